This design comes from an exercise in tuning for small area, a short achievable clock period and few clock cycles per item on the open sky130 flow, not from production work. The RTL was checked by simulation tests, not by an equivalence proof against the original design. Runs are listed by start time; runs that overlapped did not see each other's results, and the first one shown may already differ from the original design. The series may have gaps, and a smaller design here may also do less where the tests do not look.

===== flow/design.v =====
package sbpp_pkg;
  localparam int CFG_INDEX_W = 4;
  localparam int CFG_DATA_W  = 10;
  localparam int LENGTH_W    = 8;
  localparam int FACTOR_W    = 10;
  localparam int OFFSET_W    = 7;
  localparam int THRESH_SHIFT = 16;
  localparam logic [CFG_INDEX_W-1:0] REG_SECTION_LENGTH = 4'd0;
  localparam logic [CFG_INDEX_W-1:0] REG_STD_FACTOR     = 4'd1;
  localparam logic [LENGTH_W-1:0] LENGTH_RESET = 8'd128;
  localparam logic [FACTOR_W-1:0] FACTOR_RESET = 10'd256;
  typedef struct packed {
    logic [OFFSET_W-1:0] offset;
    logic                valid;
    logic                done;
  } beat_t;
endpackage
module sbpp_store #(
  parameter int DEPTH = 130,
  parameter int AW    = 8,
  parameter int DW    = 16
) (
  input  logic          clk,
  input  logic          wr_en,
  input  logic [AW-1:0] wr_addr,
  input  logic [DW-1:0] wr_data,
  input  logic          rd_en,
  input  logic [AW-1:0] rd_addr,
  output logic [DW-1:0] rd_data
);
  logic [DW-1:0] mem [DEPTH];
  always_ff @(posedge clk) begin
    if (wr_en) begin
      mem[wr_addr] <= wr_data;
    end
  end
  always_ff @(posedge clk) begin
    if (rd_en) begin
      rd_data <= mem[rd_addr];
    end
  end
endmodule
module sbpp_smul #(
  parameter int A_W = 48,
  parameter int B_W = 24,
  parameter int P_W = 68
) (
  input  logic           clk,
  input  logic           rst,
  input  logic           start,
  input  logic [A_W-1:0] a,
  input  logic [B_W-1:0] b,
  output logic [P_W-1:0] p,
  output logic           done
);
  logic           busy;
  logic [P_W-1:0] ma;
  logic [B_W-1:0] mb;
  logic [P_W-1:0] acc;
  assign p = acc;
  always_ff @(posedge clk) begin
    if (rst) begin
      busy <= 1'b0;
      done <= 1'b0;
    end else begin
      done <= 1'b0;
      if (start) begin
        ma   <= P_W'(a);
        mb   <= b;
        acc  <= '0;
        busy <= 1'b1;
      end else if (busy) begin
        if (mb == '0) begin
          busy <= 1'b0;
          done <= 1'b1;
        end else begin
          if (mb[0]) begin
            acc <= acc + ma;
          end
          ma <= ma << 1;
          mb <= mb >> 1;
        end
      end
    end
  end
endmodule
module sbpp_scan #(
  parameter int SAMPLE_BITS = 16,
  parameter int AW = 8,
  parameter int CW = 8,
  parameter int SW = 24,
  parameter int RW = 68
) (
  input  logic                          clk,
  input  logic                          rst,
  input  logic                          start,
  input  logic                          adv,
  input  logic [CW-1:0]                 n,
  input  logic signed [SW-1:0]          run_sum,
  input  logic [RW-1:0]                 thresh,
  output logic                          rd_en,
  output logic [AW-1:0]                 rd_addr,
  input  logic signed [SAMPLE_BITS-1:0] rd_data,
  output logic                          emit,
  output sbpp_pkg::beat_t               beat,
  output logic                          done
);
  localparam int OW   = sbpp_pkg::OFFSET_W;
  localparam int NCW  = SAMPLE_BITS + CW + 1;
  localparam int DMW  = SAMPLE_BITS + CW;
  localparam int D2W  = 2 * DMW;
  localparam int L2W  = (D2W > 64) ? 64 : D2W;
  localparam int LHW  = L2W + sbpp_pkg::THRESH_SHIFT;
  localparam int CMPW = (LHW > RW) ? LHW : RW;
  logic                          active;
  logic [AW-1:0]                 rd_cnt;
  logic                          v1;
  logic [AW-1:0]                 idx1;
  logic signed [SAMPLE_BITS-1:0] w0;
  logic signed [SAMPLE_BITS-1:0] w1;
  logic                          v2;
  logic                          peak2;
  logic [AW-1:0]                 off2;
  logic                          last2;
  logic signed [NCW-1:0]         nc2;
  logic                          v3;
  logic                          cand3;
  logic [AW-1:0]                 off3;
  logic                          last3;
  logic [DMW-1:0]                ad3;
  logic                          v4;
  logic                          cand4;
  logic [AW-1:0]                 off4;
  logic                          last4;
  logic [D2W-1:0]                d2_4;
  logic                          pend_valid;
  logic [AW-1:0]                 pend;
  logic                          flush;
  logic signed [NCW-1:0]         dev;
  logic                          dev_pos;
  logic [CMPW-1:0]               lhs;
  logic                          hit;
  assign rd_en   = active && adv;
  assign rd_addr = rd_cnt;
  assign dev     = nc2 - NCW'(run_sum);
  assign dev_pos = !dev[NCW-1] && (dev != '0);
  assign lhs     = CMPW'({d2_4[L2W-1:0], {sbpp_pkg::THRESH_SHIFT{1'b0}}});
  assign hit     = cand4 && (lhs > CMPW'(thresh));
  assign done    = adv && flush;
  always_comb begin
    emit = 1'b0;
    beat = '0;
    if (adv) begin
      if (flush) begin
        emit        = 1'b1;
        beat.offset = pend_valid ? OW'(pend) : '0;
        beat.valid  = pend_valid;
        beat.done   = 1'b1;
      end else if (v4 && hit && pend_valid) begin
        emit        = 1'b1;
        beat.offset = OW'(pend);
        beat.valid  = 1'b1;
        beat.done   = 1'b0;
      end
    end
  end
  always_ff @(posedge clk) begin
    if (rst) begin
      active     <= 1'b0;
      v1         <= 1'b0;
      v2         <= 1'b0;
      v3         <= 1'b0;
      v4         <= 1'b0;
      pend_valid <= 1'b0;
      flush      <= 1'b0;
    end else if (start) begin
      active     <= 1'b1;
      rd_cnt     <= '0;
      pend_valid <= 1'b0;
      flush      <= 1'b0;
    end else if (adv) begin
      if (active) begin
        rd_cnt <= rd_cnt + AW'(1);
        if (CW'(rd_cnt) == n - CW'(1)) begin
          active <= 1'b0;
        end
      end
      v1   <= active;
      idx1 <= rd_cnt;
      if (v1) begin
        w0 <= w1;
        w1 <= rd_data;
      end
      v2    <= v1 && (idx1 >= AW'(2));
      peak2 <= (w0 < w1) && (rd_data < w1);
      off2  <= idx1 - AW'(2);
      last2 <= CW'(idx1) == n - CW'(1);
      nc2   <= NCW'($signed({1'b0, n})) * NCW'(w1);
      v3    <= v2;
      cand3 <= peak2 && dev_pos;
      ad3   <= DMW'(dev);
      off3  <= off2;
      last3 <= last2;
      v4    <= v3;
      cand4 <= cand3;
      d2_4  <= D2W'(ad3) * D2W'(ad3);
      off4  <= off3;
      last4 <= last3;
      if (v4) begin
        if (hit) begin
          pend       <= off4;
          pend_valid <= 1'b1;
        end
        if (last4) begin
          flush <= 1'b1;
        end
      end
      if (flush) begin
        flush      <= 1'b0;
        pend_valid <= 1'b0;
      end
    end
  end
endmodule
module section_beat_peak_picker #(
  parameter int SECTION_MAX = 128,
  parameter int SAMPLE_BITS = 16
) (
  input  logic                                   clk,
  input  logic                                   rst,
  input  logic                                   s_tvalid,
  output logic                                   s_tready,
  input  logic [((SAMPLE_BITS + 7) / 8) * 8-1:0] s_tdata,    
  output logic                                   m_tvalid,
  input  logic                                   m_tready,
  output logic [7:0]                             m_tdata,    
  output logic                                   m_tuser,    
  output logic                                   m_tlast,    
  input  logic                                   cfg_valid,
  output logic                                   cfg_ready,
  input  logic [sbpp_pkg::CFG_INDEX_W-1:0]       cfg_index,
  input  logic [sbpp_pkg::CFG_DATA_W-1:0]        cfg_data
);
  localparam int STORE_DEPTH = SECTION_MAX + 2;
  localparam int AW  = $clog2(STORE_DEPTH);
  localparam int CW  = $clog2(STORE_DEPTH + 1);
  localparam int SW  = SAMPLE_BITS + CW;                  
  localparam int MW  = SW - 1;                            
  localparam int QW  = 2 * SAMPLE_BITS - 2 + CW;          
  localparam int VW  = 2 * SAMPLE_BITS - 2 + 2 * CW;      
  localparam int KKW = 2 * sbpp_pkg::FACTOR_W;            
  localparam int RW  = VW + KKW;                          
  localparam int MBW = (MW > KKW) ? MW : KKW;
  localparam int LW  = sbpp_pkg::LENGTH_W;
  localparam int FW  = sbpp_pkg::FACTOR_W;
  typedef enum logic [2:0] {
    ST_LOAD,
    ST_PREP,
    ST_MUL_NQ,
    ST_MUL_SS,
    ST_MUL_KV,
    ST_SCAN
  } state_t;
  state_t                        state;
  logic [LW-1:0]                 section_length;
  logic [FW-1:0]                 std_factor_q8;
  logic [AW-1:0]                 load_cnt;
  logic signed [SW-1:0]          run_sum;
  logic [QW-1:0]                 run_sq;
  logic [VW-1:0]                 var_q;
  logic [RW-1:0]                 thresh;
  logic [CW-1:0]                 len_eff;
  logic [CW-1:0]                 n_eff;
  logic signed [SAMPLE_BITS-1:0] sample;
  logic signed [2*SAMPLE_BITS-1:0] sq_term;
  logic                          s_accept;
  logic                          load_last;
  logic signed [SW-1:0]          sum_neg;
  logic [MW-1:0]                 sum_abs;
  logic [KKW-1:0]                kk;
  logic [VW-1:0]                 var_next;
  logic                          adv;
  logic                          mul_start;
  logic [VW-1:0]                 mul_a;
  logic [MBW-1:0]                mul_b;
  logic [RW-1:0]                 mul_p;
  logic                          mul_done;
  logic                          scan_start;
  logic                          rd_en;
  logic [AW-1:0]                 rd_addr;
  logic [SAMPLE_BITS-1:0]        rd_data;
  logic                          scan_emit;
  sbpp_pkg::beat_t               scan_beat;
  logic                          scan_done;
  always_comb begin
    if (section_length == '0) begin
      len_eff = CW'(1);
    end else if (int'(section_length) > SECTION_MAX) begin
      len_eff = CW'(SECTION_MAX);
    end else begin
      len_eff = CW'(section_length);
    end
  end
  assign n_eff     = len_eff + CW'(2);
  assign sample    = s_tdata[SAMPLE_BITS-1:0];
  assign sq_term   = sample * sample;
  assign s_tready  = (state == ST_LOAD);
  assign s_accept  = s_tvalid && s_tready;
  assign load_last = CW'(load_cnt) == n_eff - CW'(1);
  assign cfg_ready = 1'b1;
  assign sum_neg   = -run_sum;
  assign sum_abs   = run_sum[SW-1] ? MW'(sum_neg) : MW'(run_sum);
  assign kk        = KKW'(std_factor_q8) * KKW'(std_factor_q8);
  assign var_next  = var_q - VW'(mul_p);
  assign adv        = !m_tvalid || m_tready;
  assign scan_start = (state == ST_MUL_KV) && mul_done;
  always_comb begin
    mul_start = 1'b0;
    mul_a     = '0;
    mul_b     = '0;
    case (state)
      ST_PREP: begin
        mul_start = 1'b1;
        mul_a     = VW'(run_sq);
        mul_b     = MBW'(n_eff);
      end
      ST_MUL_NQ: begin
        mul_start = mul_done;
        mul_a     = VW'(sum_abs);
        mul_b     = MBW'(sum_abs);
      end
      ST_MUL_SS: begin
        mul_start = mul_done;
        mul_a     = var_next;
        mul_b     = MBW'(kk);
      end
      default: begin
        mul_start = 1'b0;
      end
    endcase
  end
  always_ff @(posedge clk) begin
    if (rst) begin
      state          <= ST_LOAD;
      section_length <= sbpp_pkg::LENGTH_RESET;
      std_factor_q8  <= sbpp_pkg::FACTOR_RESET;
      load_cnt       <= '0;
      run_sum        <= '0;
      run_sq         <= '0;
      m_tvalid       <= 1'b0;
    end else begin
      if (scan_emit) begin
        m_tvalid <= 1'b1;
        m_tdata  <= 8'(scan_beat.offset);
        m_tuser  <= scan_beat.valid;
        m_tlast  <= scan_beat.done;
      end else if (m_tready) begin
        m_tvalid <= 1'b0;
      end
      case (state)
        ST_LOAD: begin
          if (s_accept) begin
            run_sum <= run_sum + SW'(sample);
            run_sq  <= run_sq + QW'(sq_term[2*SAMPLE_BITS-2:0]);
            if (load_last) begin
              load_cnt <= '0;
              state    <= ST_PREP;
            end else begin
              load_cnt <= load_cnt + AW'(1);
            end
          end
        end
        ST_PREP: begin
          state <= ST_MUL_NQ;
        end
        ST_MUL_NQ: begin
          if (mul_done) begin
            var_q <= VW'(mul_p);
            state <= ST_MUL_SS;
          end
        end
        ST_MUL_SS: begin
          if (mul_done) begin
            var_q <= var_next;
            state <= ST_MUL_KV;
          end
        end
        ST_MUL_KV: begin
          if (mul_done) begin
            thresh <= mul_p;
            state  <= ST_SCAN;
          end
        end
        ST_SCAN: begin
          if (scan_done) begin
            run_sum <= '0;
            run_sq  <= '0;
            state   <= ST_LOAD;
          end
        end
        default: begin
          state <= ST_LOAD;
        end
      endcase
      if (cfg_valid && cfg_index == sbpp_pkg::REG_SECTION_LENGTH) begin
        section_length <= cfg_data[LW-1:0];
        load_cnt       <= '0;
        run_sum        <= '0;
        run_sq         <= '0;
      end
      if (cfg_valid && cfg_index == sbpp_pkg::REG_STD_FACTOR) begin
        std_factor_q8 <= cfg_data[FW-1:0];
      end
    end
  end
  sbpp_store #(
    .DEPTH (STORE_DEPTH),
    .AW    (AW),
    .DW    (SAMPLE_BITS)
  ) u_store (
    .clk     (clk),
    .wr_en   (s_accept),
    .wr_addr (load_cnt),
    .wr_data (sample),
    .rd_en   (rd_en),
    .rd_addr (rd_addr),
    .rd_data (rd_data)
  );
  sbpp_smul #(
    .A_W (VW),
    .B_W (MBW),
    .P_W (RW)
  ) u_smul (
    .clk   (clk),
    .rst   (rst),
    .start (mul_start),
    .a     (mul_a),
    .b     (mul_b),
    .p     (mul_p),
    .done  (mul_done)
  );
  sbpp_scan #(
    .SAMPLE_BITS (SAMPLE_BITS),
    .AW          (AW),
    .CW          (CW),
    .SW          (SW),
    .RW          (RW)
  ) u_scan (
    .clk     (clk),
    .rst     (rst),
    .start   (scan_start),
    .adv     (adv),
    .n       (n_eff),
    .run_sum (run_sum),
    .thresh  (thresh),
    .rd_en   (rd_en),
    .rd_addr (rd_addr),
    .rd_data (rd_data),
    .emit    (scan_emit),
    .beat    (scan_beat),
    .done    (scan_done)
  );
endmodule

===== flow/run.sh =====
#!/bin/bash
# synth_recipe.tcl (not shown) runs the flow's synth.tcl, then flattens the netlist and writes it again
# the make line also repeats each setting of config.mk as NAME=value (left out here)
make -C /OpenROAD-flow-scripts/flow DESIGN_CONFIG=/design/flow/config.mk WORK_HOME=/design/flow/orfs CLKGATE_MAP_FILE= SYNTH_SCRIPT=/design/flow/synth_recipe.tcl finish

===== flow/config.mk =====
export PLATFORM = sky130hd
export DESIGN_NAME = section_beat_peak_picker
export DESIGN_NICKNAME = section_beat_peak_picker
export VERILOG_FILES = /design/flow/design.v
export SDC_FILE = /design/flow/constraint.sdc
export NUM_CORES = 4
export LEC_CHECK = 0
export CAP_MARGIN = 20
export CORE_MARGIN = 2
export CORE_UTILIZATION = 40
export SLEW_MARGIN = 20

===== flow/constraint.sdc =====
create_clock -name core_clock -period 10.5 [get_ports {clk}]
set_input_delay 2.1000 -clock core_clock [delete_from_list [all_inputs] [get_ports {clk}]]
set_output_delay 2.1000 -clock core_clock [all_outputs]
set_load 0.01 [all_outputs]

==> results of run 1 <==
## cells by family after synthesis
family	synth area share
buffers and inverters	0.0426
AO/OA/AOI/OAI	0.0519
other	0.0000523
flip-flops	0.548
XOR/XNOR	0.0223
AND/OR/NAND/NOR	0.0597
adder cells (fa/ha/maj)	0.167
multiplexers	0.108
## area by class of cell
cell class	count	area, um^2
Sequential cell	2651	78600
Multi-Input combinational cell	5523	58900
Fill cell	31231	196000
Clock inverter	147	1480
Clock buffer	359	7740
Timing Repair Buffer	325	2700
Tap cell	4751	5940
Inverter	1265	4750
Antenna cell	13	32.5
## worst max-delay path, delay by kind of cell
family	cells	cell delay, ns
compound gates	12	2.78
xor+xnor	2	0.28
fa+ha+maj	8	3.80
buf+inv	5	0.57
simple gates	7	0.95
## metrics by stage
| step | hold slack [ns] | setup WS (ns) | cell area (um^2) |
|---|---|---|---|
| 2_1_floorplan | 0.400 | 0.604 | 144000 |
| 3_3_place_gp | 0.409 | -0.0483 | 151000 |
| 3_5_place_dp | 0.410 | -0.125 | 151000 |
| 4_1_cts | 0.412 | 0.796 | 160000 |
| 5_1_grt | 0.432 | 0.236 | 160000 |
| 6_report | 0.412 | 0.732 | 160000 |
## cell usage in the layout, fill, tap and decap left out, types with 52 or more instances in the layout
master and instances:
sky130_fd_sc_hd__edfxtp_1 2550, sky130_fd_sc_hd__inv_1 1263, sky130_fd_sc_hd__fa_1 799, sky130_fd_sc_hd__mux4_2 672
sky130_fd_sc_hd__ha_1 642, sky130_fd_sc_hd__nor2_1 581, sky130_fd_sc_hd__nand2_1 476, sky130_fd_sc_hd__a21oi_1 366
sky130_fd_sc_hd__clkbuf_16 298, sky130_fd_sc_hd__buf_4 277, sky130_fd_sc_hd__and2_1 270, sky130_fd_sc_hd__o21ai_0 238
sky130_fd_sc_hd__xnor2_1 235, sky130_fd_sc_hd__a21o_1 188, sky130_fd_sc_hd__xor2_1 129, sky130_fd_sc_hd__nor3_1 104
sky130_fd_sc_hd__dfxtp_1 101, sky130_fd_sc_hd__nand3_1 78, sky130_fd_sc_hd__nor2b_1 67, sky130_fd_sc_hd__clkbuf_1 56
sky130_fd_sc_hd__a211oi_1 54, sky130_fd_sc_hd__clkinv_2 52
## metal layers
metal  vias up  GRT usage  share of wire
li1      36027          -              -
met1     43282      0.286           0.42
met2      2908      0.336           0.48
met3       525     0.0325          0.072
met4         2     0.0560          0.030
met5         -          0       0.000035
## sequential cells by signal, indices dropped and copies added (netlist names), 10 cells and up
signal / count
u_store.mem: 2080
thresh: 66
u_smul.acc: 66
u_smul.ma: 66
u_scan.d2_4: 47
var_q: 46
run_sq: 38
u_scan.nc2: 25
run_sum: 24
u_scan.ad3: 24
u_smul.mb: 23
u_scan.w0: 16
u_scan.w1: 16
u_store.rd_data: 16
std_factor_q8: 10
## path summary, 6_finish.rpt
path,startpoint,to,depth (start not counted)
worst max-delay path,s_tdata[2],run_sq[37],34
worst min-delay path,u_scan.off2[0],u_scan.off3[0],0
worst max register to register,u_scan.ad3[12],u_scan.d2_4[47],25
worst min register to register,u_scan.off2[0],u_scan.off3[0],0
==> run notes, run 1 <==
----------------------------------------------------
[Critical path]
  Launching element type of the critical path ... primary input
  Slack of the worst reg-to-reg path ... 2.01 ns
  Highest net fanout along the worst path ... 32
  Worst EP required ... approximately 11 ns
  Type of the setup path with the least slack ... in -> reg
  Max stage delay on crit path ... 0.57 ns
  Capturing element type of the critical path ... flip-flop
  Slowest cell on crit path ... sky130_fd_sc_hd__fa_1
  Most frequent CP cell ... sky130_fd_sc_hd__fa_1
  Critical path arrival ... roughly 11 ns

[STA]
  Setup violators final ... 0
  Relative slew margins ... 0.226
  Unrepaired setup endpoints after global routing ... false
  Worst Skew ... roughly 0.056 ns
  Highest achievable clock rate ... between 100 and 150 MHz
  Final slew viol count ... 0
  Count of final hold-check violations ... 0
  Min cycle time layout ... 9.77 ns
  Post-route fraction of the period consumed by the critical path ... 0.930
  Setup TNS after final layout ... 0 ns
  Slew of the pin with the lowest slew margin ... 1.16 ns

[Logic synthesis]
  Number of instances in the synthesized netlist ... roughly 10,000
  Top cells by area in the synthesized netlist ... sky130_fd_sc_hd__edfxtp_1 (53%), sky130_fd_sc_hd__fa_1 (11%), sky130_fd_sc_hd__mux4_2 (11%)
  Synth cell count leaders ... sky130_fd_sc_hd__edfxtp_1 (2,550), sky130_fd_sc_hd__inv_1 (1,263), sky130_fd_sc_hd__fa_1 (799)
  Post-synthesis sequential area ratio ... 0.548
  Number of enable-type register cells in the synthesized netlist ... between 2,000 and 3,000
  Share of flip-flops with an asynchronous set or reset ... 0
  Count of distinct cell types in the synthesized netlist ... 81
  Cell taking the most area after synthesis ... sky130_fd_sc_hd__edfxtp_1
  Count of yosys warnings during synthesis ... 4
  Area share of the leading cell type in the synthesized netlist ... 0.533
  Avg Synthesized Cell Area ... around 15 um^2
  Leading register cell type out of synthesis ... sky130_fd_sc_hd__edfxtp_1
  Area of the mapped netlist ... approximately 140,000 um^2
  Cell with the most instances after synthesis ... sky130_fd_sc_hd__edfxtp_1
  Synthesized flop and latch total ... ~2,700

[Run]
  Number of max-cap violations ... 0

[CTS]
  Clock latency on the worst-skew pair ... around 0.9 ns
  TritonCTS Buffers ... approximately 290
  Number of buffers inserted to repair setup after CTS ... 0
  Root Driver ... sky130_fd_sc_hd__clkbuf_16
  Clock Sink Count ... 2,651
  Clock tree from TritonCTS ... done
  Clock slew at reported path FFs ... about 0.06 ns
  Total number of H-tree levels ... 5
  # hold bufs at CTS ... 0
  Maximum clock path buffer count ... 4
  Post-CTS Resized ... 0

[Finish]
  Area grow syn2layout ... 11.6%
  Core Util, Final ... 0.449
  Total Nets Final ... around 12,000
  Number of standard cells in the layout, taps in and fillers out ... 15,034
  Fraction of layout instances using a drive strength above 1 ... 0.141

[Die]
  Effective utilization at floorplan ... 0.403
  Count of standard-cell rows ... ~220
  Chip width ... 603 um
  Die Outline Area ... 364,000 um^2
  Area of the core region ... between 300,000 and 400,000 um^2
  Number of I/O pins ... 48
  Die Span Y ... 603 um

[Place]
  Total placed cells including tap cells ... around 15,000
  Count of input and output buffers ... 45
  Detail Placement HPWL ... approximately 250 mm
  Routability congestion estimate ... approximately 0.9

[Global routing]
  Pin count of the biggest net entering global routing ... between 100 and 150
  Via count of the first global-routing pass ... about 86,000
  Overall global routing resource usage ... 0.206
  First-pass GRT wire length ... 558 mm
  Initial antenna violation count ... 40
  Final global-route overflow total ... 0

[Worst hold path]
  Worst hold-check path type ... reg -> reg

[Route]
  Iter 0 DRT Violations ... about 8,000
  Vias per Instance ... around 5.5
  Remaining design rule violation count ... 0
  Total routed wirelength ... 376 mm
  DR WL/cell ... about 25 um
  Antenna Violating Nets Remaining ... 0
  Drt pass-1 iters ... 6
  Via count of the routed design ... around 83,000

[Outcome]
  Status ... no timing/DRC/antenna violations

----------------------------------------------------
Testbench counts, summed over its fixed seeds: cycles 39,151, sections 192.
Power of run 1 is left out: the tool's default activity adds up to more than one toggle a clock period on the data nets, which glitch-free logic cannot reach.
==> run 2, diff against run 1 <==
==> flow/design.v (replaced) <==
package sbpp_pkg;
  localparam int CFG_INDEX_W = 4;
  localparam int CFG_DATA_W  = 10;
  localparam int LENGTH_W    = 8;
  localparam int FACTOR_W    = 10;
  localparam int OFFSET_W    = 7;
  localparam int THRESH_SHIFT = 16;
  localparam logic [CFG_INDEX_W-1:0] REG_SECTION_LENGTH = 4'd0;
  localparam logic [CFG_INDEX_W-1:0] REG_STD_FACTOR     = 4'd1;
  localparam logic [LENGTH_W-1:0] LENGTH_RESET = 8'd128;
  localparam logic [FACTOR_W-1:0] FACTOR_RESET = 10'd256;
  typedef struct packed {
    logic [OFFSET_W-1:0] offset;
    logic                valid;
    logic                done;
  } beat_t;
endpackage
module section_beat_peak_picker #(
  parameter int SECTION_MAX = 128,
  parameter int SAMPLE_BITS = 16
) (
  input  logic                                   clk,
  input  logic                                   rst,
  input  logic                                   s_tvalid,
  output logic                                   s_tready,
  input  logic [((SAMPLE_BITS + 7) / 8) * 8-1:0] s_tdata,    
  output logic                                   m_tvalid,
  input  logic                                   m_tready,
  output logic [7:0]                             m_tdata,    
  output logic                                   m_tuser,    
  output logic                                   m_tlast,    
  input  logic                                   cfg_valid,
  output logic                                   cfg_ready,
  input  logic [sbpp_pkg::CFG_INDEX_W-1:0]       cfg_index,
  input  logic [sbpp_pkg::CFG_DATA_W-1:0]        cfg_data
);
  logic               in_v;
  logic signed [15:0] in_x;
  logic               cf_v;
  logic [3:0]         cf_i;
  logic [9:0]         cf_d;
  logic               in_v_nx;
  assign in_v_nx   = s_tvalid && s_tready;
  assign cfg_ready = 1'b1;
  always_ff @(posedge clk) begin
    in_x <= s_tdata[15:0];
    cf_i <= cfg_index;
    cf_d <= cfg_data;
    if (rst) begin
      in_v <= 1'b0;
      cf_v <= 1'b0;
    end else begin
      in_v <= in_v_nx;
      cf_v <= cfg_valid;
    end
  end
  logic [7:0] n_r, n_m1, n_m2;
  logic [9:0] k_r;
  logic [7:0] leff;
  logic       wr_len, wr_fac;
  assign wr_len = cf_v && (cf_i == 4'd0);
  assign wr_fac = cf_v && (cf_i == 4'd1);
  always_comb begin
    if (cf_d[7:0] == 8'd0)        leff = 8'd1;
    else if (cf_d[7:0] > 8'd128)  leff = 8'd128;
    else                          leff = cf_d[7:0];
  end
  always_ff @(posedge clk) begin
    if (rst) begin
      n_r  <= 8'd130;
      n_m1 <= 8'd129;
      n_m2 <= 8'd128;
      k_r  <= 10'd256;
    end else begin
      if (wr_len) begin
        n_r  <= leff + 8'd2;
        n_m1 <= leff + 8'd1;
        n_m2 <= leff;
      end
      if (wr_fac) k_r <= cf_d;
    end
  end
  logic [7:0]         pos;
  logic signed [15:0] xa, xb;
  logic signed [23:0] s_sum;
  logic [31:0]        sq_s, sq_c;     
  logic               sq_v, sq_first, sq_last;
  logic [37:0]        q_sum;
  logic [6:0]         wptr, rptr, sec_base;
  logic [22:0]        fifo0 [32];
  logic [22:0]        fifo1 [32];
  logic               ld_first, ld_last, pk_wr, sec_done;
  logic [6:0]         wptr_inc, end_ptr;
  logic [7:0]         pos_nx;
  logic [6:0]         wptr_nx;
  logic [31:0]        x_sq_s, x_sq_c;
  assign ld_first = (pos == 8'd0);
  assign ld_last  = (pos == n_m1);
  assign pk_wr    = in_v && (pos >= 8'd2) && (xa < xb) && (in_x < xb);
  assign sec_done = in_v && ld_last;
  assign wptr_inc = wptr + 7'd1;
  assign end_ptr  = pk_wr ? wptr_inc : wptr;
  function automatic logic [63:0] csa(input logic [31:0] a, input logic [31:0] b,
                                      input logic [31:0] c);
    csa = {a ^ b ^ c, ((a & b) | (a & c) | (b & c)) << 1};
  endfunction
  logic [14:0] sq_y;
  logic [31:0] pp [16];
  logic [31:0] l1 [11];
  logic [31:0] l2 [8];
  logic [31:0] l3 [6];
  logic [31:0] l4 [4];
  logic [31:0] l5 [3];
  assign sq_y = in_x[14:0] ^ {15{in_x[15]}};
  always_comb begin
    for (int i = 0; i < 15; i++) begin
      pp[i] = '0;
      pp[i][2*i] = sq_y[i];
      for (int j = i + 1; j < 15; j++) pp[i][i+j+1] = sq_y[i] & sq_y[j];
    end
    pp[15] = in_x[15] ? {16'd0, sq_y, 1'b1} : 32'd0;
    {l1[0], l1[1]} = csa(pp[0], pp[1], pp[2]);
    {l1[2], l1[3]} = csa(pp[3], pp[4], pp[5]);
    {l1[4], l1[5]} = csa(pp[6], pp[7], pp[8]);
    {l1[6], l1[7]} = csa(pp[9], pp[10], pp[11]);
    {l1[8], l1[9]} = csa(pp[12], pp[13], pp[14]);
    l1[10] = pp[15];
    {l2[0], l2[1]} = csa(l1[0], l1[1], l1[2]);
    {l2[2], l2[3]} = csa(l1[3], l1[4], l1[5]);
    {l2[4], l2[5]} = csa(l1[6], l1[7], l1[8]);
    l2[6] = l1[9];
    l2[7] = l1[10];
    {l3[0], l3[1]} = csa(l2[0], l2[1], l2[2]);
    {l3[2], l3[3]} = csa(l2[3], l2[4], l2[5]);
    l3[4] = l2[6];
    l3[5] = l2[7];
    {l4[0], l4[1]} = csa(l3[0], l3[1], l3[2]);
    {l4[2], l4[3]} = csa(l3[3], l3[4], l3[5]);
    {l5[0], l5[1]} = csa(l4[0], l4[1], l4[2]);
    l5[2] = l4[3];
    {x_sq_s, x_sq_c} = csa(l5[0], l5[1], l5[2]);
  end
  always_comb begin
    pos_nx  = pos;
    wptr_nx = wptr;
    if (in_v) begin
      pos_nx  = ld_last ? 8'd0 : pos + 8'd1;
      wptr_nx = end_ptr;
    end
    if (wr_len) begin
      pos_nx  = 8'd0;
      wptr_nx = sec_base;
    end
  end
  always_ff @(posedge clk) begin
    if (pk_wr && !wptr[0]) fifo0[wptr[5:1]] <= {xb, 7'(pos - 8'd2)};
    if (pk_wr &&  wptr[0]) fifo1[wptr[5:1]] <= {xb, 7'(pos - 8'd2)};
  end
  always_ff @(posedge clk) begin
    if (rst) begin
      pos      <= 8'd0;
      wptr     <= 7'd0;
      sec_base <= 7'd0;
      sq_v     <= 1'b0;
    end else begin
      pos  <= pos_nx;
      wptr <= wptr_nx;
      sq_v <= in_v;
      if (sec_done) sec_base <= end_ptr;
    end
  end
  always_ff @(posedge clk) begin
    if (in_v) begin
      xa       <= xb;
      xb       <= in_x;
      s_sum    <= (ld_first ? 24'sd0 : s_sum) + 24'(in_x);
      sq_s     <= x_sq_s;
      sq_c     <= x_sq_c;
      sq_first <= ld_first;
      sq_last  <= ld_last;
    end
    if (sq_v) begin
      q_sum <= (sq_first ? 38'd0 : q_sum) + 38'(sq_s) + 38'(sq_c);
    end
  end
  typedef enum logic [2:0] {
    TA_IDLE, TA_CAP, TA_M1, TA_V1, TA_V2, TA_KV, TA_DONE
  } ta_t;
  ta_t                ta_st;
  logic [3:0]         ta_cnt;
  logic signed [23:0] ta_s;
  logic [7:0]         ta_n;
  logic [9:0]         ta_k;
  logic [6:0]         ta_end;
  logic [37:0]        ta_q;
  logic [23:0]        ta_a;
  logic signed [25:0] aa_hi;
  logic [25:0]        aa_lo;
  logic               aa_pb;
  logic signed [25:0] na_hi;
  logic [9:0]         na_lo;
  logic               na_pb;
  logic [37:0]        nq_hi;
  logic [7:0]         nq_lo;
  logic [7:0]         nn_hi;
  logic [7:0]         nn_lo;
  logic [9:0]         kk_hi;
  logic [9:0]         kk_lo;
  logic signed [48:0] v1;
  logic signed [32:0] v2;
  logic [44:0]        vv;
  logic signed [46:0] kv_hi;
  logic [21:0]        kv_lo;
  logic               kv_pb;
  logic               ta_take;    
  logic               ta_busy, ta_busy_nx;
  function automatic logic [2:0] booth(input logic [2:0] b);
    case (b)
      3'b001, 3'b010: booth = 3'b001;
      3'b011:         booth = 3'b010;
      3'b100:         booth = 3'b110;
      3'b101, 3'b110: booth = 3'b101;
      default:        booth = 3'b000;
    endcase
  endfunction
  logic [2:0]         aa_d, na_d, kv_d;
  logic [25:0]        aa_m, na_m;
  logic [46:0]        kv_m;
  logic signed [26:0] aa_s, na_s;
  logic signed [47:0] kv_s;
  logic [23:0]        a_new;
  assign a_new = 24'(ta_s) + {1'b0, ta_n, 15'd0};
  assign aa_d  = booth({aa_lo[1:0], aa_pb});
  assign na_d  = booth({na_lo[1:0], na_pb});
  assign kv_d  = booth({kv_lo[1:0], kv_pb});
  always_comb begin
    aa_m = aa_d[1] ? {1'b0, ta_a, 1'b0} : aa_d[0] ? {2'b0, ta_a} : 26'd0;
    na_m = na_d[1] ? {1'b0, ta_a, 1'b0} : na_d[0] ? {2'b0, ta_a} : 26'd0;
    kv_m = kv_d[1] ? {1'b0, vv, 1'b0}   : kv_d[0] ? {2'b0, vv}   : 47'd0;
    aa_s = 27'(aa_hi) + (aa_d[2] ? ~{1'b0, aa_m} : {1'b0, aa_m}) + 27'(aa_d[2]);
    na_s = 27'(na_hi) + (na_d[2] ? ~{1'b0, na_m} : {1'b0, na_m}) + 27'(na_d[2]);
    kv_s = 48'(kv_hi) + (kv_d[2] ? ~{1'b0, kv_m} : {1'b0, kv_m}) + 48'(kv_d[2]);
  end
  assign ta_busy    = (ta_st != TA_IDLE);
  assign ta_busy_nx = (ta_busy && !ta_take) || sec_done;
  logic [38:0] nq_s;
  logic [8:0]  nn_s;
  logic [10:0] kk_s;
  assign nq_s = {1'b0, nq_hi} + (nq_lo[0] ? {1'b0, ta_q} : 39'd0);
  assign nn_s = {1'b0, nn_hi} + (nn_lo[0] ? {1'b0, ta_n} : 9'd0);
  assign kk_s = {1'b0, kk_hi} + (kk_lo[0] ? {1'b0, ta_k} : 11'd0);
  always_ff @(posedge clk) begin
    if (rst) begin
      ta_st <= TA_IDLE;
    end else begin
      case (ta_st)
        TA_IDLE: if (sec_done) ta_st <= TA_CAP;
        TA_CAP:  ta_st <= TA_M1;
        TA_M1:   if (ta_cnt == 4'd12) ta_st <= TA_V1;
        TA_V1:   ta_st <= TA_V2;
        TA_V2:   ta_st <= TA_KV;
        TA_KV:   if (ta_cnt == 4'd10) ta_st <= TA_DONE;
        TA_DONE: if (ta_take) ta_st <= TA_IDLE;
        default: ta_st <= TA_IDLE;
      endcase
    end
  end
  always_ff @(posedge clk) begin
    case (ta_st)
      TA_IDLE: begin
        ta_s   <= s_sum + 24'(in_x);
        ta_n   <= n_r;
        ta_k   <= k_r;
        ta_end <= end_ptr;
      end
      TA_CAP: begin
        ta_q   <= q_sum + 38'(sq_s) + 38'(sq_c);
        ta_a   <= a_new;
        ta_cnt <= 4'd0;
        aa_hi  <= '0;
        aa_lo  <= {2'b00, a_new};
        aa_pb  <= 1'b0;
        na_hi  <= '0;
        na_lo  <= {2'b00, ta_n};
        na_pb  <= 1'b0;
        nq_hi  <= '0;
        nq_lo  <= ta_n;
        nn_hi  <= '0;
        nn_lo  <= ta_n;
        kk_hi  <= '0;
        kk_lo  <= ta_k;
      end
      TA_M1: begin
        ta_cnt <= ta_cnt + 4'd1;
        {aa_hi, aa_lo} <= {aa_s[26], aa_s[26:2], aa_s[1:0], aa_lo[25:2]};
        aa_pb  <= aa_lo[1];
        if (ta_cnt < 4'd5) begin
          {na_hi, na_lo} <= {na_s[26], na_s[26:2], na_s[1:0], na_lo[9:2]};
          na_pb <= na_lo[1];
        end
        if (ta_cnt < 4'd8) begin
          {nq_hi, nq_lo} <= {nq_s, nq_lo[7:1]};
          {nn_hi, nn_lo} <= {nn_s, nn_lo[7:1]};
        end
        if (ta_cnt < 4'd10) begin
          {kk_hi, kk_lo} <= {kk_s, kk_lo[9:1]};
        end
      end
      TA_V1: begin
        v1 <= $signed({3'b0, nq_hi, nq_lo}) - $signed({1'b0, aa_hi[21:0], aa_lo});
        v2 <= $signed({2'b0, na_val}) - $signed({3'b0, nn_val, 14'd0});
        ta_cnt <= 4'd0;
      end
      TA_V2: begin
        vv    <= 45'(v1 + $signed({v2, 16'd0}));
        kv_hi <= '0;
        kv_lo <= {2'b00, kk_hi, kk_lo};
        kv_pb <= 1'b0;
      end
      TA_KV: begin
        ta_cnt <= ta_cnt + 4'd1;
        {kv_hi, kv_lo} <= {kv_s[47], kv_s[47:2], kv_s[1:0], kv_lo[21:2]};
        kv_pb <= kv_lo[1];
      end
      default: ;
    endcase
  end
  logic [48:0] w_val;     
  logic [47:0] aa_val;    
  logic [30:0] na_val;    
  logic [15:0] nn_val;    
  assign w_val  = {kv_hi[42:0], kv_lo[21:16]};
  assign aa_val = {aa_hi[21:0], aa_lo};
  assign na_val = {na_hi[20:0], na_lo};
  assign nn_val = {nn_hi, nn_lo};
  typedef enum logic [1:0] {TB_IDLE, TB_SRCH, TB_DONE} tb_t;
  tb_t                tb_st;
  logic [3:0]         tb_cnt;
  logic signed [49:0] sr_r;
  logic signed [47:0] sr_x;
  logic [44:0]        sr_y;
  logic [22:0]        sr_z;
  logic signed [24:0] sr_dm;
  logic [15:0]        sr_u;
  logic [6:0]         tb_end;
  logic               tb_take;    
  logic signed [24:0] sr_dc;
  logic signed [49:0] sr_rc;
  logic               sr_acc;
  logic signed [47:0] sr_x2;
  assign ta_take = (ta_st == TA_DONE) && (tb_st == TB_IDLE);
  assign sr_dc   = sr_dm + $signed({2'b0, sr_z});
  assign sr_rc   = sr_r - 50'(sr_x) - $signed({5'b0, sr_y});
  assign sr_acc  = sr_dc[24] || !sr_rc[49];
  assign sr_x2   = sr_x + $signed({2'b0, sr_y, 1'b0});
  always_ff @(posedge clk) begin
    if (rst) begin
      tb_st <= TB_IDLE;
    end else begin
      case (tb_st)
        TB_IDLE: if (ta_take) tb_st <= TB_SRCH;
        TB_SRCH: if (tb_cnt == 4'd15) tb_st <= TB_DONE;
        TB_DONE: if (tb_take) tb_st <= TB_IDLE;
        default: tb_st <= TB_IDLE;
      endcase
    end
  end
  always_ff @(posedge clk) begin
    case (tb_st)
      TB_IDLE: begin
        sr_r   <= $signed({1'b0, w_val}) - $signed({2'b0, aa_val});
        sr_x   <= -$signed({1'b0, na_val, 16'd0});
        sr_y   <= {nn_val[14:0], 30'd0};
        sr_z   <= {ta_n, 15'd0};
        sr_dm  <= ~$signed({1'b0, ta_a});
        tb_end <= ta_end;
        tb_cnt <= 4'd0;
      end
      TB_SRCH: begin
        tb_cnt <= tb_cnt + 4'd1;
        sr_u   <= {sr_u[14:0], sr_acc};
        if (sr_acc) begin
          sr_dm <= sr_dc;
          sr_r  <= sr_rc;
          sr_x  <= sr_x2 >>> 1;
        end else begin
          sr_x  <= sr_x >>> 1;
        end
        sr_y <= sr_y >> 2;
        sr_z <= sr_z >> 1;
      end
      default: ;
    endcase
  end
  logic               sc_act;
  logic signed [15:0] sc_tx;
  logic [6:0]         sc_end;
  logic               adv, go;
  logic               is_ent, is_two, is_cls;
  logic [6:0]         rptr1;
  logic [4:0]         row0;
  logic [22:0]        rd0, rd1, rda, rdb;
  logic               p_v0, p_v1, p_cls, p_half;
  logic signed [15:0] p_val0, p_val1;
  logic [6:0]         p_off0, p_off1;
  logic signed [15:0] p_tx;
  logic               pend_v;
  logic [6:0]         pend_off;
  logic               h0, h1, need2;
  logic               emit, emit_last;
  logic [6:0]         emit_off;
  assign adv     = !m_tvalid || m_tready;
  assign tb_take = (tb_st == TB_DONE) && !sc_act;
  assign rptr1   = rptr + 7'd1;
  assign is_ent  = sc_act && (rptr != sc_end);
  assign is_two  = is_ent && (rptr1 != sc_end);
  assign is_cls  = sc_act && (rptr == sc_end);
  assign row0    = rptr[5:1] + 5'(rptr[0]);
  assign rd0     = fifo0[row0];
  assign rd1     = fifo1[rptr[5:1]];
  assign rda     = rptr[0] ? rd1 : rd0;
  assign rdb     = rptr[0] ? rd0 : rd1;
  assign h0    = p_v0 && !p_half && (p_val0 > p_tx);
  assign h1    = p_v1 && (p_val1 > p_tx);
  assign need2 = h0 && h1 && pend_v;
  assign go    = adv && !need2;
  always_comb begin
    emit      = 1'b0;
    emit_last = 1'b0;
    emit_off  = pend_off;
    if (p_cls) begin
      emit      = 1'b1;
      emit_last = 1'b1;
    end else if (h0 && h1) begin
      emit     = 1'b1;
      emit_off = pend_v ? pend_off : p_off0;
    end else if (h0 || h1) begin
      emit     = pend_v;
    end
  end
  always_ff @(posedge clk) begin
    if (rst) begin
      sc_act   <= 1'b0;
      rptr     <= 7'd0;
      p_v0     <= 1'b0;
      p_v1     <= 1'b0;
      p_cls    <= 1'b0;
      p_half   <= 1'b0;
      pend_v   <= 1'b0;
      m_tvalid <= 1'b0;
    end else begin
      if (tb_take) begin
        sc_act <= 1'b1;
        sc_tx  <= $signed({~sr_u[15], sr_u[14:0]});
        sc_end <= tb_end;
      end
      if (adv) begin
        if (need2) begin
          p_half   <= 1'b1;
          pend_off <= p_off0;
        end else begin
          p_v0   <= is_ent;
          p_v1   <= is_two;
          p_cls  <= is_cls;
          p_half <= 1'b0;
          if (is_ent) rptr <= is_two ? rptr + 7'd2 : rptr1;
          if (is_cls) sc_act <= 1'b0;
          if (p_cls) begin
            pend_v <= 1'b0;
          end else if (h1) begin
            pend_v   <= 1'b1;
            pend_off <= p_off1;
          end else if (h0) begin
            pend_v   <= 1'b1;
            pend_off <= p_off0;
          end
        end
        m_tvalid <= emit;
        m_tdata  <= {1'b0, (emit_last && !pend_v) ? 7'd0 : emit_off};
        m_tuser  <= !emit_last || pend_v;
        m_tlast  <= emit_last;
      end
    end
  end
  always_ff @(posedge clk) begin
    if (go) begin
      p_val0 <= rda[22:7];
      p_off0 <= rda[6:0];
      p_val1 <= rdb[22:7];
      p_off1 <= rdb[6:0];
      p_tx   <= sc_tx;
    end
  end
  logic [6:0] fill_nx, cur_nx, base_nx;
  logic       hold_last;
  assign fill_nx   = wptr_nx - rptr;
  assign base_nx   = sec_done ? end_ptr : sec_base;
  assign cur_nx    = wptr_nx - base_nx;
  assign hold_last = ta_busy_nx && (in_v_nx ? (pos_nx == n_m2) : (pos_nx == n_m1));
  always_ff @(posedge clk) begin
    if (rst) s_tready <= 1'b0;
    else     s_tready <= (!fill_nx[6] || cur_nx[6]) && !hold_last;
  end
endmodule
==> run 2 against run 1 <==
Effect of this change: critical path depth decreased by 14; still clean on timing, DRC and antenna; cell count down 4.6%; area after synthesis down 9.0%; register-to-register slack gained 2.5 ns; highest routed layer is now met4.
==> run notes, run 2 <==
----------------------------------------------------
[Outcome]
  Status ... no timing/DRC/antenna violations (unchanged)

[Critical path]
  Slack of the worst reg-to-reg path ... 4.53 ns (was 2.01 ns)
  Most frequent CP cell ... sky130_fd_sc_hd__ha_1 (was sky130_fd_sc_hd__fa_1)
  Type of the setup path with the least slack ... reg -> reg (was in -> reg)
  Capturing element type of the critical path ... flip-flop (unchanged)
  Max stage delay on crit path ... 0.83 ns (was 0.57 ns)
  Cell family with the largest share of critical-path delay ... compound AO/OA/AOI/OAI gates (was adder cells)
  Highest net fanout along the worst path ... 66 (was 32)
  Slowest cell on crit path ... sky130_fd_sc_hd__a311oi_2 (was sky130_fd_sc_hd__fa_1)
  Worst EP required ... 11.31 ns (was 11.27 ns)
  Critical path arrival ... 6.77 ns (was 10.54 ns)
  Launching element type of the critical path ... flip-flop (was primary input)
  Critical path, cell by cell ... buf_4 -> inv_1 -> ha_1 -> a21o_1 -> a211oi_1 -> o311ai_1 -> a221o_1 -> a311oi_2 -> and4_1 -> nand3_1 -> xnor2_1 -> mux2_2 -> ha_1 -> a2111oi_0 -> a31o_2 -> mux2i_1 -> nor2_1 -> o21a_1 -> a311o_1 -> a221oi_1
  Startpoint of the worst setup timing path ... xb[1] (was s_tdata[2])
  Beginning of the worst register-to-register path ... xb[1] (was u_scan.ad3[12])
  Count of buffering cells on the critical path with inverters included ... 2 (was 5)

[Finish]
  Core Util, Final ... 0.449 (about the same)
  Most common cell after layout, fill and taps aside ... sky130_fd_sc_hd__edfxtp_1 (unchanged)
  Commonest cells after routing, fill and taps aside ... sky130_fd_sc_hd__edfxtp_1 (2,416), sky130_fd_sc_hd__ha_1 (721), sky130_fd_sc_hd__nor2_1 (710), sky130_fd_sc_hd__a21oi_1 (555), sky130_fd_sc_hd__nand2_1 (539) (was sky130_fd_sc_hd__edfxtp_1 (2,550), sky130_fd_sc_hd__inv_1 (1,263), sky130_fd_sc_hd__fa_1 (799), sky130_fd_sc_hd__mux4_2 (672), sky130_fd_sc_hd__ha_1 (642))
  Area occupied by registers ... 74,800 um^2 (was 78,600 um^2)
  Fraction of layout instances using a drive strength above 1 ... 0.119 (was 0.141)
  Area grow syn2layout ... 11.6% (about the same)
  Area of combinational cells with multiple inputs ... 52,800 um^2 (was 58,900 um^2)
  Total Nets Final ... 10,728 (was 11,528)
  FILL cells ... 28,591 (was 31,231)

[Die]
  Number of I/O pins ... 48 (unchanged)
  Die Span Y ... 575 um (was 603 um)
  Effective utilization at floorplan ... 0.402 (was 0.403)
  Area of the core region ... 325,000 um^2 (was 356,000 um^2)
  Die Outline Area ... 331,000 um^2 (was 364,000 um^2)
  Chip width ... 575 um (was 603 um)
  Count of standard-cell rows ... 209 (was 219)

[Route]
  Iter 0 DRT Violations ... 7,431 (was 8,157)
  Antenna Violating Nets Remaining ... 0 (unchanged)
  Vias per Instance ... 5.64 (was 5.50)
  Remaining design rule violation count ... 0 (unchanged)
  Drt pass-1 iters ... 6 (unchanged)
  DR WL/cell ... 24.6 um (was 25.0 um)
  Total routed wirelength ... 353 mm (was 376 mm)
  Via count of the routed design ... 80,881 (was 82,744)

[Logic synthesis]
  Post-synthesis sequential area ratio ... 0.573 (was 0.548)
  Avg Synthesized Cell Area ... 13.5 um^2 (was 14.6 um^2)
  Synth cell count leaders ... sky130_fd_sc_hd__edfxtp_1 (2,416), sky130_fd_sc_hd__nor2_1 (775), sky130_fd_sc_hd__ha_1 (723) (was sky130_fd_sc_hd__edfxtp_1 (2,550), sky130_fd_sc_hd__inv_1 (1,263), sky130_fd_sc_hd__fa_1 (799))
  Cell taking the most area after synthesis ... sky130_fd_sc_hd__edfxtp_1 (unchanged)
  Count of yosys warnings during synthesis ... 7 (was 4)
  Leading register cell type out of synthesis ... sky130_fd_sc_hd__edfxtp_1 (unchanged)
  Area share of the leading cell type in the synthesized netlist ... 0.556 (was 0.533)
  Area of the mapped netlist ... 131,000 um^2 (was 144,000 um^2)
  Count of distinct cell types in the synthesized netlist ... 91 (was 81)
  Number of enable-type register cells in the synthesized netlist ... 2,416 (was 2,550)
  Number of instances in the synthesized netlist ... 9,679 (was 9,800)
  Share of flip-flops with an asynchronous set or reset ... 0 (unchanged)
  Cell with the most instances after synthesis ... sky130_fd_sc_hd__edfxtp_1 (unchanged)
  Top cells by area in the synthesized netlist ... sky130_fd_sc_hd__edfxtp_1 (56%), sky130_fd_sc_hd__mux4_2 (7.9%), sky130_fd_sc_hd__ha_1 (6.9%) (was sky130_fd_sc_hd__edfxtp_1 (53%), sky130_fd_sc_hd__fa_1 (11%), sky130_fd_sc_hd__mux4_2 (11%))
  Synthesized flop and latch total ... 2,529 (was 2,651)

[STA]
  Slew of the pin with the lowest slew margin ... 1.21 ns (was 1.16 ns)
  Final slew viol count ... 0 (unchanged)
  Unrepaired setup endpoints after global routing ... false (unchanged)
  Min cycle time layout ... 5.97 ns (was 9.77 ns)
  Setup violators final ... 0 (unchanged)
  Worst Skew ... 0.0886 ns (was 0.0564 ns)
  Count of final hold-check violations ... 0 (unchanged)
  Relative slew margins ... 0.191 (was 0.226)
  Post-route fraction of the period consumed by the critical path ... 0.568 (was 0.930)
  Highest achievable clock rate ... 168 MHz (was 102 MHz)
  Setup TNS after final layout ... 0 ns (unchanged)
  Final setup margin ... 4.53 ns (was 0.732 ns)

[Place]
  Placement-stage worst setup slack ... 4.52 ns (was -0.125 ns)
  Detail Placement HPWL ... 233 mm (was 253 mm)
  Routability congestion estimate ... 0.906 (was 0.886)
  Count of input and output buffers ... 45 (unchanged)

[Global routing]
  Via count of the first global-routing pass ... 80,860 (was 85,515)
  First-pass GRT wire length ... 524 mm (was 558 mm)
  Overall global routing resource usage ... 0.210 (was 0.206)
  Initial antenna violation count ... 22 (was 40)
  Pin count of the biggest net entering global routing ... 165 (was 134)
  Final global-route overflow total ... 0 (unchanged)

[CTS]
  Clock latency on the worst-skew pair ... 0.92 ns (was 0.91 ns)
  Clock slew at reported path FFs ... 0.06 ns (about the same)
  Post-CTS Resized ... 0 (unchanged)
  Clock Sink Count ... 2,529 (was 2,651)
  Total number of H-tree levels ... 5 (unchanged)
  Number of buffers inserted to repair setup after CTS ... 0 (unchanged)
  Clock tree from TritonCTS ... done (unchanged)
  Root Driver ... sky130_fd_sc_hd__clkbuf_16 (unchanged)
  Maximum clock path buffer count ... 4 (unchanged)
  TritonCTS Buffers ... 286 (unchanged)
  # hold bufs at CTS ... 0 (unchanged)

[Run]
  Number of max-cap violations ... 0 (unchanged)

[Worst hold path]
  Worst hold-check path type ... reg -> reg (unchanged)
  Beginning of the worst hold path ... ta_end[6] (was u_scan.off2[0])

----------------------------------------------------
## run 2: metal layers
layer | track usage | part of all wire | vias up
li1 | - | - | 36732
met1 | 0.284 | 0.42 | 41071
met2 | 0.343 | 0.47 | 2489
met3 | 0.0276 | 0.061 | 589
met4 | 0.0803 | 0.041 | 0
met5 | 0 | 0 | -
## run 2: final cells by class
type / count / share of cell area
Sequential cell: 2529 / 0.514
Clock inverter: 157 / 0.0103
Multi-Input combinational cell: 6246 / 0.362
Timing Repair Buffer: 200 / 0.0113
Clock buffer: 356 / 0.0520
Antenna cell: 10 / 0.000172
Inverter: 518 / 0.0134
Tap cell: 4325 / 0.0371
## run 2: path summary, 6_finish.rpt
path                     to  depth (start not counted)
setup / recovery   s_tready                         20
hold / removal    tb_end[6]                          0
setup reg to reg   s_tready                         20
hold reg to reg   tb_end[6]                          0
## run 2: logic make-up after synthesis
family          share of synthesized area
flops                               0.573
simple gates                       0.0808
compound gates                     0.0956
fa+ha+maj                          0.0983
buf+inv                            0.0262
xor+xnor                           0.0416
mux                                0.0845
other cells                     0.0000575
## run 2: through the flow
step	instance area [um^2]	hold WS, ns	std cells
floorplan	131000	0.400	9681
global placement	137000	0.402	13818
detailed placement	137000	0.405	13818
CTS	146000	0.403	14331
global route	146000	0.409	14334
finish	146000	0.396	14341
Testbench counts for the RTL of run 2, summed over its fixed seeds: cycles 18,427, sections 192.
Power of run 2 is not shown: the default activity estimate is doubtful for this run.
==> run 3, diff against run 2 <==
--- a/flow/config.mk
+++ b/flow/config.mk
@@ -7,2 +7,3 @@
 export LEC_CHECK = 0
+export ABC_CLOCK_PERIOD_IN_PS = 4000
 export CAP_MARGIN = 20
@@ -10,2 +11,3 @@
 export CORE_UTILIZATION = 40
+export SETUP_SLACK_MARGIN = 5
 export SLEW_MARGIN = 20
==> run 3 against run 2 <==
Effect of this change: still clean on timing, DRC and antenna; clock skew about the same; register-to-register slack better by 0.60 ns; sequential cell count unchanged; count of clock-buffer cells in the layout down 12; routed wire length down 0.45%; core utilization up 0.062 points; die area unchanged; worst hold slack better by 0.0033 ns; worst setup slack better by 0.60 ns; critical path type unchanged; largest cell class unchanged; highest routed layer is now met5.
==> run notes, run 3 <==
----------------------------------------------------
[Global routing]
  Pin count of the biggest net entering global routing ... 152 (was 165)
  Final global-route overflow total ... 0 (unchanged)
  Met3 Resource Use GR ... 0.0256 (was 0.0276)
  Met2 capacity usage during global routing ... 0.337 (was 0.343)
  GR Util met1 ... 0.285 (was 0.284)
  Via count of the first global-routing pass ... 80,284 (was 80,860)
  Initial antenna violation count ... 12 (was 22)
  First-pass GRT wire length ... 519 mm (was 524 mm)
  Top Usage Layer GRT ... met2 (unchanged)
  Overall global routing resource usage ... 0.208 (was 0.210)

[CTS]
  Total number of H-tree levels ... 5 (unchanged)
  Maximum clock path buffer count ... 4 (unchanged)
  TritonCTS Buffers ... 287 (was 286)
  Clock slew at reported path FFs ... 0.06 ns (about the same)
  # hold bufs at CTS ... 0 (unchanged)
  Clock latency on the worst-skew pair ... 0.92 ns (about the same)
  Clock Sink Count ... 2,529 (unchanged)
  Clock tree from TritonCTS ... done (unchanged)
  Root Driver ... sky130_fd_sc_hd__clkbuf_16 (unchanged)

[Place]
  Detail Placement HPWL ... 234 mm (was 233 mm)
  Count of input and output buffers ... 45 (unchanged)
  Routability congestion estimate ... 0.904 (was 0.906)
  Total placed cells including tap cells ... 13,814 (was 13,818)

[Critical path]
  Cell family with the largest share of critical-path delay ... compound AO/OA/AOI/OAI gates (unchanged)
  Worst EP required ... 11.33 ns (was 11.31 ns)
  Type of the setup path with the least slack ... reg -> reg (unchanged)
  Critical path, cell by cell ... buf_4 -> inv_1 -> ha_1 -> a21o_1 -> a21oi_1 -> o311ai_1 -> a221o_1 -> a311oi_2 -> buf_4 -> and4_1 -> nand3_1 -> xnor2_1 -> mux2_2 -> ha_1 -> a2111oi_0 -> a31o_2 -> mux2i_1 -> nor2_1 -> o21a_1 -> a311o_1 -> a221oi_1 (was buf_4 -> inv_1 -> ha_1 -> a21o_1 -> a211oi_1 -> o311ai_1 -> a221o_1 -> a311oi_2 -> and4_1 -> nand3_1 -> xnor2_1 -> mux2_2 -> ha_1 -> a2111oi_0 -> a31o_2 -> mux2i_1 -> nor2_1 -> o21a_1 -> a311o_1 -> a221oi_1)
  Critical path arrival ... 6.20 ns (was 6.77 ns)
  Slowest cell on crit path ... sky130_fd_sc_hd__buf_4 (was sky130_fd_sc_hd__a311oi_2)
  Number of cells on the critical path ... 21 (was 20)
  Capturing element type of the critical path ... flip-flop (unchanged)
  Count of buffering cells on the critical path with inverters included ... 3 (was 2)
  Max stage delay on crit path ... 0.52 ns (was 0.83 ns)
  Worst R2R Path Depth ... 21 (was 20)
  Launching element type of the critical path ... flip-flop (unchanged)
  Highest net fanout along the worst path ... 66 (unchanged)

[STA]
  Setup violators final ... 0 (unchanged)
  Count of final hold-check violations ... 0 (unchanged)
  Relative slew margins ... 0.215 (was 0.191)
  Unrepaired setup endpoints after global routing ... true (was false)
  Worst hold slack across all endpoints ... 0.400 ns (was 0.396 ns)
  Min cycle time layout ... 5.37 ns (was 5.97 ns)
  Slew of the pin with the lowest slew margin ... 1.17 ns (was 1.21 ns)
  Worst Skew ... 0.0882 ns (was 0.0886 ns)
  Highest achievable clock rate ... 186 MHz (was 168 MHz)
  Setup TNS after final layout ... 0 ns (unchanged)
  Post-route fraction of the period consumed by the critical path ... 0.511 (was 0.568)
  Final slew viol count ... 0 (unchanged)

[Finish]
  Most common cell after layout, fill and taps aside ... sky130_fd_sc_hd__edfxtp_1 (unchanged)
  Core Util, Final ... 0.450 (was 0.449)
  Fraction of layout instances using a drive strength above 1 ... 0.120 (was 0.119)
  FILL cells ... 28,655 (was 28,591)
  Area of combinational cells with multiple inputs ... 52,800 um^2 (about the same)
  Area grow syn2layout ... 11.7% (was 11.6%)
  Total Nets Final ... 10,732 (was 10,728)
  Area occupied by registers ... 74,800 um^2 (unchanged)
  Commonest cells after routing, fill and taps aside ... sky130_fd_sc_hd__edfxtp_1 (2,416), sky130_fd_sc_hd__ha_1 (721), sky130_fd_sc_hd__nor2_1 (709), sky130_fd_sc_hd__a21oi_1 (554), sky130_fd_sc_hd__nand2_1 (539) (was sky130_fd_sc_hd__edfxtp_1 (2,416), sky130_fd_sc_hd__ha_1 (721), sky130_fd_sc_hd__nor2_1 (710), sky130_fd_sc_hd__a21oi_1 (555), sky130_fd_sc_hd__nand2_1 (539))
  Number of standard cells in the layout, taps in and fillers out ... 14,323 (was 14,341)

[Route]
  Via count of the routed design ... 80,988 (was 80,881)
  Total routed wirelength ... 351 mm (was 353 mm)
  DR WL/cell ... 24.5 um (was 24.6 um)
  Antenna Violating Nets Remaining ... 0 (unchanged)
  Iter 0 DRT Violations ... 7,626 (was 7,431)
  Drt pass-1 iters ... 8 (was 6)
  Vias per Instance ... 5.65 (was 5.64)
  Remaining design rule violation count ... 0 (unchanged)

[Logic synthesis]
  Synth cell count leaders ... sky130_fd_sc_hd__edfxtp_1 (2,416), sky130_fd_sc_hd__nor2_1 (775), sky130_fd_sc_hd__ha_1 (723) (unchanged)
  Area share of the leading cell type in the synthesized netlist ... 0.556 (unchanged)
  Number of instances in the synthesized netlist ... 9,679 (unchanged)
  Share of flip-flops with an asynchronous set or reset ... 0 (unchanged)
  Synthesized flop and latch total ... 2,529 (unchanged)
  Cell taking the most area after synthesis ... sky130_fd_sc_hd__edfxtp_1 (unchanged)
  Avg Synthesized Cell Area ... 13.5 um^2 (unchanged)
  Count of distinct cell types in the synthesized netlist ... 91 (unchanged)
  Leading register cell type out of synthesis ... sky130_fd_sc_hd__edfxtp_1 (unchanged)
  Count of yosys warnings during synthesis ... 7 (unchanged)
  Area of the mapped netlist ... 131,000 um^2 (unchanged)
  Top cells by area in the synthesized netlist ... sky130_fd_sc_hd__edfxtp_1 (56%), sky130_fd_sc_hd__mux4_2 (7.9%), sky130_fd_sc_hd__ha_1 (6.9%) (unchanged)
  Cell with the most instances after synthesis ... sky130_fd_sc_hd__edfxtp_1 (unchanged)
  Number of enable-type register cells in the synthesized netlist ... 2,416 (unchanged)
  Post-synthesis sequential area ratio ... 0.573 (unchanged)

[Die]
  Die Outline Area ... 331,000 um^2 (unchanged)
  Effective utilization at floorplan ... 0.402 (unchanged)
  Count of standard-cell rows ... 209 (unchanged)
  Chip width ... 575 um (unchanged)
  Area of the core region ... 325,000 um^2 (unchanged)
  Number of I/O pins ... 48 (unchanged)
  Die Span Y ... 575 um (unchanged)

[Worst hold path]
  Worst hold-check path type ... reg -> reg (unchanged)
  Hold Path Depth ... 0 (unchanged)

[Run]
  Number of max-cap violations ... 0 (unchanged)

[Outcome]
  Status ... no timing/DRC/antenna violations (unchanged)

----------------------------------------------------
-- run 3: cell counts after synthesis --
Identical to the previous run, type by type.
-- run 3: timing repair --
action	CTS	global route
pin swaps	0	3
cloned	0	2
setup buffers	0	3
gates resized for setup	6	12
setup endpoints to repair	77	93
-- run 3: worst paths after layout --
path                   from        end  slack (ns)
hold / removal    tb_end[5]  sc_end[5]        0.40
setup / recovery      xb[8]   s_tready        5.13
hold reg to reg   tb_end[5]  sc_end[5]        0.40
setup reg to reg      xb[8]   s_tready        5.13
-- run 3: area by class of cell --
class	instances	share of cell area
flip-flops and latches	2529	0.513
multi-input cells	6248	0.362
clock buffers	344	0.0520
well taps	4325	0.0371
inverters	518	0.0134
repair buffers	201	0.0117
clock inverters	154	0.0108
diodes	4	0.0000686
-- run 3: through the flow --
stage               worst slack (ns)  area [um^2]
CTS                             5.02       146000
floorplan                       5.04       131000
global route                    4.61       146000
detailed placement              4.71       137000
finish                          5.13       146000
global placement                4.81       137000
-- run 3: cells by family after synthesis --
| group | share of synthesized area |
|---|---|
| AOI/OAI and AO/OA | 0.0956 |
| DFF | 0.573 |
| other | 0.0000575 |
| adders and majority gates | 0.0983 |
| and+or+nand+nor | 0.0808 |
| muxes | 0.0845 |
| xor gates and xnor gates | 0.0416 |
| buffers and inverters | 0.0262 |
-- run 3: routing by layer --
metal,part of all wire,vias to the layer above,wire length [um]
met5,0.000043,-,15
met4,0.041,2,14400
met3,0.061,572,21500
met2,0.47,2668,165000
met1,0.43,41033,150000
li1,-,36713,-
Power of run 3 is not shown: the default activity estimate is doubtful for this run.
==> run 4, diff against run 3 <==
--- a/flow/design.v
+++ b/flow/design.v
@@ -91,2 +91,5 @@
   logic [22:0]        fifo1 [32];
+  logic               pk_q;
+  logic [5:0]         pk_addr;
+  logic [22:0]        pk_data;
   logic               ld_first, ld_last, pk_wr, sec_done;
@@ -155,4 +158,7 @@
   always_ff @(posedge clk) begin
-    if (pk_wr && !wptr[0]) fifo0[wptr[5:1]] <= {xb, 7'(pos - 8'd2)};
-    if (pk_wr &&  wptr[0]) fifo1[wptr[5:1]] <= {xb, 7'(pos - 8'd2)};
+    pk_q    <= pk_wr;
+    pk_addr <= wptr[5:0];
+    pk_data <= {xb, 7'(pos - 8'd2)};
+    if (pk_q && !pk_addr[0]) fifo0[pk_addr[5:1]] <= pk_data;
+    if (pk_q &&  pk_addr[0]) fifo1[pk_addr[5:1]] <= pk_data;
   end
@@ -400,3 +406,4 @@
   logic [6:0]         rptr1;
-  logic [4:0]         row0;
+  logic [4:0]         row0, row1;
+  logic [6:0]         rptr_nx;
   logic [22:0]        rd0, rd1, rda, rdb;
@@ -417,5 +424,5 @@
   assign is_cls  = sc_act && (rptr == sc_end);
-  assign row0    = rptr[5:1] + 5'(rptr[0]);
   assign rd0     = fifo0[row0];
-  assign rd1     = fifo1[rptr[5:1]];
+  assign rd1     = fifo1[row1];
+  assign rptr_nx = !is_ent ? rptr : is_two ? rptr + 7'd2 : rptr1;
   assign rda     = rptr[0] ? rd1 : rd0;
@@ -444,2 +451,4 @@
       rptr     <= 7'd0;
+      row0     <= 5'd0;
+      row1     <= 5'd0;
       p_v0     <= 1'b0;
@@ -465,3 +474,5 @@
           p_half <= 1'b0;
-          if (is_ent) rptr <= is_two ? rptr + 7'd2 : rptr1;
+          rptr <= rptr_nx;
+          row0 <= rptr_nx[5:1] + 5'(rptr_nx[0]);
+          row1 <= rptr_nx[5:1];
           if (is_cls) sc_act <= 1'b0;
@@ -493,11 +504,10 @@
   end
-  logic [6:0] fill_nx, cur_nx, base_nx;
-  logic       hold_last;
-  assign fill_nx   = wptr_nx - rptr;
-  assign base_nx   = sec_done ? end_ptr : sec_base;
-  assign cur_nx    = wptr_nx - base_nx;
-  assign hold_last = ta_busy_nx && (in_v_nx ? (pos_nx == n_m2) : (pos_nx == n_m1));
+  logic [6:0] fill;
+  logic       room, hold_last;
+  assign fill      = wptr - rptr;
+  assign room      = (fill < 7'd63) || (rptr == sec_base);
+  assign hold_last = ta_busy_nx && ((pos_nx == n_m1) || (pos_nx == n_m2));
   always_ff @(posedge clk) begin
     if (rst) s_tready <= 1'b0;
-    else     s_tready <= (!fill_nx[6] || cur_nx[6]) && !hold_last;
+    else     s_tready <= room && !hold_last;
   end
--- a/flow/config.mk
+++ b/flow/config.mk
@@ -7,3 +7,2 @@
 export LEC_CHECK = 0
-export ABC_CLOCK_PERIOD_IN_PS = 4000
 export CAP_MARGIN = 20
==> run 4 against run 3 <==
Effect of this change: clock skew is 0.024 ns lower; core utilization down 0.074 points; sequential share of layout area is 0.21 points higher; via count shrank 0.17%; sequential cell count rose by 40; largest cell class unchanged; routed wire length shrank 0.79%; area after synthesis rose by 0.81%; synthesized cell count up 0.15%; critical path depth is 3 lower; die area up 0.81%.
==> run notes, run 4 <==
----------------------------------------------------
[Outcome]
  Status ... no timing/DRC/antenna violations (unchanged)

[Finish]
  Total Nets Final ... 10,754 (was 10,732)
  Number of standard cells in the layout, taps in and fillers out ... 14,415 (was 14,323)
  Area grow syn2layout ... 11.6% (was 11.7%)
  Post-route standard cell area excluding fillers ... 147,000 um^2 (was 146,000 um^2)
  Commonest cells after routing, fill and taps aside ... sky130_fd_sc_hd__edfxtp_1 (2,416), sky130_fd_sc_hd__nor2_1 (721), sky130_fd_sc_hd__ha_1 (721), sky130_fd_sc_hd__inv_1 (516), sky130_fd_sc_hd__nand2_1 (515) (was sky130_fd_sc_hd__edfxtp_1 (2,416), sky130_fd_sc_hd__ha_1 (721), sky130_fd_sc_hd__nor2_1 (709), sky130_fd_sc_hd__a21oi_1 (554), sky130_fd_sc_hd__nand2_1 (539))
  Most common cell after layout, fill and taps aside ... sky130_fd_sc_hd__edfxtp_1 (unchanged)
  Fraction of layout instances using a drive strength above 1 ... 0.122 (was 0.120)

[CTS]
  Maximum clock path buffer count ... 4 (unchanged)
  TritonCTS Buffers ... 286 (was 287)
  Clock latency on the worst-skew pair ... 0.93 ns (was 0.92 ns)
  Clock Sink Count ... 2,569 (was 2,529)
  Total number of H-tree levels ... 5 (unchanged)
  Clock tree from TritonCTS ... done (unchanged)
  Root Driver ... sky130_fd_sc_hd__clkbuf_16 (unchanged)
  # hold bufs at CTS ... 0 (unchanged)
  Clock slew at reported path FFs ... 0.06 ns (about the same)

[Logic synthesis]
  Synth cell count leaders ... sky130_fd_sc_hd__edfxtp_1 (2,416), sky130_fd_sc_hd__nor2_1 (787), sky130_fd_sc_hd__ha_1 (721) (was sky130_fd_sc_hd__edfxtp_1 (2,416), sky130_fd_sc_hd__nor2_1 (775), sky130_fd_sc_hd__ha_1 (723))
  Synthesized flop and latch total ... 2,569 (was 2,529)
  Area of the mapped netlist ... 132,000 um^2 (was 131,000 um^2)
  Post-synthesis simple-gate area fraction ... 0.0795 (was 0.0808)
  Area share of the leading cell type in the synthesized netlist ... 0.551 (was 0.556)
  Count of yosys warnings during synthesis ... 7 (unchanged)
  Count of distinct cell types in the synthesized netlist ... 103 (was 91)
  Xor/xnor share of the synthesized area ... 0.0429 (was 0.0416)
  Number of instances in the synthesized netlist ... 9,694 (was 9,679)
  Avg Synthesized Cell Area ... 13.6 um^2 (was 13.5 um^2)
  Post-synthesis sequential area ratio ... 0.574 (was 0.573)
  Number of enable-type register cells in the synthesized netlist ... 2,416 (unchanged)
  Cell with the most instances after synthesis ... sky130_fd_sc_hd__edfxtp_1 (unchanged)
  Top cells by area in the synthesized netlist ... sky130_fd_sc_hd__edfxtp_1 (55%), sky130_fd_sc_hd__mux4_2 (7.9%), sky130_fd_sc_hd__ha_1 (6.9%) (was sky130_fd_sc_hd__edfxtp_1 (56%), sky130_fd_sc_hd__mux4_2 (7.9%), sky130_fd_sc_hd__ha_1 (6.9%))
  Cell taking the most area after synthesis ... sky130_fd_sc_hd__edfxtp_1 (unchanged)
  Post-synthesis compound-gate area fraction ... 0.0906 (was 0.0956)
  Synthesized-area fraction occupied by adder cells ... 0.0975 (was 0.0983)
  Largest family of logic cells by synthesized area ... adder cells (unchanged)
  Share of flip-flops with an asynchronous set or reset ... 0 (unchanged)
  Mux contribution to synthesized area ... 0.0894 (was 0.0845)
  Leading register cell type out of synthesis ... sky130_fd_sc_hd__edfxtp_1 (unchanged)

[STA]
  Setup TNS after final layout ... 0 ns (unchanged)
  Slew of the pin with the lowest slew margin ... 1.09 ns (was 1.17 ns)
  Unrepaired setup endpoints after global routing ... true (unchanged)
  Relative slew margins ... 0.271 (was 0.215)
  Post-route fraction of the period consumed by the critical path ... 0.500 (was 0.511)
  Highest achievable clock rate ... 190 MHz (was 186 MHz)
  Final slew viol count ... 0 (unchanged)
  Count of final hold-check violations ... 0 (unchanged)
  Setup violators final ... 0 (unchanged)
  Min cycle time layout ... 5.25 ns (was 5.37 ns)
  Worst Skew ... 0.0641 ns (was 0.0882 ns)

[Die]
  Effective utilization at floorplan ... 0.402 (about the same)
  Number of I/O pins ... 48 (unchanged)
  Area of the core region ... 327,000 um^2 (was 325,000 um^2)
  Count of standard-cell rows ... 210 (was 209)
  Chip width ... 578 um (was 575 um)
  Die Outline Area ... 334,000 um^2 (was 331,000 um^2)
  Die Span Y ... 578 um (was 575 um)

[Global routing]
  Pin count of the biggest net entering global routing ... 100 (was 152)
  Final global-route overflow total ... 0 (unchanged)
  Via count of the first global-routing pass ... 80,793 (was 80,284)
  Initial antenna violation count ... 22 (was 12)
  First-pass GRT wire length ... 516 mm (was 519 mm)
  Overall global routing resource usage ... 0.205 (was 0.208)

[Worst hold path]
  Worst hold-check path type ... reg -> reg (unchanged)
  Beginning of the worst hold path ... xb[9] (was tb_end[5])

[Route]
  Via count of the routed design ... 80,854 (was 80,988)
  Antenna Violating Nets Remaining ... 0 (unchanged)
  Total routed wirelength ... 348 mm (was 351 mm)
  DR WL/cell ... 24.2 um (was 24.5 um)
  Drt pass-1 iters ... 6 (was 8)
  Remaining design rule violation count ... 0 (unchanged)
  Vias per Instance ... 5.61 (was 5.65)
  Iter 0 DRT Violations ... 7,375 (was 7,626)

[Critical path]
  Beginning of the worst register-to-register path ... kv_lo[1] (was xb[8])
  Launching element type of the critical path ... flip-flop (unchanged)
  Capturing element type of the critical path ... flip-flop (unchanged)
  Highest net fanout along the worst path ... 50 (was 66)
  Startpoint of the worst setup timing path ... kv_lo[1] (was xb[8])
  Critical path arrival ... 5.98 ns (was 6.20 ns)
  Slack of the worst reg-to-reg path ... 5.25 ns (was 5.13 ns)
  Type of the setup path with the least slack ... reg -> reg (unchanged)
  Worst EP required ... 11.23 ns (was 11.33 ns)

[Place]
  Placement-stage cell area ... 138,000 um^2 (was 137,000 um^2)
  Total placed cells including tap cells ... 13,864 (was 13,814)
  Count of input and output buffers ... 45 (unchanged)
  Routability congestion estimate ... 0.913 (was 0.904)
  Detail Placement HPWL ... 234 mm (about the same)

[Run]
  Number of max-cap violations ... 0 (unchanged)

----------------------------------------------------
-- run 4: cell types whose count changed after synthesis, sizes merged, moves of 16 or more --
| cell | previous run | this run |
|---|---|---|
| mux2i | 61 | 131 |
| nor2b | 168 | 119 |
| a21oi | 558 | 513 |
| dfxtp | 113 | 153 |
| nand2 | 542 | 518 |
| clkbuf | 303 | 280 |
| o21ai | 428 | 451 |
| o21a | 82 | 61 |
| o31a | 32 | 11 |
| xnor2 | 334 | 354 |
| nand3 | 140 | 156 |
| o311ai | 9 | 25 |
-- run 4: worst paths after layout --
kind / end / cells past startpoint
setup / recovery: kv_hi[44] / 18
hold / removal: pk_data[16] / 0
setup reg to reg: kv_hi[44] / 18
hold reg to reg: pk_data[16] / 0
-- run 4: stage by stage --
step                      hold WS, ns  setup WS, ns   util
after floorplan                 0.365          5.34      -
after global placement          0.378          4.86  0.420
after detailed placement        0.378          4.80  0.420
after CTS                       0.384          5.06  0.449
after global routing            0.399          4.96  0.449
final                           0.384          5.25  0.449
-- run 4: cell type report --
cell class | count | area [um^2]
clock buffer | 374 | 7780
inverter | 520 | 1960
tap | 4346 | 5440
fill | 29055 | 180000
timing repair buffer | 192 | 1590
sequential | 2569 | 75700
antenna | 32 | 80.1
multi-input combinational | 6239 | 53000
clock inverter | 143 | 1430
-- run 4: worst max-delay path, stage by stage (launching register included) --
cell                        delay [ns]
sky130_fd_sc_hd__edfxtp_1         0.35
sky130_fd_sc_hd__buf_8            0.37
sky130_fd_sc_hd__nand2b_1         0.11
sky130_fd_sc_hd__or2_2            0.55
sky130_fd_sc_hd__nor2_1           0.17
sky130_fd_sc_hd__a221o_1          0.14
sky130_fd_sc_hd__inv_1            0.06
sky130_fd_sc_hd__fa_1             0.38
sky130_fd_sc_hd__nor2b_1          0.22
sky130_fd_sc_hd__o2111ai_1        0.16
sky130_fd_sc_hd__and3_1           0.22
sky130_fd_sc_hd__o31a_1           0.31
sky130_fd_sc_hd__or3_1            0.42
sky130_fd_sc_hd__o311ai_1         0.47
sky130_fd_sc_hd__a221oi_1         0.25
sky130_fd_sc_hd__o21ai_2          0.36
sky130_fd_sc_hd__a211oi_1         0.13
sky130_fd_sc_hd__o21bai_1         0.17
sky130_fd_sc_hd__mux2i_1          0.20
-- run 4: repair_timing --
action,4_1_cts,5_1_grt
endpoints found under the setup margin,51,51
pin swaps,1,1
gates resized for setup,1,5
setup buffers,0,1
cloned,1,0
-- run 4: layer usage --
layer  vias to the layer above  global-route usage  wire (um)
met2                      2545               0.340     167000
met4                         2              0.0727      12600
met3                       556              0.0257      19600
li1                      36818                   -          -
met1                     40933               0.278     149000
met5                         -                   0         13
-- run 4: kinds of logic after synthesis --
group           count (synthesis)
flops                        2569
simple gates                 2212
mux                           600
fa+ha+maj                     912
compound gates               1865
buf+inv                       889
xor+xnor                      645
other cells                     2
Testbench counts for the RTL of run 4, summed over its fixed seeds: cycles 18,446, sections 192.
Power of run 4 is not shown: the default activity estimate is doubtful for this run.
==> run 5, diff against run 4 <==
--- a/flow/config.mk
+++ b/flow/config.mk
@@ -9,3 +9,3 @@
 export CORE_MARGIN = 2
-export CORE_UTILIZATION = 40
+export CORE_UTILIZATION = 60
 export SETUP_SLACK_MARGIN = 5
==> run 5 against run 4 <==
Effect of this change: count of clock-buffer cells in the layout decreased by 23; synthesized cell count is the same; non-clock buffer count is 16 lower; area after synthesis unchanged; cell count fell by 11%; worst setup slack better by 0.081 ns.
==> run notes, run 5 <==
----------------------------------------------------
[Outcome]
  Status ... no timing/DRC/antenna violations (unchanged)

[Critical path]
  Startpoint of the worst setup timing path ... kv_lo[1] (unchanged)
  Beginning of the worst register-to-register path ... kv_lo[1] (unchanged)
  Type of the setup path with the least slack ... reg -> reg (unchanged)
  Critical path arrival ... 5.88 ns (was 5.98 ns)
  Highest net fanout along the worst path ... 50 (unchanged)
  Launching element type of the critical path ... flip-flop (unchanged)
  Worst R2R Path Depth ... 18 (unchanged)
  Capturing element type of the critical path ... flip-flop (unchanged)
  Worst R2R End ... kv_hi[44] (unchanged)
  Endpoint of the worst setup timing path ... kv_hi[44] (unchanged)
  Slack of the worst reg-to-reg path ... 5.33 ns (was 5.25 ns)
  Worst EP required ... 11.21 ns (was 11.23 ns)

[Finish]
  Number of standard cells in the layout, taps in and fillers out ... 12,856 (was 14,415)
  Most common cell after layout, fill and taps aside ... sky130_fd_sc_hd__edfxtp_1 (unchanged)
  Core Util, Final ... 0.664 (was 0.449)
  Commonest cells after routing, fill and taps aside ... sky130_fd_sc_hd__edfxtp_1 (2,416), sky130_fd_sc_hd__nor2_1 (721), sky130_fd_sc_hd__ha_1 (721), sky130_fd_sc_hd__inv_1 (516), sky130_fd_sc_hd__nand2_1 (515) (unchanged)
  Post-route standard cell area excluding fillers ... 144,000 um^2 (was 147,000 um^2)
  Total Nets Final ... 10,739 (was 10,754)
  Area grow syn2layout ... 9.75% (was 11.6%)
  Fraction of layout instances using a drive strength above 1 ... 0.118 (was 0.122)

[Die]
  Effective utilization at floorplan ... 0.605 (was 0.402)
  Number of I/O pins ... 48 (unchanged)
  Die Outline Area ... 223,000 um^2 (was 334,000 um^2)
  Chip width ... 472 um (was 578 um)
  Count of standard-cell rows ... 171 (was 210)
  Die Span Y ... 472 um (was 578 um)
  Area of the core region ... 218,000 um^2 (was 327,000 um^2)

[Place]
  Detail Placement HPWL ... 223 mm (was 234 mm)
  Total placed cells including tap cells ... 12,356 (was 13,864)
  Placement-stage cell area ... 136,000 um^2 (was 138,000 um^2)
  Routability congestion estimate ... 0.935 (was 0.913)
  Count of input and output buffers ... 45 (unchanged)

[STA]
  Count of final hold-check violations ... 0 (unchanged)
  Setup violators final ... 0 (unchanged)
  Highest achievable clock rate ... 193 MHz (was 190 MHz)
  Setup TNS after final layout ... 0 ns (unchanged)
  Min cycle time layout ... 5.17 ns (was 5.25 ns)
  Relative slew margins ... 0.270 (was 0.271)
  Post-route fraction of the period consumed by the critical path ... 0.493 (was 0.500)
  Unrepaired setup endpoints after global routing ... false (was true)
  Final slew viol count ... 0 (unchanged)
  Worst Skew ... 0.0848 ns (was 0.0641 ns)
  Slew of the pin with the lowest slew margin ... 1.09 ns (about the same)

[Global routing]
  First-pass GRT wire length ... 498 mm (was 516 mm)
  Final global-route overflow total ... 0 (unchanged)
  Via count of the first global-routing pass ... 79,801 (was 80,793)
  Overall global routing resource usage ... 0.297 (was 0.205)
  Initial antenna violation count ... 9 (was 22)
  Pin count of the biggest net entering global routing ... 141 (was 100)

[CTS]
  Total number of H-tree levels ... 5 (unchanged)
  Clock Sink Count ... 2,569 (unchanged)
  Maximum clock path buffer count ... 4 (unchanged)
  Clock latency on the worst-skew pair ... 0.94 ns (was 0.93 ns)
  Clock tree from TritonCTS ... done (unchanged)
  Clock slew at reported path FFs ... 0.07 ns (was 0.06 ns)
  TritonCTS Buffers ... 288 (was 286)
  Number of buffers inserted to repair setup after CTS ... 0 (unchanged)
  # hold bufs at CTS ... 0 (unchanged)
  Root Driver ... sky130_fd_sc_hd__clkbuf_16 (unchanged)

[Route]
  Remaining design rule violation count ... 0 (unchanged)
  Total routed wirelength ... 330 mm (was 348 mm)
  Via count of the routed design ... 80,940 (was 80,854)
  DR WL/cell ... 25.7 um (was 24.2 um)
  Drt pass-1 iters ... 6 (unchanged)
  Vias per Instance ... 6.30 (was 5.61)
  Iter 0 DRT Violations ... 8,482 (was 7,375)
  Antenna Violating Nets Remaining ... 0 (unchanged)

[Worst hold path]
  Beginning of the worst hold path ... xb[6] (was xb[9])
  Worst hold-check path type ... reg -> reg (unchanged)

[Logic synthesis]
  Leading register cell type out of synthesis ... sky130_fd_sc_hd__edfxtp_1 (unchanged)
  Avg Synthesized Cell Area ... 13.6 um^2 (unchanged)
  Count of yosys warnings during synthesis ... 7 (unchanged)
  Number of instances in the synthesized netlist ... 9,694 (unchanged)
  Number of enable-type register cells in the synthesized netlist ... 2,416 (unchanged)
  Area share of the leading cell type in the synthesized netlist ... 0.551 (unchanged)
  Synthesized flop and latch total ... 2,569 (unchanged)
  Share of flip-flops with an asynchronous set or reset ... 0 (unchanged)
  Top cells by area in the synthesized netlist ... sky130_fd_sc_hd__edfxtp_1 (55%), sky130_fd_sc_hd__mux4_2 (7.9%), sky130_fd_sc_hd__ha_1 (6.9%) (unchanged)
  Post-synthesis sequential area ratio ... 0.574 (unchanged)
  Synth cell count leaders ... sky130_fd_sc_hd__edfxtp_1 (2,416), sky130_fd_sc_hd__nor2_1 (787), sky130_fd_sc_hd__ha_1 (721) (unchanged)
  Area of the mapped netlist ... 132,000 um^2 (unchanged)
  Cell with the most instances after synthesis ... sky130_fd_sc_hd__edfxtp_1 (unchanged)
  Cell taking the most area after synthesis ... sky130_fd_sc_hd__edfxtp_1 (unchanged)
  Count of distinct cell types in the synthesized netlist ... 103 (unchanged)

[Run]
  Number of max-cap violations ... 0 (unchanged)

----------------------------------------------------
## run 5: cell counts after synthesis
No cell type changed its count.
## run 5: logic make-up after synthesis
logic type,after synthesis,share of synthesized area
AO/OA/AOI/OAI,1865,0.0906
XOR/XNOR,645,0.0429
adder cells (fa/ha/maj),912,0.0975
buffers and inverters,889,0.0256
flip-flops,2569,0.574
multiplexers,600,0.0894
other,2,0.0000570
AND/OR/NAND/NOR,2212,0.0795
## run 5: how the worst min path moves through the flow
stage | end | slack [ns] | cells past startpoint
after floorplan | pk_data[10] | 0.37 | 0
after CTS | pk_data[13] | 0.36 | 0
after global placement | pk_data[20] | 0.39 | 0
after detailed placement | pk_data[17] | 0.39 | 0
final | pk_data[13] | 0.36 | 0
after global routing | pk_data[13] | 0.36 | 0
## run 5: cell type report
cell class / instances / area, um^2
Sequential cell: 2569 / 75700
Fill cell: 15698 / 73100
Multi-Input combinational cell: 6238 / 53000
Clock buffer: 351 / 7620
Tap cell: 2854 / 3570
Inverter: 520 / 1960
Timing Repair Buffer: 176 / 1500
Clock inverter: 141 / 1150
Antenna cell: 7 / 17.5
## run 5: per-layer routing
metal | part of all wire | track usage | vias to the layer above
li1 | - | - | 36768
met1 | 0.44 | 0.450 | 40675
met2 | 0.45 | 0.454 | 3047
met3 | 0.084 | 0.0485 | 446
met4 | 0.021 | 0.0665 | 4
met5 | 0.000079 | 0 | -
## run 5: metrics by stage
step	hold WS [ns]	setup WS (ns)
detailed placement	0.393	4.99
global route	0.364	5.09
CTS	0.359	5.10
finish	0.357	5.33
floorplan	0.365	5.34
global placement	0.392	5.12
## run 5: critical path: stages, from the launching register on
cell and delay (ns):
sky130_fd_sc_hd__edfxtp_1 0.36, sky130_fd_sc_hd__buf_8 0.36, sky130_fd_sc_hd__nand2b_1 0.13, sky130_fd_sc_hd__or2_4 0.39
sky130_fd_sc_hd__nor2_1 0.17, sky130_fd_sc_hd__a221o_1 0.16, sky130_fd_sc_hd__inv_1 0.06, sky130_fd_sc_hd__fa_1 0.38
sky130_fd_sc_hd__nor2b_1 0.20, sky130_fd_sc_hd__o2111ai_1 0.16, sky130_fd_sc_hd__and3_1 0.23, sky130_fd_sc_hd__o31a_1 0.32
sky130_fd_sc_hd__or3_1 0.41, sky130_fd_sc_hd__o311ai_1 0.46, sky130_fd_sc_hd__a221oi_1 0.25, sky130_fd_sc_hd__o21ai_2 0.38
sky130_fd_sc_hd__a211oi_1 0.13, sky130_fd_sc_hd__o21bai_1 0.17, sky130_fd_sc_hd__mux2i_1 0.21
## run 5: repair_timing
action | in CTS | in global routing
pin swaps | 0 | 0
endpoints found under the setup margin | 4 | 5
gates resized for setup | 1 | 3
Power of run 5 is not shown: the default activity estimate is doubtful for this run.
==> run 6, diff against run 5 <==
==> flow/flow/run.sh (new file) <==
#!/bin/bash
set -euo pipefail
bash standard.sh SETUP_SLACK_MARGIN=6.5 finish > layout.log 2>&1
==> flow/standard.sh (new file) <==
#!/bin/bash
# synth_recipe.tcl (not shown) runs the flow's synth.tcl, then flattens the netlist and writes it again
# the make line also repeats each setting of config.mk as NAME=value (left out here)
make -C /OpenROAD-flow-scripts/flow DESIGN_CONFIG=/design/flow/config.mk WORK_HOME=/design/flow/orfs CLKGATE_MAP_FILE= SYNTH_SCRIPT=/design/flow/synth_recipe.tcl "${@:-finish}"
--- a/flow/config.mk
+++ b/flow/config.mk
@@ -9,4 +9,3 @@
 export CORE_MARGIN = 2
-export CORE_UTILIZATION = 60
-export SETUP_SLACK_MARGIN = 5
+export CORE_UTILIZATION = 40
 export SLEW_MARGIN = 20
removed: flow/run.sh
==> run 6 against run 5 <==
Effect of this change: synthesized cell count stayed put; sequential cell count stayed put; via count is 2.8% higher; sequential share of layout area is 3.3 points lower; critical path depth is 1 lower; maximum frequency is 21% higher; worst hold slack worse by 0.015 ns; cell count is 15% higher.
==> run notes, run 6 <==
----------------------------------------------------
[Route]
  Via count of the routed design ... 83,187 (was 80,940)
  Antenna Violating Nets Remaining ... 0 (unchanged)
  Drt pass-1 iters ... 7 (was 6)
  DR WL/cell ... 24.7 um (was 25.7 um)
  Total routed wirelength ... 364 mm (was 330 mm)
  Remaining design rule violation count ... 0 (unchanged)
  Iter 0 DRT Violations ... 7,884 (was 8,482)
  Vias per Instance ... 5.64 (was 6.30)

[Logic synthesis]
  Avg Synthesized Cell Area ... 13.6 um^2 (unchanged)
  Leading register cell type out of synthesis ... sky130_fd_sc_hd__edfxtp_1 (unchanged)
  Top cells by area in the synthesized netlist ... sky130_fd_sc_hd__edfxtp_1 (55%), sky130_fd_sc_hd__mux4_2 (7.9%), sky130_fd_sc_hd__ha_1 (6.9%) (unchanged)
  Synth cell count leaders ... sky130_fd_sc_hd__edfxtp_1 (2,416), sky130_fd_sc_hd__nor2_1 (787), sky130_fd_sc_hd__ha_1 (721) (unchanged)
  Synthesized flop and latch total ... 2,569 (unchanged)
  Share of flip-flops with an asynchronous set or reset ... 0 (unchanged)
  Cell taking the most area after synthesis ... sky130_fd_sc_hd__edfxtp_1 (unchanged)
  Number of instances in the synthesized netlist ... 9,694 (unchanged)
  Post-synthesis sequential area ratio ... 0.574 (unchanged)
  Area of the mapped netlist ... 132,000 um^2 (unchanged)
  Count of yosys warnings during synthesis ... 7 (unchanged)
  Cell with the most instances after synthesis ... sky130_fd_sc_hd__edfxtp_1 (unchanged)
  Count of distinct cell types in the synthesized netlist ... 103 (unchanged)
  Number of enable-type register cells in the synthesized netlist ... 2,416 (unchanged)
  Area share of the leading cell type in the synthesized netlist ... 0.551 (unchanged)

[Finish]
  FILL cells ... 28,561 (was 15,698)
  Commonest cells after routing, fill and taps aside ... sky130_fd_sc_hd__edfxtp_1 (2,416), sky130_fd_sc_hd__nor2_1 (673), sky130_fd_sc_hd__ha_1 (622), sky130_fd_sc_hd__nand2_1 (506), sky130_fd_sc_hd__a21oi_1 (463) (was sky130_fd_sc_hd__edfxtp_1 (2,416), sky130_fd_sc_hd__nor2_1 (721), sky130_fd_sc_hd__ha_1 (721), sky130_fd_sc_hd__inv_1 (516), sky130_fd_sc_hd__nand2_1 (515))
  Number of standard cells in the layout, taps in and fillers out ... 14,753 (was 12,856)
  Total Nets Final ... 11,101 (was 10,739)
  Most common cell after layout, fill and taps aside ... sky130_fd_sc_hd__edfxtp_1 (unchanged)
  Fraction of layout instances using a drive strength above 1 ... 0.201 (was 0.118)
  Area grow syn2layout ... 17.1% (was 9.75%)

[Die]
  Die Outline Area ... 334,000 um^2 (was 223,000 um^2)
  Number of I/O pins ... 48 (unchanged)
  Die Span Y ... 578 um (was 472 um)
  Area of the core region ... 327,000 um^2 (was 218,000 um^2)
  Chip width ... 578 um (was 472 um)
  Count of standard-cell rows ... 210 (was 171)
  Effective utilization at floorplan ... 0.402 (was 0.605)

[CTS]
  Clock latency on the worst-skew pair ... 0.93 ns (was 0.94 ns)
  Clock slew at reported path FFs ... 0.06 ns (was 0.07 ns)
  TritonCTS Buffers ... 288 (unchanged)
  Root Driver ... sky130_fd_sc_hd__clkbuf_16 (unchanged)
  Clock Sink Count ... 2,569 (unchanged)
  Clock tree from TritonCTS ... done (unchanged)
  # hold bufs at CTS ... 0 (unchanged)
  Total number of H-tree levels ... 5 (unchanged)
  Maximum clock path buffer count ... 4 (unchanged)

[Worst hold path]
  Worst hold-check path type ... reg -> reg (unchanged)

[Global routing]
  Final global-route overflow total ... 0 (unchanged)
  Via count of the first global-routing pass ... 82,343 (was 79,801)
  Pin count of the biggest net entering global routing ... 126 (was 141)
  Initial antenna violation count ... 26 (was 9)
  First-pass GRT wire length ... 532 mm (was 498 mm)
  Overall global routing resource usage ... 0.212 (was 0.297)

[STA]
  Highest achievable clock rate ... 234 MHz (was 193 MHz)
  Post-route fraction of the period consumed by the critical path ... 0.407 (was 0.493)
  Worst Skew ... 0.0876 ns (was 0.0848 ns)
  Final slew viol count ... 0 (unchanged)
  Unrepaired setup endpoints after global routing ... true (was false)
  Min cycle time layout ... 4.27 ns (was 5.17 ns)
  Slew of the pin with the lowest slew margin ... 1.13 ns (was 1.09 ns)
  Setup TNS after final layout ... 0 ns (unchanged)
  Relative slew margins ... 0.249 (was 0.270)
  Setup violators final ... 0 (unchanged)
  Count of final hold-check violations ... 0 (unchanged)

[Critical path]
  Count of buffering cells on the critical path with inverters included ... 2 (unchanged)
  Critical path arrival ... 4.90 ns (was 5.88 ns)
  Max stage delay on crit path ... 0.53 ns (was 0.46 ns)
  Slowest cell on crit path ... sky130_fd_sc_hd__fa_1 (was sky130_fd_sc_hd__o311ai_1)
  Type of the setup path with the least slack ... reg -> reg (unchanged)
  Cell family with the largest share of critical-path delay ... compound AO/OA/AOI/OAI gates (unchanged)
  Capturing element type of the critical path ... flip-flop (unchanged)
  Worst EP required ... 11.13 ns (was 11.21 ns)
  Critical path, cell by cell ... inv_2 -> fa_1 -> inv_1 -> ha_2 -> or2_4 -> fa_2 -> a211oi_4 -> o21ai_4 -> a41oi_2 -> a21oi_2 -> o221a_4 -> nand4_1 -> a32oi_2 -> a221o_1 -> a31oi_1 -> xor2_1 -> mux2i_1 (was buf_8 -> nand2b_1 -> or2_4 -> nor2_1 -> a221o_1 -> inv_1 -> fa_1 -> nor2b_1 -> o2111ai_1 -> and3_1 -> o31a_1 -> or3_1 -> o311ai_1 -> a221oi_1 -> o21ai_2 -> a211oi_1 -> o21bai_1 -> mux2i_1)
  Highest net fanout along the worst path ... 3 (was 50)
  Launching element type of the critical path ... flip-flop (unchanged)

[Place]
  Routability congestion estimate ... 0.920 (was 0.935)
  Total placed cells including tap cells ... 13,862 (was 12,356)
  Count of input and output buffers ... 45 (unchanged)
  Detail Placement HPWL ... 231 mm (was 223 mm)

[Run]
  Number of max-cap violations ... 0 (unchanged)

[Outcome]
  Status ... no timing/DRC/antenna violations (unchanged)

----------------------------------------------------
[run 6: cell families (layout without fill, tap and decap cells)]
kind of cell | Yosys count | after routing | share of synthesized area
compound gates | 1865 | 1879 | 0.0906
xor+xnor | 645 | 645 | 0.0429
fa+ha+maj | 912 | 912 | 0.0975
buf+inv | 889 | 1562 | 0.0256
flops | 2569 | 2569 | 0.574
mux | 600 | 600 | 0.0894
other cells | 2 | 22 | 0.0000570
simple gates | 2212 | 2218 | 0.0795
[run 6: worst paths after layout]
path                               endpoint  startpoint  slack (ns)  cells past startpoint
worst min register to register  pk_data[19]      xb[12]        0.34                      0
worst max register to register     sr_r[46]     sr_y[0]        6.23                     17
worst max-delay path               sr_r[46]     sr_y[0]        6.23                     17
worst min-delay path            pk_data[19]      xb[12]        0.34                      0
[run 6: cell type report]
| cell class | instances | area (um^2) | area share |
|---|---|---|---|
| Multi-Input combinational cell | 6258 | 56300 | 0.365 |
| Sequential cell | 2569 | 75700 | 0.491 |
| Inverter | 520 | 1990 | 0.0129 |
| Antenna cell | 18 | 45.0 | 0.000292 |
| Clock inverter | 151 | 1440 | 0.00937 |
| Tap cell | 4346 | 5440 | 0.0353 |
| Timing Repair Buffer | 518 | 5400 | 0.0350 |
| Clock buffer | 373 | 7820 | 0.0507 |
[run 6: through the flow]
step	area [um^2]	utilization	setup WS [ns]	hold WS, ns
after CTS	151000	0.462	6.17	0.341
after global routing	154000	0.471	6.14	0.366
after global placement	138000	0.422	5.21	0.373
final	154000	0.471	6.23	0.342
after floorplan	133000	-	5.42	0.365
after detailed placement	138000	0.422	5.25	0.379
[run 6: layer usage]
| metal | global-route usage | vias to the layer above | part of all wire |
|---|---|---|---|
| met4 | 0.0674 | 4 | 0.032 |
| met2 | 0.349 | 2739 | 0.48 |
| li1 | - | 37599 | - |
| met5 | 0 | - | 0.000074 |
| met1 | 0.291 | 42297 | 0.43 |
| met3 | 0.0265 | 548 | 0.060 |
[run 6: timing repair]
action                                  CTS  global route
setup buffers                           196           103
endpoints found under the setup margin  415           290
pin swaps                               168           233
cloned                                   32            17
gates resized for setup                 399           385
Power of run 6 is not shown: the default activity estimate is doubtful for this run.
==> run 7, diff against run 6 <==
==> flow/run.sh (new file) <==
#!/bin/bash
# synth_recipe.tcl (not shown) runs the flow's synth.tcl, then flattens the netlist and writes it again
# the make line also repeats each setting of config.mk as NAME=value (left out here)
make -C /OpenROAD-flow-scripts/flow DESIGN_CONFIG=/design/flow/config.mk WORK_HOME=/design/flow/orfs CLKGATE_MAP_FILE= SYNTH_SCRIPT=/design/flow/synth_recipe.tcl finish
--- a/flow/config.mk
+++ b/flow/config.mk
@@ -7,2 +7,3 @@
 export LEC_CHECK = 0
+export ABC_AREA = 1
 export CAP_MARGIN = 20
@@ -10,2 +11,3 @@
 export CORE_UTILIZATION = 40
+export SETUP_SLACK_MARGIN = 5
 export SLEW_MARGIN = 20
removed: flow/flow/run.sh
removed: flow/standard.sh
==> run 7 against run 6 <==
Effect of this change: non-clock buffer count decreased by 309; critical path depth shrank 5; area after synthesis up 5.9%; sequential share of layout area down 0.13 points; synthesized cell count rose by 47%; routed wire length up 21%; sequential cell count stayed put; die area is 5.9% higher; count of clock-buffer cells in the layout decreased by 9; critical endpoint is now sq_s[15]; highest routed layer unchanged.
==> run notes, run 7 <==
----------------------------------------------------
[Outcome]
  Status ... no timing/DRC/antenna violations (unchanged)

[STA]
  Setup violators final ... 0 (unchanged)
  Unrepaired setup endpoints after global routing ... false (was true)
  Setup TNS after final layout ... 0 ns (unchanged)
  Final slew viol count ... 0 (unchanged)
  Final setup margin ... 5.42 ns (was 6.23 ns)
  Slew of the pin with the lowest slew margin ... 1.08 ns (was 1.13 ns)
  Relative slew margins ... 0.273 (was 0.249)
  Post-route fraction of the period consumed by the critical path ... 0.484 (was 0.407)
  Worst hold slack across all endpoints ... 0.414 ns (was 0.342 ns)
  Count of final hold-check violations ... 0 (unchanged)
  Min cycle time layout ... 5.08 ns (was 4.27 ns)
  Worst Skew ... 0.0801 ns (was 0.0876 ns)
  Highest achievable clock rate ... 197 MHz (was 234 MHz)

[Route]
  Antenna Violating Nets Remaining ... 0 (unchanged)
  DR WL/cell ... 23.1 um (was 24.7 um)
  Remaining design rule violation count ... 0 (unchanged)
  Iter 0 DRT Violations ... 11,716 (was 7,884)
  Via count of the routed design ... 106,241 (was 83,187)
  Total routed wirelength ... 439 mm (was 364 mm)
  Drt pass-1 iters ... 7 (unchanged)
  Vias per Instance ... 5.57 (was 5.64)

[Place]
  Placement-stage worst setup slack ... 5.40 ns (was 5.25 ns)
  Detail Placement HPWL ... 305 mm (was 231 mm)
  Total placed cells including tap cells ... 18,531 (was 13,862)
  Routability congestion estimate ... 1.01 (was 0.920)
  Count of input and output buffers ... 45 (unchanged)

[Logic synthesis]
  Number of enable-type register cells in the synthesized netlist ... 2,416 (unchanged)
  Mux contribution to synthesized area ... 0 (was 0.0894)
  Share of flip-flops with an asynchronous set or reset ... 0 (unchanged)
  Cell taking the most area after synthesis ... sky130_fd_sc_hd__edfxtp_1 (unchanged)
  Largest family of logic cells by synthesized area ... simple AND/OR/NAND/NOR gates (was adder cells)
  Count of yosys warnings during synthesis ... 7 (unchanged)
  Synthesized-area fraction occupied by adder cells ... 0.0920 (was 0.0975)
  Synthesized flop and latch total ... 2,569 (unchanged)
  Synth cell count leaders ... sky130_fd_sc_hd__edfxtp_1 (2,416), sky130_fd_sc_hd__nand2_1 (2,009), sky130_fd_sc_hd__nor2_1 (1,919) (was sky130_fd_sc_hd__edfxtp_1 (2,416), sky130_fd_sc_hd__nor2_1 (787), sky130_fd_sc_hd__ha_1 (721))
  Avg Synthesized Cell Area ... 9.79 um^2 (was 13.6 um^2)
  Number of instances in the synthesized netlist ... 14,238 (was 9,694)
  Post-synthesis sequential area ratio ... 0.542 (was 0.574)
  Post-synthesis simple-gate area fraction ... 0.142 (was 0.0795)
  Xor/xnor share of the synthesized area ... 0.0261 (was 0.0429)
  Area share of the leading cell type in the synthesized netlist ... 0.520 (was 0.551)
  Area of the mapped netlist ... 139,000 um^2 (was 132,000 um^2)
  Leading register cell type out of synthesis ... sky130_fd_sc_hd__edfxtp_1 (unchanged)
  Cell with the most instances after synthesis ... sky130_fd_sc_hd__edfxtp_1 (unchanged)
  Count of distinct cell types in the synthesized netlist ... 66 (was 103)
  Post-synthesis compound-gate area fraction ... 0.140 (was 0.0906)
  Top cells by area in the synthesized netlist ... sky130_fd_sc_hd__edfxtp_1 (52%), sky130_fd_sc_hd__ha_1 (6.5%), sky130_fd_sc_hd__nand2_1 (5.4%) (was sky130_fd_sc_hd__edfxtp_1 (55%), sky130_fd_sc_hd__mux4_2 (7.9%), sky130_fd_sc_hd__ha_1 (6.9%))

[Global routing]
  First-pass GRT wire length ... 646 mm (was 532 mm)
  Final global-route overflow total ... 0 (unchanged)
  Overall global routing resource usage ... 0.241 (was 0.212)
  Pin count of the biggest net entering global routing ... 206 (was 126)
  Via count of the first global-routing pass ... 100,373 (was 82,343)
  Initial antenna violation count ... 31 (was 26)

[Critical path]
  Critical path arrival ... 5.69 ns (was 4.90 ns)
  Highest net fanout along the worst path ... 36 (was 3)
  Capturing element type of the critical path ... flip-flop (unchanged)
  Type of the setup path with the least slack ... reg -> reg (unchanged)
  Worst EP required ... 11.11 ns (was 11.13 ns)
  Slack of the worst reg-to-reg path ... 5.42 ns (was 6.23 ns)
  Launching element type of the critical path ... flip-flop (unchanged)

[CTS]
  Post-CTS Resized ... 0 (was 399)
  TritonCTS Buffers ... 290 (was 288)
  # hold bufs at CTS ... 0 (unchanged)
  Clock Sink Count ... 2,569 (unchanged)
  Clock latency on the worst-skew pair ... 0.94 ns (was 0.93 ns)
  Maximum clock path buffer count ... 4 (unchanged)
  Number of buffers inserted to repair setup after CTS ... 0 (was 196)
  Root Driver ... sky130_fd_sc_hd__clkbuf_16 (unchanged)
  Clock tree from TritonCTS ... done (unchanged)
  Total number of H-tree levels ... 5 (unchanged)
  Clock slew at reported path FFs ... 0.06 ns (about the same)

[Die]
  Effective utilization at floorplan ... 0.402 (about the same)
  Number of I/O pins ... 48 (unchanged)
  Area of the core region ... 346,000 um^2 (was 327,000 um^2)
  Die Span Y ... 594 um (was 578 um)
  Die Outline Area ... 353,000 um^2 (was 334,000 um^2)
  Count of standard-cell rows ... 216 (was 210)
  Chip width ... 594 um (was 578 um)

[Run]
  Number of max-cap violations ... 0 (unchanged)

[Finish]
  Commonest cells after routing, fill and taps aside ... sky130_fd_sc_hd__edfxtp_1 (2,416), sky130_fd_sc_hd__nand2_1 (2,006), sky130_fd_sc_hd__nor2_1 (1,879), sky130_fd_sc_hd__inv_1 (1,515), sky130_fd_sc_hd__o21ai_0 (1,502) (was sky130_fd_sc_hd__edfxtp_1 (2,416), sky130_fd_sc_hd__nor2_1 (673), sky130_fd_sc_hd__ha_1 (622), sky130_fd_sc_hd__nand2_1 (506), sky130_fd_sc_hd__a21oi_1 (463))
  Fraction of layout instances using a drive strength above 1 ... 0.0553 (was 0.201)
  Total Nets Final ... 15,192 (was 11,101)
  Area grow syn2layout ... 10.8% (was 17.1%)
  Number of standard cells in the layout, taps in and fillers out ... 19,060 (was 14,753)
  Most common cell after layout, fill and taps aside ... sky130_fd_sc_hd__edfxtp_1 (unchanged)

[Worst hold path]
  Worst hold-check path type ... reg -> reg (unchanged)

----------------------------------------------------
## run 7: cell types whose count changed after synthesis, sizes merged, moves of 195 or more
cell,delta
nand2,+1508
nor2,+1148
o21ai,+1136
inv,+1024
mux4,-460
nand3,+418
a21oi,+392
o221ai,+270
xnor2,-250
o22ai,+195
## run 7: logic make-up (layout without fill, tap and decap cells)
family,after synthesis,in the layout
buffers and inverters,2044,2279
AND/OR/NAND/NOR,4869,4869
AO/OA/AOI/OAI,3427,3427
flip-flops,2569,2569
XOR/XNOR,416,416
other,2,11
adder cells (fa/ha/maj),911,911
## run 7: critical path, stage by stage (launching register included)
cell	delay [ns]
sky130_fd_sc_hd__dfxtp_2	0.87
sky130_fd_sc_hd__ha_1	0.63
sky130_fd_sc_hd__nor2_1	0.16
sky130_fd_sc_hd__fa_1	0.56
sky130_fd_sc_hd__inv_1	0.06
sky130_fd_sc_hd__fa_1	0.53
sky130_fd_sc_hd__inv_1	0.06
sky130_fd_sc_hd__fa_1	0.51
sky130_fd_sc_hd__fa_1	0.54
sky130_fd_sc_hd__inv_1	0.05
sky130_fd_sc_hd__fa_1	0.53
sky130_fd_sc_hd__inv_1	0.04
sky130_fd_sc_hd__ha_1	0.28
## run 7: metrics by stage
| step | area (um^2) | util |
|---|---|---|
| after global routing | 154000 | 0.446 |
| after detailed placement | 145000 | 0.419 |
| final | 154000 | 0.446 |
| after floorplan | 139000 | - |
| after global placement | 145000 | 0.419 |
| after CTS | 154000 | 0.446 |
## run 7: layout make-up
cell class                 instances  area, um^2
sequential                      2569       75700
antenna                            7        17.5
inverter                        1549        5860
clock inverter                   157        1330
multi-input combinational       9627       56200
timing repair buffer             209        1730
fill                           33163      192000
clock buffer                     364        7860
tap                             4578        5730
## run 7: worst paths after layout
path | from | end | cells after the start
min | xb[12] | pk_data[19] | 0
max reg2reg | in_x[15] | sq_s[15] | 12
max | in_x[15] | sq_s[15] | 12
min reg2reg | xb[12] | pk_data[19] | 0
## run 7: per-layer routing
| metal | wire, um | global-route usage |
|---|---|---|
| met3 | 34100 | 0.0330 |
| met4 | 13700 | 0.0701 |
| met1 | 197000 | 0.349 |
| met5 | 57 | 0 |
| met2 | 195000 | 0.375 |
Power of run 7 is not shown: the default activity estimate is doubtful for this run.
==> run 8, diff against run 7 <==
--- a/flow/design.v
+++ b/flow/design.v
@@ -192,3 +192,3 @@
   typedef enum logic [2:0] {
-    TA_IDLE, TA_CAP, TA_M1, TA_V1, TA_V2, TA_KV, TA_DONE
+    TA_IDLE, TA_M1, TA_V, TA_KV, TA_DONE
   } ta_t;
@@ -196,5 +196,2 @@
   logic [3:0]         ta_cnt;
-  logic signed [23:0] ta_s;
-  logic [7:0]         ta_n;
-  logic [9:0]         ta_k;
   logic [6:0]         ta_end;
@@ -214,4 +211,2 @@
   logic [9:0]         kk_lo;
-  logic signed [48:0] v1;
-  logic signed [32:0] v2;
   logic [44:0]        vv;
@@ -237,3 +232,3 @@
   logic [23:0]        a_new;
-  assign a_new = 24'(ta_s) + {1'b0, ta_n, 15'd0};
+  assign a_new = 24'(s_sum) + 24'(in_x) + {1'b0, n_r, 15'd0};
   assign aa_d  = booth({aa_lo[1:0], aa_pb});
@@ -255,4 +250,4 @@
   assign nq_s = {1'b0, nq_hi} + (nq_lo[0] ? {1'b0, ta_q} : 39'd0);
-  assign nn_s = {1'b0, nn_hi} + (nn_lo[0] ? {1'b0, ta_n} : 9'd0);
-  assign kk_s = {1'b0, kk_hi} + (kk_lo[0] ? {1'b0, ta_k} : 11'd0);
+  assign nn_s = {1'b0, nn_hi} + (nn_lo[0] ? {1'b0, n_r} : 9'd0);
+  assign kk_s = {1'b0, kk_hi} + (kk_lo[0] ? {1'b0, k_r} : 11'd0);
   always_ff @(posedge clk) begin
@@ -262,7 +257,5 @@
       case (ta_st)
-        TA_IDLE: if (sec_done) ta_st <= TA_CAP;
-        TA_CAP:  ta_st <= TA_M1;
-        TA_M1:   if (ta_cnt == 4'd12) ta_st <= TA_V1;
-        TA_V1:   ta_st <= TA_V2;
-        TA_V2:   ta_st <= TA_KV;
+        TA_IDLE: if (sec_done) ta_st <= TA_M1;
+        TA_M1:   if (ta_cnt == 4'd12) ta_st <= TA_V;
+        TA_V:    ta_st <= TA_KV;
         TA_KV:   if (ta_cnt == 4'd10) ta_st <= TA_DONE;
@@ -276,9 +269,3 @@
       TA_IDLE: begin
-        ta_s   <= s_sum + 24'(in_x);
-        ta_n   <= n_r;
-        ta_k   <= k_r;
         ta_end <= end_ptr;
-      end
-      TA_CAP: begin
-        ta_q   <= q_sum + 38'(sq_s) + 38'(sq_c);
         ta_a   <= a_new;
@@ -289,10 +276,10 @@
         na_hi  <= '0;
-        na_lo  <= {2'b00, ta_n};
+        na_lo  <= {2'b00, n_r};
         na_pb  <= 1'b0;
         nq_hi  <= '0;
-        nq_lo  <= ta_n;
+        nq_lo  <= n_r;
         nn_hi  <= '0;
-        nn_lo  <= ta_n;
+        nn_lo  <= n_r;
         kk_hi  <= '0;
-        kk_lo  <= ta_k;
+        kk_lo  <= k_r;
       end
@@ -306,4 +293,7 @@
         end
-        if (ta_cnt < 4'd8) begin
+        if (ta_cnt == 4'd0) ta_q <= q_sum + 38'(sq_s) + 38'(sq_c);
+        if (ta_cnt != 4'd0 && ta_cnt < 4'd9) begin
           {nq_hi, nq_lo} <= {nq_s, nq_lo[7:1]};
+        end
+        if (ta_cnt < 4'd8) begin
           {nn_hi, nn_lo} <= {nn_s, nn_lo[7:1]};
@@ -314,9 +304,6 @@
       end
-      TA_V1: begin
-        v1 <= $signed({3'b0, nq_hi, nq_lo}) - $signed({1'b0, aa_hi[21:0], aa_lo});
-        v2 <= $signed({2'b0, na_val}) - $signed({3'b0, nn_val, 14'd0});
+      TA_V: begin
+        vv    <= 45'($signed({3'b0, nq_hi, nq_lo}) - $signed({1'b0, aa_val})
+                     + $signed({2'b0, na_val, 16'd0}) - $signed({3'b0, nn_val[14:0], 30'd0}));
         ta_cnt <= 4'd0;
-      end
-      TA_V2: begin
-        vv    <= 45'(v1 + $signed({v2, 16'd0}));
         kv_hi <= '0;
@@ -379,3 +366,3 @@
         sr_y   <= {nn_val[14:0], 30'd0};
-        sr_z   <= {ta_n, 15'd0};
+        sr_z   <= {n_r, 15'd0};
         sr_dm  <= ~$signed({1'b0, ta_a});
@@ -412,3 +399,2 @@
   logic [6:0]         p_off0, p_off1;
-  logic signed [15:0] p_tx;
   logic               pend_v;
@@ -429,4 +415,4 @@
   assign rdb     = rptr[0] ? rd0 : rd1;
-  assign h0    = p_v0 && !p_half && (p_val0 > p_tx);
-  assign h1    = p_v1 && (p_val1 > p_tx);
+  assign h0    = p_v0 && !p_half && (p_val0 > sc_tx);
+  assign h1    = p_v1 && (p_val1 > sc_tx);
   assign need2 = h0 && h1 && pend_v;
@@ -501,3 +487,2 @@
       p_off1 <= rdb[6:0];
-      p_tx   <= sc_tx;
     end
==> flow/flow/run.sh (new file) <==
#!/bin/bash
set -euo pipefail
bash standard.sh SETUP_SLACK_MARGIN=7.5 finish > layout.log 2>&1
==> flow/standard.sh (new file) <==
#!/bin/bash
# synth_recipe.tcl (not shown) runs the flow's synth.tcl, then flattens the netlist and writes it again
# the make line also repeats each setting of config.mk as NAME=value (left out here)
make -C /OpenROAD-flow-scripts/flow DESIGN_CONFIG=/design/flow/config.mk WORK_HOME=/design/flow/orfs CLKGATE_MAP_FILE= SYNTH_SCRIPT=/design/flow/synth_recipe.tcl "${@:-finish}"
--- a/flow/config.mk
+++ b/flow/config.mk
@@ -7,7 +7,5 @@
 export LEC_CHECK = 0
-export ABC_AREA = 1
 export CAP_MARGIN = 20
 export CORE_MARGIN = 2
-export CORE_UTILIZATION = 40
-export SETUP_SLACK_MARGIN = 5
+export CORE_UTILIZATION = 60
 export SLEW_MARGIN = 20
removed: flow/run.sh
==> run 8 against run 7 <==
Effect of this change: still clean; first-iteration DRC count decreased by 14%; global-route usage up 9.3 points; clock skew is 0.0098 ns higher; worst hold slack got worse by 0.011 ns; critical path depth rose by 6; critical path type unchanged.
==> run notes, run 8 <==
----------------------------------------------------
[STA]
  Post-route fraction of the period consumed by the critical path ... 0.408 (was 0.484)
  Final setup margin ... 6.21 ns (was 5.42 ns)
  Setup violators final ... 0 (unchanged)
  Slew of the pin with the lowest slew margin ... 1.07 ns (was 1.08 ns)
  Min cycle time layout ... 4.29 ns (was 5.08 ns)
  Relative slew margins ... 0.282 (was 0.273)
  Unrepaired setup endpoints after global routing ... true (was false)
  Worst Skew ... 0.0899 ns (was 0.0801 ns)
  Final slew viol count ... 0 (unchanged)
  Count of final hold-check violations ... 0 (unchanged)
  Setup TNS after final layout ... 0 ns (unchanged)
  Highest achievable clock rate ... 233 MHz (was 197 MHz)
  Worst hold slack across all endpoints ... 0.403 ns (was 0.414 ns)

[Place]
  Routability congestion estimate ... 0.937 (was 1.01)
  Placement-stage worst setup slack ... 4.95 ns (was 5.40 ns)
  Count of input and output buffers ... 45 (unchanged)
  Detail Placement HPWL ... 224 mm (was 305 mm)

[Finish]
  Fraction of layout instances using a drive strength above 1 ... 0.308 (was 0.0553)
  Commonest cells after routing, fill and taps aside ... sky130_fd_sc_hd__edfxtp_1 (2,284), sky130_fd_sc_hd__buf_4 (570), sky130_fd_sc_hd__nor2_1 (566), sky130_fd_sc_hd__ha_1 (512), sky130_fd_sc_hd__inv_1 (473) (was sky130_fd_sc_hd__edfxtp_1 (2,416), sky130_fd_sc_hd__nand2_1 (2,006), sky130_fd_sc_hd__nor2_1 (1,879), sky130_fd_sc_hd__inv_1 (1,515), sky130_fd_sc_hd__o21ai_0 (1,502))
  Most common cell after layout, fill and taps aside ... sky130_fd_sc_hd__edfxtp_1 (unchanged)
  Area occupied by registers ... 71,800 um^2 (was 75,700 um^2)
  Area of combinational cells with multiple inputs ... 60,100 um^2 (was 56,200 um^2)
  Total Nets Final ... 11,274 (was 15,192)
  FILL cells ... 13,104 (was 33,163)
  Area grow syn2layout ... 23.4% (was 10.8%)

[Critical path]
  Type of the setup path with the least slack ... reg -> reg (unchanged)
  Worst EP required ... 11.14 ns (was 11.11 ns)
  Critical path, cell by cell ... fa_1 -> inv_2 -> ha_4 -> o211ai_1 -> a21oi_2 -> nor3b_4 -> nor4_4 -> o211ai_2 -> a41oi_4 -> buf_6 -> nor3_4 -> nor4_4 -> buf_4 -> buf_6 -> a21oi_4 -> buf_12 -> buf_12 -> buf_16 (was ha_1 -> nor2_1 -> fa_1 -> inv_1 -> fa_1 -> inv_1 -> fa_1 -> fa_1 -> inv_1 -> fa_1 -> inv_1 -> ha_1)
  Worst R2R Path Depth ... 18 (was 12)
  Highest net fanout along the worst path ... 7 (was 36)
  Launching element type of the critical path ... flip-flop (unchanged)
  Max stage delay on crit path ... 0.59 ns (was 0.87 ns)
  Critical path arrival ... 4.93 ns (was 5.69 ns)
  Slowest cell on crit path ... sky130_fd_sc_hd__fa_1 (was sky130_fd_sc_hd__dfxtp_2)
  Capturing element type of the critical path ... flip-flop (unchanged)
  Count of buffering cells on the critical path with inverters included ... 7 (was 4)
  Number of cells on the critical path ... 18 (was 12)
  Cell family with the largest share of critical-path delay ... buffers and inverters (was adder cells)

[Die]
  Chip width ... 464 um (was 594 um)
  Count of standard-cell rows ... 168 (was 216)
  Die Span Y ... 464 um (was 594 um)
  Number of I/O pins ... 48 (unchanged)
  Die Outline Area ... 215,000 um^2 (was 353,000 um^2)
  Area of the core region ... 210,000 um^2 (was 346,000 um^2)
  Effective utilization at floorplan ... 0.605 (was 0.402)

[Route]
  Total routed wirelength ... 369 mm (was 439 mm)
  Antenna Violating Nets Remaining ... 0 (unchanged)
  Via count of the routed design ... 84,876 (was 106,241)
  Vias per Instance ... 6.39 (was 5.57)
  Drt pass-1 iters ... 6 (was 7)
  Iter 0 DRT Violations ... 10,071 (was 11,716)
  DR WL/cell ... 27.7 um (was 23.1 um)
  Remaining design rule violation count ... 0 (unchanged)

[Global routing]
  Final global-route overflow total ... 0 (unchanged)
  Overall global routing resource usage ... 0.333 (was 0.241)
  Via count of the first global-routing pass ... 83,224 (was 100,373)
  First-pass GRT wire length ... 533 mm (was 646 mm)
  Pin count of the biggest net entering global routing ... 87 (was 206)
  Initial antenna violation count ... 17 (was 31)

[Logic synthesis]
  Area of the mapped netlist ... 127,000 um^2 (was 139,000 um^2)
  Count of yosys warnings during synthesis ... 7 (unchanged)
  Synthesized flop and latch total ... 2,437 (was 2,569)
  Synthesized-area fraction occupied by adder cells ... 0.109 (was 0.0920)
  Post-synthesis sequential area ratio ... 0.564 (was 0.542)
  Area share of the leading cell type in the synthesized netlist ... 0.540 (was 0.520)
  Leading register cell type out of synthesis ... sky130_fd_sc_hd__edfxtp_1 (unchanged)
  Share of flip-flops with an asynchronous set or reset ... 0 (unchanged)
  Number of instances in the synthesized netlist ... 9,370 (was 14,238)
  Post-synthesis simple-gate area fraction ... 0.0771 (was 0.142)
  Number of enable-type register cells in the synthesized netlist ... 2,284 (was 2,416)
  Mux contribution to synthesized area ... 0.0887 (was 0)
  Cell with the most instances after synthesis ... sky130_fd_sc_hd__edfxtp_1 (unchanged)
  Cell taking the most area after synthesis ... sky130_fd_sc_hd__edfxtp_1 (unchanged)
  Xor/xnor share of the synthesized area ... 0.0427 (was 0.0261)
  Largest family of logic cells by synthesized area ... adder cells (was simple AND/OR/NAND/NOR gates)
  Synth cell count leaders ... sky130_fd_sc_hd__edfxtp_1 (2,284), sky130_fd_sc_hd__nor2_1 (735), sky130_fd_sc_hd__ha_1 (724) (was sky130_fd_sc_hd__edfxtp_1 (2,416), sky130_fd_sc_hd__nand2_1 (2,009), sky130_fd_sc_hd__nor2_1 (1,919))
  Post-synthesis compound-gate area fraction ... 0.0903 (was 0.140)
  Avg Synthesized Cell Area ... 13.5 um^2 (was 9.79 um^2)
  Count of distinct cell types in the synthesized netlist ... 98 (was 66)
  Top cells by area in the synthesized netlist ... sky130_fd_sc_hd__edfxtp_1 (54%), sky130_fd_sc_hd__mux4_2 (8.2%), sky130_fd_sc_hd__ha_1 (7.1%) (was sky130_fd_sc_hd__edfxtp_1 (52%), sky130_fd_sc_hd__ha_1 (6.5%), sky130_fd_sc_hd__nand2_1 (5.4%))

[Outcome]
  Status ... no timing/DRC/antenna violations (unchanged)

[CTS]
  Clock slew at reported path FFs ... 0.06 ns (about the same)
  Maximum clock path buffer count ... 4 (unchanged)
  Total number of H-tree levels ... 5 (unchanged)
  TritonCTS Buffers ... 275 (was 290)
  Clock latency on the worst-skew pair ... 0.97 ns (was 0.94 ns)
  Clock tree from TritonCTS ... done (unchanged)
  Clock Sink Count ... 2,437 (was 2,569)
  Root Driver ... sky130_fd_sc_hd__clkbuf_16 (unchanged)

[Worst hold path]
  Hold Path Depth ... 0 (unchanged)
  Worst hold-check path type ... reg -> reg (unchanged)

[Run]
  Number of max-cap violations ... 0 (unchanged)

----------------------------------------------------
## run 8: path summary, 6_finish.rpt
check          start          end  slack, ns
min            xb[4]  pk_data[11]       0.40
min reg2reg    xb[4]  pk_data[11]       0.40
max reg2reg  sr_x[2]     sr_r[35]       6.21
max          sr_x[2]     sr_r[35]       6.21
## run 8: layout make-up
cell class / instances / share of cell area
clock inverter: 122 / 0.00750
timing repair buffer: 979 / 0.0655
timing repair inverter: 1 / 0.000104
tap: 2805 / 0.0224
multi-input combinational: 6013 / 0.384
clock buffer: 352 / 0.0479
inverter: 570 / 0.0142
antenna: 6 / 0.0000959
sequential: 2437 / 0.458
## run 8: per-stage QoR
stage               area, um^2  utilization  instances
floorplan               130000            -       9372
global placement        133000        0.636      12014
detailed placement      134000        0.636      12015
CTS                     152000        0.722      13021
global route            157000        0.746      13281
finish                  157000        0.746      13285
## run 8: metal layers
metal,track usage,wire length (um),share of wire,vias to the layer above
met2,0.504,169000,0.46,4110
met4,0.0921,10400,0.028,8
li1,-,-,-,37031
met3,0.0715,38700,0.10,619
met1,0.491,150000,0.41,43108
met5,0.00602,286,0.00078,-
## run 8: cell families after synthesis
| logic type | after synthesis |
|---|---|
| compound gates | 1816 |
| xor+xnor | 619 |
| fa+ha+maj | 963 |
| buf+inv | 931 |
| flops | 2437 |
| mux | 547 |
| other cells | 2 |
| simple gates | 2055 |
## run 8: worst register-to-register path, delay by kind of cell, from the launching register on
family / cells / cell delay [ns]
flops: 1 / 0.42
buf+inv: 7 / 0.99
compound gates: 5 / 0.87
fa+ha+maj: 2 / 0.87
simple gates: 4 / 0.86
## run 8: timing repair
action,4_1_cts,5_1_grt
setup endpoints to repair,814,622
hold buffers,0,0
cloned,51,10
gates resized for setup,1037,597
pin swaps,437,451
setup buffers,481,248
hold endpoints to repair,0,0
Testbench counts for the RTL of run 8, summed over its fixed seeds: cycles 18,283, sections 192.
Power of run 8 is not shown: the default activity estimate is doubtful for this run.
==> run 9, diff against run 8 <==
--- a/flow/design.v
+++ b/flow/design.v
@@ -38,2 +38,3 @@
   logic signed [15:0] in_x;
+  logic [14:0]        in_y;      
   logic               cf_v;
@@ -46,2 +47,3 @@
     in_x <= s_tdata[15:0];
+    in_y <= s_tdata[14:0] ^ {15{s_tdata[15]}};
     cf_i <= cfg_index;
@@ -116,3 +118,3 @@
   logic [31:0] l5 [3];
-  assign sq_y = in_x[14:0] ^ {15{in_x[15]}};
+  assign sq_y = in_y;
   always_comb begin
@@ -201,6 +203,4 @@
   logic [25:0]        aa_lo;
-  logic               aa_pb;
   logic signed [25:0] na_hi;
   logic [9:0]         na_lo;
-  logic               na_pb;
   logic [37:0]        nq_hi;
@@ -214,3 +214,2 @@
   logic [21:0]        kv_lo;
-  logic               kv_pb;
   logic               ta_take;    
@@ -233,5 +232,2 @@
   assign a_new = 24'(s_sum) + 24'(in_x) + {1'b0, n_r, 15'd0};
-  assign aa_d  = booth({aa_lo[1:0], aa_pb});
-  assign na_d  = booth({na_lo[1:0], na_pb});
-  assign kv_d  = booth({kv_lo[1:0], kv_pb});
   always_comb begin
@@ -274,6 +270,6 @@
         aa_lo  <= {2'b00, a_new};
-        aa_pb  <= 1'b0;
+        aa_d   <= booth({a_new[1:0], 1'b0});
         na_hi  <= '0;
         na_lo  <= {2'b00, n_r};
-        na_pb  <= 1'b0;
+        na_d   <= booth({n_r[1:0], 1'b0});
         nq_hi  <= '0;
@@ -288,6 +284,6 @@
         {aa_hi, aa_lo} <= {aa_s[26], aa_s[26:2], aa_s[1:0], aa_lo[25:2]};
-        aa_pb  <= aa_lo[1];
+        aa_d   <= booth({aa_lo[3:1]});
         if (ta_cnt < 4'd5) begin
           {na_hi, na_lo} <= {na_s[26], na_s[26:2], na_s[1:0], na_lo[9:2]};
-          na_pb <= na_lo[1];
+          na_d  <= booth({na_lo[3:1]});
         end
@@ -310,3 +306,3 @@
         kv_lo <= {2'b00, kk_hi, kk_lo};
-        kv_pb <= 1'b0;
+        kv_d  <= booth({kk_lo[1:0], 1'b0});
       end
@@ -315,3 +311,3 @@
         {kv_hi, kv_lo} <= {kv_s[47], kv_s[47:2], kv_s[1:0], kv_lo[21:2]};
-        kv_pb <= kv_lo[1];
+        kv_d  <= booth({kv_lo[3:1]});
       end
==> flow/flow/run.sh (replaced) <==
#!/bin/bash
set -euo pipefail
bash standard.sh SETUP_SLACK_MARGIN=6.5 finish > layout.log 2>&1
==> run 9 against run 8 <==
Effect of this change: synthesized cell count up 0.59%; non-clock buffer count down 560; via count down 5.3%; first-iteration DRC count down 15%; critical path type unchanged; global-route usage down 2.6 points; highest routed layer unchanged; clock skew down 0.021 ns; count of clock-buffer cells in the layout down 6; worst hold slack worse by 0.011 ns; register-to-register slack better by 0.07 ns; core utilization down 5.8 points; maximum frequency up 1.6%.
==> run notes, run 9 <==
----------------------------------------------------
[Outcome]
  Status ... no timing/DRC/antenna violations (unchanged)

[Critical path]
  Critical path arrival ... 4.79 ns (was 4.93 ns)
  Highest net fanout along the worst path ... 7 (unchanged)
  Endpoint of the worst setup timing path ... sr_x[28] (was sr_r[35])
  Slack of the worst reg-to-reg path ... 6.28 ns (was 6.21 ns)
  Worst R2R End ... sr_x[28] (was sr_r[35])
  Worst R2R Path Depth ... 17 (was 18)
  Type of the setup path with the least slack ... reg -> reg (unchanged)
  Launching element type of the critical path ... flip-flop (unchanged)
  Worst EP required ... 11.08 ns (was 11.14 ns)
  Startpoint of the worst setup timing path ... sr_x[11] (was sr_x[2])
  Beginning of the worst register-to-register path ... sr_x[11] (was sr_x[2])
  Capturing element type of the critical path ... flip-flop (unchanged)

[Finish]
  Area grow syn2layout ... 14.0% (was 23.4%)
  FILL cells ... 14,758 (was 13,104)
  Total Nets Final ... 10,765 (was 11,274)
  Post-route standard cell area excluding fillers ... 146,000 um^2 (was 157,000 um^2)
  Core Util, Final ... 0.688 (was 0.746)
  Most common cell after layout, fill and taps aside ... sky130_fd_sc_hd__edfxtp_1 (unchanged)
  Fraction of layout instances using a drive strength above 1 ... 0.176 (was 0.308)
  Commonest cells after routing, fill and taps aside ... sky130_fd_sc_hd__edfxtp_1 (2,289), sky130_fd_sc_hd__ha_1 (666), sky130_fd_sc_hd__inv_1 (630), sky130_fd_sc_hd__nand2_1 (575), sky130_fd_sc_hd__nor2_1 (513) (was sky130_fd_sc_hd__edfxtp_1 (2,284), sky130_fd_sc_hd__buf_4 (570), sky130_fd_sc_hd__nor2_1 (566), sky130_fd_sc_hd__ha_1 (512), sky130_fd_sc_hd__inv_1 (473))

[Place]
  Routability congestion estimate ... 0.984 (was 0.937)
  Detail Placement HPWL ... 221 mm (was 224 mm)
  Count of input and output buffers ... 45 (unchanged)
  Placement-stage cell area ... 132,000 um^2 (was 134,000 um^2)

[Logic synthesis]
  Synthesized flop and latch total ... 2,457 (was 2,437)
  Post-synthesis sequential area ratio ... 0.563 (was 0.564)
  Share of flip-flops with an asynchronous set or reset ... 0 (unchanged)
  Count of distinct cell types in the synthesized netlist ... 102 (was 98)
  Number of enable-type register cells in the synthesized netlist ... 2,289 (was 2,284)
  Cell taking the most area after synthesis ... sky130_fd_sc_hd__edfxtp_1 (unchanged)
  Avg Synthesized Cell Area ... 13.6 um^2 (was 13.5 um^2)
  Number of instances in the synthesized netlist ... 9,425 (was 9,370)
  Synth cell count leaders ... sky130_fd_sc_hd__edfxtp_1 (2,289), sky130_fd_sc_hd__ha_1 (708), sky130_fd_sc_hd__inv_1 (651) (was sky130_fd_sc_hd__edfxtp_1 (2,284), sky130_fd_sc_hd__nor2_1 (735), sky130_fd_sc_hd__ha_1 (724))
  Cell with the most instances after synthesis ... sky130_fd_sc_hd__edfxtp_1 (unchanged)
  Leading register cell type out of synthesis ... sky130_fd_sc_hd__edfxtp_1 (unchanged)
  Count of yosys warnings during synthesis ... 7 (unchanged)
  Top cells by area in the synthesized netlist ... sky130_fd_sc_hd__edfxtp_1 (54%), sky130_fd_sc_hd__mux4_2 (8.1%), sky130_fd_sc_hd__ha_1 (6.9%) (was sky130_fd_sc_hd__edfxtp_1 (54%), sky130_fd_sc_hd__mux4_2 (8.2%), sky130_fd_sc_hd__ha_1 (7.1%))
  Area share of the leading cell type in the synthesized netlist ... 0.537 (was 0.540)
  Area of the mapped netlist ... 128,000 um^2 (was 127,000 um^2)

[STA]
  Relative slew margins ... 0.262 (was 0.282)
  Post-route fraction of the period consumed by the critical path ... 0.402 (was 0.408)
  Unrepaired setup endpoints after global routing ... true (unchanged)
  Final slew viol count ... 0 (unchanged)
  Highest achievable clock rate ... 237 MHz (was 233 MHz)
  Setup violators final ... 0 (unchanged)
  Min cycle time layout ... 4.22 ns (was 4.29 ns)
  Setup TNS after final layout ... 0 ns (unchanged)
  Worst Skew ... 0.0690 ns (was 0.0899 ns)
  Slew of the pin with the lowest slew margin ... 1.11 ns (was 1.07 ns)
  Count of final hold-check violations ... 0 (unchanged)

[CTS]
  Total number of H-tree levels ... 5 (unchanged)
  Clock tree from TritonCTS ... done (unchanged)
  Root Driver ... sky130_fd_sc_hd__clkbuf_16 (unchanged)
  Clock Sink Count ... 2,457 (was 2,437)
  TritonCTS Buffers ... 276 (was 275)
  Maximum clock path buffer count ... 4 (unchanged)
  Clock slew at reported path FFs ... 0.06 ns (about the same)
  Clock latency on the worst-skew pair ... 0.92 ns (was 0.97 ns)

[Worst hold path]
  Worst hold-check path type ... reg -> reg (unchanged)
  Beginning of the worst hold path ... ta_end[0] (was xb[4])

[Global routing]
  Pin count of the biggest net entering global routing ... 115 (was 87)
  Via count of the first global-routing pass ... 77,866 (was 83,224)
  Overall global routing resource usage ... 0.307 (was 0.333)
  Initial antenna violation count ... 15 (was 17)
  Met3 Resource Use GR ... 0.0601 (was 0.0715)
  GR Util met1 ... 0.469 (was 0.491)
  Met2 capacity usage during global routing ... 0.457 (was 0.504)
  Top Usage Layer GRT ... met1 (was met2)
  Final global-route overflow total ... 0 (unchanged)
  First-pass GRT wire length ... 496 mm (was 533 mm)

[Die]
  Chip width ... 466 um (was 464 um)
  Die Outline Area ... 217,000 um^2 (was 215,000 um^2)
  Die Span Y ... 466 um (was 464 um)
  Area of the core region ... 212,000 um^2 (was 210,000 um^2)
  Effective utilization at floorplan ... 0.603 (was 0.605)
  Count of standard-cell rows ... 169 (was 168)
  Number of I/O pins ... 48 (unchanged)

[Run]
  Number of max-cap violations ... 0 (unchanged)

[Route]
  Drt pass-1 iters ... 6 (unchanged)
  Vias per Instance ... 6.28 (was 6.39)
  Via count of the routed design ... 80,377 (was 84,876)
  Remaining design rule violation count ... 0 (unchanged)
  DR WL/cell ... 26.4 um (was 27.7 um)
  Total routed wirelength ... 338 mm (was 369 mm)
  Iter 0 DRT Violations ... 8,605 (was 10,071)
  Antenna Violating Nets Remaining ... 0 (unchanged)

----------------------------------------------------
[run 9: worst max-delay path: stages (launching register included)]
cell	delay, ns
sky130_fd_sc_hd__edfxtp_1	0.42
sky130_fd_sc_hd__inv_2	0.08
sky130_fd_sc_hd__fa_1	0.45
sky130_fd_sc_hd__ha_4	0.32
sky130_fd_sc_hd__nand4_1	0.19
sky130_fd_sc_hd__nor3_2	0.24
sky130_fd_sc_hd__nand3_1	0.15
sky130_fd_sc_hd__o21ai_4	0.27
sky130_fd_sc_hd__o21ai_4	0.11
sky130_fd_sc_hd__a21oi_4	0.19
sky130_fd_sc_hd__o211ai_1	0.10
sky130_fd_sc_hd__buf_4	0.17
sky130_fd_sc_hd__mux2i_4	0.19
sky130_fd_sc_hd__a21boi_4	0.26
sky130_fd_sc_hd__buf_8	0.21
sky130_fd_sc_hd__clkbuf_16	0.20
sky130_fd_sc_hd__mux2i_1	0.22
sky130_fd_sc_hd__a21oi_1	0.09
[run 9: metrics by stage]
stage / instances / hold WS (ns) / setup slack (ns)
detailed placement: 12098 / 0.379 / 5.37
floorplan: 9427 / 0.354 / 5.39
global route: 12797 / 0.406 / 6.13
CTS: 12676 / 0.394 / 6.27
finish: 12800 / 0.392 / 6.28
global placement: 12097 / 0.373 / 5.07
[run 9: area by class of cell]
cell class	instances	area, um^2	area share
antenna	6	15.0	0.000103
clock buffer	346	7450	0.0511
clock inverter	121	1340	0.00916
inverter	651	2450	0.0168
multi-input combinational	5979	54500	0.374
sequential	2457	72300	0.495
tap	2821	3530	0.0242
timing repair buffer	419	4280	0.0294
[run 9: worst min-delay path by stage]
| stage | to | slack [ns] | cells past startpoint |
|---|---|---|---|
| finish | tb_end[0] | 0.39 | 0 |
| floorplan | pk_data[0] | 0.35 | 0 |
| CTS | pk_addr[0] | 0.39 | 0 |
| global route | pk_addr[0] | 0.41 | 0 |
| detailed placement | pk_data[18] | 0.38 | 0 |
| global placement | pk_data[18] | 0.37 | 0 |
[run 9: logic make-up after synthesis]
group,Yosys count,share of synthesized area
buf+inv,993,0.0298
compound gates,1676,0.0842
flops,2457,0.563
mux,648,0.0959
other cells,2,0.0000587
xor+xnor,608,0.0417
simple gates,2094,0.0785
fa+ha+maj,947,0.107
[run 9: metal layers]
layer  vias to the layer above  wire [um]
li1                      35907          -
met1                     40605     147000
met2                      3364     151000
met3                       491      32300
met4                        10       8650
met5                         -         67
[run 9: timing repair]
action                                  in CTS  in global routing
gates resized for setup                    234                303
hold buffers                                 0                  0
pin swaps                                   78                201
gates cloned                                17                 11
setup buffers                               94                107
endpoints found under the setup margin     331                279
Testbench counts for the RTL of run 9, summed over its fixed seeds: cycles 18,283, sections 192.
Power of run 9 is not shown: the default activity estimate is doubtful for this run.
==> run 10, diff against run 9 <==
--- a/flow/design.v
+++ b/flow/design.v
@@ -86,3 +86,3 @@
   logic signed [15:0] xa, xb;
-  logic signed [23:0] s_sum;
+  logic [23:0]        s_sum;     
   logic [31:0]        sq_s, sq_c;     
@@ -183,3 +183,3 @@
       xb       <= in_x;
-      s_sum    <= (ld_first ? 24'sd0 : s_sum) + 24'(in_x);
+      s_sum    <= (ld_first ? {1'b0, n_r, 15'd0} : s_sum) + 24'(in_x);
       sq_s     <= x_sq_s;
@@ -231,3 +231,3 @@
   logic [23:0]        a_new;
-  assign a_new = 24'(s_sum) + 24'(in_x) + {1'b0, n_r, 15'd0};
+  assign a_new = s_sum + 24'(in_x);
   always_comb begin
@@ -264,3 +264,3 @@
     case (ta_st)
-      TA_IDLE: begin
+      TA_IDLE: if (sec_done) begin
         ta_end <= end_ptr;
@@ -289,4 +289,4 @@
         end
-        if (ta_cnt == 4'd0) ta_q <= q_sum + 38'(sq_s) + 38'(sq_c);
-        if (ta_cnt != 4'd0 && ta_cnt < 4'd9) begin
+        if (ta_cnt == 4'd1) ta_q <= q_sum;
+        if (ta_cnt >= 4'd2 && ta_cnt < 4'd10) begin
           {nq_hi, nq_lo} <= {nq_s, nq_lo[7:1]};
@@ -324,3 +324,3 @@
   assign nn_val = {nn_hi, nn_lo};
-  typedef enum logic [1:0] {TB_IDLE, TB_SRCH, TB_DONE} tb_t;
+  typedef enum logic [1:0] {TB_IDLE, TB_INIT, TB_SRCH, TB_DONE} tb_t;
   tb_t                tb_st;
@@ -329,3 +329,3 @@
   logic signed [47:0] sr_x;
-  logic [44:0]        sr_y;
+  logic [46:0]        sr_y;
   logic [22:0]        sr_z;
@@ -341,5 +341,5 @@
   assign sr_dc   = sr_dm + $signed({2'b0, sr_z});
-  assign sr_rc   = sr_r - 50'(sr_x) - $signed({5'b0, sr_y});
+  assign sr_rc   = sr_r + 50'(sr_x) - $signed({3'b0, sr_y});
   assign sr_acc  = sr_dc[24] || !sr_rc[49];
-  assign sr_x2   = sr_x + $signed({2'b0, sr_y, 1'b0});
+  assign sr_x2   = sr_x - $signed({sr_y[46:0], 1'b0});
   always_ff @(posedge clk) begin
@@ -349,3 +349,4 @@
       case (tb_st)
-        TB_IDLE: if (ta_take) tb_st <= TB_SRCH;
+        TB_IDLE: if (ta_take) tb_st <= TB_INIT;
+        TB_INIT: tb_st <= TB_SRCH;
         TB_SRCH: if (tb_cnt == 4'd15) tb_st <= TB_DONE;
@@ -359,6 +360,6 @@
       TB_IDLE: begin
-        sr_r   <= $signed({1'b0, w_val}) - $signed({2'b0, aa_val});
-        sr_x   <= -$signed({1'b0, na_val, 16'd0});
-        sr_y   <= {nn_val[14:0], 30'd0};
-        sr_z   <= {n_r, 15'd0};
+        sr_r   <= $signed({1'b0, w_val});
+        sr_x   <= '0;
+        sr_y   <= aa_val[46:0];
+        sr_u   <= nn_val;
         sr_dm  <= ~$signed({1'b0, ta_a});
@@ -367,2 +368,8 @@
       end
+      TB_INIT: begin
+        sr_r   <= sr_rc;
+        sr_x   <= $signed({1'b0, na_val, 16'd0});
+        sr_y   <= {2'b0, sr_u[14:0], 30'd0};
+        sr_z   <= {n_r, 15'd0};
+      end
       TB_SRCH: begin
==> run 10 against run 9 <==
Effect of this change: worst hold slack improved by 0.012 ns; global-route usage decreased by 0.44 points; highest routed layer unchanged; critical path type unchanged; critical endpoint is now sr_x[45]; sequential share of layout area increased by 2.2 points.
==> run notes, run 10 <==
----------------------------------------------------
[Critical path]
  Max stage delay on crit path ... 0.55 ns (was 0.45 ns)
  Critical path, cell by cell ... inv_2 -> fa_1 -> inv_2 -> ha_4 -> o21ai_4 -> or4_4 -> a21bo_4 -> a22oi_4 -> a31oi_4 -> o21ai_4 -> a31oi_4 -> xnor2_2 -> buf_6 -> nor3_4 -> buf_12 -> buf_16 -> buf_12 -> nand2b_4 -> o21ai_1 (was inv_2 -> fa_1 -> ha_4 -> nand4_1 -> nor3_2 -> nand3_1 -> o21ai_4 -> o21ai_4 -> a21oi_4 -> o211ai_1 -> buf_4 -> mux2i_4 -> a21boi_4 -> buf_8 -> clkbuf_16 -> mux2i_1 -> a21oi_1)
  Critical path arrival ... 5.16 ns (was 4.79 ns)
  Launching element type of the critical path ... flip-flop (unchanged)
  Capturing element type of the critical path ... flip-flop (unchanged)
  Slowest cell on crit path ... sky130_fd_sc_hd__or4_4 (was sky130_fd_sc_hd__fa_1)
  Type of the setup path with the least slack ... reg -> reg (unchanged)
  Worst EP required ... 11.10 ns (was 11.08 ns)
  Highest net fanout along the worst path ... 6 (was 7)

[Die]
  Die Span Y ... 457 um (was 466 um)
  Effective utilization at floorplan ... 0.603 (about the same)
  Number of I/O pins ... 48 (unchanged)
  Die Outline Area ... 209,000 um^2 (was 217,000 um^2)
  Chip width ... 457 um (was 466 um)
  Count of standard-cell rows ... 166 (was 169)
  Area of the core region ... 204,000 um^2 (was 212,000 um^2)

[Global routing]
  Via count of the first global-routing pass ... 73,478 (was 77,866)
  Final global-route overflow total ... 0 (unchanged)
  Pin count of the biggest net entering global routing ... 86 (was 115)
  Overall global routing resource usage ... 0.303 (was 0.307)
  Initial antenna violation count ... 5 (was 15)
  First-pass GRT wire length ... 470 mm (was 496 mm)

[Logic synthesis]
  Cell taking the most area after synthesis ... sky130_fd_sc_hd__edfxtp_1 (unchanged)
  Leading register cell type out of synthesis ... sky130_fd_sc_hd__edfxtp_1 (unchanged)
  Share of flip-flops with an asynchronous set or reset ... 0 (unchanged)
  Number of enable-type register cells in the synthesized netlist ... 2,291 (was 2,289)
  Synthesized flop and latch total ... 2,459 (was 2,457)
  Area share of the leading cell type in the synthesized netlist ... 0.558 (was 0.537)
  Post-synthesis sequential area ratio ... 0.585 (was 0.563)
  Top cells by area in the synthesized netlist ... sky130_fd_sc_hd__edfxtp_1 (56%), sky130_fd_sc_hd__mux4_2 (8.4%), sky130_fd_sc_hd__ha_1 (6.3%) (was sky130_fd_sc_hd__edfxtp_1 (54%), sky130_fd_sc_hd__mux4_2 (8.1%), sky130_fd_sc_hd__ha_1 (6.9%))
  Cell with the most instances after synthesis ... sky130_fd_sc_hd__edfxtp_1 (unchanged)
  Synth cell count leaders ... sky130_fd_sc_hd__edfxtp_1 (2,291), sky130_fd_sc_hd__inv_1 (633), sky130_fd_sc_hd__ha_1 (617) (was sky130_fd_sc_hd__edfxtp_1 (2,289), sky130_fd_sc_hd__ha_1 (708), sky130_fd_sc_hd__inv_1 (651))
  Count of distinct cell types in the synthesized netlist ... 96 (was 102)
  Avg Synthesized Cell Area ... 14.1 um^2 (was 13.6 um^2)
  Count of yosys warnings during synthesis ... 7 (unchanged)
  Area of the mapped netlist ... 123,000 um^2 (was 128,000 um^2)
  Number of instances in the synthesized netlist ... 8,754 (was 9,425)

[STA]
  Relative slew margins ... 0.284 (was 0.262)
  Unrepaired setup endpoints after global routing ... true (unchanged)
  Final slew viol count ... 0 (unchanged)
  Highest achievable clock rate ... 219 MHz (was 237 MHz)
  Min cycle time layout ... 4.56 ns (was 4.22 ns)
  Final setup margin ... 5.94 ns (was 6.28 ns)
  Count of final hold-check violations ... 0 (unchanged)
  Setup violators final ... 0 (unchanged)
  Post-route fraction of the period consumed by the critical path ... 0.434 (was 0.402)
  Worst Skew ... 0.0813 ns (was 0.0690 ns)
  Slew of the pin with the lowest slew margin ... 1.07 ns (was 1.11 ns)
  Setup TNS after final layout ... 0 ns (unchanged)

[Route]
  Vias per Instance ... 6.19 (was 6.28)
  Remaining design rule violation count ... 0 (unchanged)
  Drt pass-1 iters ... 5 (was 6)
  DR WL/cell ... 26.7 um (was 26.4 um)
  Antenna Violating Nets Remaining ... 0 (unchanged)
  Total routed wirelength ... 321 mm (was 338 mm)
  Via count of the routed design ... 74,260 (was 80,377)
  Iter 0 DRT Violations ... 7,212 (was 8,605)

[Finish]
  Area grow syn2layout ... 13.4% (was 14.0%)
  Area of combinational cells with multiple inputs ... 49,200 um^2 (was 54,500 um^2)
  FILL cells ... 14,181 (was 14,758)
  Total Nets Final ... 9,975 (was 10,765)
  Area occupied by registers ... 72,300 um^2 (about the same)
  Most common cell after layout, fill and taps aside ... sky130_fd_sc_hd__edfxtp_1 (unchanged)
  Number of standard cells in the layout, taps in and fillers out ... 12,001 (was 12,800)
  Fraction of layout instances using a drive strength above 1 ... 0.178 (was 0.176)
  Commonest cells after routing, fill and taps aside ... sky130_fd_sc_hd__edfxtp_1 (2,291), sky130_fd_sc_hd__inv_1 (617), sky130_fd_sc_hd__ha_1 (587), sky130_fd_sc_hd__nand2_1 (531), sky130_fd_sc_hd__mux4_2 (460) (was sky130_fd_sc_hd__edfxtp_1 (2,289), sky130_fd_sc_hd__ha_1 (666), sky130_fd_sc_hd__inv_1 (630), sky130_fd_sc_hd__nand2_1 (575), sky130_fd_sc_hd__nor2_1 (513))

[CTS]
  Clock tree from TritonCTS ... done (unchanged)
  TritonCTS Buffers ... 277 (was 276)
  Clock slew at reported path FFs ... 0.06 ns (about the same)
  Maximum clock path buffer count ... 4 (unchanged)
  Total number of H-tree levels ... 5 (unchanged)
  Root Driver ... sky130_fd_sc_hd__clkbuf_16 (unchanged)
  # hold bufs at CTS ... 0 (unchanged)
  Clock latency on the worst-skew pair ... 0.94 ns (was 0.92 ns)
  Clock Sink Count ... 2,459 (was 2,457)

[Outcome]
  Status ... no timing/DRC/antenna violations (unchanged)

[Place]
  Total placed cells including tap cells ... 11,313 (was 12,098)
  Detail Placement HPWL ... 208 mm (was 221 mm)
  Routability congestion estimate ... 0.916 (was 0.984)
  Placement-stage worst setup slack ... 4.59 ns (was 5.37 ns)
  Count of input and output buffers ... 45 (unchanged)

[Worst hold path]
  Worst hold-check path type ... reg -> reg (unchanged)

[Run]
  Number of max-cap violations ... 0 (unchanged)

----------------------------------------------------
-- run 10: changes by cell type in the layout (fill, tap and decap cells not counted), sizes merged, moves of 28 or more --
cell    before  now
a21oi      498  385
fa         238  204
ha         708  617
mux2        17   58
mux2i      171  142
nand2      583  534
nand2b     105   73
nand3      133  100
nor2       584  493
o21ai      351  318
or3         45   17
xor2       243  190
-- run 10: cell type report --
cell class | instances | area share
Timing Repair Buffer | 413 | 0.0285
Inverter | 634 | 0.0171
Timing Repair inverter | 1 | 0.0000358
Antenna cell | 5 | 0.0000895
Tap cell | 2688 | 0.0241
Multi-Input combinational cell | 5333 | 0.352
Clock buffer | 355 | 0.0532
Clock inverter | 113 | 0.00724
Sequential cell | 2459 | 0.517
-- run 10: routing by layer --
| layer | global-route usage | vias to the layer above | routed length (um) |
|---|---|---|---|
| met2 | 0.506 | 2467 | 158000 |
| met4 | 0.122 | 2 | 14400 |
| li1 | - | 33497 | - |
| met5 | 0 | - | 13 |
| met3 | 0.0388 | 566 | 18900 |
| met1 | 0.406 | 37728 | 129000 |
-- run 10: logic make-up (layout without fill, tap and decap cells) --
kind of cell,Yosys count,in the layout,synth area share
buffers and inverters,966,1516,0.0297
and+or+nand+nor,1824,1826,0.0709
other,2,9,0.0000609
adders and majority gates,821,821,0.0958
AOI/OAI and AO/OA,1488,1488,0.0793
DFF,2459,2459,0.585
muxes,660,660,0.101
xor gates and xnor gates,534,534,0.0380
-- run 10: critical path, delay by kind of cell (launching register included) --
family                   cells  cell delay (ns)
AND/OR/NAND/NOR              3             1.01
flip-flops                   1             0.38
buffers and inverters        6             0.67
AO/OA/AOI/OAI                7             1.22
XOR/XNOR                     1             0.16
adder cells (fa/ha/maj)      2             0.80
-- run 10: timing repair --
| item | 4_1_cts | 5_1_grt |
|---|---|---|
| setup buffers | 85 | 105 |
| cloned | 13 | 11 |
| endpoints found under the setup margin | 352 | 230 |
| pin swaps | 63 | 115 |
| gates resized for setup | 216 | 207 |
-- run 10: worst paths after layout --
path | cells past startpoint | endpoint | start | slack [ns]
setup / recovery | 19 | sr_x[45] | sr_x[3] | 5.94
hold / removal | 0 | pk_data[12] | xb[5] | 0.40
setup reg to reg | 19 | sr_x[45] | sr_x[3] | 5.94
hold reg to reg | 0 | pk_data[12] | xb[5] | 0.40
-- run 10: metrics by stage --
stage               utilization  hold slack (ns)  cell area [um^2]
finish                    0.684            0.404            140000
global route              0.684            0.418            140000
global placement          0.624            0.381            127000
detailed placement        0.624            0.387            127000
floorplan                     -            0.354            124000
CTS                       0.674            0.405            138000
Testbench counts for the RTL of run 10, summed over its fixed seeds: cycles 18,343, sections 192.
Power of run 10 is not shown: the default activity estimate is doubtful for this run.
==> run 11, diff against run 10 <==
--- a/flow/design.v
+++ b/flow/design.v
@@ -89,2 +89,4 @@
   logic               sq_v, sq_first, sq_last;
+  logic [30:0]        sq_t;           
+  logic               sq2_v, sq2_first;
   logic [37:0]        q_sum;
@@ -172,2 +174,3 @@
       sq_v     <= 1'b0;
+      sq2_v    <= 1'b0;
     end else begin
@@ -176,2 +179,3 @@
       sq_v <= in_v;
+      sq2_v <= sq_v;
       if (sec_done) sec_base <= end_ptr;
@@ -190,3 +194,7 @@
     if (sq_v) begin
-      q_sum <= (sq_first ? 38'd0 : q_sum) + 38'(sq_s) + 38'(sq_c);
+      sq_t      <= 31'(sq_s + sq_c);
+      sq2_first <= sq_first;
+    end
+    if (sq2_v) begin
+      q_sum <= (sq2_first ? 38'd0 : q_sum) + 38'(sq_t);
     end
@@ -289,4 +297,4 @@
         end
-        if (ta_cnt == 4'd1) ta_q <= q_sum;
-        if (ta_cnt >= 4'd2 && ta_cnt < 4'd10) begin
+        if (ta_cnt == 4'd2) ta_q <= q_sum;
+        if (ta_cnt >= 4'd3 && ta_cnt < 4'd11) begin
           {nq_hi, nq_lo} <= {nq_s, nq_lo[7:1]};
@@ -328,3 +336,3 @@
   logic signed [49:0] sr_r;
-  logic signed [47:0] sr_x;
+  logic signed [47:0] sr_x;     
   logic [46:0]        sr_y;
@@ -338,8 +346,9 @@
   logic               sr_acc;
-  logic signed [47:0] sr_x2;
+  logic signed [47:0] sr_xa, sr_xb;
   assign ta_take = (ta_st == TA_DONE) && (tb_st == TB_IDLE);
   assign sr_dc   = sr_dm + $signed({2'b0, sr_z});
-  assign sr_rc   = sr_r + 50'(sr_x) - $signed({3'b0, sr_y});
+  assign sr_rc   = sr_r + 50'(sr_x) + 50'(tb_st == TB_INIT);
   assign sr_acc  = sr_dc[24] || !sr_rc[49];
-  assign sr_x2   = sr_x - $signed({sr_y[46:0], 1'b0});
+  assign sr_xa   = (sr_x >>> 1) + $signed({3'b0, sr_y[46:2]});
+  assign sr_xb   = sr_xa - $signed({1'b0, sr_y});
   always_ff @(posedge clk) begin
@@ -361,4 +370,3 @@
         sr_r   <= $signed({1'b0, w_val});
-        sr_x   <= '0;
-        sr_y   <= aa_val[46:0];
+        sr_x   <= ~$signed({1'b0, aa_val[46:0]});
         sr_u   <= nn_val;
@@ -370,3 +378,3 @@
         sr_r   <= sr_rc;
-        sr_x   <= $signed({1'b0, na_val, 16'd0});
+        sr_x   <= $signed({1'b0, na_val, 16'd0}) - $signed({3'b0, sr_u[14:0], 30'd0});
         sr_y   <= {2'b0, sr_u[14:0], 30'd0};
@@ -380,6 +388,4 @@
           sr_r  <= sr_rc;
-          sr_x  <= sr_x2 >>> 1;
-        end else begin
-          sr_x  <= sr_x >>> 1;
         end
+        sr_x <= sr_acc ? sr_xb : sr_xa;
         sr_y <= sr_y >> 2;
==> run 11 against run 10 <==
Effect of this change: still clean; sequential share of layout area down 1.6 points; count of clock-buffer cells in the layout is 11 higher; worst setup slack worse by 0.67 ns; clock skew is 0.0047 ns higher; core utilization rose by 1.5 points; cell count rose by 5.6%; die area is 2.0% higher; maximum frequency shrank 13%; global-route usage is 2.1 points higher; routed wire length is 8.2% higher.
==> run notes, run 11 <==
----------------------------------------------------
[Outcome]
  Status ... no timing/DRC/antenna violations (unchanged)

[Logic synthesis]
  Top cells by area in the synthesized netlist ... sky130_fd_sc_hd__edfxtp_1 (55%), sky130_fd_sc_hd__mux4_2 (8.2%), sky130_fd_sc_hd__ha_1 (6.9%) (was sky130_fd_sc_hd__edfxtp_1 (56%), sky130_fd_sc_hd__mux4_2 (8.4%), sky130_fd_sc_hd__ha_1 (6.3%))
  Area of the mapped netlist ... 126,000 um^2 (was 123,000 um^2)
  Count of distinct cell types in the synthesized netlist ... 95 (was 96)
  Number of instances in the synthesized netlist ... 9,139 (was 8,754)
  Number of enable-type register cells in the synthesized netlist ... 2,320 (was 2,291)
  Leading register cell type out of synthesis ... sky130_fd_sc_hd__edfxtp_1 (unchanged)
  Count of yosys warnings during synthesis ... 7 (unchanged)
  Area share of the leading cell type in the synthesized netlist ... 0.554 (was 0.558)
  Post-synthesis sequential area ratio ... 0.581 (was 0.585)
  Avg Synthesized Cell Area ... 13.8 um^2 (was 14.1 um^2)
  Synth cell count leaders ... sky130_fd_sc_hd__edfxtp_1 (2,320), sky130_fd_sc_hd__ha_1 (694), sky130_fd_sc_hd__nor2_1 (586) (was sky130_fd_sc_hd__edfxtp_1 (2,291), sky130_fd_sc_hd__inv_1 (633), sky130_fd_sc_hd__ha_1 (617))
  Synthesized flop and latch total ... 2,489 (was 2,459)
  Cell taking the most area after synthesis ... sky130_fd_sc_hd__edfxtp_1 (unchanged)
  Share of flip-flops with an asynchronous set or reset ... 0 (unchanged)
  Cell with the most instances after synthesis ... sky130_fd_sc_hd__edfxtp_1 (unchanged)

[CTS]
  TritonCTS Buffers ... 283 (was 277)
  # hold bufs at CTS ... 0 (unchanged)
  Maximum clock path buffer count ... 4 (unchanged)
  Clock slew at reported path FFs ... 0.06 ns (about the same)
  Total number of H-tree levels ... 5 (unchanged)
  Root Driver ... sky130_fd_sc_hd__clkbuf_16 (unchanged)
  Clock Sink Count ... 2,489 (was 2,459)
  Clock tree from TritonCTS ... done (unchanged)
  Clock latency on the worst-skew pair ... 0.94 ns (about the same)

[Die]
  Area of the core region ... 209,000 um^2 (was 204,000 um^2)
  Chip width ... 462 um (was 457 um)
  Count of standard-cell rows ... 168 (was 166)
  Die Outline Area ... 213,000 um^2 (was 209,000 um^2)
  Effective utilization at floorplan ... 0.602 (was 0.603)
  Number of I/O pins ... 48 (unchanged)
  Die Span Y ... 462 um (was 457 um)

[Global routing]
  Final global-route overflow total ... 0 (unchanged)
  First-pass GRT wire length ... 509 mm (was 470 mm)
  Via count of the first global-routing pass ... 79,178 (was 73,478)
  Pin count of the biggest net entering global routing ... 145 (was 86)
  Initial antenna violation count ... 13 (was 5)
  Overall global routing resource usage ... 0.324 (was 0.303)

[Finish]
  Number of standard cells in the layout, taps in and fillers out ... 12,679 (was 12,001)
  Most common cell after layout, fill and taps aside ... sky130_fd_sc_hd__edfxtp_1 (unchanged)
  Fraction of layout instances using a drive strength above 1 ... 0.210 (was 0.178)
  Post-route standard cell area excluding fillers ... 146,000 um^2 (was 140,000 um^2)
  Total Nets Final ... 10,529 (was 9,975)
  Commonest cells after routing, fill and taps aside ... sky130_fd_sc_hd__edfxtp_1 (2,320), sky130_fd_sc_hd__ha_1 (637), sky130_fd_sc_hd__nand2_1 (556), sky130_fd_sc_hd__nor2_1 (495), sky130_fd_sc_hd__inv_1 (476) (was sky130_fd_sc_hd__edfxtp_1 (2,291), sky130_fd_sc_hd__inv_1 (617), sky130_fd_sc_hd__ha_1 (587), sky130_fd_sc_hd__nand2_1 (531), sky130_fd_sc_hd__mux4_2 (460))
  Area grow syn2layout ... 16.0% (was 13.4%)

[STA]
  Count of final hold-check violations ... 0 (unchanged)
  Setup violators final ... 0 (unchanged)
  Relative slew margins ... 0.275 (was 0.284)
  Worst Skew ... 0.0859 ns (was 0.0813 ns)
  Post-route fraction of the period consumed by the critical path ... 0.498 (was 0.434)
  Min cycle time layout ... 5.23 ns (was 4.56 ns)
  Setup TNS after final layout ... 0 ns (unchanged)
  Unrepaired setup endpoints after global routing ... true (unchanged)
  Final setup margin ... 5.27 ns (was 5.94 ns)
  Highest achievable clock rate ... 191 MHz (was 219 MHz)
  Slew of the pin with the lowest slew margin ... 1.09 ns (was 1.07 ns)
  Final slew viol count ... 0 (unchanged)

[Critical path]
  Slowest cell on crit path ... sky130_fd_sc_hd__or4b_4 (was sky130_fd_sc_hd__or4_4)
  Count of buffering cells on the critical path with inverters included ... 1 (was 6)
  Critical path arrival ... 5.82 ns (was 5.16 ns)
  Type of the setup path with the least slack ... reg -> reg (unchanged)
  Worst R2R End ... sr_x[31] (was sr_x[45])
  Critical path, cell by cell ... ha_4 -> nand2_1 -> or4b_4 -> o21a_4 -> a41oi_4 -> nor2_4 -> xnor2_2 -> ha_1 -> a21o_1 -> a21o_1 -> a21oi_1 -> o221ai_1 -> nor4_2 -> buf_4 -> a211oi_4 -> o211ai_1 -> a21boi_1 -> o21a_1 -> or3_1 -> a31oi_1 -> o221ai_1 (was inv_2 -> fa_1 -> inv_2 -> ha_4 -> o21ai_4 -> or4_4 -> a21bo_4 -> a22oi_4 -> a31oi_4 -> o21ai_4 -> a31oi_4 -> xnor2_2 -> buf_6 -> nor3_4 -> buf_12 -> buf_16 -> buf_12 -> nand2b_4 -> o21ai_1)
  Max stage delay on crit path ... 0.49 ns (was 0.55 ns)
  Highest net fanout along the worst path ... 4 (was 6)
  Capturing element type of the critical path ... flip-flop (unchanged)
  Launching element type of the critical path ... flip-flop (unchanged)
  Beginning of the worst register-to-register path ... sr_y[7] (was sr_x[3])
  Slack of the worst reg-to-reg path ... 5.27 ns (was 5.94 ns)
  Worst EP required ... 11.09 ns (was 11.10 ns)
  Cell family with the largest share of critical-path delay ... compound AO/OA/AOI/OAI gates (unchanged)
  Worst R2R Path Depth ... 21 (was 19)
  Number of cells on the critical path ... 21 (was 19)

[Route]
  Total routed wirelength ... 347 mm (was 321 mm)
  Drt pass-1 iters ... 6 (was 5)
  Iter 0 DRT Violations ... 7,399 (was 7,212)
  DR WL/cell ... 27.4 um (was 26.7 um)
  Remaining design rule violation count ... 0 (unchanged)
  Antenna Violating Nets Remaining ... 0 (unchanged)
  Via count of the routed design ... 79,612 (was 74,260)
  Vias per Instance ... 6.28 (was 6.19)

[Run]
  Number of max-cap violations ... 0 (unchanged)

[Worst hold path]
  Worst hold-check path type ... reg -> reg (unchanged)
  Beginning of the worst hold path ... xb[6] (was xb[5])
  Worst min-delay path endpoint ... pk_data[13] (was pk_data[12])
  Hold Path Depth ... 0 (unchanged)

[Place]
  Placement-stage worst setup slack ... 4.80 ns (was 4.59 ns)
  Detail Placement HPWL ... 220 mm (was 208 mm)
  Count of input and output buffers ... 45 (unchanged)
  Routability congestion estimate ... 0.928 (was 0.916)
  Placement-stage cell area ... 130,000 um^2 (was 127,000 um^2)
  Total placed cells including tap cells ... 11,809 (was 11,313)

----------------------------------------------------
[run 11: changes by cell type in the layout (fill, tap and decap cells not counted), sizes merged, moves of 31 or more]
| cell | previous run | this run |
|---|---|---|
| buf | 355 | 513 |
| inv | 635 | 501 |
| nor2 | 493 | 587 |
| ha | 617 | 694 |
| fa | 204 | 133 |
| a21oi | 385 | 455 |
| nor3 | 92 | 139 |
| o21ai | 318 | 358 |
| nand2 | 534 | 572 |
| and3 | 28 | 59 |
[run 11: worst max-delay path by stage]
stage,start,endpoint
floorplan,sr_x[1],sr_x[45]
global placement,sr_x[1],sr_x[45]
detailed placement,sr_x[6],sr_x[43]
CTS,sr_y[2],sr_x[31]
global route,sr_x[1],sr_x[31]
finish,sr_y[7],sr_x[31]
[run 11: stage by stage]
step	util	hold slack [ns]
final	0.698	0.411
after floorplan	-	0.365
after CTS	0.686	0.412
after global routing	0.698	0.423
after detailed placement	0.623	0.393
after global placement	0.623	0.384
[run 11: area by class of cell]
class	count	area, um^2
multi-input combinational	5830	53100
antenna	7	17.5
clock inverter	119	1000
inverter	495	1870
tap	2805	3510
timing repair buffer	568	5570
sequential	2489	73200
clock buffer	366	7670
fill	14252	63000
[run 11: routing by layer]
metal / GRT usage / part of all wire
met3: 0.0440 / 0.066
met5: 0 / 0.000058
met1: 0.427 / 0.39
met4: 0.158 / 0.057
met2: 0.534 / 0.48
[run 11: cell families after synthesis]
logic type | count (synthesis) | share of synthesized area
simple gates | 2122 | 0.0811
compound gates | 1649 | 0.0845
xor+xnor | 574 | 0.0400
fa+ha+maj | 828 | 0.0903
buf+inv | 822 | 0.0248
mux | 653 | 0.0984
other cells | 2 | 0.0000597
flops | 2489 | 0.581
[run 11: worst reg2reg max path, stage by stage, from the launching register on]
cell and delay (ns):
sky130_fd_sc_hd__edfxtp_1 0.44, sky130_fd_sc_hd__ha_4 0.27, sky130_fd_sc_hd__nand2_1 0.07, sky130_fd_sc_hd__or4b_4 0.49, sky130_fd_sc_hd__o21a_4 0.24, sky130_fd_sc_hd__a41oi_4 0.33, sky130_fd_sc_hd__nor2_4 0.08, sky130_fd_sc_hd__xnor2_2 0.16
sky130_fd_sc_hd__ha_1 0.38, sky130_fd_sc_hd__a21o_1 0.19, sky130_fd_sc_hd__a21o_1 0.17, sky130_fd_sc_hd__a21oi_1 0.20, sky130_fd_sc_hd__o221ai_1 0.17, sky130_fd_sc_hd__nor4_2 0.26, sky130_fd_sc_hd__buf_4 0.20, sky130_fd_sc_hd__a211oi_4 0.07
sky130_fd_sc_hd__o211ai_1 0.25, sky130_fd_sc_hd__a21boi_1 0.12, sky130_fd_sc_hd__o21a_1 0.20, sky130_fd_sc_hd__or3_1 0.30, sky130_fd_sc_hd__a31oi_1 0.16, sky130_fd_sc_hd__o221ai_1 0.15
[run 11: what timing repair did]
action | in CTS | in global routing
setup buffers | 228 | 120
resized for setup | 424 | 328
pin swaps | 203 | 285
cloned | 25 | 4
setup endpoints to repair | 321 | 252
Testbench counts for the RTL of run 11, summed over its fixed seeds: cycles 18,343, sections 192.
Power of run 11 is not shown: the default activity estimate is doubtful for this run.
==> run 12, diff against run 11 <==
--- a/flow/design.v
+++ b/flow/design.v
@@ -217,5 +217,4 @@
   logic [7:0]         nn_lo;
-  logic [9:0]         kk_hi;
-  logic [9:0]         kk_lo;
-  logic [44:0]        vv;
+  logic [44:0]        vv;         
+  logic [9:0]         kk_hi, kk_lo;   
   logic signed [46:0] kv_hi;
@@ -255,2 +254,5 @@
   assign nn_s = {1'b0, nn_hi} + (nn_lo[0] ? {1'b0, n_r} : 9'd0);
+  assign vv    = 45'({nq_hi, nq_lo});
+  assign kk_hi = kv_lo[19:10];
+  assign kk_lo = kv_lo[9:0];
   assign kk_s = {1'b0, kk_hi} + (kk_lo[0] ? {1'b0, k_r} : 11'd0);
@@ -286,4 +288,3 @@
         nn_lo  <= n_r;
-        kk_hi  <= '0;
-        kk_lo  <= k_r;
+        kv_lo  <= {12'd0, k_r};
       end
@@ -304,4 +305,7 @@
         end
+        if (ta_cnt == 4'd9) begin
+          {na_hi, na_lo} <= 36'($signed({2'b0, na_val}) - $signed({3'b0, nn_val[14:0], 14'd0}));
+        end
         if (ta_cnt < 4'd10) begin
-          {kk_hi, kk_lo} <= {kk_s, kk_lo[9:1]};
+          kv_lo[19:0] <= {kk_s, kk_lo[9:1]};
         end
@@ -309,7 +313,6 @@
       TA_V: begin
-        vv    <= 45'($signed({3'b0, nq_hi, nq_lo}) - $signed({1'b0, aa_val})
-                     + $signed({2'b0, na_val, 16'd0}) - $signed({3'b0, nn_val[14:0], 30'd0}));
+        {nq_hi, nq_lo} <= 46'($signed({3'b0, nq_hi, nq_lo}) - $signed({1'b0, aa_val})
+                     + $signed({t_val, 16'd0}));
         ta_cnt <= 4'd0;
         kv_hi <= '0;
-        kv_lo <= {2'b00, kk_hi, kk_lo};
         kv_d  <= booth({kk_lo[1:0], 1'b0});
@@ -327,2 +330,3 @@
   logic [30:0] na_val;    
+  logic [32:0] t_val;     
   logic [15:0] nn_val;    
@@ -331,2 +335,3 @@
   assign na_val = {na_hi[20:0], na_lo};
+  assign t_val  = {na_hi[22:0], na_lo};
   assign nn_val = {nn_hi, nn_lo};
@@ -352,3 +357,3 @@
   assign sr_xa   = (sr_x >>> 1) + $signed({3'b0, sr_y[46:2]});
-  assign sr_xb   = sr_xa - $signed({1'b0, sr_y});
+  assign sr_xb   = (sr_x >>> 1) + $signed({3'b0, sr_y[46:2]}) - $signed({1'b0, sr_y});
   always_ff @(posedge clk) begin
@@ -371,3 +376,2 @@
         sr_x   <= ~$signed({1'b0, aa_val[46:0]});
-        sr_u   <= nn_val;
         sr_dm  <= ~$signed({1'b0, ta_a});
@@ -378,4 +382,4 @@
         sr_r   <= sr_rc;
-        sr_x   <= $signed({1'b0, na_val, 16'd0}) - $signed({3'b0, sr_u[14:0], 30'd0});
-        sr_y   <= {2'b0, sr_u[14:0], 30'd0};
+        sr_x   <= 48'($signed({t_val, 16'd0}));
+        sr_y   <= {2'b0, nn_val[14:0], 30'd0};
         sr_z   <= {n_r, 15'd0};
==> run 12 against run 11 <==
Effect of this change: worst setup slack worse by 0.70 ns; maximum frequency fell by 12%; clock skew fell by 0.027 ns; first-iteration DRC count up 1.5%; area after synthesis down 1.9%; highest routed layer unchanged; sequential share of layout area increased by 0.32 points.
==> run notes, run 12 <==
----------------------------------------------------
[CTS]
  # hold bufs at CTS ... 0 (unchanged)
  Total number of H-tree levels ... 5 (unchanged)
  Clock slew at reported path FFs ... 0.06 ns (about the same)
  Clock tree from TritonCTS ... done (unchanged)
  TritonCTS Buffers ... 275 (was 283)
  Root Driver ... sky130_fd_sc_hd__clkbuf_16 (unchanged)
  Clock Sink Count ... 2,425 (was 2,489)
  Clock latency on the worst-skew pair ... 0.93 ns (was 0.94 ns)
  Maximum clock path buffer count ... 4 (unchanged)

[Die]
  Area of the core region ... 204,000 um^2 (was 209,000 um^2)
  Count of standard-cell rows ... 166 (was 168)
  Number of I/O pins ... 48 (unchanged)
  Die Span Y ... 457 um (was 462 um)
  Chip width ... 457 um (was 462 um)
  Die Outline Area ... 209,000 um^2 (was 213,000 um^2)
  Effective utilization at floorplan ... 0.603 (was 0.602)

[Worst hold path]
  Worst hold-check path type ... reg -> reg (unchanged)
  Hold Path Depth ... 0 (unchanged)

[Route]
  Remaining design rule violation count ... 0 (unchanged)
  Iter 0 DRT Violations ... 7,510 (was 7,399)
  Vias per Instance ... 6.33 (was 6.28)
  Via count of the routed design ... 77,926 (was 79,612)
  Total routed wirelength ... 345 mm (was 347 mm)
  Antenna Violating Nets Remaining ... 0 (unchanged)
  DR WL/cell ... 28.0 um (was 27.4 um)
  Drt pass-1 iters ... 8 (was 6)

[STA]
  Post-route fraction of the period consumed by the critical path ... 0.565 (was 0.498)
  Highest achievable clock rate ... 169 MHz (was 191 MHz)
  Setup violators final ... 0 (unchanged)
  Setup TNS after final layout ... 0 ns (unchanged)
  Slew of the pin with the lowest slew margin ... 1.17 ns (was 1.09 ns)
  Count of final hold-check violations ... 0 (unchanged)
  Final slew viol count ... 0 (unchanged)
  Unrepaired setup endpoints after global routing ... true (unchanged)
  Min cycle time layout ... 5.93 ns (was 5.23 ns)
  Worst Skew ... 0.0590 ns (was 0.0859 ns)
  Relative slew margins ... 0.217 (was 0.275)

[Global routing]
  Pin count of the biggest net entering global routing ... 127 (was 145)
  Initial antenna violation count ... 9 (was 13)
  Overall global routing resource usage ... 0.324 (about the same)
  Via count of the first global-routing pass ... 76,559 (was 79,178)
  Final global-route overflow total ... 0 (unchanged)
  First-pass GRT wire length ... 499 mm (was 509 mm)

[Finish]
  Area grow syn2layout ... 14.4% (was 16.0%)
  FILL cells ... 14,056 (was 14,252)
  Fraction of layout instances using a drive strength above 1 ... 0.195 (was 0.210)
  Most common cell after layout, fill and taps aside ... sky130_fd_sc_hd__edfxtp_1 (unchanged)
  Commonest cells after routing, fill and taps aside ... sky130_fd_sc_hd__edfxtp_1 (2,256), sky130_fd_sc_hd__ha_1 (641), sky130_fd_sc_hd__nand2_1 (578), sky130_fd_sc_hd__inv_1 (473), sky130_fd_sc_hd__mux4_2 (460) (was sky130_fd_sc_hd__edfxtp_1 (2,320), sky130_fd_sc_hd__ha_1 (637), sky130_fd_sc_hd__nand2_1 (556), sky130_fd_sc_hd__nor2_1 (495), sky130_fd_sc_hd__inv_1 (476))
  Total Nets Final ... 10,258 (was 10,529)

[Critical path]
  Highest net fanout along the worst path ... 3 (was 4)
  Critical path arrival ... 6.53 ns (was 5.82 ns)
  Worst R2R Path Depth ... 25 (was 21)
  Worst EP required ... 11.10 ns (was 11.09 ns)
  Type of the setup path with the least slack ... reg -> reg (unchanged)
  Launching element type of the critical path ... flip-flop (unchanged)
  Capturing element type of the critical path ... flip-flop (unchanged)

[Logic synthesis]
  Share of flip-flops with an asynchronous set or reset ... 0 (unchanged)
  Cell taking the most area after synthesis ... sky130_fd_sc_hd__edfxtp_1 (unchanged)
  Area share of the leading cell type in the synthesized netlist ... 0.549 (was 0.554)
  Number of instances in the synthesized netlist ... 8,997 (was 9,139)
  Top cells by area in the synthesized netlist ... sky130_fd_sc_hd__edfxtp_1 (55%), sky130_fd_sc_hd__mux4_2 (8.4%), sky130_fd_sc_hd__ha_1 (6.8%) (was sky130_fd_sc_hd__edfxtp_1 (55%), sky130_fd_sc_hd__mux4_2 (8.2%), sky130_fd_sc_hd__ha_1 (6.9%))
  Count of distinct cell types in the synthesized netlist ... 94 (was 95)
  Post-synthesis sequential area ratio ... 0.577 (was 0.581)
  Avg Synthesized Cell Area ... 13.7 um^2 (was 13.8 um^2)
  Leading register cell type out of synthesis ... sky130_fd_sc_hd__edfxtp_1 (unchanged)
  Number of enable-type register cells in the synthesized netlist ... 2,256 (was 2,320)
  Synthesized flop and latch total ... 2,425 (was 2,489)
  Cell with the most instances after synthesis ... sky130_fd_sc_hd__edfxtp_1 (unchanged)
  Synth cell count leaders ... sky130_fd_sc_hd__edfxtp_1 (2,256), sky130_fd_sc_hd__ha_1 (671), sky130_fd_sc_hd__nand2_1 (587) (was sky130_fd_sc_hd__edfxtp_1 (2,320), sky130_fd_sc_hd__ha_1 (694), sky130_fd_sc_hd__nor2_1 (586))
  Count of yosys warnings during synthesis ... 7 (unchanged)
  Area of the mapped netlist ... 123,000 um^2 (was 126,000 um^2)

[Outcome]
  Status ... no timing/DRC/antenna violations (unchanged)

[Place]
  Detail Placement HPWL ... 222 mm (was 220 mm)
  Routability congestion estimate ... 0.950 (was 0.928)
  Count of input and output buffers ... 45 (unchanged)

[Run]
  Number of max-cap violations ... 0 (unchanged)

----------------------------------------------------
[run 12: cell types whose count changed after synthesis, sizes merged, moves of 20 or more]
cell,delta
clkbuf,+20
xnor2,-40
ha,-23
nor2,-72
o221ai,+20
nor3,-32
o22ai,+27
xor2,+70
a22oi,-29
mux2i,+24
edfxtp,-64
[run 12: logic make-up (layout without fill, tap and decap cells)]
kind of cell | after synthesis | after routing | share of synthesized area
flip-flops | 2425 | 2425 | 0.577
AND/OR/NAND/NOR | 1966 | 1967 | 0.0762
AO/OA/AOI/OAI | 1702 | 1704 | 0.0889
buffers and inverters | 830 | 1453 | 0.0254
adder cells (fa/ha/maj) | 790 | 790 | 0.0874
multiplexers | 678 | 678 | 0.102
XOR/XNOR | 604 | 604 | 0.0429
other | 2 | 10 | 0.0000609
[run 12: through the flow]
stage | hold WS [ns] | util | setup WS (ns) | cells | area, um^2
detailed placement | 0.391 | 0.624 | 4.16 | 11546 | 128000
global route | 0.413 | 0.690 | 4.36 | 12313 | 141000
CTS | 0.397 | 0.680 | 4.56 | 12198 | 139000
finish | 0.394 | 0.690 | 4.57 | 12319 | 141000
floorplan | 0.354 | - | 5.01 | 8997 | 124000
global placement | 0.374 | 0.624 | 4.16 | 11546 | 128000
[run 12: worst paths after layout]
kind	start	slack, ns	to
setup reg to reg	sr_x[1]	4.57	sr_x[45]
hold reg to reg	xb[7]	0.39	pk_data[14]
hold / removal	xb[7]	0.39	pk_data[14]
setup / recovery	sr_x[1]	4.57	sr_x[45]
[run 12: routing by layer]
metal / routed length (um) / GRT usage / up-vias
met5: 50 / 0 / -
met4: 20300 / 0.162 / 8
met3: 22000 / 0.0416 / 744
met2: 168000 / 0.538 / 2949
met1: 134000 / 0.424 / 39285
li1: - / - / 34940
[run 12: final cells by class]
type                            count  area [um^2]  share of cell area
Sequential cell                  2425        71200               0.505
Multi-Input combinational cell   5745        51700               0.366
Clock buffer                      351         7390              0.0523
Timing Repair Buffer              495         4670              0.0331
Tap cell                         2688         3360              0.0238
Inverter                          491         1860              0.0132
Clock inverter                    116          911             0.00645
Antenna cell                        8         20.0            0.000142
[run 12: what timing repair did]
action,CTS,global route
setup buffers,170,105
cloned,15,8
endpoints found under the setup margin,316,224
gates resized for setup,322,278
pin swaps,136,205
[run 12: critical path, stage by stage, from the launching register on]
cell and delay (ns):
sky130_fd_sc_hd__edfxtp_1 0.40, sky130_fd_sc_hd__ha_2 0.22, sky130_fd_sc_hd__inv_2 0.06, sky130_fd_sc_hd__fa_2 0.21
sky130_fd_sc_hd__nor2b_2 0.06, sky130_fd_sc_hd__o31ai_4 0.30, sky130_fd_sc_hd__a211oi_2 0.13, sky130_fd_sc_hd__nor3_2 0.20
sky130_fd_sc_hd__o21bai_2 0.10, sky130_fd_sc_hd__a311o_1 0.38, sky130_fd_sc_hd__a21o_1 0.21, sky130_fd_sc_hd__a21oi_2 0.17
sky130_fd_sc_hd__xnor2_2 0.09, sky130_fd_sc_hd__ha_1 0.32, sky130_fd_sc_hd__and3_4 0.19, sky130_fd_sc_hd__or3b_4 0.40
sky130_fd_sc_hd__buf_4 0.15, sky130_fd_sc_hd__nor3_2 0.25, sky130_fd_sc_hd__nor3_4 0.11, sky130_fd_sc_hd__o41a_1 0.37
sky130_fd_sc_hd__a211o_1 0.36, sky130_fd_sc_hd__a211oi_4 0.32, sky130_fd_sc_hd__a311oi_2 0.18, sky130_fd_sc_hd__o211ai_2 0.21
sky130_fd_sc_hd__xnor2_1 0.15, sky130_fd_sc_hd__o221ai_2 0.10
Testbench counts for the RTL of run 12, summed over its fixed seeds: cycles 18,343, sections 192.
Power of run 12 is not shown: the default activity estimate is doubtful for this run.
==> run 13, diff against run 12 <==
--- a/flow/design.v
+++ b/flow/design.v
@@ -357,3 +357,3 @@
   assign sr_xa   = (sr_x >>> 1) + $signed({3'b0, sr_y[46:2]});
-  assign sr_xb   = (sr_x >>> 1) + $signed({3'b0, sr_y[46:2]}) - $signed({1'b0, sr_y});
+  assign sr_xb   = ((sr_x >>> 1) - $signed({1'b0, sr_y})) + $signed({3'b0, sr_y[46:2]});
   always_ff @(posedge clk) begin
==> run 13 against run 12 <==
Effect of this change: sequential share of layout area fell by 0.79 points; maximum frequency grew 44%; register-to-register slack improved by 1.8 ns; non-clock buffer count up 17; first-iteration DRC count shrank 3.4%; via count rose by 1.3%; still clean on timing, DRC and antenna; sequential cell count did not move; area after synthesis up 1.6%; cell count increased by 2.8%; worst hold slack improved by 0.015 ns; critical path depth shrank 6.
==> run notes, run 13 <==
----------------------------------------------------
[Die]
  Area of the core region ... 207,000 um^2 (was 204,000 um^2)
  Number of I/O pins ... 48 (unchanged)
  Die Outline Area ... 212,000 um^2 (was 209,000 um^2)
  Count of standard-cell rows ... 167 (was 166)
  Effective utilization at floorplan ... 0.604 (was 0.603)
  Chip width ... 461 um (was 457 um)
  Die Span Y ... 461 um (was 457 um)

[Logic synthesis]
  Cell taking the most area after synthesis ... sky130_fd_sc_hd__edfxtp_1 (unchanged)
  Count of distinct cell types in the synthesized netlist ... 108 (was 94)
  Cell with the most instances after synthesis ... sky130_fd_sc_hd__edfxtp_1 (unchanged)
  Post-synthesis sequential area ratio ... 0.568 (was 0.577)
  Number of enable-type register cells in the synthesized netlist ... 2,256 (unchanged)
  Leading register cell type out of synthesis ... sky130_fd_sc_hd__edfxtp_1 (unchanged)
  Number of instances in the synthesized netlist ... 9,223 (was 8,997)
  Top cells by area in the synthesized netlist ... sky130_fd_sc_hd__edfxtp_1 (54%), sky130_fd_sc_hd__mux4_2 (8.3%), sky130_fd_sc_hd__ha_1 (6.8%) (was sky130_fd_sc_hd__edfxtp_1 (55%), sky130_fd_sc_hd__mux4_2 (8.4%), sky130_fd_sc_hd__ha_1 (6.8%))
  Synthesized flop and latch total ... 2,425 (unchanged)
  Share of flip-flops with an asynchronous set or reset ... 0 (unchanged)
  Count of yosys warnings during synthesis ... 7 (unchanged)
  Synth cell count leaders ... sky130_fd_sc_hd__edfxtp_1 (2,256), sky130_fd_sc_hd__ha_1 (677), sky130_fd_sc_hd__inv_1 (647) (was sky130_fd_sc_hd__edfxtp_1 (2,256), sky130_fd_sc_hd__ha_1 (671), sky130_fd_sc_hd__nand2_1 (587))
  Avg Synthesized Cell Area ... 13.6 um^2 (was 13.7 um^2)
  Area of the mapped netlist ... 125,000 um^2 (was 123,000 um^2)
  Area share of the leading cell type in the synthesized netlist ... 0.541 (was 0.549)

[STA]
  Final slew viol count ... 0 (unchanged)
  Min cycle time layout ... 4.13 ns (was 5.93 ns)
  Unrepaired setup endpoints after global routing ... true (unchanged)
  Slew of the pin with the lowest slew margin ... 1.11 ns (was 1.17 ns)
  Count of final hold-check violations ... 0 (unchanged)
  Relative slew margins ... 0.262 (was 0.217)
  Highest achievable clock rate ... 242 MHz (was 169 MHz)
  Setup violators final ... 0 (unchanged)
  Post-route fraction of the period consumed by the critical path ... 0.393 (was 0.565)
  Setup TNS after final layout ... 0 ns (unchanged)
  Worst Skew ... 0.0808 ns (was 0.0590 ns)

[Route]
  Remaining design rule violation count ... 0 (unchanged)
  Via count of the routed design ... 78,938 (was 77,926)
  Antenna Violating Nets Remaining ... 0 (unchanged)
  Vias per Instance ... 6.23 (was 6.33)
  DR WL/cell ... 26.9 um (was 28.0 um)
  Total routed wirelength ... 341 mm (was 345 mm)
  Iter 0 DRT Violations ... 7,257 (was 7,510)
  Drt pass-1 iters ... 8 (unchanged)

[Place]
  Count of input and output buffers ... 45 (unchanged)
  Placement-stage cell area ... 130,000 um^2 (was 128,000 um^2)
  Detail Placement HPWL ... 223 mm (was 222 mm)
  Routability congestion estimate ... 0.950 (about the same)
  Total placed cells including tap cells ... 11,871 (was 11,546)

[Critical path]
  Capturing element type of the critical path ... flip-flop (unchanged)
  Critical path, cell by cell ... inv_4 -> ha_4 -> inv_2 -> fa_2 -> nor2b_2 -> o2111a_1 -> o311a_4 -> o2111a_2 -> o21ai_4 -> nand3_2 -> and2_4 -> and4_4 -> o31a_4 -> buf_16 -> buf_12 -> a21oi_4 -> buf_12 -> buf_6 -> buf_16
  Launching element type of the critical path ... flip-flop (unchanged)
  Type of the setup path with the least slack ... reg -> reg (unchanged)
  Worst EP required ... 11.13 ns (was 11.10 ns)
  Slowest cell on crit path ... sky130_fd_sc_hd__o31a_4 (was sky130_fd_sc_hd__edfxtp_1)
  Highest net fanout along the worst path ... 7 (was 3)
  Critical path arrival ... 4.76 ns (was 6.53 ns)
  Cell family with the largest share of critical-path delay ... compound AO/OA/AOI/OAI gates (unchanged)
  Count of buffering cells on the critical path with inverters included ... 7 (was 2)
  Max stage delay on crit path ... 0.39 ns (was 0.40 ns)

[Finish]
  Most common cell after layout, fill and taps aside ... sky130_fd_sc_hd__edfxtp_1 (unchanged)
  Area grow syn2layout ... 14.5% (was 14.4%)
  Total Nets Final ... 10,543 (was 10,258)
  Commonest cells after routing, fill and taps aside ... sky130_fd_sc_hd__edfxtp_1 (2,256), sky130_fd_sc_hd__ha_1 (632), sky130_fd_sc_hd__inv_1 (625), sky130_fd_sc_hd__nand2_1 (506), sky130_fd_sc_hd__mux4_2 (460) (was sky130_fd_sc_hd__edfxtp_1 (2,256), sky130_fd_sc_hd__ha_1 (641), sky130_fd_sc_hd__nand2_1 (578), sky130_fd_sc_hd__inv_1 (473), sky130_fd_sc_hd__mux4_2 (460))
  Number of standard cells in the layout, taps in and fillers out ... 12,665 (was 12,319)
  Post-route standard cell area excluding fillers ... 143,000 um^2 (was 141,000 um^2)
  Fraction of layout instances using a drive strength above 1 ... 0.191 (was 0.195)

[Worst hold path]
  Worst hold-check path type ... reg -> reg (unchanged)

[CTS]
  # hold bufs at CTS ... 0 (unchanged)
  Clock slew at reported path FFs ... 0.06 ns (about the same)
  Clock tree from TritonCTS ... done (unchanged)
  Clock Sink Count ... 2,425 (unchanged)
  Maximum clock path buffer count ... 4 (unchanged)
  Root Driver ... sky130_fd_sc_hd__clkbuf_16 (unchanged)
  Total number of H-tree levels ... 5 (unchanged)
  TritonCTS Buffers ... 279 (was 275)
  Clock latency on the worst-skew pair ... 0.92 ns (was 0.93 ns)

[Global routing]
  Overall global routing resource usage ... 0.316 (was 0.324)
  Final global-route overflow total ... 0 (unchanged)
  Initial antenna violation count ... 13 (was 9)
  First-pass GRT wire length ... 496 mm (was 499 mm)
  Via count of the first global-routing pass ... 77,323 (was 76,559)
  Pin count of the biggest net entering global routing ... 128 (was 127)

[Outcome]
  Status ... no timing/DRC/antenna violations (unchanged)

[Run]
  Number of max-cap violations ... 0 (unchanged)

----------------------------------------------------
run 13: changes by cell type in the layout (fill, tap and decap cells not counted), moves of 18 or more:
cell / before / now
sky130_fd_sc_hd__a21oi_1: 388 / 432
sky130_fd_sc_hd__and2_1: 204 / 230
sky130_fd_sc_hd__buf_4: 366 / 393
sky130_fd_sc_hd__fa_1: 108 / 152
sky130_fd_sc_hd__inv_1: 473 / 625
sky130_fd_sc_hd__nand2_1: 578 / 506
sky130_fd_sc_hd__nand3_1: 111 / 132
sky130_fd_sc_hd__nor2_1: 427 / 445
sky130_fd_sc_hd__o221ai_1: 27 / 6
sky130_fd_sc_hd__xnor2_1: 326 / 357
run 13: per-stage QoR:
step / utilization / hold slack [ns] / setup WS (ns)
floorplan: - / 0.364 / 6.32
global placement: 0.625 / 0.386 / 5.17
detailed placement: 0.625 / 0.388 / 5.22
CTS: 0.678 / 0.407 / 6.38
global route: 0.692 / 0.414 / 6.21
finish: 0.692 / 0.408 / 6.37
run 13: final timing paths:
check / to / slack, ns / start / cells after the start
setup / recovery: sr_r[15] / 6.37 / tb_st[1] / 19
hold / removal: pk_data[15] / 0.41 / xb[8] / 0
hold reg to reg: pk_data[15] / 0.41 / xb[8] / 0
setup reg to reg: sr_r[15] / 6.37 / tb_st[1] / 19
run 13: routing by layer:
layer / track usage / vias up / part of all wire
met2: 0.525 / 2831 / 0.49
met5: 0 / - / 0.00016
li1: - / 35591 / -
met3: 0.0441 / 758 / 0.061
met4: 0.185 / 8 / 0.069
met1: 0.400 / 39750 / 0.38
run 13: layout make-up:
| type | instances | area (um^2) |
|---|---|---|
| multi-input combinational | 5802 | 52800 |
| tap | 2788 | 3490 |
| clock buffer | 356 | 7480 |
| fill | 14395 | 63900 |
| inverter | 650 | 2450 |
| clock inverter | 126 | 1170 |
| antenna | 6 | 15.0 |
| sequential | 2425 | 71300 |
| timing repair buffer | 512 | 4750 |
run 13: cells by family (layout without fill, tap and decap cells):
logic type | Yosys count | after routing | share of synthesized area
compound gates | 1729 | 1730 | 0.0897
xor+xnor | 610 | 610 | 0.0427
fa+ha+maj | 839 | 839 | 0.0935
buf+inv | 997 | 1644 | 0.0303
flops | 2425 | 2425 | 0.568
mux | 677 | 677 | 0.101
other cells | 2 | 8 | 0.0000600
simple gates | 1944 | 1944 | 0.0752
run 13: what timing repair did:
item | in CTS | in global routing
pin swaps | 76 | 192
resized for setup | 230 | 335
gates cloned | 12 | 12
hold endpoints to repair | 0 | 0
endpoints found under the setup margin | 302 | 217
setup buffers | 133 | 149
Testbench counts for the RTL of run 13, summed over its fixed seeds: cycles 18,343, sections 192.
Power of run 13 is not shown: the default activity estimate is doubtful for this run.
==> run 14, diff against run 13 <==
--- a/flow/config.mk
+++ b/flow/config.mk
@@ -9,3 +9,3 @@
 export CORE_MARGIN = 2
-export CORE_UTILIZATION = 60
+export CORE_UTILIZATION = 70
 export SLEW_MARGIN = 20
==> run 14 against run 13 <==
Effect of this change: still clean on timing, DRC and antenna; synthesized cell count unchanged; core utilization is 11 points higher; routed wire length rose by 23%; worst setup slack worse by 0.34 ns; area after synthesis unchanged; non-clock buffer count rose by 13; worst hold slack worse by 0.0062 ns; critical path type unchanged; critical endpoint is now q_sum[24]; largest cell class unchanged.
==> run notes, run 14 <==
----------------------------------------------------
[Outcome]
  Status ... no timing/DRC/antenna violations (unchanged)

[Route]
  DR WL/cell ... 34.4 um (was 26.9 um)
  Iter 0 DRT Violations ... 14,427 (was 7,257)
  Via count of the routed design ... 87,846 (was 78,938)
  Drt pass-1 iters ... 12 (was 8)
  Antenna Violating Nets Remaining ... 0 (unchanged)
  Remaining design rule violation count ... 0 (unchanged)
  Vias per Instance ... 7.19 (was 6.23)
  Total routed wirelength ... 419 mm (was 341 mm)

[Global routing]
  Via count of the first global-routing pass ... 84,812 (was 77,323)
  Overall global routing resource usage ... 0.449 (was 0.316)
  Pin count of the biggest net entering global routing ... 132 (was 128)
  First-pass GRT wire length ... 586 mm (was 496 mm)
  Initial antenna violation count ... 31 (was 13)
  Final global-route overflow total ... 0 (unchanged)

[Critical path]
  Highest net fanout along the worst path ... 7 (unchanged)
  Launching element type of the critical path ... flip-flop (unchanged)
  Worst EP required ... 11.10 ns (was 11.13 ns)
  Critical path arrival ... 5.07 ns (was 4.76 ns)
  Type of the setup path with the least slack ... reg -> reg (unchanged)
  Slack of the worst reg-to-reg path ... 6.03 ns (was 6.37 ns)
  Capturing element type of the critical path ... flip-flop (unchanged)

[Finish]
  Most common cell after layout, fill and taps aside ... sky130_fd_sc_hd__edfxtp_1 (unchanged)
  Core Util, Final ... 0.798 (was 0.692)
  Total Nets Final ... 10,509 (was 10,543)
  Commonest cells after routing, fill and taps aside ... sky130_fd_sc_hd__edfxtp_1 (2,256), sky130_fd_sc_hd__ha_1 (623), sky130_fd_sc_hd__inv_1 (616), sky130_fd_sc_hd__nand2_1 (498), sky130_fd_sc_hd__mux4_2 (460) (was sky130_fd_sc_hd__edfxtp_1 (2,256), sky130_fd_sc_hd__ha_1 (632), sky130_fd_sc_hd__inv_1 (625), sky130_fd_sc_hd__nand2_1 (506), sky130_fd_sc_hd__mux4_2 (460))
  Fraction of layout instances using a drive strength above 1 ... 0.194 (was 0.191)
  Area grow syn2layout ... 13.5% (was 14.5%)

[CTS]
  Clock slew at reported path FFs ... 0.09 ns (was 0.06 ns)
  Clock tree from TritonCTS ... done (unchanged)
  Maximum clock path buffer count ... 3 (was 4)
  Clock Sink Count ... 2,425 (unchanged)
  Clock latency on the worst-skew pair ... 1.02 ns (was 0.92 ns)
  # hold bufs at CTS ... 0 (unchanged)
  TritonCTS Buffers ... 232 (was 279)
  Total number of H-tree levels ... 4 (was 5)
  Root Driver ... sky130_fd_sc_hd__clkbuf_16 (unchanged)

[STA]
  Setup violators final ... 0 (unchanged)
  Unrepaired setup endpoints after global routing ... true (unchanged)
  Post-route fraction of the period consumed by the critical path ... 0.425 (was 0.393)
  Min cycle time layout ... 4.47 ns (was 4.13 ns)
  Slew of the pin with the lowest slew margin ... 1.20 ns (was 1.11 ns)
  Setup TNS after final layout ... 0 ns (unchanged)
  Final setup margin ... 6.03 ns (was 6.37 ns)
  Highest achievable clock rate ... 224 MHz (was 242 MHz)
  Final slew viol count ... 0 (unchanged)
  Worst hold slack across all endpoints ... 0.402 ns (was 0.408 ns)
  Worst Skew ... 0.143 ns (was 0.0808 ns)
  Count of final hold-check violations ... 0 (unchanged)
  Relative slew margins ... 0.195 (was 0.262)

[Place]
  Detail Placement HPWL ... 238 mm (was 223 mm)
  Placement-stage worst setup slack ... 5.37 ns (was 5.22 ns)
  Routability congestion estimate ... 0.953 (was 0.950)
  Count of input and output buffers ... 45 (unchanged)

[Die]
  Area of the core region ... 178,000 um^2 (was 207,000 um^2)
  Die Outline Area ... 182,000 um^2 (was 212,000 um^2)
  Effective utilization at floorplan ... 0.703 (was 0.604)
  Die Span Y ... 427 um (was 461 um)
  Chip width ... 427 um (was 461 um)
  Count of standard-cell rows ... 155 (was 167)
  Number of I/O pins ... 48 (unchanged)

[Logic synthesis]
  Leading register cell type out of synthesis ... sky130_fd_sc_hd__edfxtp_1 (unchanged)
  Synthesized flop and latch total ... 2,425 (unchanged)
  Area share of the leading cell type in the synthesized netlist ... 0.541 (unchanged)
  Cell with the most instances after synthesis ... sky130_fd_sc_hd__edfxtp_1 (unchanged)
  Count of yosys warnings during synthesis ... 7 (unchanged)
  Synth cell count leaders ... sky130_fd_sc_hd__edfxtp_1 (2,256), sky130_fd_sc_hd__ha_1 (677), sky130_fd_sc_hd__inv_1 (647) (unchanged)
  Avg Synthesized Cell Area ... 13.6 um^2 (unchanged)
  Count of distinct cell types in the synthesized netlist ... 108 (unchanged)
  Top cells by area in the synthesized netlist ... sky130_fd_sc_hd__edfxtp_1 (54%), sky130_fd_sc_hd__mux4_2 (8.3%), sky130_fd_sc_hd__ha_1 (6.8%) (unchanged)
  Number of enable-type register cells in the synthesized netlist ... 2,256 (unchanged)
  Post-synthesis sequential area ratio ... 0.568 (unchanged)
  Area of the mapped netlist ... 125,000 um^2 (unchanged)
  Share of flip-flops with an asynchronous set or reset ... 0 (unchanged)
  Number of instances in the synthesized netlist ... 9,223 (unchanged)
  Cell taking the most area after synthesis ... sky130_fd_sc_hd__edfxtp_1 (unchanged)

[Run]
  Number of max-cap violations ... 0 (unchanged)

[Worst hold path]
  Worst hold-check path type ... reg -> reg (unchanged)

----------------------------------------------------
run 14: cell counts after synthesis:
Identical to the previous run, type by type.
run 14: kinds of logic after synthesis:
family	share of synthesized area
fa+ha+maj	0.0935
buf+inv	0.0303
xor+xnor	0.0427
other cells	0.0000600
simple gates	0.0752
compound gates	0.0897
mux	0.101
flops	0.568
run 14: worst paths after layout:
kind | start | cells past startpoint | endpoint
hold / removal | xb[3] | 0 | pk_data[10]
hold reg to reg | xb[3] | 0 | pk_data[10]
setup reg to reg | sq2_first | 13 | q_sum[24]
setup / recovery | sq2_first | 13 | q_sum[24]
run 14: repair_timing:
item | CTS | global route
pin swaps | 86 | 235
gates resized for setup | 235 | 377
setup endpoints to repair | 283 | 208
setup buffers | 145 | 161
gates cloned | 9 | 6
run 14: final cells by class:
cell class                 count  area, um^2
timing repair buffer         525        4700
clock inverter               147        1770
fill                        9350       35900
multi-input combinational   5802       52800
inverter                     650        2450
sequential                  2425       71300
clock buffer                 291        6150
tap                         2355        2950
antenna                       15        37.5
run 14: metrics by stage:
step | instance area, um^2 | cells
final | 142000 | 12210
after global routing | 142000 | 12196
after CTS | 139000 | 12027
after detailed placement | 129000 | 11435
after global placement | 129000 | 11435
after floorplan | 125000 | 9223
run 14: per-layer routing:
metal | track usage | vias to the layer above | share of wire
li1 | - | 35493 | -
met1 | 0.568 | 42753 | 0.33
met2 | 0.684 | 7584 | 0.45
met3 | 0.124 | 1992 | 0.14
met4 | 0.298 | 24 | 0.084
met5 | 0.00370 | - | 0.00088
run 14: critical path, stage by stage (launching register included):
cell                        delay, ns
sky130_fd_sc_hd__edfxtp_1        0.44
sky130_fd_sc_hd__buf_12          0.17
sky130_fd_sc_hd__nor2b_1         0.11
sky130_fd_sc_hd__ha_1            0.17
sky130_fd_sc_hd__ha_1            0.20
sky130_fd_sc_hd__a21o_1          0.13
sky130_fd_sc_hd__a21o_1          0.21
sky130_fd_sc_hd__a2111oi_4       0.12
sky130_fd_sc_hd__o31ai_2         0.33
sky130_fd_sc_hd__nor3_2          0.14
sky130_fd_sc_hd__o31a_1          0.35
sky130_fd_sc_hd__o31ai_2         0.67
sky130_fd_sc_hd__a21oi_1         0.22
sky130_fd_sc_hd__xnor2_1         0.88
Power of run 14 is not shown: the default activity estimate is doubtful for this run.

-- static timing again, ports no longer ideal --
Ports are ideal in the flow. The routed layouts listed here were re-timed in OpenROAD. Step 1 sets driving cells, clkbuf_16 on the clock port and buf_2 on the other inputs (assumed; they add their load-dependent delay and slew). Step 2 also shifts input and output timing later by t, the mid clock arrival at the registers, as if the neighbouring blocks saw the same clock. a / b / c = no drivers / after step 1 / after step 2; a / b = the first two.
run | shift t [ns] | setup WS [ns] | hold slack, ns | worst register clock-pin slew, ns | pins driven straight from the clock port
run 1 | 0.980 | 0.732 / 0.659 / -0.321 | 0.412 / 0.412 / 0.412 | 0.07 / 0.07 | 1
run 2 | 0.976 | 4.531 / 4.531 / 4.531 | 0.396 / 0.396 / 0.396 | 0.07 / 0.07 | 1
run 3 | 0.974 | 5.132 / 5.132 / 5.132 | 0.400 / 0.400 / 0.400 | 0.07 / 0.07 | 1
run 4 | 1.002 | 5.247 / 5.247 / 5.247 | 0.384 / 0.384 / 0.384 | 0.06 / 0.06 | 1
run 5 | 0.997 | 5.328 / 5.328 / 5.328 | 0.357 / 0.357 / 0.357 | 0.07 / 0.07 | 1
run 6 | 0.986 | 6.226 / 6.226 / 5.898 | 0.342 / 0.342 / 0.342 | 0.07 / 0.07 | 1
run 7 | 0.998 | 5.419 / 5.419 / 5.419 | 0.414 / 0.414 / 0.414 | 0.07 / 0.07 | 1
run 8 | 1.006 | 6.215 / 6.215 / 6.215 | 0.403 / 0.403 / 0.403 | 0.07 / 0.07 | 1
run 9 | 0.995 | 6.283 / 6.283 / 5.832 | 0.392 / 0.392 / 0.392 | 0.06 / 0.06 | 1
run 10 | 0.990 | 5.942 / 5.942 / 5.745 | 0.404 / 0.404 / 0.404 | 0.06 / 0.06 | 1
run 11 | 0.993 | 5.272 / 5.272 / 5.272 | 0.411 / 0.411 / 0.411 | 0.06 / 0.06 | 1
run 12 | 0.987 | 4.570 / 4.570 / 4.570 | 0.394 / 0.394 / 0.394 | 0.07 / 0.07 | 1
run 13 | 0.974 | 6.369 / 6.369 / 6.369 | 0.408 / 0.408 / 0.408 | 0.07 / 0.07 | 1
run 14 | 1.069 | 6.032 / 6.032 / 5.833 | 0.402 / 0.402 / 0.402 | 0.09 / 0.09 | 1
Met with ideal ports but missed after step 2: setup timing in run 1. For run 1, which loses most, drivers alone change the setup slack by -0.073 ns; drivers and shift together by -1.053 ns.
